What follows belongs to an exercise in optimizing a design on an open flow for small area and a short achievable clock period; a production flow would make more cautious choices.
Where RTL was checked, it was by simulation tests only, not by an equivalence proof against the original.
Runs are listed by start time; runs that overlapped did not see each other's results, and the first one shown may already differ from the original design.
Not every run is shown, and edits may drop behaviour that the tests do not exercise.
Only the layout flow was run in runs 4 to 7 and 20; the RTL was not checked for function there.
Power figures rest on the tool's default switching activity, not on a simulated workload.

### config.mk
export PLATFORM = sky130hd
export DESIGN_NAME = aluCluster
export DESIGN_NICKNAME = aluCluster
export VERILOG_FILES = /design/flow/design.v
export SDC_FILE = /design/flow/constraint.sdc
export NUM_CORES = 4
export LEC_CHECK = 0
export CAP_MARGIN = 20
export CORE_MARGIN = 2
export CORE_UTILIZATION = 40
export SLEW_MARGIN = 20
### constraint.sdc
create_clock -name core_clock -period 26.0 [get_ports {clk}]
set_input_delay 5.2000 -clock core_clock [delete_from_list [all_inputs] [get_ports {clk}]]
set_output_delay 5.2000 -clock core_clock [all_outputs]
set_load 0.01 [all_outputs]
### design.v
`default_nettype none
package aluPkg;
    localparam int DATA_W    = 32;                   
    localparam int NUM_LANES = 4;                    
    localparam int LANE_W    = $clog2(NUM_LANES);    
    localparam int SHIFT_W   = $clog2(DATA_W);       
    localparam int OP_W      = 6;                    
    typedef enum logic [OP_W-1:0] {
        SLL  = 6'b000000,    
        SRL  = 6'b000010,    
        SRA  = 6'b000011,    
        SLLV = 6'b000100,    
        SRLV = 6'b000110,    
        SRAV = 6'b000111,    
        MOVZ = 6'b001010,
        MOVN = 6'b001011,
        CLO  = 6'b011100,
        CLZ  = 6'b011101,
        ADD  = 6'b100000,
        ADDU = 6'b100001,
        SUB  = 6'b100010,
        SUBU = 6'b100011,
        AND  = 6'b100100,
        OR   = 6'b100101,
        XOR  = 6'b100110,
        NOR  = 6'b100111,
        SLT  = 6'b101010,
        SLTU = 6'b101011
    } aluOp_e;
    localparam int FLAG_W     = 5;
    localparam int FLAG_ZERO  = 0;   
    localparam int FLAG_NEG   = 1;   
    localparam int FLAG_CARRY = 2;   
    localparam int FLAG_OVF   = 3;   
    localparam int FLAG_COND  = 4;   
endpackage
`default_nettype wire
`default_nettype none
package aluBusPkg;
    localparam int ADDR_W = 8;
    localparam logic [ADDR_W-1:0] REG_OPA    = 8'h00;   
    localparam logic [ADDR_W-1:0] REG_OPB    = 8'h04;   
    localparam logic [ADDR_W-1:0] REG_CMD    = 8'h08;   
    localparam logic [ADDR_W-1:0] REG_RESULT = 8'h10;   
    localparam logic [ADDR_W-1:0] REG_FLAGS  = 8'h14;   
    localparam logic [ADDR_W-1:0] REG_STATUS = 8'h18;   
    localparam int             RESP_W      = 2;
    localparam logic [RESP_W-1:0] RESP_OKAY   = 2'b00;
    localparam logic [RESP_W-1:0] RESP_SLVERR = 2'b10;
    localparam int QUEUE_DEPTH = 4;
    localparam int QPTR_W      = $clog2(QUEUE_DEPTH);
    localparam int QCNT_W      = $clog2(QUEUE_DEPTH + 1);   
endpackage
`default_nettype wire
`timescale 1ns/1ps
`default_nettype none
module aluLane (
    input  logic [4:0]                  op,
    input  logic [aluPkg::DATA_W-1:0]   a,
    input  logic [aluPkg::DATA_W-1:0]   b,
    output logic [aluPkg::DATA_W-1:0]   res,
    output logic                        carry,
    output logic                        ovf,
    output logic                        cond
);
    logic        arith;      
    logic        sub;
    logic [31:0] bx;
    logic [32:0] sum;
    logic        lt;
    logic [31:0] logicRes;
    logic        shArith;
    logic        shLeft;
    logic [4:0]  shAmt;
    logic [31:0] shData;
    logic [32:0] shWide;
    logic [31:0] shOut;
    logic [31:0] clIn;
    logic [5:0]  clCnt;
    logic        bZero;
    function automatic logic [5:0] countOnes(input logic [31:0] x);
        logic [5:0] n;
        logic       stop;
        n    = '0;
        stop = 1'b0;
        for (int i = 31; i >= 0; i = i - 1)
        begin
            if (!x[i])
                stop = 1'b1;
            else if (!stop)
                n = n + 1'b1;
        end
        countOnes = n;
    endfunction
    function automatic logic [31:0] rev(input logic [31:0] x);
        for (int i = 0; i < 32; i = i + 1)
            rev[i] = x[31-i];
    endfunction
    assign arith = op[4];
    assign sub = op[1];
    assign bx  = b ^ {32{sub}};
    assign sum = {1'b0, a} + {1'b0, bx} + {32'b0, sub};
    assign ovf = arith && !op[2] && !op[3] && (a[31] == bx[31]) && (sum[31] != a[31]);
    assign carry = arith && !op[2] && !op[3] && (op[1] ? !sum[32] : (op[0] && sum[32]));
    assign lt  = op[0] ? !sum[32] : (sum[31] ^ ((a[31] == bx[31]) && (sum[31] != a[31])));
    always_comb
    begin
        case (op[1:0])
            2'b00:   logicRes = a & b;
            2'b01:   logicRes = a | b;
            2'b10:   logicRes = a ^ b;
            default: logicRes = ~(a | b);
        endcase
    end
    assign shArith = op[1] && op[0];             
    assign shLeft  = !op[1];                     
    assign shAmt   = op[2] ? (shArith ? b[4:0] : a[4:0]) : 5'd1;
    assign shData  = shArith ? a : (shLeft ? rev(b) : b);
    assign shWide  = $signed({shArith && a[31], shData}) >>> shAmt;
    assign shOut   = shWide[31:0];
    assign clIn  = a ^ {32{op[0]}};
    assign clCnt = countOnes(clIn);
    assign bZero = (b == 32'b0);
    assign cond  = !arith && op[3] && !op[2] && (op[0] ? !bZero : bZero);
    always_comb
    begin
        if (arith)
        begin
            if (op[3])
                res = {31'b0, lt};
            else if (op[2])
                res = logicRes;
            else
                res = sum[31:0];
        end
        else if (op[3])
        begin
            if (op[2])
                res = {26'b0, clCnt};
            else
                res = cond ? a : 32'b0;
        end
        else
            res = shLeft ? rev(shOut) : shOut;
    end
endmodule
`default_nettype wire
`timescale 1ns/1ps
`default_nettype none
module aluDispatch (
    input  logic                            clk,
    input  logic                            rstN,
    input  logic                            awvalid,
    output logic                            awready,
    input  logic [aluBusPkg::ADDR_W-1:0]    awaddr,
    input  logic                            wvalid,
    output logic                            wready,
    input  logic [aluPkg::DATA_W-1:0]       wdata,
    output logic                            bvalid,
    input  logic                            bready,
    output logic [aluBusPkg::RESP_W-1:0]    bresp,
    input  logic                            full,
    output logic                            issue,       
    output logic [4:0]                      issueOp,     
    output logic [aluPkg::DATA_W-1:0]       issueA,
    output logic [aluPkg::DATA_W-1:0]       issueB
);
    logic isCmd;
    logic isA;
    logic isB;
    logic cmdLegal;
    logic accept;
    logic errResp;
    logic [5:0] op;
    assign op    = wdata[5:0];
    assign isCmd = (awaddr == aluBusPkg::REG_CMD);
    assign isA   = (awaddr == aluBusPkg::REG_OPA);
    assign isB   = (awaddr == aluBusPkg::REG_OPB);
    always_comb
    begin
        case (op)
            6'h00, 6'h02, 6'h03, 6'h04, 6'h06, 6'h07, 6'h0a, 6'h0b, 6'h1c, 6'h1d,
            6'h20, 6'h21, 6'h22, 6'h23, 6'h24, 6'h25, 6'h26, 6'h27, 6'h2a, 6'h2b:
                cmdLegal = 1'b1;
            default:
                cmdLegal = 1'b0;
        endcase
    end
    assign accept  = awvalid && wvalid && (!bvalid || bready) && !(isCmd && full);
    assign awready = accept;
    assign wready  = accept;
    assign issue   = accept && isCmd && cmdLegal;
    assign errResp = !(isA || isB || (isCmd && cmdLegal));
    always_ff @(posedge clk or negedge rstN)
    begin
        if (!rstN)
            bvalid <= 1'b0;
        else if (accept)
            bvalid <= 1'b1;
        else if (bready)
            bvalid <= 1'b0;
    end
    assign bresp[0] = 1'b0;
    always_ff @(posedge clk)
    begin
        issueOp <= {op[5], op[3:0]};     
        if (accept)
        begin
            bresp[1] <= errResp;
            if (isA)
                issueA <= wdata;
            if (isB)
                issueB <= wdata;
        end
    end
endmodule
`default_nettype wire
`timescale 1ns/1ps
`default_nettype none
module aluCollect (
    input  logic                            clk,
    input  logic                            rstN,
    input  logic                            issue,
    input  logic [aluPkg::DATA_W-1:0]       result,
    input  logic                            carry,
    input  logic                            ovf,
    input  logic                            cond,
    input  logic                            arvalid,
    output logic                            arready,
    input  logic [aluBusPkg::ADDR_W-1:0]    araddr,
    output logic                            rvalid,
    input  logic                            rready,
    output logic [aluPkg::DATA_W-1:0]       rdata,
    output logic [aluBusPkg::RESP_W-1:0]    rresp,
    output logic                            full,
    output logic                            wrValid      
);
    localparam int SLOT_W = aluPkg::DATA_W + 3;
    logic [SLOT_W-1:0] mem [aluBusPkg::QUEUE_DEPTH];
    logic [aluBusPkg::QPTR_W-1:0] wrPtr;
    logic [aluBusPkg::QPTR_W-1:0] rdPtr;
    logic [aluBusPkg::QCNT_W-1:0] count;     
    logic [aluBusPkg::QCNT_W-1:0] occ;       
    logic              v2;
    logic              v3;
    logic              arFire;
    logic              notEmpty;
    logic              pop;
    logic [SLOT_W-1:0] head;
    logic [aluPkg::DATA_W-1:0] rdNext;
    logic              errNext;
    assign arFire   = arvalid && arready;
    assign notEmpty = (count != '0);
    assign pop      = arFire && (araddr == aluBusPkg::REG_RESULT) && notEmpty;
    assign full     = occ[aluBusPkg::QCNT_W-1];      
    assign head     = mem[rdPtr];
    always_comb
    begin
        rdNext  = '0;
        errNext = 1'b0;
        case (araddr)
            aluBusPkg::REG_RESULT:
                if (notEmpty)
                    rdNext = head[aluPkg::DATA_W-1:0];
                else
                    errNext = 1'b1;
            aluBusPkg::REG_FLAGS:
                if (notEmpty)
                    rdNext[4:0] = {head[SLOT_W-1:aluPkg::DATA_W], head[aluPkg::DATA_W-1],
                                   (head[aluPkg::DATA_W-1:0] == '0)};
                else
                    errNext = 1'b1;
            aluBusPkg::REG_STATUS: rdNext[aluBusPkg::QCNT_W-1:0] = count;
            default: errNext = 1'b1;
        endcase
    end
    always_ff @(posedge clk or negedge rstN)
    begin
        if (!rstN)
        begin
            wrValid <= 1'b0;
            v2      <= 1'b0;
            v3      <= 1'b0;
            wrPtr   <= '0;
            rdPtr   <= '0;
            count   <= '0;
            occ     <= '0;
            arready <= 1'b0;
            rvalid  <= 1'b0;
        end
        else
        begin
            wrValid <= issue;
            v2      <= wrValid;
            v3      <= v2;
            if (wrValid)
                wrPtr <= wrPtr + 1'b1;
            if (pop)
                rdPtr <= rdPtr + 1'b1;
            case ({v3, pop})
                2'b10:   count <= count + 1'b1;
                2'b01:   count <= count - 1'b1;
                default: count <= count;
            endcase
            case ({issue, pop})
                2'b10:   occ <= occ + 1'b1;
                2'b01:   occ <= occ - 1'b1;
                default: occ <= occ;
            endcase
            if (arFire)
            begin
                rvalid  <= 1'b1;
                arready <= 1'b0;
            end
            else if (rvalid && rready)
            begin
                rvalid  <= 1'b0;
                arready <= 1'b1;
            end
            else if (!rvalid)
                arready <= 1'b1;
        end
    end
    assign rresp[0] = 1'b0;
    always_ff @(posedge clk)
    begin
        if (wrValid)
            mem[wrPtr] <= {cond, ovf, carry, result};
        if (arFire)
        begin
            rdata    <= rdNext;
            rresp[1] <= errNext;
        end
    end
endmodule
`default_nettype wire
`timescale 1ns/1ps
`default_nettype none
module aluCluster (
    input  logic                            clk,
    input  logic                            rstN,
    input  logic                            awvalid,
    output logic                            awready,
    input  logic [aluBusPkg::ADDR_W-1:0]    awaddr,
    input  logic                            wvalid,
    output logic                            wready,
    input  logic [aluPkg::DATA_W-1:0]       wdata,
    output logic                            bvalid,
    input  logic                            bready,
    output logic [aluBusPkg::RESP_W-1:0]    bresp,
    input  logic                            arvalid,
    output logic                            arready,
    input  logic [aluBusPkg::ADDR_W-1:0]    araddr,
    output logic                            rvalid,
    input  logic                            rready,
    output logic [aluPkg::DATA_W-1:0]       rdata,
    output logic [aluBusPkg::RESP_W-1:0]    rresp
);
    logic                       issue;
    logic [4:0]                 issueOp;
    logic [aluPkg::DATA_W-1:0]  issueA;
    logic [aluPkg::DATA_W-1:0]  issueB;
    logic [aluPkg::DATA_W-1:0]  result;
    logic                       carry;
    logic                       ovf;
    logic                       cond;
    logic                       full;
    logic                       wrValid;
    aluDispatch dispatch_i (
        .clk        (clk),
        .rstN       (rstN),
        .awvalid    (awvalid),
        .awready    (awready),
        .awaddr     (awaddr),
        .wvalid     (wvalid),
        .wready     (wready),
        .wdata      (wdata),
        .bvalid     (bvalid),
        .bready     (bready),
        .bresp      (bresp),
        .full       (full),
        .issue      (issue),
        .issueOp    (issueOp),
        .issueA     (issueA),
        .issueB     (issueB)
    );
    aluLane lane_i (
        .op     (issueOp),
        .a      (issueA),
        .b      (issueB),
        .res    (result),
        .carry  (carry),
        .ovf    (ovf),
        .cond   (cond)
    );
    aluCollect collect_i (
        .clk        (clk),
        .rstN       (rstN),
        .issue      (issue),
        .result     (result),
        .carry      (carry),
        .ovf        (ovf),
        .cond       (cond),
        .arvalid    (arvalid),
        .arready    (arready),
        .araddr     (araddr),
        .rvalid     (rvalid),
        .rready     (rready),
        .rdata      (rdata),
        .rresp      (rresp),
        .full       (full),
        .wrValid    (wrValid)
    );
endmodule
`default_nettype wire
### run.sh
#!/bin/bash
# synth_recipe.tcl (not shown) runs the flow's synth.tcl, then flattens the netlist and writes it again
# the make line also repeats each setting of config.mk as NAME=value (left out here)
make -C /OpenROAD-flow-scripts/flow DESIGN_CONFIG=/design/flow/config.mk WORK_HOME=/design/flow/orfs CLKGATE_MAP_FILE= SYNTH_SCRIPT=/design/flow/synth_recipe.tcl finish
==> impl_metrics.ini, run 1 <==
[outcome]
status = complete, no violations

[place]
place_area_um2 = 22500
port_buffers = 93
place_hpwl_mm = 47.3
place.gp.congestion = 0.987

[critical_path]
crit_buf_inv = 4
critPathKind = reg2reg
worstPathRequired_ns = 26.33
max_stage_delay_ns = 0.73
slowest_stage = dfxtp_4
crit_path_frequent_cell = ha_1
endpoint_kind = register
arrival_ns = 23.21
r2r-start = dispatch_i.issueOp[0]
crit_family = adder cells
crit_cells = 105
regToRegEndpoint = collect_i.mem[2][5]
r2r_cells = 105
setup.worst_path.start_class = register
ff2ff_setup_slack_ns = 3.12
crit_fanout = 49

[timing]
hold_ws_ns = 0.348
finClkSkew_ns = 0.0176
period_share = 0.880
maxSlewViolCount = 0
setup_viol = 0
worstMarginPinSlew_ns = 1.03
finalSetupTns_ns = 0
fmax_mhz = 43.7
hold_viol_final = 0
rsz0062_at_grt = false
finalCriticalPeriod_ns = 22.88
max_slew_margin = 0.310

[logic_synthesis]
synthAdderAreaFrac = 0.0807
synth_warnings = 3
mappedNetlistArea_um2 = 21000
yosys.area_share.xor_xnor = 0.0844
yosysUniqueCellTypes = 102
async_reset_ff_frac = 0.0618
synth_comb_area_leader = compound AO/OA/AOI/OAI gates
synth_area_per_cell_um2 = 9.58
ys.flop_type = edfxtp_1
ys_ff_latch = 259
synth_edf_count = 238
synth_compound_area_frac = 0.159
ys_seq_area_frac = 0.364
synthSimpleGateAreaFrac = 0.157
synthMuxAreaShare = 0.109
syn_inst = 2193

[routing]
wl_mm = 64.0
vias_per_cell = 5.80
wl_per_cell_um = 21.9
drc = 0
firstDrtPassIters = 6
drtIter0Drc = 1449
ant_nets = 0
num_vias = 17000

[pwr]
switching_power_mw = 0.269
total_power_mw = 1.00
seq_power_share = 0.466
internal-power_mw = 0.735
clkPwrFrac = 0.373
pwr-share-comb = 0.160
power_leakage_nw = 9.17
irDropWorstVdd_v = 0.0000444
p_per_area_nw_per_um2 = 42.9
swShare = 0.268

[floorplanning]
boundaryPins = 96
dieArea_um2 = 54400
initial_core_util = 0.402
core_um2 = 52200
fp.dieW_um = 233
rows = 84
die_h_um = 233

[global_routing]
use_met2 = 0.382
grt_busiest_layer = met2
gr-usage-met3 = 0.0308
grt_max_degree = 109
grt.overflow.total = 0
grt_pass1_vias = 16100
antenna_found_initial = 2
grt_use_total = 0.232
grt_use_met1 = 0.312
grt_first_pass_wirelength_mm = 97.0

[clock_tree]
cts_tree = done
cts_resized = 0
insertion_delay_ns = 0.56
clk_pin_slew_ns = 0.07
cts_setup_buffers = 0
root_buffer = clkbuf_16
cts.sinks = 259
holdBufCountCts = 0
cts_made_buffers = 27
max-clock-path-buffers = 3
cts_max_level = 1

[layout]
drive_gt1_frac = 0.0747
nNetsFinal = 2402
fin_util = 0.448
fin_area_um2 = 23400
syn_to_final_growth_pct = 11.3

[hold_path]
holdCritPathClass = reg2reg
min_path_cells = 0
hold_end = collect_i.v3
hp-start = collect_i.v2

[run]
maxCapViolCount = 0
how the worst max path moves through the flow:
stage | endpoint | slack [ns] | from
2_1_floorplan | collect_i.mem[0][5] | 3.02 | dispatch_i.issueOp[0]
3_3_place_gp | collect_i.mem[0][5] | 4.16 | dispatch_i.issueOp[0]
3_5_place_dp | collect_i.mem[0][5] | 3.35 | dispatch_i.issueOp[0]
4_1_cts | collect_i.mem[2][5] | 3.32 | dispatch_i.issueOp[0]
5_1_grt | collect_i.mem[2][5] | 1.48 | dispatch_i.issueOp[0]
6_report | collect_i.mem[2][5] | 3.12 | dispatch_i.issueOp[0]
sequential cells by signal (all words and copies together) (netlist names), 2 cells and up:
register            flops
dispatch_i.issueA      32
dispatch_i.issueOp      5
collect_i.occ           3
collect_i.mem         140
collect_i.rdata        32
dispatch_i.issueB      32
collect_i.rdPtr         2
collect_i.count         3
collect_i.wrPtr         2
Yosys cell counts (5+ instances only):
master	number	share of area
a2111oi_0	6	0.0025
a211oi_1	50	0.018
a21boi_0	6	0.0021
a21o_1	13	0.0046
a21oi_1	196	0.047
a221oi_1	5	0.0021
a22oi_1	15	0.0054
a31oi_1	11	0.0033
a32oi_1	5	0.0021
and2_1	44	0.013
and3_1	10	0.0030
buf_1	24	0.0043
buf_4	6	0.0021
clkbuf_1	97	0.017
dfrtp_1	16	0.019
dfxtp_1	5	0.0048
edfxtp_1	238	0.34
ha_1	130	0.077
inv_1	107	0.019
mux2_2	12	0.0064
mux2i_1	133	0.063
mux4_2	35	0.038
nand2_1	152	0.027
nand2b_1	26	0.0077
nand3_1	28	0.0067
nand3b_1	6	0.0021
nand4_1	9	0.0027
nor2_1	216	0.039
nor2b_1	46	0.014
nor3_1	39	0.0093
nor4_1	29	0.0086
o211ai_1	17	0.0061
o21a_1	8	0.0029
o21ai_0	104	0.025
o21ai_1	7	0.0017
o22a_1	5	0.0021
o22ai_1	31	0.0092
o31ai_1	9	0.0032
or2_2	7	0.0021
or3_1	21	0.0063
xnor2_1	51	0.021
xnor3_1	9	0.0096
xor2_1	106	0.044
routing by layer:
metal  share of wire  vias up
li1                -     8079
met1            0.44     8190
met2            0.46      567
met3           0.061      132
met4           0.040        4
met5         0.00037        -
kinds of logic (layout without fill, tap and decap cells):
kind of cell             after synthesis  in the layout
AND/OR/NAND/NOR                      667            667
AO/OA/AOI/OAI                        534            534
flip-flops                           259            259
buffers and inverters                241            282
multiplexers                         182            182
XOR/XNOR                             175            175
adder cells (fa/ha/maj)              134            134
other                                  1              3
cells in the final DEF, fill, tap and decap left out, drive strengths merged, types with 15 or more instances in the layout:
cell and instances:
edfxtp 238, nor2 217, a21oi 197, nand2 153, mux2i 134, ha 130, o21ai 111, inv 110
xor2 107, clkdlybuf4s50 93, xnor2 54, a211oi 51, nor2b 46, and2 44, nor3 40, mux4 35
o22ai 33, buf 31, clkbuf 31, nand3 30, nor4 29, nand2b 26, or3 21, o211ai 18
dfrtp 16, a22oi 15
power groups by stage:
stage / Sequential [mW] / Combinational, mW / Clock, mW
global route: 0.468 / 0.175 / 0.401
detailed placement: 0.477 / 0.159 / 0
floorplan: 0.475 / 0.105 / 0
CTS: 0.468 / 0.160 / 0.385
finish: 0.468 / 0.161 / 0.375
global placement: 0.477 / 0.157 / 0
area by class of cell:
type	instances	area [µm²]
Inverter	108	405
Tap cell	688	861
Clock inverter	19	153
Antenna cell	1	2.50
Clock buffer	31	691
Sequential cell	259	7660
Multi-Input combinational cell	1694	12400
Fill cell	4972	28800
Timing Repair Buffer	124	1180
through the flow:
stage	setup slack (ns)	instances
3_5_place_dp	3.35	2873
2_1_floorplan	3.02	2194
5_1_grt	1.48	2923
6_report	3.12	2924
3_3_place_gp	4.16	2873
4_1_cts	3.32	2923
==> run 2: changes to the inputs <==
--- a/design.v
+++ b/design.v
@@ -64,8 +64,10 @@
     output logic                        cond
 );
-    logic        arith;      
+    logic        arith;
     logic        sub;
     logic [31:0] bx;
-    logic [32:0] sum;
+    logic [31:0] sum;
+    logic        cout;
+    logic        ovfRaw;
     logic        lt;
     logic [31:0] logicRes;
@@ -74,34 +76,35 @@
     logic [4:0]  shAmt;
     logic [31:0] shData;
-    logic [32:0] shWide;
     logic [31:0] shOut;
-    logic [31:0] clIn;
     logic [5:0]  clCnt;
     logic        bZero;
-    function automatic logic [5:0] countOnes(input logic [31:0] x);
-        logic [5:0] n;
-        logic       stop;
-        n    = '0;
-        stop = 1'b0;
-        for (int i = 31; i >= 0; i = i - 1)
-        begin
-            if (!x[i])
-                stop = 1'b1;
-            else if (!stop)
-                n = n + 1'b1;
-        end
-        countOnes = n;
-    endfunction
     function automatic logic [31:0] rev(input logic [31:0] x);
         for (int i = 0; i < 32; i = i + 1)
             rev[i] = x[31-i];
     endfunction
+    function automatic logic [16:0] ripple16(input logic [15:0] x, input logic [15:0] y, input logic ci);
+        logic c;
+        c = ci;
+        for (int i = 0; i < 16; i = i + 1)
+        begin
+            ripple16[i] = x[i] ^ y[i] ^ c;
+            c           = (x[i] & y[i]) | (c & (x[i] ^ y[i]));
+        end
+        ripple16[16] = c;
+    endfunction
     assign arith = op[4];
+    logic [16:0] lo;
+    logic [16:0] hi0;
+    logic [16:0] hi1;
     assign sub = op[1];
     assign bx  = b ^ {32{sub}};
-    assign sum = {1'b0, a} + {1'b0, bx} + {32'b0, sub};
-    assign ovf = arith && !op[2] && !op[3] && (a[31] == bx[31]) && (sum[31] != a[31]);
-    assign carry = arith && !op[2] && !op[3] && (op[1] ? !sum[32] : (op[0] && sum[32]));
-    assign lt  = op[0] ? !sum[32] : (sum[31] ^ ((a[31] == bx[31]) && (sum[31] != a[31])));
+    assign lo  = ripple16(a[15:0], bx[15:0], sub);
+    assign hi0 = ripple16(a[31:16], bx[31:16], 1'b0);
+    assign hi1 = ~ripple16(~a[31:16], ~bx[31:16], 1'b0);
+    assign {cout, sum} = {(hi1 & {17{lo[16]}}) | (hi0 & {17{!lo[16]}}), lo[15:0]};
+    assign ovfRaw = (a[31] == bx[31]) && (sum[31] != a[31]);
+    assign ovf    = arith && !op[2] && !op[3] && ovfRaw;
+    assign carry  = arith && !op[2] && !op[3] && (op[1] ? !cout : (op[0] && cout));
+    assign lt     = op[0] ? !cout : (sum[31] ^ ovfRaw);
     always_comb
     begin
@@ -113,12 +116,50 @@
         endcase
     end
+    logic [31:0] s0, s1, s2, s3, s4;
+    logic        fill;
     assign shArith = op[1] && op[0];             
     assign shLeft  = !op[1];                     
     assign shAmt   = op[2] ? (shArith ? b[4:0] : a[4:0]) : 5'd1;
     assign shData  = shArith ? a : (shLeft ? rev(b) : b);
-    assign shWide  = $signed({shArith && a[31], shData}) >>> shAmt;
-    assign shOut   = shWide[31:0];
-    assign clIn  = a ^ {32{op[0]}};
-    assign clCnt = countOnes(clIn);
+    assign fill    = shArith && a[31];
+    assign s0    = shAmt[0] ? {fill, shData[31:1]} : shData;
+    assign s1    = shAmt[1] ? {{2{fill}}, s0[31:2]} : s0;
+    assign s2    = shAmt[2] ? {{4{fill}}, s1[31:4]} : s1;
+    assign s3    = shAmt[3] ? {{8{fill}}, s2[31:8]} : s2;
+    assign s4    = shAmt[4] ? {{16{fill}}, s3[31:16]} : s3;
+    assign shOut = s4;
+    logic [31:0] x;
+    logic [15:0] al0; logic [15:0]      c0;
+    logic [7:0]  al1; logic [7:0][1:0] c1;
+    logic [3:0]  al2; logic [3:0][2:0] c2;
+    logic [1:0]  al3; logic [1:0][3:0] c3;
+    logic        al4; logic [4:0]      c4;
+    assign x = a ^ {32{op[0]}};
+    always_comb
+    begin
+        for (int i = 0; i < 16; i++)
+        begin
+            al0[i] = x[2*i+1] & x[2*i];
+            c0[i]  = x[2*i+1];
+        end
+        for (int i = 0; i < 8; i++)
+        begin
+            al1[i] = al0[2*i+1] & al0[2*i];
+            c1[i]  = al0[2*i+1] ? {1'b1, c0[2*i]} : {1'b0, c0[2*i+1]};
+        end
+        for (int i = 0; i < 4; i++)
+        begin
+            al2[i] = al1[2*i+1] & al1[2*i];
+            c2[i]  = al1[2*i+1] ? {1'b1, c1[2*i]} : {1'b0, c1[2*i+1]};
+        end
+        for (int i = 0; i < 2; i++)
+        begin
+            al3[i] = al2[2*i+1] & al2[2*i];
+            c3[i]  = al2[2*i+1] ? {1'b1, c2[2*i]} : {1'b0, c2[2*i+1]};
+        end
+        al4 = al3[1] & al3[0];
+        c4  = al3[1] ? {1'b1, c3[0]} : {1'b0, c3[1]};
+    end
+    assign clCnt = {al4, al4 ? 5'b0 : c4};
     assign bZero = (b == 32'b0);
     assign cond  = !arith && op[3] && !op[2] && (op[0] ? !bZero : bZero);
@@ -132,5 +173,5 @@
                 res = logicRes;
             else
-                res = sum[31:0];
+                res = sum;
         end
         else if (op[3])
==> run 2 against run 1 <==
Effect of this change:
- synthesized area down 15%
- critical path type is now in2out
- largest cell class unchanged
- sequential power is essentially flat
- routed wire length fell by 19%
- worst hold slack worse by 0.0032 ns
- fmax increased by 87%
- first-iteration DRC count fell by 32%
- via count fell by 24%
- still clean on timing, DRC and antenna
- global-route usage shrank 0.74 points
- critical path depth shrank 99
- power fell by 1.7%
- core utilization grew 0.64 points
- clock skew up 0.013 ns
==> impl_metrics.ini, run 2 <==
[logic_synthesis]
synth_warnings = 3
ys_seq_area_frac = 0.429
ys_ff_latch = 259
synthTopCellsByCount = edfxtp_1 (238), mux2i_1 (150), nand2_1 (124)
synth_top_area_frac = 0.401
yosysUniqueCellTypes = 80
synth_top_area_cell = edfxtp_1
synth_edf_count = 238
syn_inst = 1603
yosysMostFrequentCell = edfxtp_1
synth_area_leaders = edfxtp_1 (40%), mux2i_1 (8.4%), fa_1 (5.3%), ha_1 (5.1%), mux4_2 (4.5%)
mappedNetlistArea_um2 = 17800
synth_area_per_cell_um2 = 11.1
async_reset_ff_frac = 0.0618
ys.flop_type = edfxtp_1

[layout]
fin_util = 0.454
num_antenna_cells = 0
drive_gt1_frac = 0.0935
nNetsFinal = 1813
final_cell_mix = edfxtp_1 (238), mux2i_1 (150), nand2_1 (124)
top_register = collect_i.mem
final_common_cell = edfxtp_1
largest_reg_flops = 140
syn_to_final_growth_pct = 12.3
fin_area_um2 = 20000
fin_cells = 2249

[place]
place.gp.congestion = 0.969
port_buffers = 93
place_hpwl_mm = 39.1
preCtsSetupSlack_ns = 13.74
placed_cells = 2200
place_area_um2 = 19200

[routing]
wl_per_cell_um = 23.2
num_vias = 13000
drc = 0
wl_mm = 52.1
ant_nets = 0
drtIter0Drc = 989
vias_per_cell = 5.77
firstDrtPassIters = 5

[critical_path]
worstPathRequired_ns = 20.80
slowest_stage = clkdlybuf4s50_1
crit_fanout = 5
max_stage_delay_ns = 0.53
crit_family = buffers and inverters
setup.worst_path.start_class = input pin
endpoint_kind = primary output
ff2ff_setup_slack_ns = 16.20
arrival_ns = 7.04
critPathKind = in2out
crit_buf_inv = 2
path_cells = clkdlybuf4s50_1 > nor4_1 > nand2_1 > nor2_1 > a31oi_1 > clkdlybuf4s50_1
crit_path_frequent_cell = clkdlybuf4s50_1

[timing]
finClkSkew_ns = 0.0306
finalSetupTns_ns = 0
finalCriticalPeriod_ns = 12.24
hold_viol_final = 0
fmax_mhz = 81.7
period_share = 0.471
setup_slack_ns = 13.76
worstMarginPinSlew_ns = 1.06
hold_ws_ns = 0.345
maxSlewViolCount = 0
rsz0062_at_grt = false
setup_viol = 0
max_slew_margin = 0.284

[global_routing]
grt_pass1_vias = 13100
grt_use_total = 0.225
antenna_found_initial = 0
grt_max_degree = 101
grt_first_pass_wirelength_mm = 79.9
grt.overflow.total = 0

[floorplanning]
die_h_um = 215
fp.dieW_um = 215
rows = 77
dieArea_um2 = 46300
initial_core_util = 0.404
core_um2 = 44100
boundaryPins = 96

[pwr]
total_power_mw = 0.987
irDropWorstVdd_v = 0.0000467
power_leakage_nw = 7.52
p_per_area_nw_per_um2 = 49.3

[hold_path]
holdCritPathClass = reg2reg

[run]
maxCapViolCount = 0

[clock_tree]
holdBufCountCts = 0
root_buffer = clkbuf_16
cts_made_buffers = 28
cts.sinks = 259
clk_pin_slew_ns = 0.06
max-clock-path-buffers = 3
cts_tree = done
cts_setup_buffers = 0
cts_max_level = 1
cts_resized = 0
insertion_delay_ns = 0.59

[outcome]
status = complete, no violations
run 2: cell count changes in the layout (fill, tap and decap cells not counted), moves of 30 or more:
cell,before,now
nor2_1,216,107
a21oi_1,196,93
ha_1,130,73
xor2_1,106,55
fa_1,3,46
nor2b_1,45,8
a211oi_1,50,16
o21ai_0,104,71
xnor2_1,51,21
run 2: cell type report:
type	count	area, µm²
flip-flops and latches	259	7660
multi-input cells	1142	9320
repair buffers	119	1140
clock inverters	15	128
fillers	4205	24100
well taps	592	741
clock buffers	34	723
inverters	88	330
run 2: report_power, final:
group / internal [mW] / switching, mW
registers: 0.463 / 0.00485
logic: 0.0586 / 0.0937
clock network: 0.207 / 0.159
total: 0.729 / 0.258
run 2: path summary, 6_finish.rpt:
check,cells after the start,start,endpoint
worst max-delay path,6,awaddr[5],wready
max in group asynchronous,1,rstN,collect_i.rdPtr[0]
worst min-delay path,0,collect_i.v2,collect_i.v3
worst max register to register,25,dispatch_i.issueOp[1],collect_i.mem[1][0]
worst min register to register,0,collect_i.v2,collect_i.v3
min in group asynchronous,1,rstN,collect_i.count[1]
run 2: cells by family after synthesis:
group / count (synthesis) / synth area share
xor gates and xnor gates: 76 / 0.0373
adders and majority gates: 120 / 0.104
buffers and inverters: 203 / 0.0522
and+or+nand+nor: 388 / 0.103
DFF: 259 / 0.429
AOI/OAI and AO/OA: 344 / 0.129
other: 1 / 0.000210
muxes: 212 / 0.146
run 2: per-layer routing:
layer / global-route usage / vias up / part of all wire
met5: 0 / - / 0
met1: 0.292 / 6448 / 0.43
met4: 0.0936 / 0 / 0.046
li1: - / 6015 / -
met2: 0.378 / 389 / 0.48
met3: 0.0317 / 117 / 0.051
run 2: worst register-to-register path, delay by kind of cell, from the launching register on:
| family | cells | cell delay (ns) |
|---|---|---|
| flops | 1 | 0.57 |
| fa+ha+maj | 15 | 6.67 |
| compound gates | 7 | 1.57 |
| buf+inv | 1 | 0.43 |
| simple gates | 2 | 0.28 |
==> run 3: changes to the inputs <==
--- a/config.mk
+++ b/config.mk
@@ -6,6 +6,8 @@
 export NUM_CORES = 4
 export LEC_CHECK = 0
+export ABC_AREA = 1
 export CAP_MARGIN = 20
 export CORE_MARGIN = 2
 export CORE_UTILIZATION = 40
+export CTS_BUF_LIST = sky130_fd_sc_hd__clkbuf_4
 export SLEW_MARGIN = 20
==> run 3 against run 2 <==
Effect of this change:
- core utilization grew 0.48 points
- clock power grew 5%
- sequential cell count is the same
- cell area shrank 1.3%
==> impl_metrics.ini, run 3 <==
[outcome]
status = complete, no violations

[critical_path]
crit_path_frequent_cell = clkdlybuf4s50_1
setup.worst_path.start_class = input pin
r2r_cells = 26
ff2ff_setup_slack_ns = 16.37
crit_fanout = 5
crit_family = buffers and inverters
r2r-start = dispatch_i.issueOp[1]
max_stage_delay_ns = 0.71
slowest_stage = o21ai_0
arrival_ns = 7.63
path_cells = clkdlybuf4s50_1 > nor4_1 > nand4_1 > o21ai_0 > inv_1 > clkdlybuf4s50_1
endpoint_kind = primary output
regToRegEndpoint = collect_i.mem[2][0]
crit_buf_inv = 3
critPathKind = in2out
crit_cells = 6
worstPathRequired_ns = 20.80

[global_routing]
grt_max_degree = 65
grt_use_total = 0.246
grt_pass1_vias = 14600
grt.overflow.total = 0
grt_first_pass_wirelength_mm = 84.1
antenna_found_initial = 2

[routing]
drtIter0Drc = 1592
drc = 0
ant_nets = 0
vias_per_cell = 5.50
firstDrtPassIters = 5
wl_per_cell_um = 19.6
num_vias = 15500
wl_mm = 55.1

[hold_path]
holdCritPathClass = reg2reg
hp-start = collect_i.v2
min_path_cells = 0
hold_end = collect_i.v3

[pwr]
irDropWorstVdd_v = 0.0000252
p_per_area_nw_per_um2 = 51.0
power_leakage_nw = 8.39

[timing]
period_share = 0.493
finClkSkew_ns = 0.0642
maxSlewViolCount = 0
fmax_mhz = 78.0
setup_viol = 0
finalSetupTns_ns = 0
finalCriticalPeriod_ns = 12.83
worstMarginPinSlew_ns = 1.08
hold_viol_final = 0
hold_ws_ns = 0.350
max_slew_margin = 0.279
rsz0062_at_grt = false

[logic_synthesis]
syn_inst = 2101
synth_area_leaders = edfxtp_1 (41%), nand2_1 (15%), nand3_1 (8.5%), fa_1 (5.4%), ha_1 (5.2%)
ys_seq_area_frac = 0.437
ys.flop_type = edfxtp_1
synth_top_area_cell = edfxtp_1
synth_area_per_cell_um2 = 8.33
ys_ff_latch = 259
yosysUniqueCellTypes = 56
synth_top_area_frac = 0.409
synth_edf_count = 238
synthTopCellsByCount = nand2_1 (717), nand3_1 (297), edfxtp_1 (238)
mappedNetlistArea_um2 = 17500
synth_warnings = 3
yosysMostFrequentCell = nand2_1
async_reset_ff_frac = 0.0618

[run]
maxCapViolCount = 0

[clock_tree]
cts.sinks = 259
holdBufCountCts = 0
max-clock-path-buffers = 3
cts_resized = 0
root_buffer = clkbuf_4
cts_made_buffers = 72
cts_max_level = 3
cts_tree = done
clk_pin_slew_ns = 0.07
cts_setup_buffers = 0
insertion_delay_ns = 0.81

[layout]
fin_cells = 2814
multi_input_area_um2 = 8770
top_register = collect_i.mem
nFillCells = 4261
fin_util = 0.459
final_cell_mix = nand2_1 (717), nand3_1 (297), edfxtp_1 (238)
syn_to_final_growth_pct = 13.0
fin_area_um2 = 19800
regArea_um2 = 7650
drive_gt1_frac = 0.0813
largest_reg_flops = 140
nNetsFinal = 2347
final_common_cell = nand2_1

[floorplanning]
dieArea_um2 = 45400
core_um2 = 43100
rows = 76
fp.dieW_um = 213
boundaryPins = 96
die_h_um = 213
initial_core_util = 0.406

[place]
place_hpwl_mm = 38.5
port_buffers = 93
place_area_um2 = 18800
placed_cells = 2683
place.gp.congestion = 0.968
run 3: cell types whose count changed after synthesis, sizes merged, moves of 36 or more:
cell	previous run	this run
nand2	124	720
nand3	22	300
mux2i	150	0
inv	88	137
and2	36	0
mux4	36	0
run 3: per-layer routing:
layer	track usage	share of wire	wire length, µm
met1	0.336	0.43	23900
met5	0	0	0
met4	0.0875	0.031	1710
met2	0.394	0.46	25500
met3	0.0409	0.074	4060
run 3: where the power goes:
part           leakage [nW]  switching [mW]  internal, mW  total (mW)
clock                 0.553           0.175         0.209       0.384
combinational          5.40           0.107        0.0520       0.159
sequential             2.44         0.00342         0.463       0.466
run 3: kinds of logic (layout without fill, tap and decap cells):
group                    Yosys count  count (layout)  share of synthesized area
buffers and inverters            264             387                     0.0632
flip-flops                       259             259                      0.437
adder cells (fa/ha/maj)          120             120                      0.106
AND/OR/NAND/NOR                 1168            1168                      0.281
other                              1               6                   0.000214
XOR/XNOR                          48              48                     0.0245
AO/OA/AOI/OAI                    241             241                     0.0880
run 3: worst register-to-register path: stages, from the launching register on:
cell and delay (ns):
dfxtp_4 0.59, buf_4 0.47, xor2_1 0.16, fa_1 0.41, fa_1 0.46, fa_1 0.44
fa_1 0.46, fa_1 0.45, fa_1 0.48, fa_1 0.47, fa_1 0.46, fa_1 0.44
fa_1 0.42, fa_1 0.48, fa_1 0.46, fa_1 0.42, fa_1 0.44, fa_1 0.41
buf_4 0.21, clkinv_1 0.35, nand2_1 0.08, o21ai_0 0.14, inv_1 0.10, nand2_1 0.07
o211ai_1 0.08, a31oi_1 0.23, nand2_1 0.15
run 3: metrics by stage:
step / total power, mW / worst slack, ns
floorplan: 0.574 / 14.39
global placement: 0.629 / 13.22
detailed placement: 0.631 / 13.16
CTS: 1.02 / 13.16
global route: 1.06 / 12.91
finish: 1.01 / 13.17
run 3: how the worst max path moves through the flow:
stage               to  slack, ns      start
5_1_grt        awready      12.91  awaddr[5]
2_1_floorplan   wready      14.39  awaddr[5]
3_3_place_gp   awready      13.22  awaddr[5]
3_5_place_dp   awready      13.16  awaddr[5]
4_1_cts        awready      13.16  awaddr[5]
6_report       awready      13.17  awaddr[5]
run 3: layout make-up:
| type | instances | share of cell area |
|---|---|---|
| Multi-Input combinational cell | 1579 | 0.444 |
| Tap cell | 585 | 0.0370 |
| Sequential cell | 259 | 0.387 |
| Clock inverter | 26 | 0.00930 |
| Timing Repair Buffer | 119 | 0.0573 |
| Antenna cell | 4 | 0.000506 |
| Clock buffer | 101 | 0.0383 |
| Inverter | 141 | 0.0268 |
==> run 4: changes to the inputs <==
--- a/design.v
+++ b/design.v
@@ -71,5 +71,4 @@
     logic        ovfRaw;
     logic        lt;
-    logic [31:0] logicRes;
     logic        shArith;
     logic        shLeft;
@@ -107,13 +106,4 @@
     assign carry  = arith && !op[2] && !op[3] && (op[1] ? !cout : (op[0] && cout));
     assign lt     = op[0] ? !cout : (sum[31] ^ ovfRaw);
-    always_comb
-    begin
-        case (op[1:0])
-            2'b00:   logicRes = a & b;
-            2'b01:   logicRes = a | b;
-            2'b10:   logicRes = a ^ b;
-            default: logicRes = ~(a | b);
-        endcase
-    end
     logic [31:0] s0, s1, s2, s3, s4;
     logic        fill;
@@ -164,24 +154,26 @@
     assign bZero = (b == 32'b0);
     assign cond  = !arith && op[3] && !op[2] && (op[0] ? !bZero : bZero);
+    logic selSum, selLt, selLog, selClz, selShR, selShL;
+    assign selSum = arith && !op[3] && !op[2];
+    assign selLt  = arith && op[3];
+    assign selLog = arith && !op[3] && op[2];
+    assign selClz = !arith && op[3] && op[2];
+    assign selShR = !arith && !op[3] && op[1];
+    assign selShL = !arith && !op[3] && !op[1];
+    logic [3:0] tt;
+    assign tt[3] = (selLog && !op[1]) || cond;
+    assign tt[2] = (selLog && (op[1] ^ op[0])) || cond;
+    assign tt[1] = selLog && (op[1] ^ op[0]);
+    assign tt[0] = selLog && op[1] && op[0];
+    logic [31:0] shRev;
+    assign shRev = rev(shOut);
     always_comb
     begin
-        if (arith)
-        begin
-            if (op[3])
-                res = {31'b0, lt};
-            else if (op[2])
-                res = logicRes;
-            else
-                res = sum;
-        end
-        else if (op[3])
-        begin
-            if (op[2])
-                res = {26'b0, clCnt};
-            else
-                res = cond ? a : 32'b0;
-        end
-        else
-            res = shLeft ? rev(shOut) : shOut;
+        for (int i = 0; i < 32; i++)
+            res[i] = (a[i] && b[i] && tt[3]) || (a[i] && !b[i] && tt[2]) ||
+                     (!a[i] && b[i] && tt[1]) || (!a[i] && !b[i] && tt[0]) ||
+                     (selSum && sum[i]) || (selShR && shOut[i]) || (selShL && shRev[i]);
+        res[5:0] = res[5:0] | ({6{selClz}} & clCnt);
+        res[0]   = res[0] | (selLt && lt);
     end
 endmodule
==> flow/run.sh (new file) <==
#!/bin/bash
# The standard layout, with plain buffers on the ports instead of the
# delay buffers buffer_ports picks on its own. Tool output goes to make.log
# here and to orfs/logs.
set -euo pipefail
bash standard.sh \
  "BUFFER_PORTS_ARGS=-buffer_cell sky130_fd_sc_hd__buf_2" \
  finish > make.log 2>&1
==> standard.sh (new file) <==
#!/bin/bash
# synth_recipe.tcl (not shown) runs the flow's synth.tcl, then flattens the netlist and writes it again
# the make line also repeats each setting of config.mk as NAME=value (left out here)
make -C /OpenROAD-flow-scripts/flow DESIGN_CONFIG=/design/flow/config.mk WORK_HOME=/design/flow/orfs CLKGATE_MAP_FILE= SYNTH_SCRIPT=/design/flow/synth_recipe.tcl "${@:-finish}"
--- a/config.mk
+++ b/config.mk
@@ -6,8 +6,6 @@
 export NUM_CORES = 4
 export LEC_CHECK = 0
-export ABC_AREA = 1
 export CAP_MARGIN = 20
 export CORE_MARGIN = 2
 export CORE_UTILIZATION = 40
-export CTS_BUF_LIST = sky130_fd_sc_hd__clkbuf_4
 export SLEW_MARGIN = 20
removed: run.sh
==> run 4 against run 3 <==
Effect of this change:
- largest power group unchanged
- via count fell by 14%
- die area is 2.6% lower
- critical endpoint is now wready
- still clean on timing, DRC and antenna
- cell area shrank 5.4%
- combinational power shrank 16%
==> impl_metrics.ini, run 4 <==
[logic_synthesis]
mappedNetlistArea_um2 = 17000
yosysMostFrequentCell = edfxtp_1
synth_area_per_cell_um2 = 11.4
async_reset_ff_frac = 0.0618
synth_area_leaders = edfxtp_1 (42%), mux4_2 (5.8%), fa_1 (5.5%), mux2i_1 (3.9%), nand2_1 (2.4%)
synth_top_area_cell = edfxtp_1
ys_seq_area_frac = 0.449
synth_edf_count = 238
syn_inst = 1487
ys.flop_type = edfxtp_1
synthTopCellsByCount = edfxtp_1 (238), nand2_1 (108), nor2_1 (94)
ys_ff_latch = 259
synth_warnings = 3
yosysUniqueCellTypes = 98
synth_top_area_frac = 0.420

[routing]
firstDrtPassIters = 6
wl_per_cell_um = 27.9
ant_nets = 0
num_vias = 13300
drtIter0Drc = 1415
vias_per_cell = 6.40
drc = 0
wl_mm = 58.0

[hold_path]
holdCritPathClass = reg2reg
min_path_cells = 0

[critical_path]
endpoint_kind = primary output
crit_fanout = 4
crit_path_frequent_cell = buf_2
arrival_ns = 6.31
worstPathRequired_ns = 20.80
r2r_cells = 27
critPathKind = in2out
max_stage_delay_ns = 0.35
setup.worst_path.start_class = input pin
slowest_stage = nor4_1
path_cells = buf_2 > nor4_1 > nand2_1 > nor2_1 > a31oi_1 > buf_2

[timing]
finClkSkew_ns = 0.0404
period_share = 0.443
finalCriticalPeriod_ns = 11.51
hold_viol_final = 0
rsz0062_at_grt = false
worstMarginPinSlew_ns = 1.03
max_slew_margin = 0.313
finalSetupTns_ns = 0
setup_viol = 0
maxSlewViolCount = 0
fmax_mhz = 86.8

[run]
maxCapViolCount = 0

[clock_tree]
root_buffer = clkbuf_16
clk_pin_slew_ns = 0.06
cts_made_buffers = 29
max-clock-path-buffers = 3
cts_resized = 0
cts_tree = done
cts.sinks = 259
cts_setup_buffers = 0
cts_max_level = 1
holdBufCountCts = 0
insertion_delay_ns = 0.60

[layout]
fin_cells = 2076
syn_to_final_growth_pct = 9.91
nNetsFinal = 1627
nFillCells = 3848
fin_util = 0.446
largest_reg_flops = 140
drive_gt1_frac = 0.191
final_cell_mix = edfxtp_1 (238), nand2_1 (108), nor2_1 (93), buf_2 (93), o21ai_0 (68)
top_register = collect_i.mem
regArea_um2 = 7650
final_common_cell = edfxtp_1
multi_input_area_um2 = 8610

[pwr]
total_power_mw = 0.980
seq_power_share = 0.476
power_leakage_nw = 6.50
clkPwrFrac = 0.387
p_per_area_nw_per_um2 = 52.4
swShare = 0.259
internal-power_mw = 0.726
pwr-share-comb = 0.137
switching_power_mw = 0.254
irDropWorstVdd_v = 0.0000456

[global_routing]
antenna_found_initial = 3
grt_first_pass_wirelength_mm = 86.3
grt.overflow.total = 0
grt_pass1_vias = 12900
grt_use_total = 0.263
grt_max_degree = 60

[floorplanning]
fp.dieW_um = 210
die_h_um = 210
core_um2 = 41900
boundaryPins = 96
rows = 75
initial_core_util = 0.406
dieArea_um2 = 44200

[place]
placed_cells = 2023
place_hpwl_mm = 43.0
place.gp.congestion = 1.02
port_buffers = 93

[outcome]
status = complete, no violations
==> run 4: changes by cell type after synthesis, sizes merged, moves of 49 or more <==
cell | previous run | this run
nand2 | 720 | 109
mux2i | 0 | 69
a21oi | 92 | 43
inv | 137 | 36
nand3 | 300 | 43
ha | 73 | 10
==> run 4: final cells by class <==
class / instances / share of cell area
multi-input combinational: 1057 / 0.460
sequential: 259 / 0.409
clock buffer: 39 / 0.0413
timing repair buffer: 132 / 0.0405
tap: 539 / 0.0360
inverter: 36 / 0.00722
clock inverter: 13 / 0.00588
antenna: 1 / 0.000134
==> run 4: worst max-delay path, delay by kind of cell <==
family                 cells  cell delay (ns)
AND/OR/NAND/NOR            3             0.67
buffers and inverters      2             0.28
AO/OA/AOI/OAI              1             0.16
==> run 4: final timing paths <==
check	startpoint	endpoint	slack, ns
min in group asynchronous	rstN	collect_i.arready	4.53
setup / recovery	awaddr[5]	wready	14.49
hold / removal	collect_i.v2	collect_i.v3	0.36
max in group asynchronous	rstN	collect_i.rdPtr[0]	21.18
hold reg to reg	collect_i.v2	collect_i.v3	0.36
setup reg to reg	dispatch_i.issueOp[1]	collect_i.mem[2][0]	16.26
==> run 4: cell families (layout without fill, tap and decap cells) <==
kind of cell,after synthesis,in the layout,share of synthesized area
simple gates,420,420,0.127
compound gates,383,383,0.161
flops,259,259,0.449
buf+inv,172,220,0.0481
mux,152,152,0.129
fa+ha+maj,57,57,0.0626
xor+xnor,43,43,0.0221
other cells,1,3,0.000220
==> run 4: through the flow <==
step | instance area (µm²) | setup slack (ns) | hold WS [ns]
CTS | 18700 | 14.48 | 0.362
finish | 18700 | 14.49 | 0.356
detailed placement | 17800 | 14.48 | 0.348
floorplan | 17000 | 14.65 | 0.331
global placement | 17800 | 14.55 | 0.334
global route | 18700 | 14.38 | 0.376
==> run 4: power by group through the flow <==
stage          Sequential (mW)  Clock, mW  Combinational, mW
2_1_floorplan            0.475          0             0.0825
3_3_place_gp             0.475          0              0.131
3_5_place_dp             0.475          0              0.131
4_1_cts                  0.466      0.389              0.132
5_1_grt                  0.467      0.407              0.143
6_report                 0.466      0.379              0.134
==> run 4: per-layer routing <==
metal  up-vias  global-route usage  share of wire
met3       150              0.0584          0.092
met5         -                   0        0.00022
li1       5816                   -              -
met2       715               0.407           0.45
met4         2               0.118          0.052
met1      6601               0.356           0.41
==> run 5: changes to the inputs <==
==> flow/run.sh (replaced) <==
#!/bin/bash
# The standard layout, with plain buffers on the ports instead of the
# delay buffers buffer_ports picks on its own, and repair aiming for slack
# well beyond the clock target. Tool output goes to make.log here and to
# orfs/logs.
set -euo pipefail
bash standard.sh \
  "BUFFER_PORTS_ARGS=-buffer_cell sky130_fd_sc_hd__buf_2" \
  SETUP_SLACK_MARGIN=15 \
  finish > make.log 2>&1
==> run 5 against run 4 <==
Effect of this change:
- largest power group unchanged
- power decreased by 0.41%
- count of clock-buffer cells in the layout shrank 3
- synthesized area is the same
- clock power shrank 1%
- sequential power barely moved
- core utilization is 0.22 points higher
- final cell count increased by 0.14%
- routed wire length is 0.21% higher
- combinational power about the same
==> impl_metrics.ini, run 5 <==
[place]
preCtsSetupSlack_ns = 14.57
place_area_um2 = 17900
place_hpwl_mm = 43.4
place.gp.congestion = 1.04
port_buffers = 93
placed_cells = 2026

[critical_path]
crit_buf_inv = 2
r2r_cells = 28
max_stage_delay_ns = 0.31
ff2ff_setup_slack_ns = 15.54
r2r-start = dispatch_i.issueOp[1]
arrival_ns = 6.11
regToRegEndpoint = collect_i.mem[1][0]
crit_family = simple AND/OR/NAND/NOR gates
path_cells = buf_6 > nor4_4 > nand2_2 > nor2_4 > a31oi_4 > buf_2
slowest_stage = nor4_4
critPathKind = in2out
setup.worst_path.start_class = input pin
crit_fanout = 4
endpoint_kind = primary output
worstPathRequired_ns = 20.80

[run]
maxCapViolCount = 0

[timing]
hold_ws_ns = 0.350
max_slew_margin = 0.270
maxSlewViolCount = 0
finalSetupTns_ns = 0
worstMarginPinSlew_ns = 1.09
hold_viol_final = 0
rsz0062_at_grt = true
setup_viol = 0
finClkSkew_ns = 0.0442
setup_slack_ns = 14.69
finalCriticalPeriod_ns = 11.31
fmax_mhz = 88.4
period_share = 0.435

[floorplanning]
rows = 75
die_h_um = 210
boundaryPins = 96
initial_core_util = 0.406
fp.dieW_um = 210
dieArea_um2 = 44200
core_um2 = 41900

[layout]
nNetsFinal = 1632
nFillCells = 3917
num_antenna_cells = 0
largest_reg_flops = 140
fin_area_um2 = 18800
top_register = collect_i.mem
syn_to_final_growth_pct = 10.5
final_common_cell = edfxtp_1
drive_gt1_frac = 0.198
fin_util = 0.448
fin_cells = 2079
final_cell_mix = edfxtp_1 (238), nand2_1 (107), nor2_1 (91), buf_2 (91), o21ai_0 (69)

[routing]
num_vias = 13200
vias_per_cell = 6.37
drtIter0Drc = 1235
wl_per_cell_um = 28.0
drc = 0
firstDrtPassIters = 5
ant_nets = 0
wl_mm = 58.1

[logic_synthesis]
yosysUniqueCellTypes = 98
ys.flop_type = edfxtp_1
synthTopCellsByCount = edfxtp_1 (238), nand2_1 (108), nor2_1 (94)
synth_top_area_frac = 0.420
yosysMostFrequentCell = edfxtp_1
synth_area_per_cell_um2 = 11.4
synth_area_leaders = edfxtp_1 (42%), mux4_2 (5.8%), fa_1 (5.5%), mux2i_1 (3.9%), nand2_1 (2.4%)
ys_ff_latch = 259
ys_seq_area_frac = 0.449
synth_top_area_cell = edfxtp_1
mappedNetlistArea_um2 = 17000
synth_warnings = 3
async_reset_ff_frac = 0.0618
syn_inst = 1487
synth_edf_count = 238

[global_routing]
antenna_found_initial = 1
grt_use_total = 0.263
grt_first_pass_wirelength_mm = 85.9
grt_pass1_vias = 12800
grt.overflow.total = 0
grt_max_degree = 60

[clock_tree]
insertion_delay_ns = 0.60
max-clock-path-buffers = 3
cts.sinks = 259
cts_tree = done
root_buffer = clkbuf_16
holdBufCountCts = 0
cts_made_buffers = 27
clk_pin_slew_ns = 0.06
cts_max_level = 1

[hold_path]
hp-start = collect_i.v2
hold_end = collect_i.v3
min_path_cells = 0
holdCritPathClass = reg2reg

[pwr]
power_leakage_nw = 6.55
total_power_mw = 0.976
irDropWorstVdd_v = 0.0000469
p_per_area_nw_per_um2 = 51.9

[outcome]
status = complete, no violations
==> run 5: layer usage <==
| metal | part of all wire | up-vias | global-route usage |
|---|---|---|---|
| met4 | 0.045 | 0 | 0.106 |
| met1 | 0.41 | 6618 | 0.352 |
| met2 | 0.47 | 647 | 0.420 |
| met3 | 0.080 | 136 | 0.0518 |
| li1 | - | 5837 | - |
| met5 | 0 | - | 0 |
==> run 5: cells by family after synthesis <==
kind of cell,synth area share
compound gates,0.161
xor+xnor,0.0221
fa+ha+maj,0.0626
buf+inv,0.0481
flops,0.449
mux,0.129
other cells,0.000220
simple gates,0.127
==> run 5: worst max path at each step <==
stage | start | cells after the start | end | slack [ns]
global route | awaddr[4] | 6 | awready | 14.64
finish | awaddr[4] | 6 | awready | 14.69
global placement | awaddr[5] | 6 | awready | 14.62
CTS | awaddr[6] | 6 | awready | 14.71
floorplan | awaddr[5] | 5 | wready | 14.78
detailed placement | awaddr[5] | 6 | awready | 14.57
==> run 5: what timing repair did <==
action | CTS | global route
setup buffers | 3 | 1
gates resized for setup | 4 | 0
setup endpoints to repair | 2 | 2
pin swaps | 4 | 1
==> run 5: layout make-up <==
| type | count | area [µm²] | area share |
|---|---|---|---|
| sequential | 259 | 7650 | 0.407 |
| tap | 539 | 674 | 0.0359 |
| clock buffer | 36 | 729 | 0.0388 |
| inverter | 36 | 135 | 0.00719 |
| timing repair buffer | 139 | 823 | 0.0438 |
| multi-input combinational | 1057 | 8660 | 0.461 |
| clock inverter | 13 | 126 | 0.00672 |
==> run 5: worst register-to-register path: cells and delay by family (launching register included) <==
kind	cells	cell delay (ns)
adder cells (fa/ha/maj)	16	6.41
AO/OA/AOI/OAI	5	1.53
buffers and inverters	5	0.92
flip-flops	1	0.70
multiplexers	1	0.31
XOR/XNOR	1	0.23
==> run 5: where the power goes <==
| part | switching [mW] | total, mW | internal [mW] |
|---|---|---|---|
| clock | 0.158 | 0.375 | 0.217 |
| sequential | 0.00385 | 0.466 | 0.462 |
| combinational | 0.0892 | 0.135 | 0.0457 |
| total | 0.251 | 0.976 | 0.725 |
==> run 6: changes to the inputs <==
--- a/config.mk
+++ b/config.mk
@@ -9,3 +9,5 @@
 export CORE_MARGIN = 2
 export CORE_UTILIZATION = 40
+export CTS_BUF_LIST = sky130_fd_sc_hd__clkbuf_8
+export CTS_CLUSTER_SIZE = 40
 export SLEW_MARGIN = 20
==> run 6 against run 5 <==
Effect of this change:
- clock power decreased by 12%
- critical path depth unchanged
- non-clock buffer count unchanged
- routed wire length increased by 0.93%
- worst hold slack got worse by 0.010 ns
- synthesized cell count unchanged
- largest cell class unchanged
- count of clock-buffer cells in the layout increased by 6
- first-iteration DRC count increased by 1.9%
- fmax decreased by 0.30%
- via count increased by 0.56%
- largest power group unchanged
- core utilization decreased by 0.22 points
- critical endpoint unchanged
==> impl_metrics.ini, run 6 <==
[outcome]
status = complete, no violations

[layout]
fin_cells = 2101
syn_to_final_growth_pct = 9.91
top_register = collect_i.mem
nNetsFinal = 1647
final_common_cell = edfxtp_1
drive_gt1_frac = 0.204
largest_reg_flops = 140
nFillCells = 3934
final_cell_mix = edfxtp_1 (238), nand2_1 (107), nor2_1 (91), buf_2 (91), o21ai_0 (69)
num_antenna_cells = 0

[floorplanning]
dieArea_um2 = 44200
core_um2 = 41900
initial_core_util = 0.406
rows = 75
boundaryPins = 96
die_h_um = 210
fp.dieW_um = 210

[clock_tree]
holdBufCountCts = 0
clk_pin_slew_ns = 0.06
root_buffer = clkbuf_8
insertion_delay_ns = 0.65
max-clock-path-buffers = 3
cts_max_level = 2
cts_tree = done
cts_made_buffers = 42
cts.sinks = 259

[logic_synthesis]
synthMuxAreaShare = 0.129
synthAdderAreaFrac = 0.0626
mappedNetlistArea_um2 = 17000
syn_inst = 1487
synth_area_per_cell_um2 = 11.4
synth_comb_area_leader = compound AO/OA/AOI/OAI gates
yosysUniqueCellTypes = 98
yosys.area_share.xor_xnor = 0.0221
async_reset_ff_frac = 0.0618
ys.flop_type = edfxtp_1
yosysMostFrequentCell = edfxtp_1
synth_area_leaders = edfxtp_1 (42%), mux4_2 (5.8%), fa_1 (5.5%), mux2i_1 (3.9%), nand2_1 (2.4%)
synth_edf_count = 238
synth_top_area_cell = edfxtp_1
ys_seq_area_frac = 0.449
synth_compound_area_frac = 0.161
synthSimpleGateAreaFrac = 0.127
synth_top_area_frac = 0.420
synth_warnings = 3
synthTopCellsByCount = edfxtp_1 (238), nand2_1 (108), nor2_1 (94)
ys_ff_latch = 259

[timing]
hold_viol_final = 0
finClkSkew_ns = 0.0852
setup_slack_ns = 14.65
finalCriticalPeriod_ns = 11.35
maxSlewViolCount = 0
setup_viol = 0
rsz0062_at_grt = true
period_share = 0.437
fmax_mhz = 88.1
worstMarginPinSlew_ns = 1.12
finalSetupTns_ns = 0
max_slew_margin = 0.249

[routing]
vias_per_cell = 6.34
drtIter0Drc = 1258
firstDrtPassIters = 5
wl_per_cell_um = 27.9
wl_mm = 58.6
drc = 0
num_vias = 13300
ant_nets = 0

[hold_path]
holdCritPathClass = reg2reg
hold_end = collect_i.v3
min_path_cells = 0
hp-start = collect_i.v2

[pwr]
p_per_area_nw_per_um2 = 49.8
total_power_mw = 0.932
internal-power_mw = 0.679
clkPwrFrac = 0.355
swShare = 0.272
power_leakage_nw = 6.56
seq_power_share = 0.500
switching_power_mw = 0.253
irDropWorstVdd_v = 0.0000368
pwr-share-comb = 0.145

[global_routing]
gr-usage-met3 = 0.0545
use_met2 = 0.423
grt_use_met1 = 0.357
antenna_found_initial = 1
grt_use_total = 0.266
grt_max_degree = 60
grt_busiest_layer = met2
grt_pass1_vias = 12900
grt_first_pass_wirelength_mm = 86.5
grt.overflow.total = 0

[critical_path]
ff2ff_setup_slack_ns = 15.54
arrival_ns = 6.15
r2r-start = dispatch_i.issueOp[1]
setup.worst_path.start_class = input pin
regToRegEndpoint = collect_i.mem[1][0]
crit_start = awaddr[4]
endpoint_kind = primary output
worstPathRequired_ns = 20.80
r2r_cells = 28
critPathKind = in2out
crit_fanout = 4

[place]
placed_cells = 2026
preCtsSetupSlack_ns = 14.57
place_hpwl_mm = 43.4
port_buffers = 93
place.gp.congestion = 1.04

[run]
maxCapViolCount = 0
==> run 6: cell count changes in the layout (fill, tap and decap cells not counted) <==
cell	before	now
clkinv_1	5	7
clkinv_8	0	1
clkinvlp_4	1	2
inv_16	1	0
clkbuf_16	27	0
clkbuf_1	7	0
clkbuf_8	2	42
inv_1	34	47
==> run 6: what timing repair did <==
action | in CTS | in global routing
gates resized for setup | 4 | 0
endpoints found under the hold margin | 0 | 0
setup buffers | 3 | 1
pin swaps | 4 | 1
endpoints found under the setup margin | 2 | 2
==> run 6: critical path, cell delays in order <==
cell and delay (ns):
buf_6 0.10, nor4_4 0.33, nand2_2 0.13, nor2_4 0.13, a31oi_4 0.11, buf_2 0.16
==> run 6: cell families (layout without fill, tap and decap cells) <==
| logic type | after synthesis | count (layout) |
|---|---|---|
| muxes | 152 | 152 |
| buffers and inverters | 172 | 246 |
| AOI/OAI and AO/OA | 383 | 383 |
| adders and majority gates | 57 | 57 |
| other | 1 | 2 |
| xor gates and xnor gates | 43 | 43 |
| DFF | 259 | 259 |
| and+or+nand+nor | 420 | 420 |
==> run 6: final cells by class <==
| type | count | area (µm²) | area share |
|---|---|---|---|
| multi-input cells | 1057 | 8660 | 0.463 |
| flip-flops and latches | 259 | 7650 | 0.409 |
| clock buffers | 42 | 578 | 0.0309 |
| repair buffers | 139 | 823 | 0.0440 |
| inverters | 36 | 135 | 0.00722 |
| clock inverters | 29 | 186 | 0.00996 |
| well taps | 539 | 674 | 0.0360 |
==> run 6: how the worst max path moves through the flow <==
stage	end	slack, ns	cells after the start
after floorplan	wready	14.78	5
after global placement	awready	14.62	6
after detailed placement	awready	14.57	6
after CTS	awready	14.71	6
after global routing	awready	14.63	6
final	awready	14.65	6
==> run 6: through the flow <==
stage           util  cell area, µm²  hold slack [ns]
2_1_floorplan      -           17100            0.331
3_3_place_gp   0.426           17900            0.334
3_5_place_dp   0.426           17900            0.336
4_1_cts        0.446           18700            0.341
5_1_grt        0.446           18700            0.347
6_report       0.446           18700            0.340
==> run 6: routing by layer <==
metal	routed length, µm	share of wire	vias to the layer above
li1	-	-	5858
met3	4570	0.078	119
met5	0	0	-
met4	2310	0.039	0
met2	27300	0.47	615
met1	24500	0.42	6720
==> run 6: power by group through the flow <==
stage | Sequential (mW) | Combinational (mW) | Clock, mW
after global routing | 0.467 | 0.144 | 0.361
after floorplan | 0.475 | 0.0827 | 0
final | 0.466 | 0.135 | 0.331
after global placement | 0.475 | 0.132 | 0
after CTS | 0.466 | 0.133 | 0.344
after detailed placement | 0.475 | 0.132 | 0
==> run 7: changes to the inputs <==
--- a/config.mk
+++ b/config.mk
@@ -6,8 +6,7 @@
 export NUM_CORES = 4
 export LEC_CHECK = 0
+export ABC_AREA = 1
 export CAP_MARGIN = 20
 export CORE_MARGIN = 2
 export CORE_UTILIZATION = 40
-export CTS_BUF_LIST = sky130_fd_sc_hd__clkbuf_8
-export CTS_CLUSTER_SIZE = 40
 export SLEW_MARGIN = 20
==> run 7 against run 6 <==
Effect of this change:
- sequential share of layout area fell by 0.64 points
- clock power rose by 26%
- routed wire length fell by 10%
- critical path type unchanged
==> impl_metrics.ini, run 7 <==
[timing]
worstMarginPinSlew_ns = 1.01
fmax_mhz = 87.8
period_share = 0.438
hold_viol_final = 0
rsz0062_at_grt = true
setup_viol = 0
max_slew_margin = 0.326
finalCriticalPeriod_ns = 11.39
maxSlewViolCount = 0
setup_slack_ns = 14.61
finClkSkew_ns = 0.0284
finalSetupTns_ns = 0

[clock_tree]
cts.sinks = 259
clk_pin_slew_ns = 0.06
cts_max_level = 1
max-clock-path-buffers = 3
insertion_delay_ns = 0.60
cts_made_buffers = 30
cts_tree = done
root_buffer = clkbuf_16

[pwr]
irDropWorstVdd_v = 0.0000516
power_leakage_nw = 8.08
p_per_area_nw_per_um2 = 53.7

[layout]
final_cell_mix = nand2_1 (613), nand3_1 (429), edfxtp_1 (238)
largest_reg_flops = 140
num_antenna_cells = 0
drive_gt1_frac = 0.0935
fin_cells = 2754
nNetsFinal = 2303
final_common_cell = nand2_1
nFillCells = 4210
fin_util = 0.451
syn_to_final_growth_pct = 10.7
top_register = collect_i.mem

[logic_synthesis]
yosysMostFrequentCell = nand2_1
synthTopCellsByCount = nand2_1 (613), nand3_1 (429), edfxtp_1 (238)
ys_ff_latch = 259
mappedNetlistArea_um2 = 17200
synth_warnings = 3
synth_top_area_cell = edfxtp_1
ys.flop_type = edfxtp_1
synth_area_per_cell_um2 = 7.93
async_reset_ff_frac = 0.0618
ys_seq_area_frac = 0.445
synth_top_area_frac = 0.416
syn_inst = 2164
synth_area_leaders = edfxtp_1 (42%), nand2_1 (13%), nand3_1 (13%), fa_1 (5.5%), nor2_1 (5.1%)
synth_edf_count = 238
yosysUniqueCellTypes = 55

[critical_path]
critPathKind = in2out
max_stage_delay_ns = 0.28
path_cells = buf_6 > nor4_4 > nand4_1 > o21ai_4 > inv_2 > buf_6
endpoint_kind = primary output
crit_fanout = 3
arrival_ns = 6.19
worstPathRequired_ns = 20.80
setup.worst_path.start_class = input pin
crit_path_frequent_cell = buf_6
slowest_stage = nor4_4

[floorplanning]
dieArea_um2 = 44600
initial_core_util = 0.408
fp.dieW_um = 211
core_um2 = 42100
boundaryPins = 96
die_h_um = 211
rows = 75

[routing]
num_vias = 15400
drtIter0Drc = 1422
wl_mm = 52.5
vias_per_cell = 5.58
wl_per_cell_um = 19.1
firstDrtPassIters = 5
drc = 0
ant_nets = 0

[place]
place.gp.congestion = 0.989
place_hpwl_mm = 37.7
preCtsSetupSlack_ns = 14.40
placed_cells = 2691
port_buffers = 93

[run]
maxCapViolCount = 0

[hold_path]
holdCritPathClass = reg2reg

[global_routing]
use_met2 = 0.366
grt_pass1_vias = 14400
gr-usage-met3 = 0.0382
grt.overflow.total = 0
grt_first_pass_wirelength_mm = 82.3
grt_use_total = 0.238
grt_max_degree = 76
grt_busiest_layer = met2
antenna_found_initial = 0
grt_use_met1 = 0.337

[outcome]
status = complete, no violations
==> run 7: cell count changes in the layout (fill, tap and decap cells not counted), sizes merged, moves of 42 or more <==
cell / previous run / this run
inv: 49 / 165
nand2: 109 / 614
o211ai: 49 / 7
mux2i: 69 / 1
nand3: 43 / 431
mux4: 47 / 0
nor2: 101 / 234
==> run 7: through the flow <==
step	instance area (µm²)	hold WS [ns]	power (mW)
floorplan	17200	0.331	0.566
global placement	17900	0.336	0.607
detailed placement	17900	0.336	0.609
CTS	19000	0.349	1.03
global route	19000	0.360	1.07
finish	19000	0.348	1.02
==> run 7: worst paths after layout <==
| path | startpoint | end | slack (ns) | cells after the start |
|---|---|---|---|---|
| min in group asynchronous | rstN | collect_i.occ[2] | 4.51 | 1 |
| worst min-delay path | collect_i.v2 | collect_i.v3 | 0.35 | 0 |
| max in group asynchronous | rstN | collect_i.rdPtr[0] | 21.20 | 1 |
| worst max register to register | dispatch_i.issueOp[1] | collect_i.mem[3][0] | 16.63 | 28 |
| worst max-delay path | awaddr[4] | wready | 14.61 | 6 |
| worst min register to register | collect_i.v2 | collect_i.v3 | 0.35 | 0 |
==> run 7: repair_timing <==
item,in CTS,in global routing
hold buffers,0,0
setup buffers,3,2
resized for setup,5,0
pin swaps,3,3
endpoints found under the setup margin,2,2
==> run 7: report_power, final <==
group	switching [mW]	internal [mW]
Sequential	0.00229	0.463
Clock	0.172	0.244
Combinational	0.0972	0.0414
==> run 7: logic make-up (layout without fill, tap and decap cells) <==
kind of cell,Yosys count,after routing,synth area share
xor gates and xnor gates,24,24,0.0122
buffers and inverters,296,346,0.0749
DFF,259,259,0.445
adders and majority gates,57,57,0.0621
other,1,2,0.000218
muxes,1,1,0.000583
AOI/OAI and AO/OA,200,200,0.0737
and+or+nand+nor,1326,1326,0.331
==> run 7: cell type report <==
cell class	count	area, µm²	share of cell area
Tap cell	539	674	0.0355
Clock buffer	33	762	0.0401
Sequential cell	259	7650	0.403
Inverter	163	618	0.0325
Multi-Input combinational cell	1610	8300	0.437
Timing Repair Buffer	127	766	0.0403
Clock inverter	23	234	0.0123
==> run 7: critical path: cells and delay by family <==
kind | cells | cell delay, ns
compound gates | 1 | 0.20
buf+inv | 3 | 0.28
simple gates | 2 | 0.49
==> run 7: routing by layer <==
layer,routed length (µm),vias up
met5,0,-
li1,-,7343
met2,23300,587
met4,2120,0
met1,23300,7334
met3,3870,107
==> run 8: changes to the inputs <==
--- a/design.v
+++ b/design.v
@@ -113,8 +113,16 @@
     assign shData  = shArith ? a : (shLeft ? rev(b) : b);
     assign fill    = shArith && a[31];
-    assign s0    = shAmt[0] ? {fill, shData[31:1]} : shData;
-    assign s1    = shAmt[1] ? {{2{fill}}, s0[31:2]} : s0;
-    assign s2    = shAmt[2] ? {{4{fill}}, s1[31:4]} : s1;
-    assign s3    = shAmt[3] ? {{8{fill}}, s2[31:8]} : s2;
+    logic [63:0] e0, e1;
+    logic [3:0]  d0, d1;
+    assign d0 = 4'b1 << shAmt[1:0];
+    assign d1 = 4'b1 << shAmt[3:2];
+    assign e0 = {{32{fill}}, shData};
+    always_comb
+        for (int i = 0; i < 32; i++)
+            s1[i] = (d0[0] & e0[i]) | (d0[1] & e0[i+1]) | (d0[2] & e0[i+2]) | (d0[3] & e0[i+3]);
+    assign e1 = {{32{fill}}, s1};
+    always_comb
+        for (int i = 0; i < 32; i++)
+            s3[i] = (d1[0] & e1[i]) | (d1[1] & e1[i+4]) | (d1[2] & e1[i+8]) | (d1[3] & e1[i+12]);
     assign s4    = shAmt[4] ? {{16{fill}}, s3[31:16]} : s3;
     assign shOut = s4;
@@ -161,4 +169,6 @@
     assign selShR = !arith && !op[3] && op[1];
     assign selShL = !arith && !op[3] && !op[1];
+    logic selSh;
+    assign selSh = !arith && !op[3];
     logic [3:0] tt;
     assign tt[3] = (selLog && !op[1]) || cond;
@@ -167,5 +177,7 @@
     assign tt[0] = selLog && op[1] && op[0];
     logic [31:0] shRev;
+    logic [31:0] shFin;
     assign shRev = rev(shOut);
+    assign shFin = shLeft ? shRev : shOut;
     always_comb
     begin
@@ -173,5 +185,5 @@
             res[i] = (a[i] && b[i] && tt[3]) || (a[i] && !b[i] && tt[2]) ||
                      (!a[i] && b[i] && tt[1]) || (!a[i] && !b[i] && tt[0]) ||
-                     (selSum && sum[i]) || (selShR && shOut[i]) || (selShL && shRev[i]);
+                     (selSum && sum[i]) || (selSh && shFin[i]);
         res[5:0] = res[5:0] | ({6{selClz}} & clCnt);
         res[0]   = res[0] | (selLt && lt);
--- a/config.mk
+++ b/config.mk
@@ -6,7 +6,9 @@
 export NUM_CORES = 4
 export LEC_CHECK = 0
-export ABC_AREA = 1
 export CAP_MARGIN = 20
 export CORE_MARGIN = 2
 export CORE_UTILIZATION = 40
+export CTS_BUF_LIST = sky130_fd_sc_hd__clkbuf_16
+export CTS_CLUSTER_DIAMETER = 300
+export CTS_CLUSTER_SIZE = 24
 export SLEW_MARGIN = 20
==> run 8 against run 7 <==
Effect of this change:
- register-to-register slack worse by 0.73 ns
- worst setup slack better by 0.094 ns
- fmax is 0.83% higher
- via count is 17% lower
- final cell count is 27% lower
- still clean
- critical path depth stayed put
- sequential cell count stayed put
- synthesized cell count is 34% lower
- clock skew is 0.0051 ns higher
- first-iteration DRC count is 15% lower
- clock power is 44% lower
==> impl_metrics.ini, run 8 <==
[outcome]
status = complete, no violations

[logic_synthesis]
synthAdderAreaFrac = 0.0635
synth_edf_count = 238
yosysMostFrequentCell = edfxtp_1
synth_area_leaders = edfxtp_1 (43%), mux4_2 (5.6%), fa_1 (5.6%), mux2i_1 (3.9%), mux2_2 (2.4%)
synthSimpleGateAreaFrac = 0.130
synth_top_area_cell = edfxtp_1
ys_seq_area_frac = 0.455
synthTopCellsByCount = edfxtp_1 (238), nand2_1 (97), nor2_1 (88)
synthMuxAreaShare = 0.131
syn_inst = 1429
yosys.area_share.xor_xnor = 0.0229
mappedNetlistArea_um2 = 16800
yosysUniqueCellTypes = 91
ys_ff_latch = 259
async_reset_ff_frac = 0.0618
ys.flop_type = edfxtp_1
synth_warnings = 3
synth_area_per_cell_um2 = 11.8
synth_compound_area_frac = 0.150
synth_comb_area_leader = compound AO/OA/AOI/OAI gates
synth_top_area_frac = 0.425

[place]
placed_cells = 1971
port_buffers = 93
place.gp.congestion = 0.936
place_hpwl_mm = 42.1
place_area_um2 = 17600
preCtsSetupSlack_ns = 14.56

[critical_path]
cp-endpoint = wready
worstPathRequired_ns = 20.80
critPathKind = in2out
r2r_cells = 26
ff2ff_setup_slack_ns = 15.90
endpoint_kind = primary output
crit_start = awaddr[4]
crit_fanout = 3
regToRegEndpoint = collect_i.mem[0][0]
r2r-start = dispatch_i.issueOp[1]
setup.worst_path.start_class = input pin
arrival_ns = 6.09

[timing]
finClkSkew_ns = 0.0335
hold_ws_ns = 0.357
period_share = 0.434
finalSetupTns_ns = 0
fmax_mhz = 88.6
maxSlewViolCount = 0
finalCriticalPeriod_ns = 11.29
setup_slack_ns = 14.71
rsz0062_at_grt = true
max_slew_margin = 0.212
setup_viol = 0
worstMarginPinSlew_ns = 1.18
hold_viol_final = 0

[floorplanning]
initial_core_util = 0.403
boundaryPins = 96
rows = 75
die_h_um = 209
fp.dieW_um = 209
dieArea_um2 = 43600
core_um2 = 41700

[pwr]
power_leakage_nw = 6.28
p_per_area_nw_per_um2 = 45.8
irDropWorstVdd_v = 0.0000626

[routing]
firstDrtPassIters = 5
ant_nets = 0
vias_per_cell = 6.37
wl_per_cell_um = 28.2
wl_mm = 56.4
drtIter0Drc = 1204
num_vias = 12700
drc = 0

[run]
maxCapViolCount = 0

[clock_tree]
cts_made_buffers = 14
insertion_delay_ns = 0.52
root_buffer = clkbuf_16
cts_tree = done
max-clock-path-buffers = 3
clk_pin_slew_ns = 0.09
cts.sinks = 259
holdBufCountCts = 0
cts_max_level = 1

[hold_path]
min_path_cells = 0
holdCritPathClass = reg2reg

[layout]
largest_reg_flops = 140
syn_to_final_growth_pct = 7.61
nNetsFinal = 1565
fin_cells = 2000
drive_gt1_frac = 0.177
final_common_cell = edfxtp_1
num_antenna_cells = 0
top_register = collect_i.mem
fin_area_um2 = 18100
final_cell_mix = edfxtp_1 (238), nand2_1 (96), buf_2 (91)

[global_routing]
grt.overflow.total = 0
grt_pass1_vias = 12400
grt_max_degree = 67
antenna_found_initial = 2
grt_use_total = 0.259
grt_first_pass_wirelength_mm = 84.0
## run 8: cell types whose count changed after synthesis, sizes merged, moves of 31 or more
cell	before	now
nor2	234	89
nand2	614	97
mux2	0	36
inv	162	40
o211ai	7	38
nand3	431	27
mux2i	1	66
mux4	0	49
## run 8: metal layers
layer,GRT usage,share of wire,up-vias
met5,0,0.00021,-
met1,0.347,0.41,6405
met2,0.424,0.47,593
met3,0.0334,0.062,136
met4,0.116,0.052,2
li1,-,-,5608
## run 8: critical path, stage by stage
cell	delay, ns
buf_6	0.10
nor4_4	0.29
nand2_2	0.12
nor2_4	0.12
a31oi_4	0.10
buf_2	0.16
## run 8: worst min path at each step
stage	start	to	slack (ns)
after floorplan	collect_i.v2	collect_i.v3	0.33
after global placement	collect_i.v2	collect_i.v3	0.34
after detailed placement	collect_i.v2	collect_i.v3	0.34
after CTS	collect_i.v2	collect_i.v3	0.36
after global routing	collect_i.v2	collect_i.v3	0.36
final	collect_i.v2	collect_i.v3	0.36
## run 8: cell type report
class / instances / area (µm²)
clock buffer: 15 / 375
clock inverter: 9 / 37.5
fill: 3876 / 23600
inverter: 40 / 150
multi-input combinational: 1008 / 8430
sequential: 259 / 7650
tap: 539 / 674
timing repair buffer: 130 / 756
## run 8: per-stage QoR
step                      power, mW   util
final                         0.829  0.434
after global routing          0.862  0.434
after CTS                     0.835  0.434
after detailed placement      0.603  0.423
after global placement        0.602  0.423
after floorplan               0.556      -
## run 8: what timing repair did
item,in CTS,in global routing
setup buffers,4,1
setup endpoints to repair,2,2
gates resized for setup,4,0
pin swaps,4,1
## run 8: logic make-up after synthesis
kind of cell / after synthesis
other cells: 1
mux: 151
fa+ha+maj: 57
compound gates: 357
flops: 259
simple gates: 397
buf+inv: 163
xor+xnor: 44
## run 8: where the power goes
part	total, mW	switching (mW)	internal, mW	leakage (nW)
combinational	0.131	0.0865	0.0440	3.61
sequential	0.466	0.00372	0.462	2.44
clock	0.232	0.127	0.105	0.228
total	0.829	0.217	0.611	6.28
==> run 9: changes to the inputs <==
--- a/config.mk
+++ b/config.mk
@@ -9,6 +9,6 @@
 export CORE_MARGIN = 2
 export CORE_UTILIZATION = 40
-export CTS_BUF_LIST = sky130_fd_sc_hd__clkbuf_16
+export CTS_BUF_LIST = sky130_fd_sc_hd__clkbuf_8
 export CTS_CLUSTER_DIAMETER = 300
-export CTS_CLUSTER_SIZE = 24
+export CTS_CLUSTER_SIZE = 16
 export SLEW_MARGIN = 20
==> run 9 against run 8 <==
Effect of this change:
- routed wire length up 0.35%
- global-route usage rose by 0.063 points
- worst hold slack better by 0.0024 ns
- still clean on timing, DRC and antenna
- clock skew is 0.0016 ns higher
==> impl_metrics.ini, run 9 <==
[routing]
ant_nets = 0
wl_per_cell_um = 28.1
wl_mm = 56.6
firstDrtPassIters = 5
drtIter0Drc = 1295
vias_per_cell = 6.35
num_vias = 12800
drc = 0

[timing]
period_share = 0.434
hold_viol_final = 0
fmax_mhz = 88.6
finClkSkew_ns = 0.0351
max_slew_margin = 0.145
worstMarginPinSlew_ns = 1.28
rsz0062_at_grt = true
finalCriticalPeriod_ns = 11.29
hold_ws_ns = 0.359
setup_slack_ns = 14.71
maxSlewViolCount = 0
finalSetupTns_ns = 0
setup_viol = 0

[logic_synthesis]
synthAdderAreaFrac = 0.0635
ys.flop_type = edfxtp_1
synth_comb_area_leader = compound AO/OA/AOI/OAI gates
synthSimpleGateAreaFrac = 0.130
synth_top_area_cell = edfxtp_1
yosysMostFrequentCell = edfxtp_1
yosysUniqueCellTypes = 91
synthMuxAreaShare = 0.131
synth_top_area_frac = 0.425
ys_ff_latch = 259
synth_warnings = 3
synth_area_leaders = edfxtp_1 (43%), mux4_2 (5.6%), fa_1 (5.6%), mux2i_1 (3.9%), mux2_2 (2.4%)
synth_compound_area_frac = 0.150
syn_inst = 1429
synth_edf_count = 238
synth_area_per_cell_um2 = 11.8
async_reset_ff_frac = 0.0618
mappedNetlistArea_um2 = 16800
yosys.area_share.xor_xnor = 0.0229
ys_seq_area_frac = 0.455
synthTopCellsByCount = edfxtp_1 (238), nand2_1 (97), nor2_1 (88)

[hold_path]
min_path_cells = 0
holdCritPathClass = reg2reg

[critical_path]
slowest_stage = nor4_4
worstPathRequired_ns = 20.80
arrival_ns = 6.09
critPathKind = in2out
r2r_cells = 26
path_cells = buf_6 > nor4_4 > nand2_2 > nor2_4 > a31oi_4 > buf_2
max_stage_delay_ns = 0.29
setup.worst_path.start_class = input pin
crit_fanout = 3
endpoint_kind = primary output

[clock_tree]
clk_pin_slew_ns = 0.10
max-clock-path-buffers = 3
insertion_delay_ns = 0.61
cts_made_buffers = 20
holdBufCountCts = 0
root_buffer = clkbuf_8
cts_tree = done
cts_max_level = 1
cts.sinks = 259

[layout]
final_common_cell = edfxtp_1
top_register = collect_i.mem
syn_to_final_growth_pct = 7.27
drive_gt1_frac = 0.179
fin_cells = 2013
final_cell_mix = edfxtp_1 (238), nand2_1 (96), buf_2 (91)
largest_reg_flops = 140
fin_area_um2 = 18000
nNetsFinal = 1571
fin_util = 0.432

[global_routing]
grt_max_degree = 67
grt_first_pass_wirelength_mm = 84.3
grt_use_total = 0.260
grt_pass1_vias = 12500
antenna_found_initial = 2
grt.overflow.total = 0

[place]
port_buffers = 93
preCtsSetupSlack_ns = 14.56
place_hpwl_mm = 42.1
place.gp.congestion = 0.936
place_area_um2 = 17600
placed_cells = 1971

[pwr]
power_leakage_nw = 6.28
total_power_mw = 0.801
p_per_area_nw_per_um2 = 44.5
irDropWorstVdd_v = 0.0000348

[floorplanning]
fp.dieW_um = 209
core_um2 = 41700
rows = 75
initial_core_util = 0.403
dieArea_um2 = 43600
boundaryPins = 96
die_h_um = 209

[outcome]
status = complete, no violations

[run]
maxCapViolCount = 0
run 9: repair_timing:
action                     4_1_cts  5_1_grt
hold endpoints to repair         0        0
resized for setup                4        0
setup buffers                    4        1
pin swaps                        4        1
setup endpoints to repair        2        2
run 9: path summary, 6_finish.rpt:
kind	start	end	slack (ns)
min in group asynchronous	rstN	collect_i.rvalid	4.51
setup reg to reg	dispatch_i.issueOp[1]	collect_i.mem[2][0]	15.94
hold reg to reg	collect_i.v2	collect_i.v3	0.36
setup / recovery	awaddr[4]	wready	14.71
hold / removal	collect_i.v2	collect_i.v3	0.36
max in group asynchronous	rstN	collect_i.rdPtr[0]	21.21
run 9: power breakdown:
| part | leakage [nW] | switching, mW | internal (mW) |
|---|---|---|---|
| clock | 0.230 | 0.131 | 0.0739 |
| combinational | 3.61 | 0.0866 | 0.0440 |
| sequential | 2.44 | 0.00371 | 0.462 |
| total | 6.28 | 0.221 | 0.580 |
run 9: per-layer routing:
layer | GRT usage | vias to the layer above | part of all wire
met4 | 0.118 | 2 | 0.054
met2 | 0.429 | 581 | 0.48
met3 | 0.0340 | 160 | 0.063
li1 | - | 5616 | -
met1 | 0.344 | 6418 | 0.41
met5 | 0 | - | 0.00021
run 9: cells by family after synthesis:
logic type / count (synthesis)
flip-flops: 259
other: 1
AND/OR/NAND/NOR: 397
AO/OA/AOI/OAI: 357
buffers and inverters: 163
XOR/XNOR: 44
adder cells (fa/ha/maj): 57
multiplexers: 151
run 9: layout make-up:
cell class,instances,area [µm²]
inverters,40,150
clock inverters,16,77.6
multi-input cells,1008,8430
well taps,539,674
clock buffers,20,275
diodes,1,2.50
fillers,3889,23600
flip-flops and latches,259,7650
repair buffers,130,756
run 9: critical path, delay by kind of cell:
family / cells / cell delay (ns)
AO/OA/AOI/OAI: 1 / 0.10
buffers and inverters: 2 / 0.26
AND/OR/NAND/NOR: 3 / 0.53
==> run 10: changes to the inputs <==
--- a/flow/run.sh
+++ b/flow/run.sh
@@ -6,5 +6,5 @@
 set -euo pipefail
 bash standard.sh \
-  "BUFFER_PORTS_ARGS=-buffer_cell sky130_fd_sc_hd__buf_2" \
+  "BUFFER_PORTS_ARGS=-buffer_cell sky130_fd_sc_hd__buf_1" \
   SETUP_SLACK_MARGIN=15 \
   finish > make.log 2>&1
==> run 10 against run 9 <==
Effect of this change:
- count of clock-buffer cells in the layout did not move
- worst hold slack improved by 0.0081 ns
- register-to-register slack improved by 0.41 ns
- sequential cell count did not move
- still clean on timing, DRC and antenna
- sequential share of layout area rose by 0.27 points
- cell area fell by 0.63%
- global-route usage fell by 1.0 points
- combinational power fell by 3%
- largest cell class unchanged
==> impl_metrics.ini, run 10 <==
[outcome]
status = complete, no violations

[logic_synthesis]
synth_area_leaders = edfxtp_1 (43%), mux4_2 (5.6%), fa_1 (5.6%), mux2i_1 (3.9%), mux2_2 (2.4%)
synth_top_area_frac = 0.425
synth_warnings = 3
yosysUniqueCellTypes = 91
yosysMostFrequentCell = edfxtp_1
async_reset_ff_frac = 0.0618
ys.flop_type = edfxtp_1
ys_ff_latch = 259
mappedNetlistArea_um2 = 16800
syn_inst = 1429
ys_seq_area_frac = 0.455
synthTopCellsByCount = edfxtp_1 (238), nand2_1 (97), nor2_1 (88)
synth_edf_count = 238
synth_top_area_cell = edfxtp_1
synth_area_per_cell_um2 = 11.8

[timing]
setup_slack_ns = 14.72
finalCriticalPeriod_ns = 11.28
max_slew_margin = 0.250
finClkSkew_ns = 0.0383
finalSetupTns_ns = 0
worstMarginPinSlew_ns = 1.12
fmax_mhz = 88.6
period_share = 0.434
setup_viol = 0
hold_viol_final = 0
rsz0062_at_grt = true
maxSlewViolCount = 0

[routing]
drtIter0Drc = 1374
num_vias = 12800
wl_mm = 55.2
wl_per_cell_um = 27.4
vias_per_cell = 6.36
ant_nets = 0
firstDrtPassIters = 6
drc = 0

[layout]
final_cell_mix = edfxtp_1 (238), nand2_1 (96), buf_1 (90)
final_common_cell = edfxtp_1
fin_util = 0.430
num_antenna_cells = 0
largest_reg_flops = 140
drive_gt1_frac = 0.119
top_register = collect_i.mem
nNetsFinal = 1571
syn_to_final_growth_pct = 6.59
fin_cells = 2012

[place]
place.gp.congestion = 1.01
port_buffers = 93
placed_cells = 1973
preCtsSetupSlack_ns = 14.57
place_hpwl_mm = 41.0

[run]
maxCapViolCount = 0

[clock_tree]
cts_tree = done
cts.sinks = 259
cts_made_buffers = 20
insertion_delay_ns = 0.61
clk_pin_slew_ns = 0.11
cts_max_level = 1
root_buffer = clkbuf_8
max-clock-path-buffers = 3
holdBufCountCts = 0

[floorplanning]
dieArea_um2 = 43600
initial_core_util = 0.403
die_h_um = 209
fp.dieW_um = 209
rows = 75
core_um2 = 41700
boundaryPins = 96

[critical_path]
crit_fanout = 4
path_cells = buf_6 > nor4_4 > nand2_2 > nor2_4 > a31oi_4 > buf_2
slowest_stage = nor4_4
arrival_ns = 6.08
setup.worst_path.start_class = input pin
max_stage_delay_ns = 0.30
critPathKind = in2out
worstPathRequired_ns = 20.80
endpoint_kind = primary output

[pwr]
power_leakage_nw = 6.02
p_per_area_nw_per_um2 = 44.8
irDropWorstVdd_v = 0.0000418
total_power_mw = 0.802

[global_routing]
grt_first_pass_wirelength_mm = 81.4
grt_use_total = 0.250
grt.overflow.total = 0
antenna_found_initial = 1
grt_pass1_vias = 12100
grt_max_degree = 67

[hold_path]
holdCritPathClass = reg2reg
## run 10: cell counts after synthesis
No cell type changed its count.
## run 10: routing by layer
metal  vias up  part of all wire  track usage
li1       5617                 -            -
met1      6459              0.41        0.338
met2       585              0.47        0.404
met3       126             0.072       0.0374
met4         0             0.048        0.102
met5         -                 0            0
## run 10: metrics by stage
| step | cell area [µm²] | hold slack, ns |
|---|---|---|
| 2_1_floorplan | 16800 | 0.331 |
| 3_3_place_gp | 17500 | 0.336 |
| 3_5_place_dp | 17500 | 0.346 |
| 4_1_cts | 17900 | 0.383 |
| 5_1_grt | 17900 | 0.383 |
| 6_report | 17900 | 0.367 |
## run 10: layout make-up
class                           instances  area [µm²]
Inverter                               40         150
Timing Repair Buffer                  130         637
Clock inverter                         16        77.6
Clock buffer                           20         275
Sequential cell                       259        7650
Fill cell                            3942       23800
Tap cell                              539         674
Multi-Input combinational cell       1008        8440
## run 10: path summary, 6_finish.rpt
check / from / to / slack [ns] / cells after the start
min in group asynchronous: rstN / collect_i.arready / 4.70 / 1
setup / recovery: awaddr[6] / wready / 14.72 / 6
max in group asynchronous: rstN / collect_i.rdPtr[0] / 20.71 / 1
hold reg to reg: collect_i.v2 / collect_i.v3 / 0.37 / 0
hold / removal: collect_i.v2 / collect_i.v3 / 0.37 / 0
setup reg to reg: dispatch_i.issueA[0] / collect_i.mem[0][0] / 16.35 / 25
## run 10: repair_timing
action / 4_1_cts / 5_1_grt
endpoints found under the setup margin: 2 / 2
gates resized for setup: 6 / 0
cloned: 0 / 0
setup buffers: 3 / 0
pin swaps: 4 / 0
## run 10: power by group
group	total [mW]	internal [mW]	switching [mW]
logic	0.127	0.0421	0.0848
registers	0.466	0.462	0.00387
clock network	0.209	0.0740	0.135
## run 10: cells by family (layout without fill, tap and decap cells)
family	after synthesis	count (layout)	share of synthesized area
adders and majority gates	57	57	0.0635
buffers and inverters	163	206	0.0470
muxes	151	151	0.131
other	1	2	0.000223
and+or+nand+nor	397	397	0.130
DFF	259	259	0.455
AOI/OAI and AO/OA	357	357	0.150
xor gates and xnor gates	44	44	0.0229
## run 10: worst max-delay path: cells and delay by family
family / cells / cell delay (ns)
and+or+nand+nor: 3 / 0.53
AOI/OAI and AO/OA: 1 / 0.10
buffers and inverters: 2 / 0.25
==> run 11: changes to the inputs <==
==> flow/run.sh (replaced) <==
#!/bin/bash
# The standard layout, with plain buffers on the ports instead of the
# delay buffers buffer_ports picks on its own, repair aiming for slack well
# beyond the clock target, and no dummy clock loads. Tool output goes to
# make.log here and to orfs/logs.
set -euo pipefail
bash standard.sh \
  "BUFFER_PORTS_ARGS=-buffer_cell sky130_fd_sc_hd__buf_2" \
  SETUP_SLACK_MARGIN=15 \
  "CTS_ARGS=-sink_clustering_enable -repair_clock_nets -sink_clustering_size 16 -sink_clustering_max_diameter 300 -buf_list sky130_fd_sc_hd__clkbuf_8 -dont_use_dummy_load" \
  finish > make.log 2>&1
==> run 11 against run 10 <==
Effect of this change:
- still clean on timing, DRC and antenna
- worst hold slack lost 0.0085 ns
- sequential cell count is the same
- final cell count shrank 0.80%
- synthesized cell count did not move
- first-iteration DRC count decreased by 2.0%
- fmax is essentially flat
- routed wire length increased by 2.6%
- non-clock buffer count unchanged
- count of clock-buffer cells in the layout is the same
- register-to-register slack got worse by 0.37 ns
- global-route usage rose by 0.99 points
- worst setup slack got worse by 0.0072 ns
- critical path type unchanged
- largest cell class unchanged
==> impl_metrics.ini, run 11 <==
[layout]
multi_input_area_um2 = 8430
regArea_um2 = 7650
fin_util = 0.431
syn_to_final_growth_pct = 6.79
nNetsFinal = 1571
nFillCells = 3887
top_register = collect_i.mem
fin_area_um2 = 17900
final_common_cell = edfxtp_1
num_antenna_cells = 0
final_cell_mix = edfxtp_1 (238), nand2_1 (96), buf_2 (91)
fin_cells = 1996
largest_reg_flops = 140
drive_gt1_frac = 0.180

[routing]
vias_per_cell = 6.41
drtIter0Drc = 1346
drc = 0
num_vias = 12800
ant_nets = 0
wl_mm = 56.6
wl_per_cell_um = 28.4
firstDrtPassIters = 5

[hold_path]
hold_end = collect_i.v3
hp-start = collect_i.v2
holdCritPathClass = reg2reg
min_path_cells = 0

[global_routing]
gr-usage-met3 = 0.0344
use_met2 = 0.427
grt_max_degree = 67
grt.overflow.total = 0
grt_use_total = 0.260
antenna_found_initial = 2
grt_busiest_layer = met2
grt_use_met1 = 0.346
grt_first_pass_wirelength_mm = 84.1
grt_pass1_vias = 12400

[place]
port_buffers = 93
placed_cells = 1971
place.gp.congestion = 0.936
place_area_um2 = 17600
preCtsSetupSlack_ns = 14.56
place_hpwl_mm = 42.1

[logic_synthesis]
ys.flop_type = edfxtp_1
synth_top_area_cell = edfxtp_1
yosysUniqueCellTypes = 91
synthTopCellsByCount = edfxtp_1 (238), nand2_1 (97), nor2_1 (88)
synth_area_leaders = edfxtp_1 (43%), mux4_2 (5.6%), fa_1 (5.6%), mux2i_1 (3.9%), mux2_2 (2.4%)
synth_edf_count = 238
synth_top_area_frac = 0.425
synth_warnings = 3
ys_ff_latch = 259
async_reset_ff_frac = 0.0618
ys_seq_area_frac = 0.455
mappedNetlistArea_um2 = 16800
synth_area_per_cell_um2 = 11.8
yosysMostFrequentCell = edfxtp_1
syn_inst = 1429

[timing]
period_share = 0.434
setup_viol = 0
setup_slack_ns = 14.71
finalSetupTns_ns = 0
fmax_mhz = 88.6
max_slew_margin = 0.207
rsz0062_at_grt = true
hold_viol_final = 0
maxSlewViolCount = 0
worstMarginPinSlew_ns = 1.19
finClkSkew_ns = 0.0654
hold_ws_ns = 0.359
finalCriticalPeriod_ns = 11.29

[outcome]
status = complete, no violations

[critical_path]
r2r_cells = 26
arrival_ns = 6.09
setup.worst_path.start_class = input pin
r2r-start = dispatch_i.issueOp[1]
ff2ff_setup_slack_ns = 15.98
path_cells = buf_6 > nor4_4 > nand2_2 > nor2_4 > a31oi_4 > buf_2
regToRegEndpoint = collect_i.mem[0][0]
crit_fanout = 3
worstPathRequired_ns = 20.80
max_stage_delay_ns = 0.29
slowest_stage = nor4_4
endpoint_kind = primary output
critPathKind = in2out

[clock_tree]
holdBufCountCts = 0
cts.sinks = 259
clk_pin_slew_ns = 0.11
cts_made_buffers = 20
root_buffer = clkbuf_8
max-clock-path-buffers = 3
insertion_delay_ns = 0.59
cts_max_level = 1
cts_tree = done

[floorplanning]
core_um2 = 41700
initial_core_util = 0.403
dieArea_um2 = 43600
fp.dieW_um = 209
boundaryPins = 96
rows = 75
die_h_um = 209

[pwr]
total_power_mw = 0.788
irDropWorstVdd_v = 0.0000340
power_leakage_nw = 6.19
p_per_area_nw_per_um2 = 43.9

[run]
maxCapViolCount = 0
==> run 11: logic make-up (layout without fill, tap and decap cells) <==
| kind of cell | Yosys count | count (layout) | synth area share |
|---|---|---|---|
| and+or+nand+nor | 397 | 397 | 0.130 |
| buffers and inverters | 163 | 190 | 0.0470 |
| xor gates and xnor gates | 44 | 44 | 0.0229 |
| AOI/OAI and AO/OA | 357 | 357 | 0.150 |
| adders and majority gates | 57 | 57 | 0.0635 |
| DFF | 259 | 259 | 0.455 |
| muxes | 151 | 151 | 0.131 |
| other | 1 | 2 | 0.000223 |
==> run 11: how the worst max path moves through the flow <==
stage	from	end	slack (ns)	depth (start not counted)
detailed placement	awaddr[5]	awready	14.56	6
floorplan	awaddr[5]	wready	14.78	5
global route	awaddr[4]	wready	14.65	6
CTS	awaddr[6]	awready	14.71	6
global placement	awaddr[5]	awready	14.61	6
finish	awaddr[4]	wready	14.71	6
==> run 11: repair_timing <==
item	CTS	global route
setup endpoints to repair	2	2
pin swaps	4	1
setup buffers	4	1
gates resized for setup	4	0
==> run 11: area by class of cell <==
class | count | area share
tap | 539 | 0.0376
sequential | 259 | 0.427
clock buffer | 20 | 0.0153
timing repair buffer | 130 | 0.0421
inverter | 40 | 0.00837
multi-input combinational | 1008 | 0.470
==> run 11: per-layer routing <==
metal  vias to the layer above  routed length, µm
met5                         -                 12
met4                         2               2920
met3                       158               3180
li1                       5603                  -
met1                      6454              23600
met2                       573              26900
==> run 11: critical path, delay by kind of cell <==
kind	cells	cell delay, ns
AO/OA/AOI/OAI	1	0.10
buffers and inverters	2	0.26
AND/OR/NAND/NOR	3	0.53
==> run 11: where the power goes <==
part           switching [mW]  internal, mW
clock                   0.122        0.0690
combinational          0.0867        0.0440
sequential            0.00373         0.462
total                   0.213         0.575
==> run 12: changes to the inputs <==
--- a/flow/run.sh
+++ b/flow/run.sh
@@ -6,5 +6,5 @@
 set -euo pipefail
 bash standard.sh \
-  "BUFFER_PORTS_ARGS=-buffer_cell sky130_fd_sc_hd__buf_2" \
+  "BUFFER_PORTS_ARGS=-buffer_cell sky130_fd_sc_hd__buf_1" \
   SETUP_SLACK_MARGIN=15 \
   "CTS_ARGS=-sink_clustering_enable -repair_clock_nets -sink_clustering_size 16 -sink_clustering_max_diameter 300 -buf_list sky130_fd_sc_hd__clkbuf_8 -dont_use_dummy_load" \
==> run 12 against run 11 <==
Effect of this change:
- via count up 0.13%
- cell area down 0.62%
- count of clock-buffer cells in the layout did not move
- core utilization down 0.27 points
- final cell count is the same
- critical path depth unchanged
- critical path type unchanged
==> impl_metrics.ini, run 12 <==
[global_routing]
grt_use_total = 0.250
grt_pass1_vias = 12100
grt.overflow.total = 0
grt_max_degree = 67
antenna_found_initial = 1
grt_first_pass_wirelength_mm = 81.2

[timing]
setup_viol = 0
finalCriticalPeriod_ns = 11.28
max_slew_margin = 0.267
finClkSkew_ns = 0.0698
maxSlewViolCount = 0
rsz0062_at_grt = true
hold_ws_ns = 0.372
period_share = 0.434
finalSetupTns_ns = 0
fmax_mhz = 88.6
hold_viol_final = 0
setup_slack_ns = 14.72
worstMarginPinSlew_ns = 1.10

[logic_synthesis]
ys_seq_area_frac = 0.455
async_reset_ff_frac = 0.0618
ys.flop_type = edfxtp_1
synth_area_per_cell_um2 = 11.8
ys_ff_latch = 259
synth_compound_area_frac = 0.150
yosysMostFrequentCell = edfxtp_1
synth_edf_count = 238
synth_top_area_frac = 0.425
synthMuxAreaShare = 0.131
synthTopCellsByCount = edfxtp_1 (238), nand2_1 (97), nor2_1 (88)
yosys.area_share.xor_xnor = 0.0229
synth_area_leaders = edfxtp_1 (43%), mux4_2 (5.6%), fa_1 (5.6%), mux2i_1 (3.9%), mux2_2 (2.4%)
syn_inst = 1429
synth_top_area_cell = edfxtp_1
yosysUniqueCellTypes = 91
synthSimpleGateAreaFrac = 0.130
synthAdderAreaFrac = 0.0635
mappedNetlistArea_um2 = 16800
synth_comb_area_leader = compound AO/OA/AOI/OAI gates
synth_warnings = 3

[routing]
wl_mm = 55.1
drc = 0
ant_nets = 0
firstDrtPassIters = 5
vias_per_cell = 6.42
wl_per_cell_um = 27.6
num_vias = 12800
drtIter0Drc = 1428

[critical_path]
critPathKind = in2out
worstPathRequired_ns = 20.80
arrival_ns = 6.08
crit_family = simple AND/OR/NAND/NOR gates
endpoint_kind = primary output
crit_fanout = 4
setup.worst_path.start_class = input pin
path_cells = buf_6 > nor4_4 > nand2_2 > nor2_4 > a31oi_4 > buf_2
max_stage_delay_ns = 0.30
slowest_stage = nor4_4
crit_buf_inv = 2

[run]
maxCapViolCount = 0

[floorplanning]
rows = 75
dieArea_um2 = 43600
die_h_um = 209
core_um2 = 41700
boundaryPins = 96
initial_core_util = 0.403
fp.dieW_um = 209

[layout]
final_common_cell = edfxtp_1
fin_area_um2 = 17800
num_antenna_cells = 0
syn_to_final_growth_pct = 6.13
final_cell_mix = edfxtp_1 (238), nand2_1 (96), buf_1 (90)
drive_gt1_frac = 0.119
largest_reg_flops = 140
nFillCells = 3935
top_register = collect_i.mem
nNetsFinal = 1571

[pwr]
p_per_area_nw_per_um2 = 44.1
power_leakage_nw = 5.94
irDropWorstVdd_v = 0.0000401
total_power_mw = 0.786

[outcome]
status = complete, no violations

[clock_tree]
insertion_delay_ns = 0.58
root_buffer = clkbuf_8
cts_max_level = 1
cts_made_buffers = 20
max-clock-path-buffers = 3
cts.sinks = 259
cts_tree = done
clk_pin_slew_ns = 0.11

[hold_path]
holdCritPathClass = reg2reg

[place]
preCtsSetupSlack_ns = 14.57
port_buffers = 93
place_hpwl_mm = 41.0
place.gp.congestion = 1.01
place_area_um2 = 17500
## run 12: cell counts after synthesis
Identical to the previous run, type by type.
## run 12: final timing paths
kind / from / to / slack (ns) / cells past startpoint
max: awaddr[6] / wready / 14.72 / 6
min: collect_i.v2 / collect_i.v3 / 0.37 / 0
max reg2reg: dispatch_i.issueA[0] / collect_i.mem[1][0] / 16.39 / 25
min reg2reg: collect_i.v2 / collect_i.v3 / 0.37 / 0
max in group asynchronous: rstN / collect_i.rdPtr[0] / 20.69 / 1
min in group asynchronous: rstN / collect_i.arready / 4.70 / 1
## run 12: metal layers
metal / track usage / vias to the layer above / share of wire / wire (µm)
li1: - / 5604 / - / -
met1: 0.338 / 6406 / 0.41 / 22400
met3: 0.0379 / 125 / 0.078 / 4290
met4: 0.101 / 0 / 0.048 / 2670
met2: 0.404 / 672 / 0.47 / 25800
met5: 0 / - / 0 / 0
## run 12: stage by stage
step / cells / utilization
CTS: 1996 / 0.428
finish: 1996 / 0.428
detailed placement: 1973 / 0.420
global placement: 1973 / 0.420
global route: 1996 / 0.428
floorplan: 1430 / -
## run 12: where the power goes
group	internal [mW]	total, mW	leakage [nW]	switching (mW)
Sequential	0.462	0.466	2.44	0.00384
Combinational	0.0421	0.127	3.36	0.0849
Clock	0.0690	0.192	0.144	0.123
## run 12: cell type report
type | instances | area, µm² | area share
Tap cell | 539 | 674 | 0.0378
Inverter | 40 | 150 | 0.00842
Multi-Input combinational cell | 1008 | 8440 | 0.473
Sequential cell | 259 | 7650 | 0.429
Clock buffer | 20 | 275 | 0.0154
Timing Repair Buffer | 130 | 637 | 0.0357
## run 12: cells by family after synthesis
group                    Yosys count
AND/OR/NAND/NOR                  397
flip-flops                       259
AO/OA/AOI/OAI                    357
buffers and inverters            163
XOR/XNOR                          44
other                              1
multiplexers                     151
adder cells (fa/ha/maj)           57
## run 12: what timing repair did
action | in CTS | in global routing
gates resized for setup | 6 | 0
setup buffers | 3 | 0
hold buffers | 0 | 0
pin swaps | 4 | 0
endpoints found under the setup margin | 2 | 2
==> run 13: changes to the inputs <==
--- a/config.mk
+++ b/config.mk
@@ -6,9 +6,9 @@
 export NUM_CORES = 4
 export LEC_CHECK = 0
-export CAP_MARGIN = 20
+export CAP_MARGIN = 10
 export CORE_MARGIN = 2
-export CORE_UTILIZATION = 40
+export CORE_UTILIZATION = 55
 export CTS_BUF_LIST = sky130_fd_sc_hd__clkbuf_8
 export CTS_CLUSTER_DIAMETER = 300
 export CTS_CLUSTER_SIZE = 16
-export SLEW_MARGIN = 20
+export SLEW_MARGIN = 10
==> run 13 against run 12 <==
Effect of this change:
- core utilization up 16 points
- register-to-register slack better by 0.38 ns
- via count up 0.37%
==> impl_metrics.ini, run 13 <==
[timing]
period_share = 0.436
fmax_mhz = 88.3
setup_slack_ns = 14.67
finalCriticalPeriod_ns = 11.33
worstMarginPinSlew_ns = 1.19
setup_viol = 0
maxSlewViolCount = 0
finClkSkew_ns = 0.0537
rsz0062_at_grt = true
max_slew_margin = 0.205
hold_viol_final = 0
finalSetupTns_ns = 0

[hold_path]
holdCritPathClass = reg2reg

[logic_synthesis]
ys.flop_type = edfxtp_1
syn_inst = 1429
async_reset_ff_frac = 0.0618
synth_edf_count = 238
ys_seq_area_frac = 0.455
synth_top_area_cell = edfxtp_1
yosysUniqueCellTypes = 91
ys_ff_latch = 259
mappedNetlistArea_um2 = 16800
synthTopCellsByCount = edfxtp_1 (238), nand2_1 (97), nor2_1 (88)
synth_warnings = 3
synth_top_area_frac = 0.425
synth_area_leaders = edfxtp_1 (43%), mux4_2 (5.6%), fa_1 (5.6%), mux2i_1 (3.9%), mux2_2 (2.4%)
synth_area_per_cell_um2 = 11.8
yosysMostFrequentCell = edfxtp_1

[place]
place_hpwl_mm = 38.0
place_area_um2 = 17300
preCtsSetupSlack_ns = 14.58
port_buffers = 93
place.gp.congestion = 1.03

[global_routing]
grt_pass1_vias = 12100
grt_use_total = 0.329
grt_first_pass_wirelength_mm = 77.5
antenna_found_initial = 1
grt.overflow.total = 0
grt_max_degree = 67

[critical_path]
endpoint_kind = primary output
arrival_ns = 6.13
critPathKind = in2out
setup.worst_path.start_class = input pin
crit_fanout = 4
worstPathRequired_ns = 20.80

[routing]
num_vias = 12900
wl_per_cell_um = 28.0
drtIter0Drc = 1600
vias_per_cell = 6.96
drc = 0
firstDrtPassIters = 8
wl_mm = 51.7
ant_nets = 0

[pwr]
power_leakage_nw = 5.95
total_power_mw = 0.779
irDropWorstVdd_v = 0.0000456
p_per_area_nw_per_um2 = 44.1

[floorplanning]
core_um2 = 29900
boundaryPins = 96
dieArea_um2 = 32000
rows = 63
initial_core_util = 0.562
fp.dieW_um = 179
die_h_um = 179

[clock_tree]
root_buffer = clkbuf_8
clk_pin_slew_ns = 0.09
cts_made_buffers = 20
insertion_delay_ns = 0.55
cts_tree = done
cts_max_level = 1
cts.sinks = 259
max-clock-path-buffers = 3
holdBufCountCts = 0

[layout]
num_antenna_cells = 0
syn_to_final_growth_pct = 5.18
top_register = collect_i.mem
final_common_cell = edfxtp_1
nFillCells = 2429
largest_reg_flops = 140
final_cell_mix = edfxtp_1 (238), nand2_1 (96), buf_1 (89)
drive_gt1_frac = 0.119
fin_area_um2 = 17700
nNetsFinal = 1571

[outcome]
status = complete, no violations

[run]
maxCapViolCount = 0
[run 13: cell counts after synthesis]
Identical to the previous run, type by type.
[run 13: stage by stage]
| step | cells | hold slack, ns | utilization |
|---|---|---|---|
| floorplan | 1430 | 0.331 | - |
| global placement | 1822 | 0.334 | 0.579 |
| detailed placement | 1822 | 0.339 | 0.579 |
| CTS | 1844 | 0.362 | 0.590 |
| global route | 1847 | 0.373 | 0.591 |
| finish | 1847 | 0.360 | 0.591 |
[run 13: worst max-delay path: stages]
cell	delay, ns
buf_6	0.09
nor4_4	0.29
nand2_2	0.12
nor2_4	0.15
a31oi_4	0.12
buf_6	0.15
[run 13: timing repair]
item,4_1_cts,5_1_grt
endpoints found under the setup margin,2,2
gates resized for setup,7,3
setup buffers,2,3
pin swaps,4,4
endpoints found under the hold margin,0,0
[run 13: logic make-up (layout without fill, tap and decap cells)]
| logic type | Yosys count | in the layout | share of synthesized area |
|---|---|---|---|
| AO/OA/AOI/OAI | 357 | 357 | 0.150 |
| XOR/XNOR | 44 | 44 | 0.0229 |
| adder cells (fa/ha/maj) | 57 | 57 | 0.0635 |
| buffers and inverters | 163 | 190 | 0.0470 |
| flip-flops | 259 | 259 | 0.455 |
| multiplexers | 151 | 151 | 0.131 |
| other | 1 | 2 | 0.000223 |
| AND/OR/NAND/NOR | 397 | 397 | 0.130 |
[run 13: metal layers]
metal  vias to the layer above  wire length (µm)  track usage
li1                       5592                 -            -
met1                      6373             20900        0.448
met4                         2              2810        0.148
met3                       157              4260       0.0524
met2                       730             23700        0.522
met5                         -                 9            0
[run 13: path summary, 6_finish.rpt]
path | cells after the start | startpoint | endpoint | slack (ns)
min in group asynchronous | 1 | rstN | collect_i.wrValid | 4.74
min | 0 | collect_i.v2 | collect_i.v3 | 0.36
max in group asynchronous | 1 | rstN | collect_i.rdPtr[0] | 20.67
max reg2reg | 28 | dispatch_i.issueOp[1] | collect_i.mem[3][0] | 16.77
min reg2reg | 0 | collect_i.v2 | collect_i.v3 | 0.36
max | 6 | awaddr[5] | wready | 14.67
[run 13: where the power goes]
group | internal [mW] | switching, mW
sequential | 0.462 | 0.00353
combinational | 0.0423 | 0.0836
clock | 0.0690 | 0.119
[run 13: area by class of cell]
cell class / instances / area (µm²) / share of cell area
tap: 390 / 488 / 0.0276
multi-input combinational: 1008 / 8440 / 0.478
inverter: 40 / 150 / 0.00850
clock buffer: 20 / 275 / 0.0156
timing repair buffer: 130 / 657 / 0.0372
sequential: 259 / 7650 / 0.433
==> run 14: changes to the inputs <==
--- a/design.v
+++ b/design.v
@@ -101,5 +101,5 @@
     assign hi0 = ripple16(a[31:16], bx[31:16], 1'b0);
     assign hi1 = ~ripple16(~a[31:16], ~bx[31:16], 1'b0);
-    assign {cout, sum} = {(hi1 & {17{lo[16]}}) | (hi0 & {17{!lo[16]}}), lo[15:0]};
+    assign {cout, sum} = {lo[16] ? hi1 : hi0, lo[15:0]};
     assign ovfRaw = (a[31] == bx[31]) && (sum[31] != a[31]);
     assign ovf    = arith && !op[2] && !op[3] && ovfRaw;
--- a/config.mk
+++ b/config.mk
@@ -6,9 +6,9 @@
 export NUM_CORES = 4
 export LEC_CHECK = 0
-export CAP_MARGIN = 10
+export CAP_MARGIN = 20
 export CORE_MARGIN = 2
-export CORE_UTILIZATION = 55
+export CORE_UTILIZATION = 40
 export CTS_BUF_LIST = sky130_fd_sc_hd__clkbuf_8
 export CTS_CLUSTER_DIAMETER = 300
 export CTS_CLUSTER_SIZE = 16
-export SLEW_MARGIN = 10
+export SLEW_MARGIN = 20
==> run 14 against run 13 <==
Effect of this change:
- critical path depth unchanged
- still clean
- routed wire length down 1.2%
- power up 0.95%
==> impl_metrics.ini, run 14 <==
[clock_tree]
cts_made_buffers = 20
cts_max_level = 1
root_buffer = clkbuf_8
max-clock-path-buffers = 3
clk_pin_slew_ns = 0.10
cts.sinks = 259
insertion_delay_ns = 0.58
cts_tree = done

[timing]
rsz0062_at_grt = true
finalCriticalPeriod_ns = 11.27
maxSlewViolCount = 0
max_slew_margin = 0.144
finalSetupTns_ns = 0
hold_viol_final = 0
worstMarginPinSlew_ns = 1.28
setup_slack_ns = 14.73
finClkSkew_ns = 0.0520
fmax_mhz = 88.7
setup_viol = 0
period_share = 0.434

[global_routing]
grt_pass1_vias = 11800
grt_use_total = 0.242
grt.overflow.total = 0
grt_max_degree = 78
grt_first_pass_wirelength_mm = 76.1
antenna_found_initial = 2

[critical_path]
path_cells = buf_6 > nor4_4 > nand2_2 > nor2_4 > a31oi_4 > buf_2
crit_fanout = 3
crit_family = simple AND/OR/NAND/NOR gates
setup.worst_path.start_class = input pin
slowest_stage = nor4_4
worstPathRequired_ns = 20.80
critPathKind = in2out
ff2ff_setup_slack_ns = 16.72
crit_buf_inv = 2
arrival_ns = 6.07
max_stage_delay_ns = 0.30
endpoint_kind = primary output

[logic_synthesis]
synth_area_per_cell_um2 = 11.6
synth_top_area_frac = 0.436
synthMuxAreaShare = 0.141
syn_inst = 1415
synth_comb_area_leader = compound AO/OA/AOI/OAI gates
synthTopCellsByCount = edfxtp_1 (238), nand2_1 (102), nor2_1 (95)
synthSimpleGateAreaFrac = 0.124
ys_seq_area_frac = 0.466
yosysUniqueCellTypes = 91
mappedNetlistArea_um2 = 16400
synth_edf_count = 238
ys.flop_type = edfxtp_1
synth_warnings = 3
synth_area_leaders = edfxtp_1 (44%), mux4_2 (8.0%), fa_1 (5.7%), mux2i_1 (3.4%), dfrtp_1 (2.4%)
ys_ff_latch = 259
yosysMostFrequentCell = edfxtp_1
async_reset_ff_frac = 0.0618
synthAdderAreaFrac = 0.0650
synth_compound_area_frac = 0.141
synth_top_area_cell = edfxtp_1
yosys.area_share.xor_xnor = 0.0224

[layout]
final_cell_mix = edfxtp_1 (238), nand2_1 (101), nor2_1 (93)
syn_to_final_growth_pct = 6.74
drive_gt1_frac = 0.122
final_common_cell = edfxtp_1
nNetsFinal = 1553
largest_reg_flops = 140
top_register = collect_i.mem

[routing]
vias_per_cell = 6.17
wl_mm = 51.1
drtIter0Drc = 1426
wl_per_cell_um = 25.9
drc = 0
num_vias = 12200
firstDrtPassIters = 6
ant_nets = 0

[place]
place_hpwl_mm = 37.5
port_buffers = 93
place.gp.congestion = 1.02
preCtsSetupSlack_ns = 14.58

[pwr]
internal-power_mw = 0.576
switching_power_mw = 0.211
power_leakage_nw = 5.80
pwr-share-comb = 0.166
p_per_area_nw_per_um2 = 44.9
irDropWorstVdd_v = 0.0000429
seq_power_share = 0.592
swShare = 0.268
clkPwrFrac = 0.243

[run]
maxCapViolCount = 0

[floorplanning]
fp.dieW_um = 206
die_h_um = 206
initial_core_util = 0.403
core_um2 = 40600
boundaryPins = 96
dieArea_um2 = 42600
rows = 74

[outcome]
status = complete, no violations

[hold_path]
holdCritPathClass = reg2reg
## run 14: changes by cell type in the layout (fill, tap and decap cells not counted), moves of 9 or more
cell      change
mux2_1        +9
o21ai_1      +13
o211ai_1     -12
mux2i_1      -10
a22oi_1      -10
o221ai_1     -12
mux4_2       +16
o21ai_0      +18
## run 14: power groups by stage
stage,logic (mW),clock network (mW),registers [mW]
floorplan,0.0820,0,0.476
global placement,0.126,0,0.475
detailed placement,0.127,0,0.475
CTS,0.128,0.202,0.466
global route,0.140,0.214,0.466
finish,0.130,0.191,0.465
## run 14: logic make-up after synthesis
| logic type | Yosys count |
|---|---|
| buf+inv | 165 |
| flops | 259 |
| xor+xnor | 42 |
| mux | 153 |
| other cells | 1 |
| compound gates | 341 |
| simple gates | 397 |
| fa+ha+maj | 57 |
## run 14: area by class of cell
cell class	count	area (µm²)
Clock buffer	20	275
Timing Repair Buffer	123	584
Antenna cell	1	2.50
Multi-Input combinational cell	992	8160
Tap cell	532	666
Inverter	45	169
Fill cell	3833	23100
Sequential cell	259	7650
## run 14: routing by layer
metal,GRT usage,vias to the layer above,routed length (µm)
met5,0,-,12
met2,0.383,584,23400
li1,-,5440,-
met4,0.108,2,2670
met1,0.322,6010,20800
met3,0.0470,140,4120
## run 14: worst reg2reg max path: stages, from the launching register on
cell	delay, ns
dfxtp_4	0.45
buf_4	0.51
xor2_1	0.22
fa_1	0.47
fa_1	0.40
inv_1	0.08
fa_1	0.19
fa_1	0.18
inv_1	0.06
fa_1	0.41
fa_1	0.44
fa_1	0.45
fa_1	0.44
fa_1	0.45
fa_1	0.44
fa_1	0.44
fa_1	0.44
fa_1	0.43
fa_1	0.40
inv_1	0.08
fa_1	0.18
buf_4	0.28
mux2i_1	0.37
a211oi_1	0.13
a21oi_1	0.34
o221ai_1	0.19
a21oi_1	0.16
o2111ai_1	0.28
## run 14: path summary, 6_finish.rpt
kind                                        to  cells after the start                  start
setup / recovery                        wready                      6              awaddr[6]
setup reg to reg           collect_i.mem[0][0]                     27  dispatch_i.issueOp[1]
min in group asynchronous    collect_i.arready                      1                   rstN
max in group asynchronous   collect_i.rdPtr[0]                      1                   rstN
hold / removal                    collect_i.v3                      0           collect_i.v2
hold reg to reg                   collect_i.v3                      0           collect_i.v2
## run 14: repair_timing
action	CTS	global route
setup endpoints to repair	2	2
hold endpoints to repair	0	0
setup buffers	2	0
gates resized for setup	6	0
hold buffers	0	0
pin swaps	4	0
## run 14: through the flow
step / utilization / instances / power, mW / hold slack, ns / cell area, µm²
finish: 0.431 / 1972 / 0.787 / 0.362 / 17500
global placement: 0.423 / 1949 / 0.601 / 0.334 / 17200
global route: 0.431 / 1971 / 0.820 / 0.372 / 17500
detailed placement: 0.423 / 1949 / 0.602 / 0.341 / 17200
floorplan: - / 1416 / 0.558 / 0.331 / 16400
CTS: 0.431 / 1971 / 0.795 / 0.366 / 17500
==> run 15: changes to the inputs <==
--- a/config.mk
+++ b/config.mk
@@ -13,2 +13,3 @@
 export CTS_CLUSTER_SIZE = 16
 export SLEW_MARGIN = 20
+export SYNTH_HIERARCHICAL = 1
==> run 15 against run 14 <==
Effect of this change:
- count of clock-buffer cells in the layout is the same
- critical path depth shrank 1
- worst hold slack lost 0.0049 ns
- clock skew grew 0.018 ns
- final cell count shrank 1.5%
- sequential power is essentially flat
- global-route usage is essentially flat
- sequential share of layout area grew 0.62 points
- synthesized area shrank 0.80%
- non-clock buffer count grew 1
- clock power grew 3%
- synthesized cell count shrank 1.3%
- largest power group unchanged
==> impl_metrics.ini, run 15 <==
[outcome]
status = complete, no violations

[pwr]
p_per_area_nw_per_um2 = 45.7
swShare = 0.271
internal-power_mw = 0.576
seq_power_share = 0.589
power_leakage_nw = 5.84
irDropWorstVdd_v = 0.0000361
pwr-share-comb = 0.163
clkPwrFrac = 0.248
switching_power_mw = 0.214

[timing]
setup_viol = 0
hold_ws_ns = 0.357
finClkSkew_ns = 0.0696
max_slew_margin = 0.301
period_share = 0.434
hold_viol_final = 0
maxSlewViolCount = 0
finalSetupTns_ns = 0
finalCriticalPeriod_ns = 11.27
worstMarginPinSlew_ns = 1.04
rsz0062_at_grt = true
fmax_mhz = 88.7

[clock_tree]
cts_max_level = 1
max-clock-path-buffers = 3
root_buffer = clkbuf_8
cts_tree = done
clk_pin_slew_ns = 0.10
insertion_delay_ns = 0.62
cts_made_buffers = 20
cts.sinks = 259
holdBufCountCts = 0

[layout]
largest_reg_flops = 140
nNetsFinal = 1529
final_cell_mix = edfxtp_1 (238), nand2_1 (96), nor2_1 (90)
final_common_cell = edfxtp_1
syn_to_final_growth_pct = 6.10
nFillCells = 3784
drive_gt1_frac = 0.119
top_register = collect_i.mem

[critical_path]
crit_cells = 5
endpoint_kind = primary output
r2r-start = dispatch_i.issueOp[1]
critPathKind = in2out
max_stage_delay_ns = 0.27
crit_fanout = 3
worstPathRequired_ns = 20.80
crit_buf_inv = 2
slowest_stage = nor4_4
crit_family = simple AND/OR/NAND/NOR gates
setup.worst_path.start_class = input pin
path_cells = buf_6 > nor4_4 > and3b_2 > a31oi_4 > buf_2
ff2ff_setup_slack_ns = 16.29
cp-endpoint = awready
arrival_ns = 6.07
r2r_cells = 28
crit_start = awaddr[5]
regToRegEndpoint = collect_i.mem[3][0]

[run]
maxCapViolCount = 0

[global_routing]
grt.overflow.total = 0
gr-usage-met3 = 0.0534
grt_use_met1 = 0.324
grt_pass1_vias = 11900
antenna_found_initial = 2
grt_max_degree = 56
grt_use_total = 0.242
grt_busiest_layer = met2
grt_first_pass_wirelength_mm = 75.8
use_met2 = 0.382

[logic_synthesis]
yosys.area_share.xor_xnor = 0.0226
synth_area_per_cell_um2 = 11.7
ys.flop_type = edfxtp_1
synth_top_area_cell = edfxtp_1
synthTopCellsByCount = edfxtp_1 (238), nand2_1 (96), nor2_1 (91)
yosysMostFrequentCell = edfxtp_1
synth_comb_area_leader = compound AO/OA/AOI/OAI gates
synth_area_leaders = edfxtp_1 (44%), mux4_2 (6.8%), fa_1 (5.8%), mux2i_1 (3.4%), dfrtp_1 (2.5%)
synth_warnings = 9
mappedNetlistArea_um2 = 16300
syn_inst = 1396
synthAdderAreaFrac = 0.0655
synthMuxAreaShare = 0.125
ys_ff_latch = 259
synthSimpleGateAreaFrac = 0.119
synth_edf_count = 238
async_reset_ff_frac = 0.0618
ys_seq_area_frac = 0.470
synth_top_area_frac = 0.439
yosysUniqueCellTypes = 89
synth_compound_area_frac = 0.151

[place]
place.gp.congestion = 1.02
place_hpwl_mm = 37.4
port_buffers = 93

[floorplanning]
die_h_um = 206
rows = 73
dieArea_um2 = 42300
core_um2 = 39900
boundaryPins = 96
fp.dieW_um = 206
initial_core_util = 0.408

[routing]
vias_per_cell = 6.24
ant_nets = 0
drtIter0Drc = 998
firstDrtPassIters = 5
drc = 0
num_vias = 12100
wl_mm = 51.2
wl_per_cell_um = 26.3

[hold_path]
min_path_cells = 0
holdCritPathClass = reg2reg
## run 15: changes by cell type in the layout (fill, tap and decap cells not counted), moves of 11 or more
cell / before / now
and2_1: 44 / 16
nor2b_1: 13 / 40
o21ai_1: 24 / 9
a221oi_1: 20 / 8
a21oi_1: 55 / 66
## run 15: metal layers
layer,routed length (µm),share of wire
met1,20900,0.41
met2,23600,0.46
met3,4460,0.087
met4,2220,0.043
met5,0,0
## run 15: cells by family (layout without fill, tap and decap cells)
logic type,after synthesis,after routing
buffers and inverters,164,183
muxes,138,138
DFF,259,259
xor gates and xnor gates,42,42
AOI/OAI and AO/OA,360,360
other,2,5
and+or+nand+nor,374,374
adders and majority gates,57,57
## run 15: worst reg2reg max path: cells and delay by family, from the launching register on
family	cells	cell delay, ns
simple gates	2	0.19
flops	1	0.59
fa+ha+maj	15	5.93
xor+xnor	1	0.26
compound gates	6	1.25
buf+inv	4	1.12
## run 15: Yosys stat by module (local to each module, per instance), a selection
module       area [µm²]  cells  flip-flops and latches
aluDispatch        2230     95                      71
aluLane            6920    963                       0
aluCollect         7120    338                     188
## run 15: timing repair
item	4_1_cts	5_1_grt
pin swaps	3	3
setup endpoints to repair	2	2
setup buffers	2	2
resized for setup	4	4
## run 15: power by group through the flow
stage | clock [mW] | sequential [mW] | combinational [mW]
2_1_floorplan | 0 | 0.475 | 0.0811
4_1_cts | 0.205 | 0.465 | 0.126
3_5_place_dp | 0 | 0.475 | 0.125
6_report | 0.196 | 0.465 | 0.129
5_1_grt | 0.218 | 0.466 | 0.138
3_3_place_gp | 0 | 0.475 | 0.124
## run 15: how the worst min path moves through the flow
stage,start,end
6_report,collect_i.v2,collect_i.v3
5_1_grt,collect_i.v2,collect_i.v3
4_1_cts,collect_i.v2,collect_i.v3
3_5_place_dp,collect_i.v2,collect_i.v3
3_3_place_gp,collect_i.v2,collect_i.v3
2_1_floorplan,collect_i.v2,collect_i.v3
## run 15: layout make-up
type / count / area [µm²] / share of cell area
Timing Repair Buffer: 124 / 606 / 0.0351
Clock buffer: 20 / 275 / 0.0159
Inverter: 39 / 146 / 0.00848
Tap cell: 525 / 657 / 0.0381
Sequential cell: 259 / 7650 / 0.443
Antenna cell: 3 / 7.51 / 0.000435
Multi-Input combinational cell: 973 / 7920 / 0.459
## run 15: per-stage QoR
stage | total power, mW | instance area [µm²] | std cells | setup slack [ns] | utilization
after floorplan | 0.557 | 16300 | 1396 | 14.84 | -
after global placement | 0.599 | 16900 | 1916 | 14.73 | 0.424
after detailed placement | 0.600 | 16900 | 1916 | 14.70 | 0.424
after CTS | 0.796 | 17200 | 1938 | 14.74 | 0.432
after global routing | 0.822 | 17300 | 1940 | 14.69 | 0.432
final | 0.790 | 17300 | 1943 | 14.73 | 0.432
==> run 16: changes to the inputs <==
--- a/config.mk
+++ b/config.mk
@@ -6,5 +6,5 @@
 export NUM_CORES = 4
 export LEC_CHECK = 0
-export CAP_MARGIN = 20
+export CAP_MARGIN = 5
 export CORE_MARGIN = 2
 export CORE_UTILIZATION = 40
@@ -12,4 +12,4 @@
 export CTS_CLUSTER_DIAMETER = 300
 export CTS_CLUSTER_SIZE = 16
-export SLEW_MARGIN = 20
+export SLEW_MARGIN = 5
 export SYNTH_HIERARCHICAL = 1
==> run 16 against run 15 <==
Effect of this change:
- sequential cell count unchanged
- still clean
- largest cell class unchanged
- cell area did not move
- worst setup slack stayed put
- fmax stayed put
- via count stayed put
- count of clock-buffer cells in the layout unchanged
- highest routed layer unchanged
- synthesized area unchanged
- first-iteration DRC count is the same
- final cell count did not move
- worst hold slack stayed put
- combinational power about the same
==> impl_metrics.ini, run 16 <==
[outcome]
status = complete, no violations

[place]
placed_cells = 1916
place_hpwl_mm = 37.4
preCtsSetupSlack_ns = 14.70
place_area_um2 = 16900
port_buffers = 93
place.gp.congestion = 1.02

[logic_synthesis]
ys_seq_area_frac = 0.470
synth_top_area_cell = edfxtp_1
ys_ff_latch = 259
mappedNetlistArea_um2 = 16300
yosysMostFrequentCell = edfxtp_1
synthTopCellsByCount = edfxtp_1 (238), nand2_1 (96), nor2_1 (91)
synth_area_per_cell_um2 = 11.7
synth_warnings = 9
synth_edf_count = 238
ys.flop_type = edfxtp_1
yosysUniqueCellTypes = 89
syn_inst = 1396
synth_area_leaders = edfxtp_1 (44%), mux4_2 (6.8%), fa_1 (5.8%), mux2i_1 (3.4%), dfrtp_1 (2.5%)
synth_top_area_frac = 0.439
async_reset_ff_frac = 0.0618

[global_routing]
grt_max_degree = 56
grt.overflow.total = 0
grt_pass1_vias = 11900
grt_first_pass_wirelength_mm = 75.8
grt_use_total = 0.242
antenna_found_initial = 2

[clock_tree]
insertion_delay_ns = 0.62
cts.sinks = 259
holdBufCountCts = 0
cts_made_buffers = 20
root_buffer = clkbuf_8
max-clock-path-buffers = 3
cts_max_level = 1
clk_pin_slew_ns = 0.10
cts_tree = done

[critical_path]
setup.worst_path.start_class = input pin
ff2ff_setup_slack_ns = 16.29
r2r-start = dispatch_i.issueOp[1]
crit_fanout = 3
path_cells = buf_6 > nor4_4 > and3b_2 > a31oi_4 > buf_2
endpoint_kind = primary output
crit_cells = 5
r2r_cells = 28
crit_start = awaddr[5]
worstPathRequired_ns = 20.80
crit_buf_inv = 2
crit_family = simple AND/OR/NAND/NOR gates
max_stage_delay_ns = 0.27
critPathKind = in2out
regToRegEndpoint = collect_i.mem[3][0]
arrival_ns = 6.07
slowest_stage = nor4_4
cp-endpoint = awready

[floorplanning]
boundaryPins = 96
rows = 73
core_um2 = 39900
initial_core_util = 0.408
dieArea_um2 = 42300
fp.dieW_um = 206
die_h_um = 206

[layout]
largest_reg_flops = 140
nNetsFinal = 1529
drive_gt1_frac = 0.119
final_common_cell = edfxtp_1
fin_area_um2 = 17300
nFillCells = 3784
fin_util = 0.432
top_register = collect_i.mem
final_cell_mix = edfxtp_1 (238), nand2_1 (96), nor2_1 (90)
syn_to_final_growth_pct = 6.10
fin_cells = 1943

[timing]
finalCriticalPeriod_ns = 11.27
rsz0062_at_grt = true
hold_ws_ns = 0.357
period_share = 0.434
finClkSkew_ns = 0.0696
setup_viol = 0
fmax_mhz = 88.7
finalSetupTns_ns = 0
hold_viol_final = 0
setup_slack_ns = 14.73
maxSlewViolCount = 0
max_slew_margin = 0.301
worstMarginPinSlew_ns = 1.04

[routing]
drc = 0
ant_nets = 0
vias_per_cell = 6.24
num_vias = 12100
drtIter0Drc = 998
firstDrtPassIters = 5
wl_per_cell_um = 26.3
wl_mm = 51.2

[pwr]
power_leakage_nw = 5.84
p_per_area_nw_per_um2 = 45.7
irDropWorstVdd_v = 0.0000361
total_power_mw = 0.790

[hold_path]
holdCritPathClass = reg2reg
hp-start = collect_i.v2

[run]
maxCapViolCount = 0
-- run 16: what timing repair did --
item	CTS	global route
setup buffers	2	2
resized for setup	4	4
pin swaps	3	3
setup endpoints to repair	2	2
-- run 16: cell type report --
class	count	area, µm²	share of cell area
sequential	259	7650	0.443
timing repair buffer	124	606	0.0351
clock buffer	20	275	0.0159
tap	525	657	0.0381
antenna	3	7.51	0.000435
inverter	39	146	0.00848
multi-input combinational	973	7920	0.459
-- run 16: power breakdown --
part           switching (mW)  internal, mW  total (mW)
combinational          0.0837        0.0448       0.129
sequential            0.00343         0.462       0.465
clock                   0.127        0.0690       0.196
-- run 16: per-layer routing --
layer / up-vias / wire [µm] / global-route usage
met1: 6036 / 20900 / 0.324
met2: 585 / 23600 / 0.382
li1: 5358 / - / -
met5: - / 0 / 0
met4: 0 / 2220 / 0.0966
met3: 138 / 4460 / 0.0534
-- run 16: how the worst min path moves through the flow --
stage	endpoint	cells after the start
after floorplan	collect_i.v3	0
after global placement	collect_i.v3	0
after detailed placement	collect_i.v3	0
after CTS	collect_i.v3	0
after global routing	collect_i.v3	0
final	collect_i.v3	0
-- run 16: per-module statistics from Yosys (local to each module, per instance), a selection --
| module | flops+latches | area (µm²) | cells inside | times used |
|---|---|---|---|---|
| aluLane | 0 | 6920 | 963 | 1 |
| aluCollect | 188 | 7120 | 338 | 1 |
| aluDispatch | 71 | 2230 | 95 | 1 |
-- run 16: kinds of logic after synthesis --
kind of cell             synth area share
AO/OA/AOI/OAI                       0.151
AND/OR/NAND/NOR                     0.119
buffers and inverters              0.0459
adder cells (fa/ha/maj)            0.0655
multiplexers                        0.125
flip-flops                          0.470
XOR/XNOR                           0.0226
other                            0.000462
==> run 17: changes to the inputs <==
--- a/design.v
+++ b/design.v
@@ -193,4 +193,16 @@
 `timescale 1ns/1ps
 `default_nettype none
+module aluAccept (
+    input  logic                            awvalid,
+    input  logic                            wvalid,
+    input  logic [aluBusPkg::ADDR_W-1:0]    awaddr,
+    input  logic                            bvalid,
+    input  logic                            bready,
+    input  logic                            full,
+    output logic                            accept
+);
+    assign accept = awvalid && wvalid && (!bvalid || bready) &&
+                    !((awaddr == aluBusPkg::REG_CMD) && full);
+endmodule
 module aluDispatch (
     input  logic                            clk,
@@ -232,5 +244,13 @@
         endcase
     end
-    assign accept  = awvalid && wvalid && (!bvalid || bready) && !(isCmd && full);
+    aluAccept accept_i (
+        .awvalid    (awvalid),
+        .wvalid     (wvalid),
+        .awaddr     (awaddr),
+        .bvalid     (bvalid),
+        .bready     (bready),
+        .full       (full),
+        .accept     (accept)
+    );
     assign awready = accept;
     assign wready  = accept;
--- a/config.mk
+++ b/config.mk
@@ -6,5 +6,5 @@
 export NUM_CORES = 4
 export LEC_CHECK = 0
-export CAP_MARGIN = 5
+export CAP_MARGIN = 20
 export CORE_MARGIN = 2
 export CORE_UTILIZATION = 40
@@ -12,4 +12,4 @@
 export CTS_CLUSTER_DIAMETER = 300
 export CTS_CLUSTER_SIZE = 16
-export SLEW_MARGIN = 5
+export SLEW_MARGIN = 20
 export SYNTH_HIERARCHICAL = 1
==> run 17 against run 16 <==
Effect of this change:
- sequential power is essentially flat
- sequential cell count unchanged
- die area barely moved
- synthesized cell count grew 0.21%
- worst setup slack improved by 0.10 ns
==> impl_metrics.ini, run 17 <==
[timing]
hold_ws_ns = 0.365
hold_viol_final = 0
finClkSkew_ns = 0.0460
worstMarginPinSlew_ns = 1.08
setup_slack_ns = 14.83
fmax_mhz = 89.5
finalSetupTns_ns = 0
rsz0062_at_grt = true
maxSlewViolCount = 0
finalCriticalPeriod_ns = 11.17
max_slew_margin = 0.273
setup_viol = 0
period_share = 0.430

[logic_synthesis]
ys.flop_type = edfxtp_1
synth_comb_area_leader = compound AO/OA/AOI/OAI gates
async_reset_ff_frac = 0.0618
synth_compound_area_frac = 0.152
synthTopCellsByCount = edfxtp_1 (238), nand2_1 (95), nor2_1 (93)
synth_top_area_cell = edfxtp_1
mappedNetlistArea_um2 = 16300
synth_top_area_frac = 0.439
synth_area_per_cell_um2 = 11.6
yosysMostFrequentCell = edfxtp_1
synthSimpleGateAreaFrac = 0.119
syn_inst = 1399
ys_ff_latch = 259
synth_area_leaders = edfxtp_1 (44%), mux4_2 (6.8%), fa_1 (5.8%), mux2i_1 (3.4%), dfrtp_1 (2.5%)
yosys.area_share.xor_xnor = 0.0226
yosysUniqueCellTypes = 91
synth_warnings = 9
synthMuxAreaShare = 0.125
ys_seq_area_frac = 0.470
synthAdderAreaFrac = 0.0655
synth_edf_count = 238

[pwr]
p_per_area_nw_per_um2 = 45.7
power_leakage_nw = 5.87
total_power_mw = 0.791
irDropWorstVdd_v = 0.0000356

[routing]
wl_per_cell_um = 26.8
drc = 0
drtIter0Drc = 1027
num_vias = 12100
firstDrtPassIters = 5
ant_nets = 0
wl_mm = 52.4
vias_per_cell = 6.21

[clock_tree]
root_buffer = clkbuf_8
cts_max_level = 1
clk_pin_slew_ns = 0.10
holdBufCountCts = 0
cts_made_buffers = 20
max-clock-path-buffers = 3
insertion_delay_ns = 0.59
cts.sinks = 259
cts_tree = done

[floorplanning]
fp.dieW_um = 206
die_h_um = 206
rows = 73
initial_core_util = 0.408
dieArea_um2 = 42300
boundaryPins = 96
core_um2 = 39900

[global_routing]
grt.overflow.total = 0
grt_use_total = 0.250
grt_pass1_vias = 11800
antenna_found_initial = 4
grt_first_pass_wirelength_mm = 78.1
grt_max_degree = 72

[critical_path]
setup.worst_path.start_class = input pin
r2r_cells = 26
max_stage_delay_ns = 0.26
arrival_ns = 5.97
worstPathRequired_ns = 20.80
endpoint_kind = primary output
slowest_stage = nor4b_4
crit_cells = 5
critPathKind = in2out
crit_family = simple AND/OR/NAND/NOR gates
crit_buf_inv = 2
crit_fanout = 4
path_cells = buf_8 > nor4b_4 > nand4b_1 > o2111a_2 > buf_6

[run]
maxCapViolCount = 0

[layout]
fin_cells = 1951
top_register = collect_i.mem
largest_reg_flops = 140
fin_area_um2 = 17300
final_cell_mix = edfxtp_1 (238), nand2_1 (95), nor2_1 (93)
syn_to_final_growth_pct = 6.32
drive_gt1_frac = 0.122
fin_util = 0.434
final_common_cell = edfxtp_1
nNetsFinal = 1537

[hold_path]
min_path_cells = 0
holdCritPathClass = reg2reg

[place]
place_hpwl_mm = 38.2
place.gp.congestion = 0.987
placed_cells = 1924
place_area_um2 = 17000
preCtsSetupSlack_ns = 14.72
port_buffers = 93

[outcome]
status = complete, no violations
-- run 17: what timing repair did --
action                     4_1_cts  5_1_grt
setup endpoints to repair        2        2
setup buffers                    3        1
resized for setup               12        1
pin swaps                        2        2
-- run 17: cell families (layout without fill, tap and decap cells) --
logic type / count (synthesis) / in the layout
AND/OR/NAND/NOR: 376 / 376
AO/OA/AOI/OAI: 360 / 360
flip-flops: 259 / 259
buffers and inverters: 165 / 189
multiplexers: 138 / 138
adder cells (fa/ha/maj): 57 / 57
XOR/XNOR: 42 / 42
other: 2 / 5
-- run 17: modules after synthesis, one instance, submodules excluded, a selection --
module | flops+latches | times used
aluAccept | 0 | 1
aluCollect | 188 | 1
aluDispatch | 71 | 1
aluLane | 0 | 1
-- run 17: per-layer routing --
| layer | part of all wire | track usage | vias up |
|---|---|---|---|
| li1 | - | - | 5385 |
| met1 | 0.41 | 0.338 | 6052 |
| met2 | 0.46 | 0.397 | 559 |
| met3 | 0.083 | 0.0565 | 115 |
| met4 | 0.040 | 0.0890 | 2 |
| met5 | 0.00046 | 0 | - |
-- run 17: area by class of cell --
cell class                      count  area, µm²
Antenna cell                        3       7.51
Clock buffer                       20        275
Fill cell                        3769      22600
Inverter                           40        150
Multi-Input combinational cell    975       7910
Sequential cell                   259       7650
Tap cell                          525        657
Timing Repair Buffer              129        658
-- run 17: path summary, 6_finish.rpt --
path                                             from             endpoint  slack (ns)
worst max-delay path                        awaddr[4]               wready       14.83
max in group asynchronous                        rstN   collect_i.rdPtr[0]       20.71
worst min register to register           collect_i.v2         collect_i.v3        0.36
worst max register to register  dispatch_i.issueOp[1]  collect_i.mem[2][0]       16.22
worst min-delay path                     collect_i.v2         collect_i.v3        0.36
min in group asynchronous                        rstN     collect_i.occ[1]        4.70
-- run 17: report_power, final --
part / total, mW / internal, mW / switching [mW] / leakage (nW)
Sequential: 0.466 / 0.462 / 0.00433 / 2.42
Combinational: 0.129 / 0.0452 / 0.0833 / 3.30
Clock: 0.196 / 0.0690 / 0.127 / 0.144
Total: 0.791 / 0.576 / 0.215 / 5.87
==> run 18: changes to the inputs <==
--- a/design.v
+++ b/design.v
@@ -244,4 +244,14 @@
         endcase
     end
+    logic acceptOut;
+    aluAccept acceptOut_i (
+        .awvalid    (awvalid),
+        .wvalid     (wvalid),
+        .awaddr     (awaddr),
+        .bvalid     (bvalid),
+        .bready     (bready),
+        .full       (full),
+        .accept     (acceptOut)
+    );
     aluAccept accept_i (
         .awvalid    (awvalid),
@@ -253,6 +263,6 @@
         .accept     (accept)
     );
-    assign awready = accept;
-    assign wready  = accept;
+    assign awready = acceptOut;
+    assign wready  = acceptOut;
     assign issue   = accept && isCmd && cmdLegal;
     assign errResp = !(isA || isB || (isCmd && cmdLegal));
==> run 18 against run 17 <==
Effect of this change:
- synthesized area up 0.27%
- clock skew rose by 0.024 ns
- core utilization decreased by 0.72 points
- combinational power about the same
- cell area about the same
- sequential share of layout area hardly changed
- global-route usage shrank 0.93 points
- synthesized cell count up 0.36%
- die area up 0.26%
- sequential cell count did not move
- first-iteration DRC count rose by 16%
- critical path type unchanged
- largest cell class unchanged
- highest routed layer is now met4
==> impl_metrics.ini, run 18 <==
[floorplanning]
dieArea_um2 = 42500
boundaryPins = 96
initial_core_util = 0.403
core_um2 = 40600
rows = 74
die_h_um = 206
fp.dieW_um = 206

[layout]
nFillCells = 3796
final_common_cell = edfxtp_1
nNetsFinal = 1533
final_cell_mix = edfxtp_1 (238), nand2_1 (95), nor2_1 (93)
regArea_um2 = 7650
top_register = collect_i.mem
drive_gt1_frac = 0.117
largest_reg_flops = 140
syn_to_final_growth_pct = 5.95
multi_input_area_um2 = 7950

[global_routing]
antenna_found_initial = 2
grt.overflow.total = 0
grt_busiest_layer = met2
grt_pass1_vias = 11700
gr-usage-met3 = 0.0423
grt_first_pass_wirelength_mm = 75.6
grt_use_met1 = 0.329
use_met2 = 0.377
grt_max_degree = 72
grt_use_total = 0.241

[hold_path]
hold_end = collect_i.v3
hp-start = collect_i.v2
holdCritPathClass = reg2reg
min_path_cells = 0

[routing]
wl_per_cell_um = 26.2
wl_mm = 51.1
num_vias = 12300
ant_nets = 0
vias_per_cell = 6.28
firstDrtPassIters = 6
drtIter0Drc = 1194
drc = 0

[logic_synthesis]
synth_warnings = 9
synthTopCellsByCount = edfxtp_1 (238), nand2_1 (95), nor2_1 (93)
synth_top_area_frac = 0.438
synth_area_per_cell_um2 = 11.6
ys.flop_type = edfxtp_1
syn_inst = 1404
synth_area_leaders = edfxtp_1 (44%), mux4_2 (6.8%), fa_1 (5.8%), mux2i_1 (3.4%), dfrtp_1 (2.5%)
synth_edf_count = 238
yosysUniqueCellTypes = 91
ys_seq_area_frac = 0.468
yosysMostFrequentCell = edfxtp_1
mappedNetlistArea_um2 = 16300
async_reset_ff_frac = 0.0618
synth_top_area_cell = edfxtp_1
ys_ff_latch = 259

[timing]
rsz0062_at_grt = true
period_share = 0.429
finClkSkew_ns = 0.0697
fmax_mhz = 89.6
setup_viol = 0
hold_viol_final = 0
setup_slack_ns = 14.84
maxSlewViolCount = 0
max_slew_margin = 0.161
finalSetupTns_ns = 0
worstMarginPinSlew_ns = 1.26
finalCriticalPeriod_ns = 11.16
hold_ws_ns = 0.359

[clock_tree]
max-clock-path-buffers = 3
cts.sinks = 259
clk_pin_slew_ns = 0.10
cts_made_buffers = 20
insertion_delay_ns = 0.59
holdBufCountCts = 0
cts_max_level = 1
root_buffer = clkbuf_8
cts_tree = done

[critical_path]
critPathKind = in2out
arrival_ns = 5.96
r2r_cells = 27
setup.worst_path.start_class = input pin
crit_fanout = 2
worstPathRequired_ns = 20.80
regToRegEndpoint = collect_i.mem[2][0]
endpoint_kind = primary output
ff2ff_setup_slack_ns = 16.75
r2r-start = dispatch_i.issueOp[1]

[pwr]
irDropWorstVdd_v = 0.0000345
power_leakage_nw = 5.83
p_per_area_nw_per_um2 = 45.7

[place]
port_buffers = 93
place.gp.congestion = 1.02
place_hpwl_mm = 36.9
preCtsSetupSlack_ns = 14.72

[run]
maxCapViolCount = 0

[outcome]
status = complete, no violations
[run 18: logic make-up (layout without fill, tap and decap cells)]
kind of cell             count (synthesis)  count (layout)  share of synthesized area
buffers and inverters                  166             181                     0.0462
XOR/XNOR                                42              42                     0.0225
AO/OA/AOI/OAI                          361             361                      0.152
flip-flops                             259             259                      0.468
adder cells (fa/ha/maj)                 57              57                     0.0653
multiplexers                           138             138                      0.125
other                                    2               5                   0.000460
AND/OR/NAND/NOR                        379             379                      0.120
[run 18: how the worst max path moves through the flow]
stage	from	to	slack, ns
5_1_grt	awaddr[4]	wready	14.79
3_5_place_dp	awaddr[3]	awready	14.72
6_report	awaddr[4]	awready	14.84
4_1_cts	awaddr[4]	awready	14.83
2_1_floorplan	awaddr[5]	wready	14.97
3_3_place_gp	awaddr[3]	awready	14.77
[run 18: metrics by stage]
stage,area (µm²),util,cells,power (mW)
finish,17300,0.427,1954,0.791
global route,17300,0.426,1951,0.822
CTS,17300,0.426,1951,0.798
detailed placement,17000,0.418,1930,0.600
global placement,17000,0.418,1930,0.599
floorplan,16300,-,1404,0.557
[run 18: worst max-delay path, cell delays in order]
cell,delay [ns]
buf_8,0.10
nor4b_4,0.24
nand4b_1,0.12
o2111a_2,0.17
buf_6,0.12
[run 18: what timing repair did]
action	in CTS	in global routing
pin swaps	2	1
setup endpoints to repair	2	2
gates resized for setup	13	1
setup buffers	1	0
[run 18: area by class of cell]
type,count,area share
inverter,41,0.00890
tap,532,0.0385
multi-input combinational,979,0.460
timing repair buffer,120,0.0341
antenna,3,0.000434
clock buffer,20,0.0159
sequential,259,0.442
[run 18: routing by layer]
metal | vias to the layer above | part of all wire | wire [µm]
li1 | 5395 | - | -
met1 | 6066 | 0.40 | 20700
met2 | 661 | 0.46 | 23400
met3 | 143 | 0.086 | 4420
met4 | 0 | 0.051 | 2630
met5 | - | 0 | 0
[run 18: report_power, final]
| part | switching (mW) | total (mW) | internal [mW] |
|---|---|---|---|
| Clock | 0.128 | 0.197 | 0.0691 |
| Combinational | 0.0832 | 0.128 | 0.0451 |
| Sequential | 0.00349 | 0.465 | 0.462 |
| Total | 0.215 | 0.791 | 0.576 |
[run 18: per-module statistics from Yosys, one instance, submodules excluded, excerpt]
module,cells,copies in the design
aluAccept,5,2
aluCollect,338,1
aluDispatch,93,1
aluLane,963,1
==> run 19: changes to the inputs <==
--- a/flow/run.sh
+++ b/flow/run.sh
@@ -8,4 +8,5 @@
   "BUFFER_PORTS_ARGS=-buffer_cell sky130_fd_sc_hd__buf_1" \
   SETUP_SLACK_MARGIN=15 \
+  RECOVER_POWER=100 \
   "CTS_ARGS=-sink_clustering_enable -repair_clock_nets -sink_clustering_size 16 -sink_clustering_max_diameter 300 -buf_list sky130_fd_sc_hd__clkbuf_8 -dont_use_dummy_load" \
   finish > make.log 2>&1
==> run 19 against run 18 <==
Effect of this change:
- the layout now fails its checks (capacitance limit, slew limit)
- fmax down 5.2%
- first-iteration DRC count increased by 0.50%
- synthesized cell count did not move
- die area is the same
- core utilization shrank 0.35 points
- cell area down 0.82%
- worst hold slack barely moved
- non-clock buffer count is the same
- critical endpoint is now collect_i.mem[1][11]
==> impl_metrics.ini, run 19 <==
[floorplanning]
initial_core_util = 0.403
dieArea_um2 = 42500
core_um2 = 40600
rows = 74
fp.dieW_um = 206
die_h_um = 206
boundaryPins = 96

[clock_tree]
clk_pin_slew_ns = 0.10
max-clock-path-buffers = 3
cts_made_buffers = 20
cts_max_level = 1
insertion_delay_ns = 0.59
root_buffer = clkbuf_8
cts_tree = done
cts.sinks = 259
holdBufCountCts = 0

[routing]
drtIter0Drc = 1200
num_vias = 12300
ant_nets = 0
wl_mm = 51.1
drc = 0
wl_per_cell_um = 26.1
firstDrtPassIters = 8
vias_per_cell = 6.27

[pwr]
internal-power_mw = 0.576
clkPwrFrac = 0.249
swShare = 0.271
pwr-share-comb = 0.161
total_power_mw = 0.790
power_leakage_nw = 5.75
irDropWorstVdd_v = 0.0000344
p_per_area_nw_per_um2 = 46.0
seq_power_share = 0.590
switching_power_mw = 0.214

[timing]
hold_viol_final = 0
fmax_mhz = 85.0
setup_viol = 0
finalCriticalPeriod_ns = 11.77
finalSetupTns_ns = 0
rsz0062_at_grt = true
finClkSkew_ns = 0.0678
maxSlewViolCount = 418
period_share = 0.453
max_slew_margin = -1.19
worstMarginPinSlew_ns = 3.28

[critical_path]
slowest_stage = clkbuf_1
ff2ff_setup_slack_ns = 14.23
critPathKind = reg2reg
endpoint_kind = register
r2r_cells = 11
crit_buf_inv = 3
crit_family = buffers and inverters
path_cells = clkbuf_1 > ha_1 > clkbuf_1 > inv_1 > a21oi_1 > a211oi_1 > o41ai_1 > o22ai_1 > nor4_1 > nor4_1 > a221o_1
arrival_ns = 12.07
setup.worst_path.start_class = register
crit_start = dispatch_i.issueOp[1]
worstPathRequired_ns = 26.31
regToRegEndpoint = collect_i.mem[1][11]
max_stage_delay_ns = 2.38
crit_fanout = 71
r2r-start = dispatch_i.issueOp[1]

[outcome]
status = finished with violations
failed_checks = capacitance limit, slew limit

[place]
place_hpwl_mm = 36.9
place.gp.congestion = 1.02
port_buffers = 93

[global_routing]
antenna_found_initial = 2
grt_pass1_vias = 11700
grt_use_total = 0.241
grt.overflow.total = 0
grt_first_pass_wirelength_mm = 75.6
grt_max_degree = 72

[logic_synthesis]
synthTopCellsByCount = edfxtp_1 (238), nand2_1 (95), nor2_1 (93)
synth_area_leaders = edfxtp_1 (44%), mux4_2 (6.8%), fa_1 (5.8%), mux2i_1 (3.4%), dfrtp_1 (2.5%)
mappedNetlistArea_um2 = 16300
synth_top_area_cell = edfxtp_1
yosysMostFrequentCell = edfxtp_1
ys_ff_latch = 259
yosysUniqueCellTypes = 91
syn_inst = 1404
ys_seq_area_frac = 0.468
synth_warnings = 9
synth_area_per_cell_um2 = 11.6
ys.flop_type = edfxtp_1
synth_edf_count = 238
synth_top_area_frac = 0.438
async_reset_ff_frac = 0.0618

[layout]
top_register = collect_i.mem
final_common_cell = edfxtp_1
drive_gt1_frac = 0.0973
final_cell_mix = edfxtp_1 (238), nand2_1 (95), nor2_1 (93)
largest_reg_flops = 140
syn_to_final_growth_pct = 5.08
nNetsFinal = 1533

[hold_path]
hp-start = collect_i.v2
min_path_cells = 0
holdCritPathClass = reg2reg
hold_end = collect_i.v3

[run]
maxCapViolCount = 12
[run 19: logic make-up after synthesis]
kind of cell,after synthesis,synth area share
simple gates,379,0.120
compound gates,361,0.152
flops,259,0.468
buf+inv,166,0.0462
mux,138,0.125
fa+ha+maj,57,0.0653
xor+xnor,42,0.0225
other cells,2,0.000460
[run 19: worst max-delay path by stage]
stage                      endpoint  cells after the start
2_1_floorplan                wready                      4
3_3_place_gp                awready                      5
3_5_place_dp                awready                      5
4_1_cts                     awready                      5
5_1_grt        collect_i.mem[3][11]                     11
6_report       collect_i.mem[1][11]                     11
[run 19: metal layers]
metal  vias up  track usage  wire, µm
met5         -            0         0
met4         0        0.107      2750
met3       137       0.0423      4090
met2       600        0.377     23200
met1      6122        0.329     21000
li1       5397            -         -
[run 19: power groups by stage]
stage | Combinational, mW | Sequential, mW | Clock (mW)
after floorplan | 0.0812 | 0.475 | 0
after global placement | 0.124 | 0.475 | 0
after detailed placement | 0.125 | 0.475 | 0
after CTS | 0.126 | 0.466 | 0.206
after global routing | 0.136 | 0.467 | 0.219
final | 0.127 | 0.466 | 0.197
[run 19: through the flow]
step	utilization	hold WS, ns	area, µm²	cells	setup slack, ns
4_1_cts	0.426	0.362	17300	1951	14.83
2_1_floorplan	-	0.331	16300	1404	14.97
3_3_place_gp	0.418	0.333	17000	1930	14.77
6_report	0.423	0.359	17200	1954	14.23
3_5_place_dp	0.418	0.339	17000	1930	14.72
5_1_grt	0.423	0.363	17200	1951	13.51
[run 19: area by class of cell]
class	instances	area [µm²]
multi-input cells	979	7880
flip-flops and latches	259	7650
well taps	532	666
fillers	3820	23400
repair buffers	120	527
clock buffers	20	275
diodes	3	7.51
inverters	41	154
[run 19: repair_timing]
item,in CTS,in global routing
resized for setup,13,1
pin swaps,2,1
endpoints found under the setup margin,2,2
setup buffers,1,0
[run 19: per-module statistics from Yosys (local to each module, per instance), excerpt]
module | cell area [µm²] | times used | flops+latches | cells inside
aluLane | 6920 | 1 | 0 | 963
aluAccept | 43.8 | 2 | 0 | 5
aluDispatch | 2200 | 1 | 71 | 93
aluCollect | 7120 | 1 | 188 | 338
==> run 20: changes to the inputs <==
--- a/design.v
+++ b/design.v
@@ -244,6 +244,7 @@
         endcase
     end
-    logic acceptOut;
-    aluAccept acceptOut_i (
+    logic acceptAw;
+    logic acceptW;
+    aluAccept acceptAw_i (
         .awvalid    (awvalid),
         .wvalid     (wvalid),
@@ -252,5 +253,14 @@
         .bready     (bready),
         .full       (full),
-        .accept     (acceptOut)
+        .accept     (acceptAw)
+    );
+    aluAccept acceptW_i (
+        .awvalid    (awvalid),
+        .wvalid     (wvalid),
+        .awaddr     (awaddr),
+        .bvalid     (bvalid),
+        .bready     (bready),
+        .full       (full),
+        .accept     (acceptW)
     );
     aluAccept accept_i (
@@ -263,6 +273,6 @@
         .accept     (accept)
     );
-    assign awready = acceptOut;
-    assign wready  = acceptOut;
+    assign awready = acceptAw;
+    assign wready  = acceptW;
     assign issue   = accept && isCmd && cmdLegal;
     assign errResp = !(isA || isB || (isCmd && cmdLegal));
--- a/flow/run.sh
+++ b/flow/run.sh
@@ -8,5 +8,4 @@
   "BUFFER_PORTS_ARGS=-buffer_cell sky130_fd_sc_hd__buf_1" \
   SETUP_SLACK_MARGIN=15 \
-  RECOVER_POWER=100 \
   "CTS_ARGS=-sink_clustering_enable -repair_clock_nets -sink_clustering_size 16 -sink_clustering_max_diameter 300 -buf_list sky130_fd_sc_hd__clkbuf_8 -dont_use_dummy_load" \
   finish > make.log 2>&1
==> run 20 against run 19 <==
Effect of this change:
- the run now finishes clean
- register-to-register slack improved by 1.5 ns
- via count fell by 1.1%
- combinational power barely moved
- fmax rose by 5.5%
- die area rose by 0.22%
- synthesized area rose by 0.22%
- sequential power barely moved
==> impl_metrics.ini, run 20 <==
[outcome]
status = complete, no violations

[pwr]
power_leakage_nw = 5.85
switching_power_mw = 0.215
pwr-share-comb = 0.164
clkPwrFrac = 0.247
p_per_area_nw_per_um2 = 45.6
irDropWorstVdd_v = 0.0000281
internal-power_mw = 0.576
seq_power_share = 0.589
swShare = 0.271

[logic_synthesis]
synthSimpleGateAreaFrac = 0.122
ys_ff_latch = 259
yosysMostFrequentCell = edfxtp_1
synth_area_leaders = edfxtp_1 (44%), mux4_2 (6.7%), fa_1 (5.7%), mux2i_1 (3.4%), dfrtp_1 (2.4%)
synth_top_area_cell = edfxtp_1
synth_compound_area_frac = 0.152
synthMuxAreaShare = 0.125
synth_comb_area_leader = compound AO/OA/AOI/OAI gates
yosys.area_share.xor_xnor = 0.0225
synthTopCellsByCount = edfxtp_1 (238), nand2_1 (95), nor2_1 (93)
synth_area_per_cell_um2 = 11.6
synth_edf_count = 238
async_reset_ff_frac = 0.0618
ys_seq_area_frac = 0.467
synthAdderAreaFrac = 0.0651
yosysUniqueCellTypes = 91
ys.flop_type = edfxtp_1
synth_top_area_frac = 0.437
syn_inst = 1408
synth_warnings = 9
mappedNetlistArea_um2 = 16400

[global_routing]
grt_max_degree = 72
antenna_found_initial = 3
grt_use_total = 0.246
grt.overflow.total = 0
grt_first_pass_wirelength_mm = 76.7
grt_pass1_vias = 11700

[place]
place_hpwl_mm = 38.1
place.gp.congestion = 0.969
place_area_um2 = 17000
port_buffers = 93

[floorplanning]
core_um2 = 40600
boundaryPins = 96
fp.dieW_um = 206
rows = 74
die_h_um = 206
dieArea_um2 = 42500
initial_core_util = 0.403

[timing]
finalSetupTns_ns = 0
max_slew_margin = 0.335
finalCriticalPeriod_ns = 11.15
rsz0062_at_grt = true
period_share = 0.429
setup_viol = 0
finClkSkew_ns = 0.0581
hold_viol_final = 0
worstMarginPinSlew_ns = 0.995
fmax_mhz = 89.7
maxSlewViolCount = 0

[critical_path]
worstPathRequired_ns = 20.80
max_stage_delay_ns = 0.25
crit_fanout = 3
endpoint_kind = primary output
setup.worst_path.start_class = input pin
crit_buf_inv = 2
slowest_stage = nor4b_4
arrival_ns = 5.95
critPathKind = in2out
crit_family = simple AND/OR/NAND/NOR gates
path_cells = buf_12 > nor4b_4 > nand4b_1 > o2111a_1 > buf_2

[layout]
largest_reg_flops = 140
top_register = collect_i.mem
nFillCells = 3848
final_common_cell = edfxtp_1
fin_area_um2 = 17300
nNetsFinal = 1536
syn_to_final_growth_pct = 5.96
final_cell_mix = edfxtp_1 (238), nand2_1 (95), nor2_1 (93)
drive_gt1_frac = 0.116

[routing]
vias_per_cell = 6.20
wl_mm = 52.2
firstDrtPassIters = 7
num_vias = 12100
ant_nets = 0
drc = 0
wl_per_cell_um = 26.7
drtIter0Drc = 1452

[clock_tree]
cts_made_buffers = 20
cts.sinks = 259
root_buffer = clkbuf_8
max-clock-path-buffers = 3
cts_tree = done
cts_max_level = 1
holdBufCountCts = 0
insertion_delay_ns = 0.58
clk_pin_slew_ns = 0.10

[hold_path]
holdCritPathClass = reg2reg

[run]
maxCapViolCount = 0
[run 20: cell types whose count changed after synthesis, sizes merged]
cell / change
nand4b: +1
buf: -1
nor3: +1
nor4b: +1
o2111a: +1
inv: +1
[run 20: final timing paths]
check / cells past startpoint / slack, ns / start / endpoint
setup / recovery: 5 / 14.85 / awaddr[7] / awready
hold / removal: 0 / 0.36 / collect_i.v2 / collect_i.v3
setup reg to reg: 27 / 15.69 / dispatch_i.issueOp[1] / collect_i.mem[3][0]
hold reg to reg: 0 / 0.36 / collect_i.v2 / collect_i.v3
max in group asynchronous: 1 / 20.70 / rstN / collect_i.rdPtr[0]
min in group asynchronous: 1 / 4.71 / rstN / collect_i.count[1]
[run 20: power by group through the flow]
stage	logic [mW]	registers, mW	clock network (mW)
2_1_floorplan	0.0811	0.475	0
5_1_grt	0.139	0.466	0.219
6_report	0.130	0.465	0.195
3_5_place_dp	0.126	0.475	0
3_3_place_gp	0.124	0.475	0
4_1_cts	0.127	0.465	0.207
[run 20: metrics by stage]
| step | util | std cells | hold WS (ns) | setup WS (ns) | power, mW |
|---|---|---|---|---|---|
| 2_1_floorplan | - | 1408 | 0.331 | 15.08 | 0.557 |
| 3_3_place_gp | 0.418 | 1932 | 0.340 | 14.74 | 0.599 |
| 3_5_place_dp | 0.418 | 1932 | 0.336 | 14.71 | 0.601 |
| 4_1_cts | 0.426 | 1953 | 0.361 | 14.86 | 0.799 |
| 5_1_grt | 0.426 | 1954 | 0.381 | 14.82 | 0.824 |
| 6_report | 0.427 | 1957 | 0.359 | 14.85 | 0.791 |
[run 20: layout make-up]
class	instances	area [µm²]	area share
timing repair buffer	118	581	0.0335
tap	532	666	0.0384
antenna	3	7.51	0.000433
multi-input combinational	983	8000	0.461
inverter	42	158	0.00909
sequential	259	7650	0.441
clock buffer	20	275	0.0159
[run 20: cell families (layout without fill, tap and decap cells)]
group                      Yosys count  count (layout)
buffers and inverters              166             180
AOI/OAI and AO/OA                  362             362
xor gates and xnor gates            42              42
other                                2               5
DFF                                259             259
adders and majority gates           57              57
and+or+nand+nor                    382             382
muxes                              138             138
[run 20: repair_timing]
item	CTS	global route
pin swaps	6	1
resized for setup	16	3
setup endpoints to repair	2	2
setup buffers	1	1
[run 20: Yosys stat by module, one instance, submodules excluded, excerpt]
module       cells inside  times used  cell area (µm²)
aluCollect            338           1             7120
aluLane               963           1             6920
aluDispatch            92           1             2190
aluAccept               5           3             43.8
[run 20: per-layer routing]
| metal | global-route usage | vias to the layer above | part of all wire |
|---|---|---|---|
| li1 | - | 5414 | - |
| met1 | 0.331 | 6086 | 0.42 |
| met2 | 0.396 | 515 | 0.47 |
| met3 | 0.0468 | 111 | 0.077 |
| met4 | 0.0893 | 0 | 0.041 |
| met5 | 0 | - | 0 |
==> run 21: changes to the inputs <==
--- a/design.v
+++ b/design.v
@@ -244,7 +244,6 @@
         endcase
     end
-    logic acceptAw;
-    logic acceptW;
-    aluAccept acceptAw_i (
+    logic acceptOut;
+    aluAccept acceptOut_i (
         .awvalid    (awvalid),
         .wvalid     (wvalid),
@@ -253,14 +252,5 @@
         .bready     (bready),
         .full       (full),
-        .accept     (acceptAw)
-    );
-    aluAccept acceptW_i (
-        .awvalid    (awvalid),
-        .wvalid     (wvalid),
-        .awaddr     (awaddr),
-        .bvalid     (bvalid),
-        .bready     (bready),
-        .full       (full),
-        .accept     (acceptW)
+        .accept     (acceptOut)
     );
     aluAccept accept_i (
@@ -273,6 +263,6 @@
         .accept     (accept)
     );
-    assign awready = acceptAw;
-    assign wready  = acceptW;
+    assign awready = acceptOut;
+    assign wready  = acceptOut;
     assign issue   = accept && isCmd && cmdLegal;
     assign errResp = !(isA || isB || (isCmd && cmdLegal));
--- a/flow/run.sh
+++ b/flow/run.sh
@@ -8,4 +8,4 @@
   "BUFFER_PORTS_ARGS=-buffer_cell sky130_fd_sc_hd__buf_1" \
   SETUP_SLACK_MARGIN=15 \
-  "CTS_ARGS=-sink_clustering_enable -repair_clock_nets -sink_clustering_size 16 -sink_clustering_max_diameter 300 -buf_list sky130_fd_sc_hd__clkbuf_8 -dont_use_dummy_load" \
+  "CTS_ARGS=-sink_clustering_enable -repair_clock_nets -sink_clustering_size 18 -sink_clustering_max_diameter 300 -buf_list sky130_fd_sc_hd__clkbuf_8 -dont_use_dummy_load" \
   finish > make.log 2>&1
==> run 21 against run 20 <==
Effect of this change:
- routed wire length is 2.3% lower
- fmax hardly changed
- worst hold slack better by 0.0019 ns
- power is 1.3% lower
- critical endpoint unchanged
- via count is 0.40% higher
- non-clock buffer count is 2 higher
- sequential cell count stayed put
- core utilization is 0.072 points lower
- final cell count is 0.36% lower
- still clean on timing, DRC and antenna
- synthesized cell count is 0.28% lower
==> impl_metrics.ini, run 21 <==
[routing]
wl_mm = 51.0
drtIter0Drc = 1182
firstDrtPassIters = 6
ant_nets = 0
vias_per_cell = 6.24
num_vias = 12200
drc = 0
wl_per_cell_um = 26.2

[hold_path]
holdCritPathClass = reg2reg

[logic_synthesis]
syn_inst = 1404
ys_ff_latch = 259
mappedNetlistArea_um2 = 16300
ys_seq_area_frac = 0.468
synth_edf_count = 238
async_reset_ff_frac = 0.0618
synth_area_leaders = edfxtp_1 (44%), mux4_2 (6.8%), fa_1 (5.8%), mux2i_1 (3.4%), dfrtp_1 (2.5%)
yosysMostFrequentCell = edfxtp_1
synth_area_per_cell_um2 = 11.6
synth_warnings = 9
synth_top_area_cell = edfxtp_1
ys.flop_type = edfxtp_1
synthTopCellsByCount = edfxtp_1 (238), nand2_1 (95), nor2_1 (93)
yosysUniqueCellTypes = 91
synth_top_area_frac = 0.438

[pwr]
p_per_area_nw_per_um2 = 45.2
power_leakage_nw = 5.82
irDropWorstVdd_v = 0.0000441

[critical_path]
crit_start = awaddr[4]
regToRegEndpoint = collect_i.mem[2][0]
path_cells = buf_8 > nor4b_4 > nand4b_1 > o2111a_2 > buf_6
cp-endpoint = awready
r2r_cells = 27
critPathKind = in2out
worstPathRequired_ns = 20.80
ff2ff_setup_slack_ns = 16.74
max_stage_delay_ns = 0.24
crit_fanout = 2
r2r-start = dispatch_i.issueOp[1]
endpoint_kind = primary output
slowest_stage = nor4b_4
setup.worst_path.start_class = input pin
arrival_ns = 5.96

[timing]
max_slew_margin = 0.281
rsz0062_at_grt = true
hold_viol_final = 0
maxSlewViolCount = 0
finClkSkew_ns = 0.0493
fmax_mhz = 89.6
finalSetupTns_ns = 0
finalCriticalPeriod_ns = 11.16
worstMarginPinSlew_ns = 1.07
setup_viol = 0
period_share = 0.429

[clock_tree]
cts_made_buffers = 18
cts_tree = done
cts.sinks = 259
insertion_delay_ns = 0.60
root_buffer = clkbuf_8
cts_max_level = 1
max-clock-path-buffers = 3
clk_pin_slew_ns = 0.10

[global_routing]
grt_pass1_vias = 11600
grt_use_total = 0.240
grt_max_degree = 72
grt.overflow.total = 0
grt_first_pass_wirelength_mm = 75.3
antenna_found_initial = 2

[layout]
syn_to_final_growth_pct = 5.78
nNetsFinal = 1531
largest_reg_flops = 140
drive_gt1_frac = 0.116
final_cell_mix = edfxtp_1 (238), nand2_1 (95), nor2_1 (93)
top_register = collect_i.mem
fin_area_um2 = 17300
final_common_cell = edfxtp_1
multi_input_area_um2 = 7960
regArea_um2 = 7650
nFillCells = 3793

[run]
maxCapViolCount = 0

[outcome]
status = complete, no violations

[place]
place.gp.congestion = 1.02
place_area_um2 = 17000
place_hpwl_mm = 36.9
port_buffers = 93

[floorplanning]
dieArea_um2 = 42500
fp.dieW_um = 206
initial_core_util = 0.403
rows = 74
core_um2 = 40600
boundaryPins = 96
die_h_um = 206
## run 21: changes by cell type after synthesis
cell / delta
nand4b_1: -1
buf_4: +1
o2111a_1: -1
nor4b_2: -1
nor3_1: -1
inv_1: -1
## run 21: logic make-up (layout without fill, tap and decap cells)
group                      count (synthesis)  in the layout  synth area share
buffers and inverters                    166            179            0.0462
DFF                                      259            259             0.468
other                                      2              3          0.000460
xor gates and xnor gates                  42             42            0.0225
muxes                                    138            138             0.125
AOI/OAI and AO/OA                        361            361             0.152
and+or+nand+nor                          379            379             0.120
adders and majority gates                 57             57            0.0653
## run 21: Yosys stat by module (local to each module, per instance), excerpt
module	cells inside	times used	flops+latches	area (µm²)
aluLane	963	1	0	6920
aluAccept	5	2	0	43.8
aluDispatch	93	1	71	2200
aluCollect	338	1	188	7120
## run 21: worst min path at each step
stage / from / endpoint / slack, ns / cells after the start
after floorplan: collect_i.v2 / collect_i.v3 / 0.33 / 0
after global placement: collect_i.v2 / collect_i.v3 / 0.33 / 0
after detailed placement: collect_i.v2 / collect_i.v3 / 0.34 / 0
after CTS: collect_i.v2 / collect_i.v3 / 0.36 / 0
after global routing: collect_i.v2 / collect_i.v3 / 0.36 / 0
final: collect_i.v2 / collect_i.v3 / 0.36 / 0
## run 21: worst max-delay path, delay by kind of cell
| family | cells | cell delay [ns] |
|---|---|---|
| AOI/OAI and AO/OA | 1 | 0.17 |
| buffers and inverters | 2 | 0.22 |
| and+or+nand+nor | 2 | 0.36 |
## run 21: what timing repair did
item	4_1_cts	5_1_grt
pin swaps	2	1
gates resized for setup	13	1
setup buffers	1	0
hold buffers	0	0
hold endpoints to repair	0	0
setup endpoints to repair	2	2
## run 21: where the power goes
group	internal [mW]	leakage [nW]	switching, mW
Combinational	0.0451	3.28	0.0831
Clock	0.0626	0.129	0.125
Sequential	0.462	2.42	0.00350
## run 21: metrics by stage
stage                     setup slack [ns]  utilization  total power, mW  std cells  hold WS [ns]
after floorplan                      14.97            -            0.557       1404         0.331
after global placement               14.77        0.418            0.599       1930         0.333
after detailed placement             14.72        0.418            0.600       1930         0.339
after CTS                            14.83        0.426            0.788       1949         0.365
after global routing                 14.79        0.426            0.812       1949         0.365
final                                14.84        0.426            0.781       1950         0.361
## run 21: layout make-up
cell class / count / share of cell area
Antenna cell: 1 / 0.000145
Tap cell: 532 / 0.0385
Clock buffer: 18 / 0.0143
Sequential cell: 259 / 0.443
Timing Repair Buffer: 120 / 0.0342
Multi-Input combinational cell: 979 / 0.461
Inverter: 41 / 0.00891
## run 21: per-layer routing
layer  vias up  GRT usage  share of wire  wire length [µm]
li1       5389          -              -                 -
met1      6078      0.327           0.41             21200
met2       574      0.376           0.46             23300
met4         0      0.110          0.053              2700
met5         -          0              0                 0
met3       134     0.0416          0.076              3850

re-timing with driven ports:
Ports are ideal in the flow. The routed layouts listed here were re-timed in OpenROAD.
Step 1: set_driving_cell puts a clkbuf_16 on clk and a buf_2 on each other input, an assumption about the parent block.
Step 2 also shifts input and output timing later by t, the mid clock arrival at the registers, as if the neighbouring blocks saw the same clock.
Three values: ideal ports, drivers, drivers and shift; two values: the first two.
| run | t, ns | setup slack, ns | cell pins on the clock port's net |
|---|---|---|---|
| run 1 | 0.609 | 3.120 / 3.120 / 3.120 | 1 |
| run 2 | 0.631 | 13.760 / 13.725 / 13.725 | 1 |
| run 3 | 0.823 | 13.172 / 13.145 / 13.145 | 1 |
| run 4 | 0.634 | 14.485 / 14.457 / 14.457 | 1 |
| run 5 | 0.632 | 14.685 / 14.649 / 14.649 | 1 |
| run 6 | 0.663 | 14.651 / 14.614 / 14.614 | 1 |
| run 7 | 0.636 | 14.615 / 14.581 / 14.581 | 1 |
| run 8 | 0.559 | 14.708 / 14.672 / 14.672 | 1 |
| run 9 | 0.636 | 14.708 / 14.672 / 14.672 | 1 |
| run 10 | 0.637 | 14.716 / 14.684 / 14.684 | 1 |
| run 11 | 0.603 | 14.708 / 14.672 / 14.672 | 1 |
| run 12 | 0.597 | 14.717 / 14.686 / 14.686 | 1 |
| run 13 | 0.570 | 14.669 / 14.636 / 14.636 | 1 |
| run 14 | 0.606 | 14.729 / 14.689 / 14.689 | 1 |
| run 15 | 0.632 | 14.727 / 14.696 / 14.696 | 1 |
| run 16 | 0.632 | 14.727 / 14.696 / 14.696 | 1 |
| run 17 | 0.617 | 14.828 / 14.786 / 14.786 | 1 |
| run 18 | 0.608 | 14.841 / 14.789 / 14.789 | 1 |
| run 19 | 0.606 | 14.234 / 14.234 / 14.234 | 1 |
| run 20 | 0.603 | 14.848 / 14.786 / 14.786 | 1 |
| run 21 | 0.621 | 14.841 / 14.789 / 14.789 | 1 |
For run 20, which loses most, drivers alone change the setup slack by -0.062 ns; drivers and shift together by -0.062 ns.
